Source: an optimization exercise on an open RTL-to-GDS flow (aim: small area, a short achievable clock period and few clock cycles per item). Production flows keep margins and buffers that such runs may drop. At most, simulation tests tie the RTL to the original design; equivalence was not proved. The runs stand in the order in which they began. Some may have run side by side, so a run need not build on the results above it, and the first need not be the original design. Some runs may be left out. An edit can pass the tests and still lose a function that they never use. Function not checked in runs 8 to 12 and 19: the RTL went through the layout flow alone. No activity file was given, so power comes from the tool's default toggle rates.

===== run.sh =====
#!/bin/bash
# synth_recipe.tcl (not shown) runs the flow's synth.tcl, then flattens the netlist and writes it again
# the make line also repeats each setting of config.mk as NAME=value (left out here)
make -C /OpenROAD-flow-scripts/flow DESIGN_CONFIG=/design/flow/config.mk WORK_HOME=/design/flow/orfs CLKGATE_MAP_FILE= SYNTH_SCRIPT=/design/flow/synth_recipe.tcl finish

===== config.mk =====
export PLATFORM = sky130hd
export DESIGN_NAME = frequency_based_cache_replacement_core
export DESIGN_NICKNAME = frequency_based_cache_replacement_core
export VERILOG_FILES = /design/flow/design.v
export SDC_FILE = /design/flow/constraint.sdc
export NUM_CORES = 4
export LEC_CHECK = 0
export CAP_MARGIN = 20
export CORE_MARGIN = 2
export CORE_UTILIZATION = 40
export SLEW_MARGIN = 20

===== constraint.sdc =====
create_clock -name core_clock -period 10.0 [get_ports {clock}]
set_input_delay 2.0000 -clock core_clock [delete_from_list [all_inputs] [get_ports {clock}]]
set_output_delay 2.0000 -clock core_clock [all_outputs]
set_load 0.01 [all_outputs]

===== design.v =====
package fbrc_pkg;
   localparam int ENTRIES_DEFAULT    = 16;
   localparam int COUNT_BITS_DEFAULT = 16;
   localparam int FD_W   = 16;
   localparam int BN_W   = 31;
   localparam int KEY_W  = FD_W + BN_W;
   localparam int SLOT_W = 4;
   localparam int CFG_W  = 5;
   localparam int REQ_DATA_W = 48;
   localparam int RSP_DATA_W = 56;
   localparam int RSP_USER_W = 2;
   localparam int CSR_INDEX_W = 1;
   localparam logic [CSR_INDEX_W-1:0] CSR_NEW_SECTION = 1'b0;
   localparam logic [CSR_INDEX_W-1:0] CSR_OLD_SECTION = 1'b1;
   localparam logic [CFG_W-1:0] NEW_SECTION_RESET = 5'd4;
   localparam logic [CFG_W-1:0] OLD_SECTION_RESET = 5'd8;
   typedef enum logic [3:0] {
      ST_IDLE,
      ST_ORD,
      ST_KEY,
      ST_CMP,
      ST_DEC,
      ST_SH_RD,
      ST_SH_WR,
      ST_TAIL,
      ST_OUT
   } state_type;
endpackage
module frequency_based_cache_replacement_core #(
   parameter int ENTRIES    = fbrc_pkg::ENTRIES_DEFAULT,
   parameter int COUNT_BITS = fbrc_pkg::COUNT_BITS_DEFAULT
) (
   input  logic                                clock,
   input  logic                                reset,
   input  logic                                req_tvalid,
   output logic                                req_tready,
   input  logic [fbrc_pkg::REQ_DATA_W-1:0]     req_tdata,
   output logic                                rsp_tvalid,
   input  logic                                rsp_tready,
   output logic [fbrc_pkg::RSP_DATA_W-1:0]     rsp_tdata,
   output logic [fbrc_pkg::RSP_USER_W-1:0]     rsp_tuser,
   input  logic                                csr_valid,
   output logic                                csr_ready,
   input  logic [fbrc_pkg::CSR_INDEX_W-1:0]    csr_index,
   input  logic [fbrc_pkg::CFG_W-1:0]          csr_data
);
   localparam int IDX_W = $clog2(ENTRIES);
   localparam int OCC_W = $clog2(ENTRIES + 1);
   localparam int CMP_W = (OCC_W > fbrc_pkg::CFG_W) ? OCC_W : fbrc_pkg::CFG_W;
   localparam int KEY_W = fbrc_pkg::KEY_W;
   localparam int FD_W  = fbrc_pkg::FD_W;
   localparam int BN_W  = fbrc_pkg::BN_W;
   localparam logic [COUNT_BITS-1:0] COUNT_MAX = {COUNT_BITS{1'b1}};
   logic [KEY_W-1:0]      key_mem   [ENTRIES];
   logic [COUNT_BITS-1:0] count_mem [ENTRIES];
   logic [IDX_W-1:0]      order_mem [ENTRIES];
   logic [KEY_W-1:0]      key_rd_ff;
   logic [COUNT_BITS-1:0] count_rd_ff;
   logic [IDX_W-1:0]      order_rd_ff;
   logic                  kc_we;
   logic [IDX_W-1:0]      kc_waddr;
   logic [KEY_W-1:0]      key_wdata;
   logic [COUNT_BITS-1:0] count_wdata;
   logic                  key_we;
   logic [IDX_W-1:0]      kc_raddr;
   logic                  ord_we;
   logic [IDX_W-1:0]      ord_waddr;
   logic [IDX_W-1:0]      ord_wdata;
   logic [IDX_W-1:0]      ord_raddr;
   fbrc_pkg::state_type   state_ff, state_in;
   logic [OCC_W-1:0]      occ_ff, occ_in;
   logic [OCC_W-1:0]      pos_ff, pos_in;
   logic [KEY_W-1:0]      key_ff, key_in;
   logic [IDX_W-1:0]      slot_ff, slot_in;
   logic                  hit_ff, hit_in;
   logic                  ev_ff, ev_in;
   logic [COUNT_BITS-1:0] cnt_ff, cnt_in;
   logic [OCC_W-1:0]      best_pos_ff, best_pos_in;
   logic [IDX_W-1:0]      best_slot_ff, best_slot_in;
   logic [COUNT_BITS-1:0] best_cnt_ff, best_cnt_in;
   logic [KEY_W-1:0]      best_key_ff, best_key_in;
   logic [fbrc_pkg::CFG_W-1:0] new_size_ff, old_size_ff;
   logic                  rsp_valid_ff, rsp_valid_in;
   logic                  rsp_load;
   logic [fbrc_pkg::RSP_DATA_W-1:0] rsp_data_ff;
   logic [fbrc_pkg::RSP_USER_W-1:0] rsp_user_ff;
   logic [CMP_W-1:0]      occ_x, pos_x, new_x, old_x, lim;
   logic                  full;
   logic                  in_new;
   logic [OCC_W-1:0]      pos_nx;
   logic [OCC_W-1:0]      occ_m1;
   logic [IDX_W+3:0]      slot_ext;
   logic [KEY_W-1:0]      ev_key;
   assign occ_x  = CMP_W'(occ_ff);
   assign pos_x  = CMP_W'(pos_ff);
   assign new_x  = CMP_W'(new_size_ff);
   assign old_x  = CMP_W'(old_size_ff);
   assign full   = (occ_ff == OCC_W'(ENTRIES));
   assign pos_nx = pos_ff + OCC_W'(1);
   assign occ_m1 = occ_ff - OCC_W'(1);
   always_comb begin
      lim = (old_x == '0) ? CMP_W'(1) : old_x;
      if (lim > occ_x) lim = occ_x;
   end
   assign in_new = (new_x >= occ_x) || (pos_x >= occ_x - new_x);
   always_ff @(posedge clock) begin
      if (kc_we) begin
         if (key_we) key_mem[kc_waddr] <= key_wdata;
         count_mem[kc_waddr] <= count_wdata;
      end
      key_rd_ff   <= key_mem[kc_raddr];
      count_rd_ff <= count_mem[kc_raddr];
   end
   always_ff @(posedge clock) begin
      if (ord_we) order_mem[ord_waddr] <= ord_wdata;
      order_rd_ff <= order_mem[ord_raddr];
   end
   assign csr_ready = 1'b1;
   always_ff @(posedge clock) begin
      if (reset) begin
         new_size_ff <= fbrc_pkg::NEW_SECTION_RESET;
         old_size_ff <= fbrc_pkg::OLD_SECTION_RESET;
      end else if (csr_valid) begin
         case (csr_index)
            fbrc_pkg::CSR_NEW_SECTION: new_size_ff <= csr_data;
            fbrc_pkg::CSR_OLD_SECTION: old_size_ff <= csr_data;
            default: ;
         endcase
      end
   end
   always_comb begin
      state_in     = state_ff;
      occ_in       = occ_ff;
      pos_in       = pos_ff;
      key_in       = key_ff;
      slot_in      = slot_ff;
      hit_in       = hit_ff;
      ev_in        = ev_ff;
      cnt_in       = cnt_ff;
      best_pos_in  = best_pos_ff;
      best_slot_in = best_slot_ff;
      best_cnt_in  = best_cnt_ff;
      best_key_in  = best_key_ff;
      rsp_load     = 1'b0;
      req_tready   = 1'b0;
      kc_we       = 1'b0;
      key_we      = 1'b0;
      kc_waddr    = slot_ff;
      key_wdata   = key_ff;
      count_wdata = COUNT_BITS'(1);
      kc_raddr    = order_rd_ff;
      ord_we      = 1'b0;
      ord_waddr   = pos_ff[IDX_W-1:0];
      ord_wdata   = order_rd_ff;
      ord_raddr   = pos_ff[IDX_W-1:0];
      case (state_ff)
         fbrc_pkg::ST_IDLE: begin
            req_tready = 1'b1;
            if (req_tvalid) begin
               key_in   = {req_tdata[FD_W-1:0], req_tdata[FD_W+BN_W-1:FD_W]};
               pos_in   = '0;
               hit_in   = 1'b0;
               ev_in    = 1'b0;
               state_in = fbrc_pkg::ST_ORD;
            end
         end
         fbrc_pkg::ST_ORD: begin
            if (pos_ff == occ_ff) state_in = fbrc_pkg::ST_DEC;
            else                  state_in = fbrc_pkg::ST_KEY;
         end
         fbrc_pkg::ST_KEY: begin
            slot_in  = order_rd_ff;
            state_in = fbrc_pkg::ST_CMP;
         end
         fbrc_pkg::ST_CMP: begin
            if (pos_ff == '0 || (pos_x < lim && count_rd_ff < best_cnt_ff)) begin
               best_pos_in  = pos_ff;
               best_slot_in = slot_ff;
               best_cnt_in  = count_rd_ff;
               best_key_in  = key_rd_ff;
            end
            if (key_rd_ff == key_ff) begin
               hit_in   = 1'b1;
               cnt_in   = count_rd_ff;
               state_in = fbrc_pkg::ST_DEC;
            end else begin
               pos_in   = pos_nx;
               state_in = fbrc_pkg::ST_ORD;
            end
         end
         fbrc_pkg::ST_DEC: begin
            if (hit_ff) begin
               if (!in_new && cnt_ff != COUNT_MAX) begin
                  kc_we       = 1'b1;
                  kc_waddr    = slot_ff;
                  count_wdata = cnt_ff + COUNT_BITS'(1);
               end
               state_in = fbrc_pkg::ST_SH_RD;
            end else if (full) begin
               kc_we     = 1'b1;
               key_we    = 1'b1;
               kc_waddr  = best_slot_ff;
               slot_in   = best_slot_ff;
               pos_in    = best_pos_ff;
               ev_in     = 1'b1;
               state_in  = fbrc_pkg::ST_SH_RD;
            end else begin
               kc_we     = 1'b1;
               key_we    = 1'b1;
               kc_waddr  = occ_ff[IDX_W-1:0];
               ord_we    = 1'b1;
               ord_waddr = occ_ff[IDX_W-1:0];
               ord_wdata = occ_ff[IDX_W-1:0];
               slot_in   = occ_ff[IDX_W-1:0];
               occ_in    = occ_ff + OCC_W'(1);
               state_in  = fbrc_pkg::ST_OUT;
            end
         end
         fbrc_pkg::ST_SH_RD: begin
            ord_raddr = pos_nx[IDX_W-1:0];
            if (pos_nx < occ_ff) state_in = fbrc_pkg::ST_SH_WR;
            else                 state_in = fbrc_pkg::ST_TAIL;
         end
         fbrc_pkg::ST_SH_WR: begin
            ord_we    = 1'b1;
            ord_waddr = pos_ff[IDX_W-1:0];
            ord_wdata = order_rd_ff;
            pos_in    = pos_nx;
            state_in  = fbrc_pkg::ST_SH_RD;
         end
         fbrc_pkg::ST_TAIL: begin
            ord_we    = 1'b1;
            ord_waddr = occ_m1[IDX_W-1:0];
            ord_wdata = slot_ff;
            state_in  = fbrc_pkg::ST_OUT;
         end
         fbrc_pkg::ST_OUT: begin
            if (!rsp_valid_ff || rsp_tready) begin
               rsp_load = 1'b1;
               state_in = fbrc_pkg::ST_IDLE;
            end
         end
         default: state_in = fbrc_pkg::ST_IDLE;
      endcase
   end
   always_ff @(posedge clock) begin
      if (reset) begin
         state_ff <= fbrc_pkg::ST_IDLE;
         occ_ff   <= '0;
      end else begin
         state_ff <= state_in;
         occ_ff   <= occ_in;
      end
   end
   always_ff @(posedge clock) begin
      pos_ff       <= pos_in;
      key_ff       <= key_in;
      slot_ff      <= slot_in;
      hit_ff       <= hit_in;
      ev_ff        <= ev_in;
      cnt_ff       <= cnt_in;
      best_pos_ff  <= best_pos_in;
      best_slot_ff <= best_slot_in;
      best_cnt_ff  <= best_cnt_in;
      best_key_ff  <= best_key_in;
   end
   assign slot_ext = {4'b0, slot_ff};
   assign ev_key   = ev_ff ? best_key_ff : '0;
   always_comb begin
      rsp_valid_in = rsp_valid_ff;
      if (rsp_load)        rsp_valid_in = 1'b1;
      else if (rsp_tready) rsp_valid_in = 1'b0;
   end
   always_ff @(posedge clock) begin
      if (reset) rsp_valid_ff <= 1'b0;
      else       rsp_valid_ff <= rsp_valid_in;
   end
   always_ff @(posedge clock) begin
      if (rsp_load) begin
         rsp_data_ff <= {5'b0, ev_key[BN_W-1:0], ev_key[KEY_W-1:BN_W], slot_ext[3:0]};
         rsp_user_ff <= {ev_ff, hit_ff};
      end
   end
   assign rsp_tvalid = rsp_valid_ff;
   assign rsp_tdata  = rsp_data_ff;
   assign rsp_tuser  = rsp_user_ff;
endmodule

==> results of run 1 <==
-- cell usage in the layout, fill, tap and decap left out, types with 5 or more instances in the layout --
| master | n |
|---|---|
| edfxtp_1 | 1271 |
| mux4_2 | 349 |
| clkbuf_16 | 136 |
| clkdlybuf4s50_1 | 112 |
| dfxtp_1 | 83 |
| nor2_1 | 71 |
| xnor2_1 | 62 |
| buf_4 | 57 |
| and2_1 | 48 |
| nand2_1 | 45 |
| ha_1 | 45 |
| inv_1 | 42 |
| clkbuf_1 | 36 |
| a21oi_1 | 33 |
| nand3_1 | 25 |
| nand4_1 | 22 |
| o21ai_0 | 19 |
| mux2_2 | 18 |
| clkinv_2 | 18 |
| clkinv_1 | 17 |
| nor2_4 | 16 |
| xor2_1 | 15 |
| nor3_1 | 14 |
| bufinv_16 | 13 |
| nor3_2 | 12 |
| clkbuf_8 | 12 |
| a21o_1 | 8 |
| nand2b_1 | 7 |
| a32oi_1 | 6 |
| conb_1 | 6 |
| inv_6 | 6 |
| nor2b_1 | 5 |
| nor4_1 | 5 |
| and3_1 | 5 |
| o21a_1 | 5 |
| clkinv_8 | 5 |
-- synth_stat cells, types with 22 or more instances --
master	instances	share of area, %
inv_1	43	0.31
nand2_1	45	0.32
dfxtp_1	87	3.3
a21oi_1	33	0.32
xnor2_1	62	1.0
nor2_1	87	0.62
nor3_1	26	0.25
and2_1	48	0.57
nand4_1	22	0.26
clkbuf_1	79	0.57
edfxtp_1	1271	73
ha_1	45	1.1
mux4_2	349	15
nand3_1	25	0.24
-- cells by family after synthesis --
family / after synthesis
buffers and inverters: 162
and+or+nand+nor: 296
AOI/OAI and AO/OA: 110
other: 2
adders and majority gates: 46
muxes: 373
xor gates and xnor gates: 78
DFF: 1358
-- metal layers --
layer	wire (um)	global-route usage (%)	part of all wire [%]
met1	52400	26.1	44
met2	58500	29.4	49
met3	7100	2.79	5.9
met4	2210	4.85	1.8
met5	0	0	0
-- through the flow --
| step | power [mW] | std cells | utilization (%) | hold slack, ns |
|---|---|---|---|---|
| after floorplan | 8.12 | 2429 | - | 0.417 |
| after global placement | 8.67 | 4223 | 43.0 | 0.437 |
| after detailed placement | 8.71 | 4224 | 43.0 | 0.437 |
| after CTS | 13.8 | 4473 | 46.5 | 0.445 |
| after global routing | 14.2 | 4474 | 46.5 | 0.449 |
| final | 13.7 | 4475 | 46.5 | 0.450 |
-- final cells by class --
class | instances | area, sq um | share of cell area (%)
flip-flops and latches | 1358 | 39900 | 66.2
multi-input cells | 909 | 11900 | 19.8
clock buffers | 184 | 3700 | 6.14
well taps | 1742 | 2180 | 3.62
repair buffers | 171 | 1590 | 2.64
clock inverters | 65 | 781 | 1.30
inverters | 45 | 170 | 0.282
diodes | 1 | 2.50 | 0.00415
-- state kept, by name, indices dropped and copies added, names as in the netlist, 2 cells and up --
register	count
key_mem	752
count_mem	256
order_mem	64
rsp_tdata	51
best_key_ff	47
key_ff	47
key_rd_ff	47
best_cnt_ff	16
cnt_ff	16
count_rd_ff	16
best_pos_ff	5
new_size_ff	5
occ_ff	5
old_size_ff	5
pos_ff	5
best_slot_ff	4
order_rd_ff	4
slot_ff	4
state_ff	4
rsp_user_ff	2
-- final timing paths --
kind / from / end / slack, ns / cells past startpoint
max: occ_ff[1]$_SDFFE_PP0P_ / best_key_ff[22]$_DFFE_PP_ / 4.11 / 14
min: key_rd_ff[16]$_DFF_P_ / best_key_ff[16]$_DFFE_PP_ / 0.45 / 0
max reg2reg: occ_ff[1]$_SDFFE_PP0P_ / best_key_ff[22]$_DFFE_PP_ / 4.11 / 14
min reg2reg: key_rd_ff[16]$_DFF_P_ / best_key_ff[16]$_DFFE_PP_ / 0.45 / 0
-- power by group --
part | switching [mW] | internal (mW)
clock network | 2.15 | 2.96
registers | 0.294 | 6.46
logic | 0.841 | 0.951
==> impl_metrics.json, run 1 <==
{
  "nets": 2726,
  "initialDrtViolationCount": 2742,
  "layout_worst_path_cycle_share_pct": 58.9,
  "wirelength_um": 120000,
  "layout-drive-gt1-share_pct": 24.7,
  "cts-resized-gates": 0,
  "clk_pin_slew_ns": 0.06,
  "insertion_delay_ns": 0.77,
  "numCtsBuffers": 136,
  "syn_inst": 2425,
  "ys_seq_area_share_pct": 76.4,
  "io_pins": 120,
  "grt_pass1_vias": 25600,
  "cap_viol_max_count": 0,
  "finalHoldViolations": 0,
  "fp.dieH_um": 365,
  "fin_tns_setup_ns": 0,
  "post_drt_wl_per_cell_um": 26.9,
  "worstMarginPinSlew_ns": 1.12,
  "worstPathRequired_ns": 10.37,
  "core_area_sq_um": 130000,
  "place_ws_ns": 4.16,
  "synthAdderAreaFrac_pct": 1.12,
  "max_freq_ghz": 0.170,
  "synth_warnings": 1,
  "synth_edf_count": 1271,
  "ys_async_sr_fraction_pct": 0,
  "min_path_type": "reg -> reg",
  "powerDensity_nw_per_um2": 227,
  "cts_hold_buffers": 0,
  "slew_viol_final": 0,
  "synth_area_per_cell_sq_um": 21.5,
  "synth-xor-area-share_pct": 1.32,
  "cts_buffer_depth": 3,
  "fin_skew_ns": 0.0274,
  "cts_setup_buffers": 0,
  "tritoncts": "done",
  "endpoint_kind": "register",
  "rsz0062_at_grt": "false",
  "arrival_ns": 6.26,
  "vdd.ir_drop.worst_uv": 159,
  "layout_setup_ws_ns": 4.11,
  "ys_types": 70,
  "status": "no timing/DRC/antenna violations",
  "grt_max_degree": 103,
  "grt_pass1_wl_um": 175000,
  "dpl.hpwl_um": 64900,
  "slowest_stage": "buf_4",
  "first_pass_iters": 5,
  "vias_per_cell": 5.53,
  "path_buf_inv": 3,
  "vias": 24800,
  "synth.area.mux_share_pct": 15.6,
  "synth_compound_area_share_pct": 1.43,
  "crit_family": "compound AO/OA/AOI/OAI gates",
  "synth_comb_area_leader": "multiplexers",
  "synth_seq_cells": 1358,
  "overflow": 0,
  "gp_congestion": 0.864,
  "worst-path-max-fanout": 46,
  "antenna_left": 0,
  "crit_chain": "inv_1, ha_1, a21o_1, a21o_1, a211oi_1, or2_2, a21oi_1, ha_1, a2111oi_0, o2111ai_1, a41o_1, a22oi_2, buf_4, buf_4",
  "cts-root-buf": "clkbuf_16",
  "port_buffers": 112,
  "cpPeakStageDelay_ns": 0.82,
  "start_util_pct": 40.3,
  "drcViolationCount": 0,
  "fin_crit_ns": 5.89,
  "cellLeakagePower_nw": 18.5,
  "worst_setup_path_start_kind": "register",
  "die_width_um": 365,
  "num_rows": 132,
  "synthSimpleGateAreaFrac_pct": 2.87,
  "synth_flop_cell": "edfxtp_1",
  "fill_cells": 10600,
  "dieArea_sq_um": 134000,
  "htree_levels": 4,
  "placed_area_sq_um": 55800,
  "cts.sinks": 1358,
  "critPathKind": "reg -> reg",
  "grt_antenna_before_repair": 2,
  "synth.cell_area_sq_um": 52300,
  "final_area_sq_um": 60300,
  "max-slew-margin-rel_pct": 25.6,
  "area_growth_pct": 15.4,
  "grt_usage_pct": 18.3,
  "final-setup-viol-count": 0
}
Testbench counts, summed over its fixed seeds: cycles 216,122, items 4,000.
==> inputs of run 2 (changes only) <==
==> design.v (replaced) <==
package fbrc_pkg;
   localparam int ENTRIES = 16;
   localparam int COUNT_W = 16;
   localparam int FD_W    = 16;
   localparam int BN_W    = 31;
   localparam int KEY_W   = FD_W + BN_W;
   localparam int SLOT_W  = 4;
   localparam int CFG_W   = 5;
   localparam logic [CFG_W-1:0] NEW_SECTION_RESET = 5'd4;
   localparam logic [CFG_W-1:0] OLD_SECTION_RESET = 5'd8;
endpackage
module frequency_based_cache_replacement_core (
   input  logic        clock,
   input  logic        reset,
   input  logic        req_tvalid,
   output logic        req_tready,
   input  logic [47:0] req_tdata,
   output logic        rsp_tvalid,
   input  logic        rsp_tready,
   output logic [55:0] rsp_tdata,
   output logic [1:0]  rsp_tuser,
   input  logic        csr_valid,
   output logic        csr_ready,
   input  logic [0:0]  csr_index,
   input  logic [4:0]  csr_data
);
   localparam int N  = fbrc_pkg::ENTRIES;
   localparam int KW = fbrc_pkg::KEY_W;
   localparam int CW = fbrc_pkg::COUNT_W;
   localparam int SW = fbrc_pkg::SLOT_W;
   localparam int RW = 2 + SW + KW;    
   logic [4:0] new_size, old_size;
   assign csr_ready = 1'b1;
   always_ff @(posedge clock) begin
      if (reset) begin
         new_size <= fbrc_pkg::NEW_SECTION_RESET;
         old_size <= fbrc_pkg::OLD_SECTION_RESET;
      end else if (csr_valid) begin
         if (csr_index) old_size <= csr_data;
         else           new_size <= csr_data;
      end
   end
   logic [KW-1:0] key  [N];
   logic [CW-1:0] cnt  [N];
   logic [SW-1:0] slot [N];
   logic [N-1:0]  v;                 
   logic [SW-1:0] occ;               
   logic [N-1:0]  lt [N];            
   logic          in_v;
   logic [KW-1:0] in_key;
   logic          h_v, s_v;
   logic [RW-1:0] h_d, s_d;
   logic          rdy;
   logic          go, deq;
   logic          in_v_n, h_v_n, s_v_n;
   assign go  = in_v & ~(h_v & s_v);
   assign deq = h_v & rsp_tready;
   assign in_v_n = (in_v & ~go) | (req_tvalid & rdy);
   always_comb begin
      h_v_n = h_v;
      s_v_n = s_v;
      if (go) begin
         if (h_v & ~deq) s_v_n = 1'b1;
         h_v_n = 1'b1;
      end else if (deq) begin
         h_v_n = s_v;
         s_v_n = 1'b0;
      end
   end
   always_ff @(posedge clock) begin
      if (reset) begin
         in_v <= 1'b0;
         h_v  <= 1'b0;
         s_v  <= 1'b0;
         rdy  <= 1'b1;
      end else begin
         in_v <= in_v_n;
         h_v  <= h_v_n;
         s_v  <= s_v_n;
         rdy  <= ~(in_v_n & h_v_n & s_v_n);
      end
   end
   always_ff @(posedge clock) begin
      if (rdy) in_key <= req_tdata[KW-1:0];
   end
   assign req_tready = rdy;
   logic [N-1:0]  match, vict, inwin, newm, sh;
   logic          hit, full, ev, in_new, inc;
   logic [4:0]    win;
   logic [N-1:0]  lt0;
   logic [CW-1:0] cm, cnew;
   logic [SW-1:0] sm, sv, snew;
   logic [KW-1:0] evk;
   assign full = v[N-1];
   assign win  = (old_size == 5'd0) ? 5'd1 : (old_size > 5'd16) ? 5'd16 : old_size;
   always_comb begin
      for (int i = 0; i < N; i++) begin
         match[i] = v[i] && (key[i] == in_key);
         inwin[i] = ({1'b0, win} >= 6'(N - i));
         newm[i]  = ({1'b0, new_size} > 6'(i));
         lt0[i]   = (cnt[0] < cnt[i]);
      end
   end
   logic [N-1:0]  rel [N];
   always_comb begin
      for (int i = 0; i < N; i++) begin
         rel[i] = (i == 0) ? lt0 : lt[i];
      end
   end
   always_comb begin
      for (int i = 0; i < N; i++) begin
         vict[i] = inwin[i];
         for (int j = 0; j < N; j++) begin
            if (j > i) vict[i] = vict[i] & rel[i][j];
            if (j < i) vict[i] = vict[i] & ~(inwin[j] & rel[j][i]);
         end
      end
   end
   assign hit = |match;
   assign ev  = ~hit & full;
   always_comb begin
      cm  = '0;
      sm  = '0;
      sv  = '0;
      evk = '0;
      in_new = 1'b0;
      for (int i = 0; i < N; i++) begin
         cm  = cm  | ({CW{match[i]}} & cnt[i]);
         sm  = sm  | ({SW{match[i]}} & slot[i]);
         sv  = sv  | ({SW{vict[i]}}  & slot[i]);
         evk = evk | ({KW{vict[i]}}  & key[i]);
         in_new = in_new | (match[i] & newm[i]);
      end
   end
   assign inc  = ~in_new & ~(&cm);
   assign cnew = hit ? (cm + CW'(inc)) : CW'(1);
   assign snew = hit ? sm : full ? sv : occ;
   always_comb begin
      logic hm, vm;
      hm = 1'b0;
      vm = 1'b0;
      sh = '0;
      for (int i = N - 1; i >= 1; i--) begin
         hm = hm | match[i];
         vm = vm | vict[i];
         sh[i] = hit ? hm : full ? vm : v[i-1];
      end
   end
   always_ff @(posedge clock) begin
      if (go) begin
         key[0]  <= in_key;
         cnt[0]  <= cnew;
         slot[0] <= snew;
         for (int i = 1; i < N; i++) begin
            if (sh[i]) begin
               key[i]  <= key[i-1];
               cnt[i]  <= cnt[i-1];
               slot[i] <= slot[i-1];
            end
         end
         for (int a = 1; a < N; a++) begin
            for (int b = a + 1; b < N; b++) begin
               if (sh[b])      lt[a][b] <= rel[a-1][b-1];
               else if (sh[a]) lt[a][b] <= rel[a-1][b];
            end
         end
      end
   end
   always_ff @(posedge clock) begin
      if (reset) begin
         v   <= '0;
         occ <= '0;
      end else if (go & ~hit & ~full) begin
         v   <= {v[N-2:0], 1'b1};
         occ <= occ + SW'(1);
      end
   end
   logic [RW-1:0] res;
   assign res = {ev, hit, snew, ev ? evk : KW'(0)};
   always_ff @(posedge clock) begin
      if (go) begin
         if (~h_v | (deq & ~s_v)) h_d <= res;
         else if (deq)            h_d <= s_d;
         if (h_v) s_d <= res;
      end else if (deq) begin
         h_d <= s_d;
      end
   end
   assign rsp_tvalid = h_v;
   assign rsp_tuser  = h_d[RW-1:RW-2];
   assign rsp_tdata  = {5'b0, h_d[KW-1:0], h_d[KW+SW-1:KW]};
endmodule
==> run 2 against run 1 <==
Highest routed layer is now met5; sequential power is 6.5% lower; clock power is 12% higher; largest cell class unchanged; maximum frequency is 29% lower.
==> impl_metrics.json, run 2 <==
{
  "cpMostUsedCell": "nand2_1",
  "vias_per_cell": 6.74,
  "post_drt_wl_per_cell_um": 41.9,
  "worst_setup_path_start_kind": "register",
  "final-setup-viol-count": 0,
  "slowest_stage": "nor4_1",
  "cts-resized-gates": 0,
  "gp_congestion": 1.07,
  "dieArea_sq_um": 173000,
  "layout_worst_path_cycle_share_pct": 83.2,
  "start_util_pct": 40.2,
  "fp.dieH_um": 417,
  "fill_cells": 15400,
  "synth_seq_cells": 1364,
  "final_cell_mix": "1277 x edfxtp_1, 500 x xnor2_1, 354 x inv_1",
  "cap_viol_max_count": 0,
  "syn_inst": 5345,
  "slew_viol_final": 0,
  "place_ws_ns": 2.01,
  "swShare_pct": 24.2,
  "critPathKind": "reg -> reg",
  "worst-path-max-fanout": 30,
  "max-slew-margin-rel_pct": 11.6,
  "whs_ns": 0.439,
  "area_growth_pct": 13.0,
  "seqPwrFrac_pct": 49.3,
  "wirelength_um": 328000,
  "antenna_left": 0,
  "placed_area_sq_um": 71900,
  "core_area_sq_um": 169000,
  "drcViolationCount": 0,
  "overflow": 0,
  "grt_max_degree": 68,
  "p_comb_share_pct": 6.0,
  "cpPeakStageDelay_ns": 1.02,
  "io_pins": 120,
  "finalHoldViolations": 0,
  "synth.cell_area_sq_um": 68100,
  "synth_top_area_share_pct": 56.3,
  "regMostFlops": "key",
  "clk_pin_slew_ns": 0.06,
  "ys_types": 100,
  "layout-drive-gt1-share_pct": 10.1,
  "num_rows": 151,
  "grt_pass1_vias": 49300,
  "powerDensity_nw_per_um2": 166,
  "largestRegisters": "key (752), cnt (256), lt (105)",
  "min_path_type": "reg -> reg",
  "layout_commonest_cell": "edfxtp_1",
  "worstMarginPinSlew_ns": 1.31,
  "power_frac_clock_pct": 44.7,
  "synth_most_common_cell": "edfxtp_1",
  "synth_warnings": 6,
  "crit_chain": "inv_1, o221ai_1, nor4bb_1, and4_1, and2_0, nor4_1, nand3_2, a211o_1, nand2_1, nand2_1, inv_4, buf_4",
  "cts-root-buf": "clkbuf_16",
  "path_buf_inv": 3,
  "power.internal_mw": 9.69,
  "port_buffers": 112,
  "dpl.hpwl_um": 237000,
  "rsz0062_at_grt": "false",
  "synth_area_per_cell_sq_um": 12.7,
  "power.switching_mw": 3.09,
  "synth_common_cells": "1277 x edfxtp_1, 500 x xnor2_1, 367 x inv_1, 249 x nand2_1, 228 x ha_1",
  "cts_buffer_depth": 3,
  "synth_edf_count": 1277,
  "htree_levels": 4,
  "ys_seq_area_share_pct": 58.9,
  "worstPathRequired_ns": 10.47,
  "grt_antenna_before_repair": 21,
  "fin_skew_ns": 0.0476,
  "die_width_um": 417,
  "numCtsBuffers": 154,
  "grt_pass1_wl_um": 437000,
  "dp_cells": 7536,
  "vias": 52700,
  "endpoint_kind": "register",
  "insertion_delay_ns": 0.84,
  "seq_area_sq_um": 40100,
  "arrival_ns": 8.80,
  "synthTopCellsByArea": "edfxtp_1 56%, xnor2_1 6.4%, ha_1 4.2%",
  "cts.sinks": 1364,
  "first_pass_iters": 9,
  "instances_no_fill": 7825,
  "final_area_sq_um": 76900,
  "layout_setup_ws_ns": 1.68,
  "cellLeakagePower_nw": 27.8,
  "crit_family": "simple AND/OR/NAND/NOR gates",
  "vdd.ir_drop.worst_uv": 190,
  "nets": 5763,
  "synth_flop_cell": "edfxtp_1",
  "synth_top_area_cell": "edfxtp_1",
  "cts_hold_buffers": 0,
  "largest_register_ffs": 752,
  "max_freq_ghz": 0.120,
  "status": "no timing/DRC/antenna violations",
  "cts_setup_buffers": 0,
  "initialDrtViolationCount": 9610,
  "fin_tns_setup_ns": 0,
  "fin_crit_ns": 8.32,
  "multi_input_area_sq_um": 25200,
  "tritoncts": "done",
  "grt_usage_pct": 37.0,
  "ys_async_sr_fraction_pct": 0
}
-- run 2: path summary, 6_finish.rpt --
| path | startpoint | to | slack [ns] | cells past startpoint |
|---|---|---|---|---|
| worst max-delay path | in_key[15]$_DFFE_PP_ | cnt[13][3]$_DFFE_PP_ | 1.68 | 12 |
| worst min-delay path | cnt[12][5]$_DFFE_PP_ | cnt[13][5]$_DFFE_PP_ | 0.44 | 0 |
| worst max register to register | in_key[15]$_DFFE_PP_ | cnt[13][3]$_DFFE_PP_ | 1.68 | 12 |
| worst min register to register | cnt[12][5]$_DFFE_PP_ | cnt[13][5]$_DFFE_PP_ | 0.44 | 0 |
-- run 2: metal layers --
| layer | up-vias | part of all wire (%) | wire, um | GRT usage (%) |
|---|---|---|---|---|
| met2 | 4380 | 43 | 140000 | 54.9 |
| li1 | 20700 | - | - | - |
| met5 | - | 0.045 | 149 | 0 |
| met3 | 1000 | 12 | 38700 | 9.24 |
| met4 | 20 | 9.5 | 31000 | 27.5 |
| met1 | 26600 | 36 | 118000 | 46.9 |
-- run 2: logic make-up after synthesis --
logic type               share of synthesized area [%]
flip-flops                                        58.9
AND/OR/NAND/NOR                                   8.93
AO/OA/AOI/OAI                                     12.4
buffers and inverters                             4.49
XOR/XNOR                                          8.50
adder cells (fa/ha/maj)                           4.19
multiplexers                                      2.63
other                                           0.0110
-- run 2: area by class of cell --
cell class              instances  share of cell area, %
diodes                          5                 0.0163
multi-input cells            3300                   32.7
clock inverters                85                  0.952
clock buffers                 197                   5.49
repair buffers                284                   3.20
well taps                    2218                   3.61
inverters                     372                   1.86
flip-flops and latches       1364                   52.1
-- run 2: power groups by stage --
| stage | registers [mW] | clock network (mW) | logic, mW |
|---|---|---|---|
| 3_3_place_gp | 6.43 | 0 | 0.721 |
| 3_5_place_dp | 6.43 | 0 | 0.720 |
| 2_1_floorplan | 6.39 | 0 | 0.399 |
| 5_1_grt | 6.31 | 5.96 | 0.770 |
| 6_report | 6.31 | 5.72 | 0.761 |
| 4_1_cts | 6.31 | 5.73 | 0.725 |
-- run 2: per-stage QoR --
| step | power (mW) | util [%] |
|---|---|---|
| global route | 13.0 | 45.4 |
| global placement | 7.15 | 42.5 |
| finish | 12.8 | 45.4 |
| CTS | 12.8 | 45.4 |
| floorplan | 6.79 | - |
| detailed placement | 7.15 | 42.5 |
Testbench counts for the RTL of run 2, summed over its fixed seeds: cycles 4,016, items 4,000.
==> inputs of run 3 (changes only) <==
==> design.v (replaced) <==
package fbrc_pkg;
   localparam int ENTRIES = 16;
   localparam int COUNT_W = 16;
   localparam int FD_W    = 16;
   localparam int BN_W    = 31;
   localparam int KEY_W   = FD_W + BN_W;
   localparam int SLOT_W  = 4;
   localparam int CFG_W   = 5;
   localparam logic [CFG_W-1:0] NEW_SECTION_RESET = 5'd4;
   localparam logic [CFG_W-1:0] OLD_SECTION_RESET = 5'd8;
endpackage
module frequency_based_cache_replacement_core (
   input  logic        clock,
   input  logic        reset,
   input  logic        req_tvalid,
   output logic        req_tready,
   input  logic [47:0] req_tdata,
   output logic        rsp_tvalid,
   input  logic        rsp_tready,
   output logic [55:0] rsp_tdata,
   output logic [1:0]  rsp_tuser,
   input  logic        csr_valid,
   output logic        csr_ready,
   input  logic [0:0]  csr_index,
   input  logic [4:0]  csr_data
);
   localparam int N  = fbrc_pkg::ENTRIES;
   localparam int KW = fbrc_pkg::KEY_W;
   localparam int CW = fbrc_pkg::COUNT_W;
   localparam int SW = fbrc_pkg::SLOT_W;
   localparam int RW = 2 + SW + KW;    
   logic [4:0] new_size, old_size;
   assign csr_ready = 1'b1;
   always_ff @(posedge clock) begin
      if (reset) begin
         new_size <= fbrc_pkg::NEW_SECTION_RESET;
         old_size <= fbrc_pkg::OLD_SECTION_RESET;
      end else if (csr_valid) begin
         if (csr_index[0]) old_size <= csr_data;
         else              new_size <= csr_data;
      end
   end
   logic [KW-1:0] key  [N];
   logic [CW-1:0] cnt  [N];
   logic [SW-1:0] slot [N];
   logic [N-1:0]  v;                 
   logic [SW-1:0] occ;               
   logic [N-1:0]  lt [N];            
   logic          a_v, b_v;          
   logic [KW-1:0] a_key, b_key;
   logic [N-1:0]  b_m;               
   logic [CW-1:0] b_c;               
   logic [SW-1:0] b_s;               
   logic          h_v, s_v;
   logic [RW-1:0] h_d, s_d;
   logic          rdy;
   logic          go, deq, adv;
   logic          a_v_n, b_v_n, h_v_n, s_v_n;
   assign go  = b_v & ~(h_v & s_v);
   assign adv = a_v & (~b_v | go);
   assign deq = h_v & rsp_tready;
   assign a_v_n = (a_v & ~adv) | (req_tvalid & rdy);
   assign b_v_n = (b_v & ~go) | adv;
   always_comb begin
      h_v_n = h_v;
      s_v_n = s_v;
      if (go) begin
         if (h_v & ~deq) s_v_n = 1'b1;
         h_v_n = 1'b1;
      end else if (deq) begin
         h_v_n = s_v;
         s_v_n = 1'b0;
      end
   end
   always_ff @(posedge clock) begin
      if (reset) begin
         a_v <= 1'b0;
         b_v <= 1'b0;
         h_v <= 1'b0;
         s_v <= 1'b0;
         rdy <= 1'b1;
      end else begin
         a_v <= a_v_n;
         b_v <= b_v_n;
         h_v <= h_v_n;
         s_v <= s_v_n;
         rdy <= ~(a_v_n & b_v_n & h_v_n & s_v_n);
      end
   end
   always_ff @(posedge clock) begin
      if (rdy) a_key <= req_tdata[KW-1:0];
   end
   assign req_tready = rdy;
   logic [N-1:0]  m0;
   logic [CW-1:0] c0;
   logic [SW-1:0] s0;
   logic          same;              
   always_comb begin
      c0 = '0;
      s0 = '0;
      for (int i = 0; i < N; i++) begin
         m0[i] = v[i] && (key[i] == a_key);
         c0 = c0 | ({CW{m0[i]}} & cnt[i]);
         s0 = s0 | ({SW{m0[i]}} & slot[i]);
      end
   end
   assign same = (a_key == b_key);
   logic [N-1:0]  vict, inwin, newm, sh, hth, vth;
   logic          hit, full, ev, in_new, inc;
   logic [4:0]    win;
   logic [CW-1:0] cnew, cp1;
   logic [SW-1:0] sv, snew;
   logic [KW-1:0] evk;
   logic [N-1:0]  lt_p, lt_q, lt_o, lt_n;
   assign full = v[N-1];
   assign win  = (old_size == 5'd0) ? 5'd1 : (old_size > 5'd16) ? 5'd16 : old_size;
   always_comb begin
      for (int i = 0; i < N; i++) begin
         inwin[i] = ({1'b0, win} >= 6'(N - i));
         newm[i]  = ({1'b0, new_size} > 6'(i));
      end
   end
   always_comb begin
      for (int i = 0; i < N; i++) begin
         vict[i] = inwin[i];
         for (int j = 0; j < N; j++) begin
            if (j > i) vict[i] = vict[i] & lt[i][j];
            if (j < i) vict[i] = vict[i] & ~(inwin[j] & lt[j][i]);
         end
      end
   end
   assign hit = |b_m;
   assign ev  = ~hit & full;
   assign in_new = |(b_m & newm);
   always_comb begin
      sv  = '0;
      evk = '0;
      for (int i = 0; i < N; i++) begin
         sv  = sv  | ({SW{vict[i]}} & slot[i]);
         evk = evk | ({KW{vict[i]}} & key[i]);
      end
   end
   assign inc  = ~in_new & ~(&b_c);
   assign cp1  = b_c + CW'(1);
   assign cnew = hit ? (inc ? cp1 : b_c) : CW'(1);
   assign snew = hit ? b_s : full ? sv : occ;
   always_comb begin
      logic hm, vm;
      hm = 1'b0;
      vm = 1'b0;
      for (int i = N - 1; i >= 0; i--) begin
         hm = hm | b_m[i];
         vm = vm | vict[i];
         hth[i] = hm;
         vth[i] = vm;
      end
      sh[0] = 1'b1;
      for (int i = 1; i < N; i++) begin
         sh[i] = hit ? hth[i] : full ? vth[i] : v[i-1];
      end
   end
   always_comb begin
      for (int k = 0; k < N; k++) begin
         lt_p[k] = (cp1 < cnt[k]);
         lt_q[k] = (b_c < cnt[k]);
         lt_o[k] = |cnt[k][CW-1:1];
      end
      lt_n = '0;
      for (int j = 1; j < N; j++) begin
         if (sh[j]) lt_n[j] = hit ? (inc ? lt_p[j-1] : lt_q[j-1]) : lt_o[j-1];
         else       lt_n[j] = hit ? (inc ? lt_p[j]   : lt_q[j])   : lt_o[j];
      end
   end
   always_ff @(posedge clock) begin
      if (go) begin
         key[0]  <= b_key;
         cnt[0]  <= cnew;
         slot[0] <= snew;
         lt[0]   <= lt_n;
         for (int i = 1; i < N; i++) begin
            if (sh[i]) begin
               key[i]  <= key[i-1];
               cnt[i]  <= cnt[i-1];
               slot[i] <= slot[i-1];
            end
         end
         for (int a = 1; a < N; a++) begin
            for (int b = a + 1; b < N; b++) begin
               if (sh[b])      lt[a][b] <= lt[a-1][b-1];
               else if (sh[a]) lt[a][b] <= lt[a-1][b];
            end
         end
      end
   end
   always_ff @(posedge clock) begin
      if (reset) begin
         v   <= '0;
         occ <= '0;
      end else if (go & ~hit & ~full) begin
         v   <= {v[N-2:0], 1'b1};
         occ <= occ + SW'(1);
      end
   end
   always_ff @(posedge clock) begin
      if (adv) begin
         b_key <= a_key;
         if (go) begin
            b_m[0] <= same;
            for (int i = 1; i < N; i++) b_m[i] <= sh[i] ? m0[i-1] : m0[i];
            b_c <= same ? cnew : c0;
            b_s <= same ? snew : s0;
         end else begin
            b_m <= m0;
            b_c <= c0;
            b_s <= s0;
         end
      end
   end
   logic [RW-1:0] res;
   assign res = {ev, hit, snew, ev ? evk : KW'(0)};
   always_ff @(posedge clock) begin
      if (go) begin
         if (~h_v | deq) h_d <= res;
         if (h_v)        s_d <= res;
      end else if (deq) begin
         h_d <= s_d;
      end
   end
   assign rsp_tvalid = h_v;
   assign rsp_tuser  = h_d[RW-1:RW-2];
   assign rsp_tdata  = {5'b0, h_d[KW-1:0], h_d[KW+SW-1:KW]};
endmodule
==> run 3 against run 2 <==
Combinational power increased by 41%; largest cell class unchanged; worst setup slack improved by 1.6 ns; sequential share of layout area shrank 2.5 points; global-route usage is 4.4 points lower; critical path depth decreased by 2.
==> impl_metrics.json, run 3 <==
{
  "synth_compound_area_share_pct": 12.7,
  "final-setup-viol-count": 0,
  "port_buffers": 112,
  "num_rows": 161,
  "status": "no timing/DRC/antenna violations",
  "layout-drive-gt1-share_pct": 9.78,
  "area_growth_pct": 12.9,
  "overflow": 0,
  "cts_setup_buffers": 0,
  "vias_per_cell": 6.48,
  "worst_setup_path_start_kind": "register",
  "use_met1_pct": 46.1,
  "rsz0062_at_grt": "false",
  "synth_most_common_cell": "edfxtp_1",
  "synthSimpleGateAreaFrac_pct": 9.27,
  "seqPwrFrac_pct": 49.3,
  "vdd.ir_drop.worst_uv": 114,
  "power.internal_mw": 10.6,
  "worst-path-max-fanout": 47,
  "numCtsBuffers": 166,
  "p_comb_share_pct": 7.5,
  "slowest_stage": "o211ai_2",
  "largest_register_ffs": 752,
  "final_cell_mix": "1428 x edfxtp_1, 503 x xor2_1, 482 x ha_1",
  "cap_viol_max_count": 0,
  "first_pass_iters": 8,
  "cts-root-buf": "clkbuf_16",
  "synth_common_cells": "1428 x edfxtp_1, 503 x xor2_1, 482 x ha_1, 425 x nand2_1, 335 x inv_1",
  "fin_skew_ns": 0.0734,
  "tritoncts": "done",
  "io_pins": 120,
  "synth_edf_count": 1428,
  "ys_seq_area_share_pct": 56.0,
  "swShare_pct": 25.4,
  "cts_hold_buffers": 0,
  "synth_warnings": 5,
  "grt_antenna_before_repair": 18,
  "synth_comb_area_leader": "compound AO/OA/AOI/OAI gates",
  "final_area_sq_um": 87800,
  "placed_area_sq_um": 82400,
  "dieArea_sq_um": 198000,
  "crit_chain": "buf_4, or2_1, and2_1, a222oi_1, and4b_2, a211oi_4, nand3_1, o211ai_2, clkinv_2, buf_4",
  "layout_worst_path_cycle_share_pct": 66.9,
  "htree_levels": 4,
  "cpPeakStageDelay_ns": 1.08,
  "power_frac_clock_pct": 43.2,
  "synthTopCellsByArea": "edfxtp_1 55%, ha_1 7.8%, xor2_1 5.7%",
  "worstMarginPinSlew_ns": 1.21,
  "clk_pin_slew_ns": 0.06,
  "synth_top_area_cell": "edfxtp_1",
  "synthAdderAreaFrac_pct": 7.77,
  "dpl.hpwl_um": 244000,
  "syn_inst": 6230,
  "synth.area.mux_share_pct": 2.15,
  "synth.cell_area_sq_um": 77800,
  "fin_crit_ns": 6.69,
  "insertion_delay_ns": 0.86,
  "max-slew-margin-rel_pct": 18.6,
  "cts.sinks": 1463,
  "grt_usage_pct": 32.7,
  "core_area_sq_um": 193000,
  "ys_async_sr_fraction_pct": 0,
  "grt_pass1_wl_um": 453000,
  "cpMostUsedCell": "buf_4",
  "max_freq_ghz": 0.149,
  "regMostFlops": "key",
  "vias": 58600,
  "gp_congestion": 1.03,
  "synth_top_area_share_pct": 55.1,
  "synth_seq_cells": 1463,
  "post_drt_wl_per_cell_um": 36.6,
  "gr-max-usage-layer": "met2",
  "synth_flop_cell": "edfxtp_1",
  "min_path_type": "reg -> reg",
  "grtUsageMet2_pct": 46.2,
  "cts_buffer_depth": 3,
  "cellLeakagePower_nw": 32.2,
  "critPathKind": "reg -> reg",
  "largestRegisters": "key (752), cnt (256), lt (120)",
  "initialDrtViolationCount": 9326,
  "drcViolationCount": 0,
  "wirelength_um": 331000,
  "slew_viol_final": 0,
  "fin_tns_setup_ns": 0,
  "powerDensity_nw_per_um2": 162,
  "start_util_pct": 40.3,
  "synth_area_per_cell_sq_um": 12.5,
  "grt_max_degree": 68,
  "cts-resized-gates": 0,
  "die_width_um": 445,
  "worstPathRequired_ns": 10.45,
  "gr-usage-met3_pct": 10.4,
  "fill_cells": 17400,
  "grt_pass1_vias": 55900,
  "ys_types": 97,
  "fp.dieH_um": 445,
  "antenna_left": 0,
  "nets": 6916,
  "layout_commonest_cell": "edfxtp_1",
  "finalHoldViolations": 0,
  "power.switching_mw": 3.61,
  "endpoint_kind": "register",
  "arrival_ns": 7.14,
  "synth-xor-area-share_pct": 8.66
}
==> run 3: through the flow <==
step	instances	setup slack, ns	util (%)	total power [mW]	hold WS (ns)
after floorplan	6234	4.09	-	7.67	0.421
after global placement	8732	3.59	42.7	8.17	0.452
after detailed placement	8733	3.51	42.7	8.18	0.456
after CTS	9037	3.48	45.5	14.3	0.449
after global routing	9040	3.16	45.5	14.6	0.456
final	9043	3.31	45.5	14.2	0.435
==> run 3: worst paths after layout <==
| path | from | endpoint | slack [ns] | depth (start not counted) |
|---|---|---|---|---|
| setup / recovery | old_size[4]$_SDFFE_PP0P_ | key[6][13]$_DFFE_PP_ | 3.31 | 10 |
| hold / removal | key[6][31]$_DFFE_PP_ | key[7][31]$_DFFE_PP_ | 0.43 | 0 |
| setup reg to reg | old_size[4]$_SDFFE_PP0P_ | key[6][13]$_DFFE_PP_ | 3.31 | 10 |
| hold reg to reg | key[6][31]$_DFFE_PP_ | key[7][31]$_DFFE_PP_ | 0.43 | 0 |
==> run 3: critical path: cells and delay by family (launching register included) <==
kind,cells,cell delay [ns]
flops,1,0.30
compound gates,3,1.84
simple gates,4,2.12
buf+inv,3,1.96
==> run 3: cell type report <==
cell class	instances	area, sq um	area share (%)
clock buffers	210	4410	5.03
multi-input cells	4115	31900	36.3
flip-flops and latches	1463	43600	49.7
diodes	6	15.0	0.0171
well taps	2526	3160	3.60
repair buffers	290	2480	2.83
clock inverters	94	951	1.08
inverters	339	1300	1.48
==> run 3: power by group through the flow <==
stage          registers [mW]  logic [mW]  clock network, mW
2_1_floorplan            7.08       0.588                  0
3_3_place_gp             7.14        1.03                  0
3_5_place_dp             7.14        1.04                  0
4_1_cts                  7.02        1.04               6.20
5_1_grt                  7.03        1.12               6.41
6_report                 7.02        1.07               6.16
==> run 3: cell families (layout without fill, tap and decap cells) <==
| family | count (synthesis) | count (layout) |
|---|---|---|
| compound gates | 1328 | 1328 |
| xor+xnor | 769 | 769 |
| fa+ha+maj | 483 | 483 |
| buf+inv | 656 | 933 |
| flops | 1463 | 1463 |
| mux | 150 | 150 |
| other cells | 2 | 12 |
| simple gates | 1379 | 1379 |
==> run 3: metal layers <==
layer | up-vias | wire length, um | share of wire, %
met5 | - | 117 | 0.035
met4 | 16 | 15000 | 4.5
met3 | 698 | 45000 | 14
met2 | 4187 | 136000 | 41
met1 | 29300 | 134000 | 41
li1 | 24400 | - | -
Testbench counts for the RTL of run 3, summed over its fixed seeds: cycles 4,024, items 4,000.
==> inputs of run 4 (changes only) <==
--- a/config.mk
+++ b/config.mk
@@ -5,7 +5,9 @@
 export SDC_FILE = /design/flow/constraint.sdc
 export NUM_CORES = 4
 export LEC_CHECK = 0
+export ABC_CLOCK_PERIOD_IN_PS = 3500
 export CAP_MARGIN = 20
 export CORE_MARGIN = 2
 export CORE_UTILIZATION = 40
+export SETUP_SLACK_MARGIN = 5
 export SLEW_MARGIN = 20
==> run 4 against run 3 <==
Still clean on timing, DRC and antenna; register-to-register slack gained 1.7 ns; maximum frequency grew 34%; sequential share of layout area shrank 0.19 points; critical path depth grew 1; hold slack gained 0.030 ns; power is essentially flat; final cell count grew 0.12%; flip-flop and latch count is the same; cell area grew 0.38%.
==> impl_metrics.json, run 4 <==
{
  "status": "no timing/DRC/antenna violations",
  "synth_common_cells": "1428 x edfxtp_1, 503 x xor2_1, 482 x ha_1, 425 x nand2_1, 335 x inv_1",
  "cts.sinks": 1463,
  "drcViolationCount": 0,
  "finalHoldViolations": 0,
  "worst-path-max-fanout": 42,
  "critPathKind": "reg -> reg",
  "layout_setup_ws_ns": 5.00,
  "synth_top_area_share_pct": 55.1,
  "core_area_sq_um": 193000,
  "worstMarginPinSlew_ns": 1.18,
  "min_path_cells": 0,
  "synth_warnings": 5,
  "final_cell_mix": "1428 x edfxtp_1, 501 x xor2_1, 482 x ha_1",
  "whs_ns": 0.464,
  "post_drt_wl_per_cell_um": 36.6,
  "vias": 58500,
  "fill_cells": 17500,
  "grt_usage_pct": 32.7,
  "synth_area_per_cell_sq_um": 12.5,
  "port_buffers": 112,
  "antenna_left": 0,
  "die_width_um": 445,
  "start_util_pct": 40.3,
  "ys_async_sr_fraction_pct": 0,
  "vdd.ir_drop.worst_uv": 178,
  "place_ws_ns": 3.74,
  "synth.cell_area_sq_um": 77800,
  "cts-root-buf": "clkbuf_16",
  "num_rows": 161,
  "max-slew-margin-rel_pct": 20.4,
  "dieArea_sq_um": 198000,
  "clk_pin_slew_ns": 0.06,
  "endpoint_kind": "register",
  "r2r_end": "key[13][19]$_DFFE_PP_",
  "area_growth_pct": 13.3,
  "gp_congestion": 1.05,
  "dpl.hpwl_um": 247000,
  "grt_max_degree": 69,
  "layout_worst_path_cycle_share_pct": 50.0,
  "cellLeakagePower_nw": 32.3,
  "r2r_start": "old_size[2]$_SDFFE_PP0P_",
  "final_area_sq_um": 88100,
  "rrSetupSlack_ns": 5.00,
  "min_path_type": "reg -> reg",
  "vias_per_cell": 6.47,
  "ys_seq_area_share_pct": 56.0,
  "multi_input_area_sq_um": 32000,
  "max_freq_ghz": 0.200,
  "synth_seq_cells": 1463,
  "fp.dieH_um": 445,
  "cap_viol_max_count": 0,
  "min_to": "key[0][42]$_DFFE_PP_",
  "first_pass_iters": 8,
  "wirelength_um": 331000,
  "largestRegisters": "key (752), cnt (256), lt (120)",
  "largest_register_ffs": 752,
  "fin_crit_ns": 5.00,
  "grt_pass1_vias": 54900,
  "final-setup-viol-count": 0,
  "powerDensity_nw_per_um2": 162,
  "ys_types": 97,
  "htree_levels": 4,
  "synthTopCellsByArea": "edfxtp_1 55%, ha_1 7.8%, xor2_1 5.7%",
  "fin_tns_setup_ns": 0,
  "synth_most_common_cell": "edfxtp_1",
  "syn_inst": 6230,
  "arrival_ns": 5.51,
  "grt_antenna_before_repair": 21,
  "nets": 6932,
  "grt_pass1_wl_um": 452000,
  "tritoncts": "done",
  "initialDrtViolationCount": 9229,
  "layout-drive-gt1-share_pct": 10.3,
  "worst_setup_path_start_kind": "register",
  "slew_viol_final": 0,
  "rsz0062_at_grt": "false",
  "cts_buffer_depth": 3,
  "synth_edf_count": 1428,
  "placed_area_sq_um": 82400,
  "reg2reg_depth": 11,
  "synth_flop_cell": "edfxtp_1",
  "cts_hold_buffers": 0,
  "worstPathRequired_ns": 10.52,
  "regMostFlops": "key",
  "io_pins": 120,
  "numCtsBuffers": 167,
  "layout_commonest_cell": "edfxtp_1",
  "seq_area_sq_um": 43600,
  "synth_top_area_cell": "edfxtp_1",
  "insertion_delay_ns": 0.85,
  "fin_skew_ns": 0.0487,
  "worstHoldStart": "b_key[42]$_DFFE_PP_",
  "overflow": 0
}
[run 4: cell counts after synthesis]
No cell type changed its count.
[run 4: cell families (layout without fill, tap and decap cells)]
family,count (synthesis),in the layout,share of synthesized area (%)
buffers and inverters,656,948,3.38
other,2,8,0.00966
and+or+nand+nor,1379,1379,9.27
AOI/OAI and AO/OA,1328,1328,12.7
xor gates and xnor gates,769,769,8.66
muxes,150,150,2.15
DFF,1463,1463,56.0
adders and majority gates,483,483,7.77
[run 4: repair_timing]
action,4_1_cts,5_1_grt
setup buffers,5,4
pin swaps,4,1
gates resized for setup,48,17
setup endpoints to repair,921,527
[run 4: routing by layer]
metal / routed length (um) / share of wire (%) / track usage [%]
met1: 138000 / 42 / 46.8
met2: 137000 / 41 / 46.4
met5: 86 / 0.026 / 0
met4: 14000 / 4.2 / 11.9
met3: 41500 / 13 / 9.81
[run 4: where the power goes]
group          switching (mW)  internal (mW)
registers               0.170           6.85
logic                   0.726          0.347
clock network            2.69           3.46
[run 4: metrics by stage]
step                      util, %  power (mW)  instances
after floorplan                 -        7.67       6234
after global placement       42.7        8.17       8739
after detailed placement     42.7        8.18       8739
after CTS                    45.6        14.3       9048
after global routing         45.7        14.6       9053
final                        45.7        14.2       9054
[run 4: how the worst max path moves through the flow]
| stage | startpoint | slack (ns) | cells past startpoint | end |
|---|---|---|---|---|
| floorplan | h_v$_SDFF_PP0_ | 5.04 | 3 | b_c[0]$_DFFE_PP_ |
| global placement | old_size[4]$_SDFFE_PP0P_ | 3.61 | 10 | key[6][0]$_DFFE_PP_ |
| detailed placement | old_size[4]$_SDFFE_PP0P_ | 3.74 | 11 | key[14][19]$_DFFE_PP_ |
| CTS | b_c[2]$_DFFE_PP_ | 5.01 | 15 | lt[0][7]$_DFFE_PP_ |
| global route | old_size[4]$_SDFFE_PP0P_ | 4.93 | 11 | key[13][19]$_DFFE_PP_ |
| finish | old_size[2]$_SDFFE_PP0P_ | 5.00 | 11 | key[13][19]$_DFFE_PP_ |
[run 4: critical path, cell delays in order, from the launching register on]
cell	delay (ns)
dfxtp_1	0.30
buf_4	0.40
o211a_1	0.30
or2_1	0.50
a222oi_1	0.25
and4_2	0.29
buf_4	0.26
a2111oi_1	0.57
o21ba_4	0.45
nand2b_4	0.38
clkinv_4	0.39
buf_6	0.42
[run 4: cell type report]
cell class	count	share of cell area [%]
antenna	2	0.00568
clock buffer	203	4.95
clock inverter	101	1.09
inverter	339	1.51
multi-input combinational	4115	36.4
sequential	1463	49.5
tap	2526	3.59
timing repair buffer	305	3.04
==> inputs of run 5 (changes only) <==
--- a/design.v
+++ b/design.v
@@ -29,15 +29,22 @@
    localparam int CW = fbrc_pkg::COUNT_W;
    localparam int SW = fbrc_pkg::SLOT_W;
    localparam int RW = 2 + SW + KW;    
-   logic [4:0] new_size, old_size;
+   logic [N-1:0] newm, inwin;
+   logic [N-1:0] newm_w, inwin_w;
    assign csr_ready = 1'b1;
+   always_comb begin
+      for (int i = 0; i < N; i++) begin
+         newm_w[i]  = ({1'b0, csr_data} > 6'(i));
+         inwin_w[i] = (csr_data == 5'd0) ? (i == N - 1) : ({1'b0, csr_data} >= 6'(N - i));
+      end
+   end
    always_ff @(posedge clock) begin
       if (reset) begin
-         new_size <= fbrc_pkg::NEW_SECTION_RESET;
-         old_size <= fbrc_pkg::OLD_SECTION_RESET;
+         newm  <= N'(16'h000f);    
+         inwin <= N'(16'hff00);    
       end else if (csr_valid) begin
-         if (csr_index[0]) old_size <= csr_data;
-         else              new_size <= csr_data;
+         if (csr_index[0]) inwin <= inwin_w;
+         else              newm  <= newm_w;
       end
    end
    logic [KW-1:0] key  [N];
@@ -105,21 +112,17 @@
       end
    end
    assign same = (a_key == b_key);
-   logic [N-1:0]  vict, inwin, newm, sh, hth, vth;
+   logic [N-1:0]  vict, sh, hth, vth;
    logic          hit, full, ev, in_new, inc;
-   logic [4:0]    win;
    logic [CW-1:0] cnew, cp1;
    logic [SW-1:0] sv, snew;
    logic [KW-1:0] evk;
-   logic [N-1:0]  lt_p, lt_q, lt_o, lt_n;
+   logic [N-1:0]  lt_c, lt_n;
    assign full = v[N-1];
-   assign win  = (old_size == 5'd0) ? 5'd1 : (old_size > 5'd16) ? 5'd16 : old_size;
-   always_comb begin
-      for (int i = 0; i < N; i++) begin
-         inwin[i] = ({1'b0, win} >= 6'(N - i));
-         newm[i]  = ({1'b0, new_size} > 6'(i));
-      end
-   end
+   function automatic logic less(input logic [CW-1:0] a, input logic [CW-1:0] b);
+      less = 1'b0;
+      for (int i = 0; i < CW; i++) less = (~a[i] & b[i]) | (~(a[i] ^ b[i]) & less);
+   endfunction
    always_comb begin
       for (int i = 0; i < N; i++) begin
          vict[i] = inwin[i];
@@ -160,16 +163,9 @@
       end
    end
    always_comb begin
-      for (int k = 0; k < N; k++) begin
-         lt_p[k] = (cp1 < cnt[k]);
-         lt_q[k] = (b_c < cnt[k]);
-         lt_o[k] = |cnt[k][CW-1:1];
-      end
+      for (int k = 0; k < N; k++) lt_c[k] = less(cnew, cnt[k]);
       lt_n = '0;
-      for (int j = 1; j < N; j++) begin
-         if (sh[j]) lt_n[j] = hit ? (inc ? lt_p[j-1] : lt_q[j-1]) : lt_o[j-1];
-         else       lt_n[j] = hit ? (inc ? lt_p[j]   : lt_q[j])   : lt_o[j];
-      end
+      for (int j = 1; j < N; j++) lt_n[j] = sh[j] ? lt_c[j-1] : lt_c[j];
    end
    always_ff @(posedge clock) begin
       if (go) begin
--- a/config.mk
+++ b/config.mk
@@ -5,7 +5,6 @@
 export SDC_FILE = /design/flow/constraint.sdc
 export NUM_CORES = 4
 export LEC_CHECK = 0
-export ABC_CLOCK_PERIOD_IN_PS = 3500
 export CAP_MARGIN = 20
 export CORE_MARGIN = 2
 export CORE_UTILIZATION = 40
==> run 5 against run 4 <==
Largest cell class unchanged; count of clock-buffer cells in the layout rose by 2; core utilization up 0.78 points; critical endpoint is now slot[11][1]$_DFFE_PP_; maximum frequency is 1.1% lower.
==> impl_metrics.json, run 5 <==
{
  "status": "no timing/DRC/antenna violations",
  "vias": 53500,
  "syn_inst": 5116,
  "grt_usage_pct": 38.4,
  "max_freq_ghz": 0.198,
  "max-slew-margin-rel_pct": 8.14,
  "numCtsBuffers": 170,
  "synth_area_per_cell_sq_um": 13.8,
  "io_pins": 120,
  "cts.sinks": 1485,
  "insertion_delay_ns": 0.87,
  "totalPowerFinal_mw": 14.7,
  "synth_seq_cells": 1485,
  "dp_cells": 7427,
  "fin_skew_ns": 0.0473,
  "layout_worst_path_cycle_share_pct": 50.5,
  "nets": 5596,
  "synth_warnings": 5,
  "area_growth_pct": 15.6,
  "cts_buffer_depth": 3,
  "fp.dieH_um": 425,
  "cap_viol_max_count": 0,
  "overflow": 0,
  "worstMarginPinSlew_ns": 1.37,
  "r2r_start": "lt[0][12]$_DFFE_PP_",
  "worstHoldStart": "b_key[32]$_DFFE_PP_",
  "htree_levels": 4,
  "finalHoldViolations": 0,
  "ys_async_sr_fraction_pct": 0,
  "cellLeakagePower_nw": 28.0,
  "fill_cells": 15600,
  "final_cell_mix": "1428 x edfxtp_1, 521 x xor2_1, 283 x nand2_1",
  "finish.utilization_pct": 46.5,
  "layout_commonest_cell": "edfxtp_1",
  "layout-drive-gt1-share_pct": 14.4,
  "start_util_pct": 40.2,
  "worst-path-max-fanout": 35,
  "core_area_sq_um": 176000,
  "dpl.hpwl_um": 248000,
  "largest_register_ffs": 752,
  "ys_seq_area_share_pct": 62.2,
  "dieArea_sq_um": 180000,
  "post_drt_wl_per_cell_um": 45.5,
  "grt_antenna_before_repair": 39,
  "port_buffers": 112,
  "die_width_um": 425,
  "first_pass_iters": 9,
  "wirelength_um": 354000,
  "reg2reg_depth": 10,
  "slew_viol_final": 0,
  "synthTopCellsByArea": "edfxtp_1 61%, xor2_1 6.5%, ha_1 4.3%",
  "arrival_ns": 5.53,
  "clk_pin_slew_ns": 0.06,
  "vdd.ir_drop.worst_uv": 159,
  "cts_hold_buffers": 0,
  "min_path_type": "reg -> reg",
  "vias_per_cell": 6.88,
  "instances_no_fill": 7782,
  "min_to": "key[0][32]$_DFFE_PP_",
  "fin_tns_setup_ns": 0,
  "synth.cell_area_sq_um": 70800,
  "grt_pass1_vias": 48300,
  "largestRegisters": "key (752), cnt (256), lt (120)",
  "antenna_left": 0,
  "rrSetupSlack_ns": 4.95,
  "initialDrtViolationCount": 11000,
  "synth_most_common_cell": "edfxtp_1",
  "grt_max_degree": 65,
  "endpoint_kind": "register",
  "gp_congestion": 1.13,
  "synth_top_area_cell": "edfxtp_1",
  "synth_flop_cell": "edfxtp_1",
  "fin_crit_ns": 5.05,
  "ys_types": 72,
  "worst_setup_path_start_kind": "register",
  "regMostFlops": "key",
  "grt_pass1_wl_um": 462000,
  "powerDensity_nw_per_um2": 180,
  "drcViolationCount": 0,
  "min_path_cells": 0,
  "rsz0062_at_grt": "true",
  "synth_common_cells": "1428 x edfxtp_1, 523 x xor2_1, 292 x nand2_1, 242 x ha_1, 230 x clkbuf_1",
  "r2r_end": "slot[11][1]$_DFFE_PP_",
  "critPathKind": "reg -> reg",
  "synth_top_area_share_pct": 60.6,
  "cts-root-buf": "clkbuf_16",
  "synth_edf_count": 1428,
  "num_rows": 154,
  "tritoncts": "done",
  "whs_ns": 0.456,
  "final-setup-viol-count": 0,
  "worstPathRequired_ns": 10.48
}
run 5: worst max-delay path by stage:
| stage | from | to | slack, ns |
|---|---|---|---|
| floorplan | b_m[15]$_DFFE_PP_ | lt[0][15]$_DFFE_PP_ | 5.00 |
| global placement | b_m[7]$_DFFE_PP_ | lt[0][12]$_DFFE_PP_ | 3.66 |
| detailed placement | b_c[4]$_DFFE_PP_ | lt[0][12]$_DFFE_PP_ | 3.67 |
| CTS | b_m[7]$_DFFE_PP_ | lt[0][4]$_DFFE_PP_ | 5.00 |
| global route | lt[0][9]$_DFFE_PP_ | key[6][35]$_DFFE_PP_ | 4.90 |
| finish | lt[0][12]$_DFFE_PP_ | slot[11][1]$_DFFE_PP_ | 4.95 |
run 5: through the flow:
step	cell area [sq um]	setup slack [ns]
2_1_floorplan	70800	5.00
3_3_place_gp	75000	3.66
3_5_place_dp	75100	3.67
4_1_cts	81300	5.00
5_1_grt	81800	4.90
6_report	81800	4.95
run 5: worst max-delay path: stages, from the launching register on:
cell	delay (ns)
edfxtp_1	0.50
a22o_1	0.30
a221oi_4	0.68
and4_4	0.44
or4_1	0.24
nor2_1	0.12
o21bai_1	0.19
buf_4	0.28
nand2_1	0.63
clkinv_8	0.57
buf_6	0.59
run 5: kinds of logic after synthesis:
| group | Yosys count | share of synthesized area [%] |
|---|---|---|
| flops | 1485 | 62.2 |
| mux | 200 | 3.15 |
| xor+xnor | 731 | 9.05 |
| fa+ha+maj | 242 | 4.28 |
| simple gates | 998 | 7.42 |
| other cells | 2 | 0.0106 |
| compound gates | 1056 | 11.6 |
| buf+inv | 402 | 2.27 |
run 5: report_power, final:
part	switching (mW)	internal, mW
logic	0.796	0.298
clock network	2.79	3.74
registers	0.174	6.95
run 5: layout make-up:
type / instances / area, sq um / share of cell area, %
sequential: 1485 / 44000 / 53.8
multi-input combinational: 3234 / 25900 / 31.7
clock buffer: 205 / 4570 / 5.59
tap: 2340 / 2930 / 3.58
timing repair buffer: 304 / 2670 / 3.26
clock inverter: 106 / 1130 / 1.38
inverter: 100 / 524 / 0.641
antenna: 8 / 20.0 / 0.0245
run 5: timing repair:
item	in CTS	in global routing
pin swaps	3	5
cloned	1	0
resized for setup	97	32
endpoints found under the setup margin	699	428
setup buffers	12	22
run 5: metal layers:
layer	vias up	track usage (%)	part of all wire [%]
met5	-	0	0.088
met2	4723	52.1	40
met3	834	16.6	16
met4	42	16.5	5.4
met1	27400	53.0	39
li1	20500	-	-
Testbench counts for the RTL of run 5, summed over its fixed seeds: cycles 4,024, items 4,000.
==> inputs of run 6 (changes only) <==
==> flow/run.sh (new file) <==
#!/bin/bash
set -euo pipefail
MARGIN=$(cat flow/margin.txt)
sed "s/SETUP_SLACK_MARGIN=5/SETUP_SLACK_MARGIN=${MARGIN}/" standard.sh > standard_margin.sh
grep -q "SETUP_SLACK_MARGIN=${MARGIN}" standard_margin.sh
bash standard_margin.sh > make.log 2>&1
==> flow/margin.txt (new file) <==
6.5
==> standard.sh (new file) <==
#!/bin/bash
# synth_recipe.tcl (not shown) runs the flow's synth.tcl, then flattens the netlist and writes it again
# the make line also repeats each setting of config.mk as NAME=value (left out here)
make -C /OpenROAD-flow-scripts/flow DESIGN_CONFIG=/design/flow/config.mk WORK_HOME=/design/flow/orfs CLKGATE_MAP_FILE= SYNTH_SCRIPT=/design/flow/synth_recipe.tcl "${@:-finish}"
removed: run.sh
==> run 6 against run 5 <==
Flip-flop and latch count stayed put; first-iteration DRC count is 3.4% lower; largest power group unchanged; via count is 5.2% higher; power is 1.9% lower; still clean; wire length is 5.2% higher; critical path depth is 7 higher; cell area is 10% higher; final cell count is 4.8% higher; synthesized cell count stayed put; clock skew is 0.0089 ns lower; clock power is 8.4% lower.
==> impl_metrics.json, run 6 <==
{
  "largestRegisters": "key (752), cnt (256), lt (120)",
  "cts_hold_buffers": 0,
  "overflow": 0,
  "gr-max-usage-layer": "met2",
  "rsz0062_at_grt": "true",
  "synth_area_per_cell_sq_um": 13.8,
  "synth.cell_area_sq_um": 70800,
  "arrival_ns": 4.80,
  "layout_worst_path_cycle_share_pct": 42.1,
  "cellLeakagePower_nw": 31.2,
  "layout-drive-gt1-share_pct": 25.7,
  "powerDensity_nw_per_um2": 160,
  "vdd.ir_drop.worst_uv": 114,
  "grt_pass1_vias": 50400,
  "grtUsageMet2_pct": 52.0,
  "endpoint_kind": "register",
  "synth_flop_cell": "edfxtp_1",
  "finalHoldViolations": 0,
  "use_met1_pct": 51.8,
  "layout_commonest_cell": "edfxtp_1",
  "initialDrtViolationCount": 10600,
  "cts_buffer_depth": 3,
  "instances_no_fill": 8152,
  "fin_crit_ns": 4.21,
  "clk_pin_slew_ns": 0.06,
  "synth_comb_area_leader": "compound AO/OA/AOI/OAI gates",
  "grt_max_degree": 62,
  "synth_edf_count": 1428,
  "tritoncts": "done",
  "synth_top_area_cell": "edfxtp_1",
  "grt_usage_pct": 39.2,
  "grt_pass1_wl_um": 472000,
  "status": "no timing/DRC/antenna violations",
  "gr-usage-met3_pct": 19.5,
  "cap_viol_max_count": 0,
  "regMostFlops": "key",
  "first_pass_iters": 7,
  "ys_seq_area_share_pct": 62.2,
  "wirelength_um": 373000,
  "synth_seq_cells": 1485,
  "ys_async_sr_fraction_pct": 0,
  "core_area_sq_um": 176000,
  "synth_compound_area_share_pct": 11.6,
  "die_width_um": 425,
  "whs_ns": 0.461,
  "synthSimpleGateAreaFrac_pct": 7.42,
  "syn_inst": 5116,
  "final-setup-viol-count": 0,
  "largest_register_ffs": 752,
  "dieArea_sq_um": 180000,
  "worst_setup_path_start_kind": "register",
  "antenna_left": 0,
  "dp_cells": 7428,
  "io_pins": 120,
  "cts-root-buf": "clkbuf_16",
  "num_rows": 154,
  "synth_most_common_cell": "edfxtp_1",
  "htree_levels": 4,
  "min_path_type": "reg -> reg",
  "placed_area_sq_um": 75500,
  "grt_antenna_before_repair": 47,
  "synthAdderAreaFrac_pct": 4.28,
  "slew_viol_final": 0,
  "insertion_delay_ns": 0.85,
  "synth_common_cells": "1428 x edfxtp_1, 523 x xor2_1, 292 x nand2_1, 242 x ha_1, 230 x clkbuf_1",
  "start_util_pct": 40.2,
  "final_area_sq_um": 90200,
  "ys_types": 72,
  "max-slew-margin-rel_pct": 22.9,
  "max_freq_ghz": 0.237,
  "nets": 5958,
  "cts.sinks": 1485,
  "worstMarginPinSlew_ns": 1.16,
  "fin_skew_ns": 0.0384,
  "synth-xor-area-share_pct": 9.05,
  "fp.dieH_um": 425,
  "worstPathRequired_ns": 10.59,
  "port_buffers": 112,
  "dpl.hpwl_um": 242000,
  "synth.area.mux_share_pct": 3.15,
  "gp_congestion": 1.11,
  "final_cell_mix": "1428 x edfxtp_1, 472 x xor2_1, 302 x buf_4",
  "fin_tns_setup_ns": 0,
  "synthTopCellsByArea": "edfxtp_1 61%, xor2_1 6.5%, ha_1 4.3%",
  "vias_per_cell": 6.91,
  "post_drt_wl_per_cell_um": 45.7,
  "worst-path-max-fanout": 8,
  "drcViolationCount": 0,
  "vias": 56300,
  "area_growth_pct": 27.5,
  "synth_top_area_share_pct": 60.6,
  "critPathKind": "reg -> reg",
  "numCtsBuffers": 165,
  "synth_warnings": 5
}
run 6: kinds of logic (layout without fill, tap and decap cells):
| logic type | count (synthesis) | after routing |
|---|---|---|
| buffers and inverters | 402 | 1066 |
| other | 2 | 32 |
| xor gates and xnor gates | 731 | 731 |
| AOI/OAI and AO/OA | 1056 | 1056 |
| and+or+nand+nor | 998 | 1000 |
| DFF | 1485 | 1485 |
| adders and majority gates | 242 | 242 |
| muxes | 200 | 200 |
run 6: worst max-delay path: stages (launching register included):
cell and delay, ns:
edfxtp_1 0.46, a22o_1 0.24, a221oi_2 0.18, and4_4 0.35, nor4b_4 0.23, buf_6 0.19
nand2_4 0.07, xor2_4 0.16, nor2_4 0.19, clkinvlp_4 0.14, buf_12 0.16, ha_1 0.35
o21a_1 0.14, o22ai_2 0.17, nor2_1 0.10, a211oi_4 0.41, o21ai_4 0.14, mux2_4 0.28
run 6: worst paths after layout:
| kind | cells past startpoint | from | end | slack (ns) |
|---|---|---|---|---|
| min reg2reg | 1 | inwin[15]$_SDFFE_PP1P_ | inwin[15]$_SDFFE_PP1P_ | 0.46 |
| min | 1 | inwin[15]$_SDFFE_PP1P_ | inwin[15]$_SDFFE_PP1P_ | 0.46 |
| max reg2reg | 17 | b_m[15]$_DFFE_PP_ | lt[0][13]$_DFFE_PP_ | 5.79 |
| max | 17 | b_m[15]$_DFFE_PP_ | lt[0][13]$_DFFE_PP_ | 5.79 |
run 6: power by group:
| group | switching [mW] | internal, mW | total [mW] |
|---|---|---|---|
| sequential | 0.168 | 6.95 | 7.11 |
| combinational | 0.920 | 0.451 | 1.37 |
| clock | 2.65 | 3.34 | 5.98 |
run 6: metrics by stage:
stage                     worst slack, ns  total power [mW]  util (%)
after detailed placement             3.81              8.23      42.9
final                                5.79              14.5      51.3
after global routing                 5.71              14.7      51.3
after floorplan                      5.75              7.67         -
after global placement               3.93              8.23      42.9
after CTS                            5.83              14.3      49.3
run 6: what timing repair did:
action	CTS	global route
setup endpoints to repair	1400	1031
setup buffers	226	106
gates cloned	35	35
endpoints found under the hold margin	0	0
gates resized for setup	788	293
pin swaps	92	109
run 6: per-layer routing:
| layer | wire length, um | share of wire [%] | up-vias |
|---|---|---|---|
| met5 | 754 | 0.20 | - |
| met1 | 135000 | 36 | 28400 |
| li1 | - | - | 21300 |
| met2 | 144000 | 39 | 5375 |
| met4 | 27700 | 7.4 | 44 |
| met3 | 65100 | 17 | 1231 |
run 6: cell type report:
class	instances	area, sq um
flip-flops and latches	1485	44100
repair inverters	6	88.8
repair buffers	664	8180
multi-input cells	3235	29300
well taps	2340	2930
clock inverters	80	596
inverters	100	495
clock buffers	216	4470
fillers	14700	85700
diodes	26	65.1
==> inputs of run 7 (changes only) <==
--- a/design.v
+++ b/design.v
@@ -53,21 +53,18 @@
    logic [N-1:0]  v;                 
    logic [SW-1:0] occ;               
    logic [N-1:0]  lt [N];            
-   logic          a_v, b_v;          
-   logic [KW-1:0] a_key, b_key;
+   logic          b_v;               
+   logic [KW-1:0] b_key;
    logic [N-1:0]  b_m;               
-   logic [CW-1:0] b_c;               
-   logic [SW-1:0] b_s;               
    logic          h_v, s_v;
    logic [RW-1:0] h_d, s_d;
    logic          rdy;
-   logic          go, deq, adv;
-   logic          a_v_n, b_v_n, h_v_n, s_v_n;
+   logic          go, deq, acc;
+   logic          b_v_n, h_v_n, s_v_n;
    assign go  = b_v & ~(h_v & s_v);
-   assign adv = a_v & (~b_v | go);
+   assign acc = req_tvalid & rdy;
    assign deq = h_v & rsp_tready;
-   assign a_v_n = (a_v & ~adv) | (req_tvalid & rdy);
-   assign b_v_n = (b_v & ~go) | adv;
+   assign b_v_n = (b_v & ~go) | acc;
    always_comb begin
       h_v_n = h_v;
       s_v_n = s_v;
@@ -81,41 +78,28 @@
    end
    always_ff @(posedge clock) begin
       if (reset) begin
-         a_v <= 1'b0;
          b_v <= 1'b0;
          h_v <= 1'b0;
          s_v <= 1'b0;
          rdy <= 1'b1;
       end else begin
-         a_v <= a_v_n;
          b_v <= b_v_n;
          h_v <= h_v_n;
          s_v <= s_v_n;
-         rdy <= ~(a_v_n & b_v_n & h_v_n & s_v_n);
-      end
-   end
-   always_ff @(posedge clock) begin
-      if (rdy) a_key <= req_tdata[KW-1:0];
+         rdy <= ~(b_v_n & h_v_n & s_v_n);
+      end
    end
    assign req_tready = rdy;
    logic [N-1:0]  m0;
-   logic [CW-1:0] c0;
-   logic [SW-1:0] s0;
    logic          same;              
    always_comb begin
-      c0 = '0;
-      s0 = '0;
-      for (int i = 0; i < N; i++) begin
-         m0[i] = v[i] && (key[i] == a_key);
-         c0 = c0 | ({CW{m0[i]}} & cnt[i]);
-         s0 = s0 | ({SW{m0[i]}} & slot[i]);
-      end
-   end
-   assign same = (a_key == b_key);
+      for (int i = 0; i < N; i++) m0[i] = v[i] && (key[i] == req_tdata[KW-1:0]);
+   end
+   assign same = (req_tdata[KW-1:0] == b_key);
    logic [N-1:0]  vict, sh, hth, vth;
    logic          hit, full, ev, in_new, inc;
-   logic [CW-1:0] cnew, cp1;
-   logic [SW-1:0] sv, snew;
+   logic [CW-1:0] cm, cnew;
+   logic [SW-1:0] sm, sv, snew;
    logic [KW-1:0] evk;
    logic [N-1:0]  lt_c, lt_n;
    assign full = v[N-1];
@@ -136,17 +120,20 @@
    assign ev  = ~hit & full;
    assign in_new = |(b_m & newm);
    always_comb begin
+      cm  = '0;
+      sm  = '0;
       sv  = '0;
       evk = '0;
       for (int i = 0; i < N; i++) begin
+         cm  = cm  | ({CW{b_m[i]}}  & cnt[i]);
+         sm  = sm  | ({SW{b_m[i]}}  & slot[i]);
          sv  = sv  | ({SW{vict[i]}} & slot[i]);
          evk = evk | ({KW{vict[i]}} & key[i]);
       end
    end
-   assign inc  = ~in_new & ~(&b_c);
-   assign cp1  = b_c + CW'(1);
-   assign cnew = hit ? (inc ? cp1 : b_c) : CW'(1);
-   assign snew = hit ? b_s : full ? sv : occ;
+   assign inc  = ~in_new & ~(&cm);
+   assign cnew = hit ? (cm + CW'(inc)) : CW'(1);
+   assign snew = hit ? sm : full ? sv : occ;
    always_comb begin
       logic hm, vm;
       hm = 1'b0;
@@ -198,17 +185,13 @@
       end
    end
    always_ff @(posedge clock) begin
-      if (adv) begin
-         b_key <= a_key;
+      if (rdy) begin
+         b_key <= req_tdata[KW-1:0];
          if (go) begin
             b_m[0] <= same;
             for (int i = 1; i < N; i++) b_m[i] <= sh[i] ? m0[i-1] : m0[i];
-            b_c <= same ? cnew : c0;
-            b_s <= same ? snew : s0;
          end else begin
             b_m <= m0;
-            b_c <= c0;
-            b_s <= s0;
          end
       end
    end
==> run.sh (new file) <==
#!/bin/bash
# synth_recipe.tcl (not shown) runs the flow's synth.tcl, then flattens the netlist and writes it again
# the make line also repeats each setting of config.mk as NAME=value (left out here)
make -C /OpenROAD-flow-scripts/flow DESIGN_CONFIG=/design/flow/config.mk WORK_HOME=/design/flow/orfs CLKGATE_MAP_FILE= SYNTH_SCRIPT=/design/flow/synth_recipe.tcl finish
removed: flow/run.sh
removed: flow/margin.txt
removed: standard.sh
==> run 7 against run 6 <==
Register-to-register slack lost 0.92 ns; sequential share of layout area increased by 3.7 points; largest cell class unchanged; critical endpoint is now b_m[0]$_DFFE_PP_; non-clock buffer count down 316; synthesized cell count is 2.6% lower; largest power group unchanged; still clean on timing, DRC and antenna; count of clock-buffer cells in the layout down 11; clock skew is 0.018 ns higher; worst setup slack worse by 1.1 ns; maximum frequency is 21% lower.
==> impl_metrics.json, run 7 <==
{
  "final_cell_mix": "1361 x edfxtp_1, 683 x xnor2_1, 276 x a22oi_1",
  "first_pass_iters": 7,
  "grt_usage_pct": 36.7,
  "grt_max_degree": 57,
  "finalHoldViolations": 0,
  "layout_setup_ws_ns": 4.69,
  "status": "no timing/DRC/antenna violations",
  "largest_register_ffs": 752,
  "cts-root-buf": "clkbuf_16",
  "dp_cells": 7165,
  "cts_hold_buffers": 0,
  "antenna_left": 0,
  "port_buffers": 112,
  "drcViolationCount": 0,
  "fin_crit_ns": 5.31,
  "synth_seq_cells": 1417,
  "overflow": 0,
  "grt_pass1_wl_um": 434000,
  "synth_flop_cell": "edfxtp_1",
  "syn_inst": 4981,
  "arrival_ns": 5.92,
  "min_path_type": "reg -> reg",
  "vias_per_cell": 6.88,
  "num_rows": 151,
  "totalPowerFinal_mw": 13.9,
  "initialDrtViolationCount": 8563,
  "area_growth_pct": 16.8,
  "layout-drive-gt1-share_pct": 15.6,
  "worst-path-max-fanout": 18,
  "max_freq_ghz": 0.188,
  "vdd.ir_drop.worst_uv": 173,
  "layout_worst_path_cycle_share_pct": 53.1,
  "max-slew-margin-rel_pct": 11.6,
  "grt_pass1_vias": 48800,
  "synth_most_common_cell": "edfxtp_1",
  "critPathKind": "in -> reg",
  "slew_viol_final": 0,
  "die_width_um": 418,
  "cap_viol_max_count": 0,
  "endpoint_kind": "register",
  "regMostFlops": "key",
  "synth.cell_area_sq_um": 68400,
  "instances_no_fill": 7554,
  "place_ws_ns": 2.73,
  "ys_types": 76,
  "grt_antenna_before_repair": 14,
  "fin_tns_setup_ns": 0,
  "rsz0062_at_grt": "true",
  "largestRegisters": "key (752), cnt (256), lt (120)",
  "synth_warnings": 5,
  "whs_ns": 0.450,
  "crit_chain": "clkdlybuf4s50_1, buf_4, xnor2_1, nand4_1, nor4_1, nand3_1, o32ai_1",
  "wirelength_um": 328000,
  "final-setup-viol-count": 0,
  "nets": 5496,
  "layout_commonest_cell": "edfxtp_1",
  "synth_edf_count": 1361,
  "worst_setup_path_start_kind": "primary input",
  "fp.dieH_um": 418,
  "ys_async_sr_fraction_pct": 0,
  "synthTopCellsByArea": "edfxtp_1 60%, xnor2_1 8.9%, ha_1 4.4%",
  "tritoncts": "done",
  "synth_common_cells": "1361 x edfxtp_1, 692 x xnor2_1, 285 x a22oi_1, 270 x nand4_1, 243 x ha_1",
  "slowest_stage": "nor4_1",
  "vias": 52000,
  "ys_seq_area_share_pct": 61.4,
  "synth_top_area_share_pct": 59.7,
  "worstPathRequired_ns": 10.61,
  "clk_pin_slew_ns": 0.06,
  "synth_top_area_cell": "edfxtp_1",
  "final_area_sq_um": 79900,
  "fin_skew_ns": 0.0565,
  "dieArea_sq_um": 174000,
  "dpl.hpwl_um": 229000,
  "core_area_sq_um": 170000,
  "numCtsBuffers": 160,
  "cpPeakStageDelay_ns": 1.14,
  "finish.utilization_pct": 47.1,
  "insertion_delay_ns": 0.87,
  "post_drt_wl_per_cell_um": 43.4,
  "htree_levels": 4,
  "cts_buffer_depth": 3,
  "cellLeakagePower_nw": 26.2,
  "io_pins": 120,
  "synth_area_per_cell_sq_um": 13.7,
  "powerDensity_nw_per_um2": 173,
  "gp_congestion": 1.13,
  "start_util_pct": 40.3,
  "cts.sinks": 1417,
  "placed_area_sq_um": 72500,
  "worstMarginPinSlew_ns": 1.32
}
==> run 7: kinds of logic (layout without fill, tap and decap cells) <==
group / count (synthesis) / count (layout) / synth area share (%)
flops: 1417 / 1417 / 61.4
compound gates: 1076 / 1076 / 12.2
simple gates: 934 / 934 / 7.40
buf+inv: 386 / 724 / 2.25
other cells: 2 / 19 / 0.0110
xor+xnor: 763 / 763 / 9.77
fa+ha+maj: 243 / 243 / 4.44
mux: 160 / 160 / 2.59
==> run 7: timing repair <==
item,CTS,global route
cloned,0,3
pin swaps,58,53
resized for setup,248,112
setup endpoints to repair,787,355
setup buffers,51,30
==> run 7: power by group <==
group / leakage [nW] / total, mW / internal [mW] / switching, mW
Clock: 2.50 / 6.00 / 3.39 / 2.61
Sequential: 12.9 / 6.71 / 6.58 / 0.125
Combinational: 10.7 / 1.16 / 0.372 / 0.788
Total: 26.2 / 13.9 / 10.3 / 3.53
==> run 7: path summary, 6_finish.rpt <==
check / startpoint / endpoint / slack (ns) / cells after the start
setup / recovery: req_tdata[15] / b_m[0]$_DFFE_PP_ / 4.69 / 7
hold reg to reg: inwin[15]$_SDFFE_PP1P_ / inwin[15]$_SDFFE_PP1P_ / 0.45 / 1
setup reg to reg: inwin[5]$_SDFFE_PP0P_ / key[3][27]$_DFFE_PP_ / 4.87 / 10
hold / removal: inwin[15]$_SDFFE_PP1P_ / inwin[15]$_SDFFE_PP1P_ / 0.45 / 1
==> run 7: cell type report <==
cell class / instances / area, sq um
Fill cell: 15100 / 89700
Sequential cell: 1417 / 42000
Multi-Input combinational cell: 3182 / 26300
Clock buffer: 205 / 4320
Timing Repair Buffer: 348 / 3210
Tap cell: 2218 / 2780
Clock inverter: 86 / 817
Inverter: 85 / 507
Antenna cell: 13 / 32.5
==> run 7: routing by layer <==
layer	vias to the layer above	global-route usage, %	wire length, um
li1	20200	-	-
met1	26600	45.7	118000
met2	4149	54.6	141000
met3	1039	10.6	39200
met4	10	26.4	30100
met5	-	0	71
==> run 7: critical path: cells and delay by family <==
family | cells | cell delay [ns]
compound gates | 1 | 0.34
simple gates | 3 | 2.09
buf+inv | 2 | 0.64
xor+xnor | 1 | 0.84
Testbench counts for the RTL of run 7, summed over its fixed seeds: cycles 4,016, items 4,000.
==> inputs of run 8 (changes only) <==
--- a/design.v
+++ b/design.v
@@ -53,18 +53,21 @@
    logic [N-1:0]  v;                 
    logic [SW-1:0] occ;               
    logic [N-1:0]  lt [N];            
-   logic          b_v;               
-   logic [KW-1:0] b_key;
+   logic          a_v, b_v;          
+   logic [KW-1:0] a_key, b_key;
    logic [N-1:0]  b_m;               
+   logic [CW-1:0] b_c;               
+   logic [SW-1:0] b_s;               
    logic          h_v, s_v;
    logic [RW-1:0] h_d, s_d;
    logic          rdy;
-   logic          go, deq, acc;
-   logic          b_v_n, h_v_n, s_v_n;
+   logic          go, deq, adv;
+   logic          a_v_n, b_v_n, h_v_n, s_v_n;
    assign go  = b_v & ~(h_v & s_v);
-   assign acc = req_tvalid & rdy;
+   assign adv = a_v & (~b_v | go);
    assign deq = h_v & rsp_tready;
-   assign b_v_n = (b_v & ~go) | acc;
+   assign a_v_n = (a_v & ~adv) | (req_tvalid & rdy);
+   assign b_v_n = (b_v & ~go) | adv;
    always_comb begin
       h_v_n = h_v;
       s_v_n = s_v;
@@ -78,30 +81,43 @@
    end
    always_ff @(posedge clock) begin
       if (reset) begin
+         a_v <= 1'b0;
          b_v <= 1'b0;
          h_v <= 1'b0;
          s_v <= 1'b0;
          rdy <= 1'b1;
       end else begin
+         a_v <= a_v_n;
          b_v <= b_v_n;
          h_v <= h_v_n;
          s_v <= s_v_n;
-         rdy <= ~(b_v_n & h_v_n & s_v_n);
-      end
+         rdy <= ~(a_v_n & b_v_n & h_v_n & s_v_n);
+      end
+   end
+   always_ff @(posedge clock) begin
+      if (rdy) a_key <= req_tdata[KW-1:0];
    end
    assign req_tready = rdy;
    logic [N-1:0]  m0;
+   logic [CW-1:0] c0;
+   logic [SW-1:0] s0;
    logic          same;              
    always_comb begin
-      for (int i = 0; i < N; i++) m0[i] = v[i] && (key[i] == req_tdata[KW-1:0]);
-   end
-   assign same = (req_tdata[KW-1:0] == b_key);
+      c0 = '0;
+      s0 = '0;
+      for (int i = 0; i < N; i++) begin
+         m0[i] = v[i] && (key[i] == a_key);
+         c0 = c0 | ({CW{m0[i]}} & cnt[i]);
+         s0 = s0 | ({SW{m0[i]}} & slot[i]);
+      end
+   end
+   assign same = (a_key == b_key);
    logic [N-1:0]  vict, sh, hth, vth;
    logic          hit, full, ev, in_new, inc;
-   logic [CW-1:0] cm, cnew;
-   logic [SW-1:0] sm, sv, snew;
+   logic [CW-1:0] cnew, cp1;
+   logic [SW-1:0] sv, snew;
    logic [KW-1:0] evk;
-   logic [N-1:0]  lt_c, lt_n;
+   logic [N-1:0]  lt_p, lt_q, lt_o, lt_c, lt_n;
    assign full = v[N-1];
    function automatic logic less(input logic [CW-1:0] a, input logic [CW-1:0] b);
       less = 1'b0;
@@ -120,20 +136,17 @@
    assign ev  = ~hit & full;
    assign in_new = |(b_m & newm);
    always_comb begin
-      cm  = '0;
-      sm  = '0;
       sv  = '0;
       evk = '0;
       for (int i = 0; i < N; i++) begin
-         cm  = cm  | ({CW{b_m[i]}}  & cnt[i]);
-         sm  = sm  | ({SW{b_m[i]}}  & slot[i]);
          sv  = sv  | ({SW{vict[i]}} & slot[i]);
          evk = evk | ({KW{vict[i]}} & key[i]);
       end
    end
-   assign inc  = ~in_new & ~(&cm);
-   assign cnew = hit ? (cm + CW'(inc)) : CW'(1);
-   assign snew = hit ? sm : full ? sv : occ;
+   assign inc  = ~in_new & ~(&b_c);
+   assign cp1  = b_c + CW'(1);
+   assign cnew = hit ? (inc ? cp1 : b_c) : CW'(1);
+   assign snew = hit ? b_s : full ? sv : occ;
    always_comb begin
       logic hm, vm;
       hm = 1'b0;
@@ -150,7 +163,12 @@
       end
    end
    always_comb begin
-      for (int k = 0; k < N; k++) lt_c[k] = less(cnew, cnt[k]);
+      for (int k = 0; k < N; k++) begin
+         lt_p[k] = less(cp1, cnt[k]);
+         lt_q[k] = less(b_c, cnt[k]);
+         lt_o[k] = |cnt[k][CW-1:1];
+         lt_c[k] = hit ? (inc ? lt_p[k] : lt_q[k]) : lt_o[k];
+      end
       lt_n = '0;
       for (int j = 1; j < N; j++) lt_n[j] = sh[j] ? lt_c[j-1] : lt_c[j];
    end
@@ -185,13 +203,17 @@
       end
    end
    always_ff @(posedge clock) begin
-      if (rdy) begin
-         b_key <= req_tdata[KW-1:0];
+      if (adv) begin
+         b_key <= a_key;
          if (go) begin
             b_m[0] <= same;
             for (int i = 1; i < N; i++) b_m[i] <= sh[i] ? m0[i-1] : m0[i];
+            b_c <= same ? cnew : c0;
+            b_s <= same ? snew : s0;
          end else begin
             b_m <= m0;
+            b_c <= c0;
+            b_s <= s0;
          end
       end
    end
==> flow/run.sh (new file) <==
#!/bin/bash
set -euo pipefail
MARGIN=$(cat flow/margin.txt)
sed "s/SETUP_SLACK_MARGIN=5/SETUP_SLACK_MARGIN=${MARGIN}/" standard.sh > standard_margin.sh
grep -q "SETUP_SLACK_MARGIN=${MARGIN}" standard_margin.sh
bash standard_margin.sh > make.log 2>&1
==> flow/margin.txt (new file) <==
6.5
==> standard.sh (new file) <==
#!/bin/bash
# synth_recipe.tcl (not shown) runs the flow's synth.tcl, then flattens the netlist and writes it again
# the make line also repeats each setting of config.mk as NAME=value (left out here)
make -C /OpenROAD-flow-scripts/flow DESIGN_CONFIG=/design/flow/config.mk WORK_HOME=/design/flow/orfs CLKGATE_MAP_FILE= SYNTH_SCRIPT=/design/flow/synth_recipe.tcl "${@:-finish}"
removed: run.sh
==> run 8 against run 7 <==
Still clean on timing, DRC and antenna; power grew 4.3%; clock power up 8.8%; final cell count is 16% higher; first-iteration DRC count grew 44%.
==> impl_metrics.json, run 8 <==
{
  "status": "no timing/DRC/antenna violations",
  "slew_viol_final": 0,
  "fin_tns_setup_ns": 0,
  "clk_pin_slew_ns": 0.07,
  "rrSetupSlack_ns": 5.91,
  "r2r_end": "b_c[11]$_DFFE_PP_",
  "tritoncts": "done",
  "grt_pass1_wl_um": 499000,
  "die_width_um": 441,
  "rsz0062_at_grt": "true",
  "arrival_ns": 4.71,
  "synth_common_cells": "1428 x edfxtp_1, 576 x xor2_1, 482 x ha_1, 283 x nand2_1, 209 x nor4_1",
  "largest_register_ffs": 752,
  "worst_setup_path_start_kind": "register",
  "numCtsBuffers": 167,
  "syn_inst": 5705,
  "regMostFlops": "key",
  "ys_async_sr_fraction_pct": 0,
  "worstHoldStart": "b_key[36]$_DFFE_PP_",
  "synth_seq_cells": 1485,
  "fill_cells": 16300,
  "synth_edf_count": 1428,
  "final-setup-viol-count": 0,
  "min_path_cells": 0,
  "ys_types": 89,
  "synth_top_area_share_pct": 56.0,
  "critPathKind": "reg -> reg",
  "synth.cell_area_sq_um": 76500,
  "vias_per_cell": 7.11,
  "path_buf_inv": 2,
  "antenna_left": 0,
  "port_buffers": 112,
  "post_drt_wl_per_cell_um": 43.6,
  "ys_seq_area_share_pct": 57.5,
  "gr-usage-met3_pct": 16.8,
  "layout_commonest_cell": "edfxtp_1",
  "powerDensity_nw_per_um2": 154,
  "insertion_delay_ns": 0.88,
  "whs_ns": 0.446,
  "dpl.hpwl_um": 251000,
  "layout-drive-gt1-share_pct": 22.2,
  "min_path_type": "reg -> reg",
  "synth_flop_cell": "edfxtp_1",
  "first_pass_iters": 10,
  "start_util_pct": 40.2,
  "grt_usage_pct": 37.7,
  "nets": 6662,
  "synth_warnings": 5,
  "place_ws_ns": 4.01,
  "dieArea_sq_um": 195000,
  "endpoint_kind": "register",
  "final_cell_mix": "1428 x edfxtp_1, 496 x xor2_1, 455 x ha_1",
  "grtUsageMet2_pct": 52.6,
  "min_to": "key[0][36]$_DFFE_PP_",
  "grt_max_degree": 71,
  "finalHoldViolations": 0,
  "r2r_start": "a_key[15]$_DFFE_PP_",
  "crit_chain": "buf_12, xor2_4, nor4_4, nand4_1, nor4_4, bufbuf_16, a222oi_1, nand4_1, or3b_4, o21a_1",
  "layout_worst_path_cycle_share_pct": 40.9,
  "gr-max-usage-layer": "met2",
  "max_freq_ghz": 0.245,
  "max-slew-margin-rel_pct": 21.3,
  "core_area_sq_um": 190000,
  "num_rows": 160,
  "synth_most_common_cell": "edfxtp_1",
  "cap_viol_max_count": 0,
  "area_growth_pct": 22.9,
  "synth_top_area_cell": "edfxtp_1",
  "worstMarginPinSlew_ns": 1.17,
  "synthTopCellsByArea": "edfxtp_1 56%, ha_1 7.9%, xor2_1 6.6%",
  "fp.dieH_um": 441,
  "gp_congestion": 1.17,
  "cellLeakagePower_nw": 33.1,
  "fin_skew_ns": 0.0445,
  "htree_levels": 4,
  "cts-root-buf": "clkbuf_16",
  "use_met1_pct": 47.4,
  "layout_setup_ws_ns": 5.91,
  "slowest_stage": "a222oi_1",
  "cts.sinks": 1485,
  "largestRegisters": "key (752), cnt (256), lt (120)",
  "cts_buffer_depth": 3,
  "wirelength_um": 384000,
  "worstPathRequired_ns": 10.62,
  "grt_pass1_vias": 56300,
  "synth_area_per_cell_sq_um": 13.4,
  "io_pins": 120,
  "drcViolationCount": 0,
  "initialDrtViolationCount": 12300,
  "vias": 62600,
  "cp.depth": 10,
  "fin_crit_ns": 4.09,
  "reg2reg_depth": 10,
  "grt_antenna_before_repair": 28,
  "worst-path-max-fanout": 20,
  "crit_family": "simple AND/OR/NAND/NOR gates",
  "overflow": 0,
  "vdd.ir_drop.worst_uv": 199,
  "cpPeakStageDelay_ns": 0.85
}
-- run 8: cell types whose count changed after synthesis, moves of 41 or more --
cell,previous run,this run
nand4_1,270,157
ha_1,243,482
a22oi_1,285,208
xnor2_1,692,197
nand2_1,238,283
xor2_1,71,576
buf_2,35,170
a31oi_1,35,76
edfxtp_1,1361,1428
nor4_1,77,209
a21oi_1,82,156
clkbuf_1,218,121
-- run 8: power by group --
part	switching (mW)	internal (mW)	total, mW
logic	0.739	0.351	1.09
clock network	2.81	3.72	6.53
registers	0.0605	6.79	6.85
-- run 8: cell type report --
class,count,area (sq um),area share (%)
multi-input cells,3807,34400,36.6
diodes,21,52.6,0.0559
flip-flops and latches,1485,44100,46.8
clock buffers,205,4460,4.74
clock inverters,104,1190,1.27
repair inverters,10,75.1,0.0798
inverters,103,479,0.510
well taps,2511,3140,3.34
repair buffers,547,6210,6.60
-- run 8: worst max-delay path by stage --
stage	start	endpoint
2_1_floorplan	inwin[9]$_SDFFE_PP1P_	cnt[7][0]$_DFFE_PP_
5_1_grt	a_key[15]$_DFFE_PP_	b_c[11]$_DFFE_PP_
6_report	a_key[15]$_DFFE_PP_	b_c[11]$_DFFE_PP_
3_5_place_dp	inwin[5]$_SDFFE_PP0P_	key[13][24]$_DFFE_PP_
3_3_place_gp	inwin[5]$_SDFFE_PP0P_	key[13][13]$_DFFE_PP_
4_1_cts	b_c[1]$_DFFE_PP_	lt[0][14]$_DFFE_PP_
-- run 8: through the flow --
step,total power [mW],util (%),cells,instance area (sq um)
2_1_floorplan,7.41,-,5709,76900
3_3_place_gp,7.84,42.7,8194,81100
3_5_place_dp,7.84,42.7,8194,81200
4_1_cts,14.4,48.1,8664,91600
5_1_grt,14.7,49.4,8774,94000
6_report,14.5,49.5,8793,94100
-- run 8: cells by family after synthesis --
family	synth area share (%)
XOR/XNOR	8.84
multiplexers	2.69
AO/OA/AOI/OAI	12.9
AND/OR/NAND/NOR	7.70
buffers and inverters	2.42
adder cells (fa/ha/maj)	7.88
other	0.00981
flip-flops	57.5
-- run 8: routing by layer --
metal  vias up  share of wire, %
li1      23600                 -
met1     31200                35
met2      6068                40
met3      1646                16
met4        22               8.9
met5         -              0.10
-- run 8: repair_timing --
action	CTS	global route
setup buffers	139	82
gates resized for setup	772	201
endpoints found under the hold margin	0	0
hold buffers	0	0
endpoints found under the setup margin	1347	537
pin swaps	118	92
gates cloned	22	23
-- run 8: worst reg2reg max path, stage by stage (launching register included) --
cell and delay (ns):
edfxtp_1 0.43, buf_12 0.20, xor2_4 0.58, nor4_4 0.18, nand4_1 0.20, nor4_4 0.07, bufbuf_16 0.32, a222oi_1 0.88
nand4_1 0.37, or3b_4 0.51, o21a_1 0.12
==> inputs of run 9 (changes only) <==
--- a/config.mk
+++ b/config.mk
@@ -7,6 +7,7 @@
 export LEC_CHECK = 0
 export CAP_MARGIN = 20
 export CORE_MARGIN = 2
-export CORE_UTILIZATION = 40
+export CORE_UTILIZATION = 55
+export CTS_BUF_LIST = sky130_fd_sc_hd__clkbuf_4 sky130_fd_sc_hd__clkbuf_8
 export SETUP_SLACK_MARGIN = 5
 export SLEW_MARGIN = 20
==> run 9 against run 8 <==
Sequential share of layout area is 0.72 points higher; core utilization is 18 points higher; clock skew is 0.011 ns higher; critical path depth is 6 higher; sequential power hardly changed; combinational power hardly changed; cell area is 1.5% lower; count of clock-buffer cells in the layout is 112 higher; worst setup slack better by 0.12 ns; clock power is 17% lower; largest cell class unchanged; largest power group unchanged; highest routed layer unchanged.
==> impl_metrics.json, run 9 <==
{
  "port_buffers": 112,
  "finalHoldViolations": 0,
  "vdd.ir_drop.worst_uv": 141,
  "worstPathRequired_ns": 10.67,
  "critPathKind": "reg -> reg",
  "synth_top_area_share_pct": 56.0,
  "worstMarginPinSlew_ns": 1.41,
  "slew_viol_final": 0,
  "start_util_pct": 55.5,
  "synth_seq_cells": 1485,
  "fin_crit_ns": 3.97,
  "endpoint_kind": "register",
  "ys_async_sr_fraction_pct": 0,
  "grt_antenna_before_repair": 35,
  "dp_cells": 7463,
  "cellLeakagePower_nw": 33.0,
  "grt_pass1_vias": 58000,
  "synth_common_cells": "1428 x edfxtp_1, 576 x xor2_1, 482 x ha_1, 283 x nand2_1, 209 x nor4_1",
  "synthTopCellsByArea": "edfxtp_1 56%, ha_1 7.9%, xor2_1 6.6%",
  "first_pass_iters": 14,
  "layout_setup_ws_ns": 6.03,
  "drcViolationCount": 0,
  "place_ws_ns": 3.75,
  "r2r_start": "b_c[2]$_DFFE_PP_",
  "clk_pin_slew_ns": 0.07,
  "final-setup-viol-count": 0,
  "r2r_end": "lt[0][15]$_DFFE_PP_",
  "multi_input_area_sq_um": 34500,
  "gp_congestion": 1.15,
  "vias": 64500,
  "synth_edf_count": 1428,
  "reg2reg_depth": 16,
  "crit_chain": "nand2_2, nor2_4, or4b_4, nor4_4, and3_4, xnor2_4, buf_12, buf_4, buf_12, buf_6, ha_4, nand3_2, a21oi_2, a221o_1, o211ai_1, a32oi_2",
  "io_pins": 120,
  "htree_levels": 4,
  "synth_flop_cell": "edfxtp_1",
  "cap_viol_max_count": 0,
  "worst-path-max-fanout": 6,
  "cts.sinks": 1485,
  "min_path_type": "reg -> reg",
  "largest_register_ffs": 752,
  "core_area_sq_um": 138000,
  "worst_setup_path_start_kind": "register",
  "min_to": "key[0][23]$_DFFE_PP_",
  "cts_buffer_depth": 3,
  "antenna_left": 0,
  "grt_max_degree": 65,
  "arrival_ns": 4.64,
  "grt_usage_pct": 52.3,
  "post_drt_wl_per_cell_um": 46.8,
  "numCtsBuffers": 241,
  "rsz0062_at_grt": "true",
  "max_freq_ghz": 0.252,
  "fin_tns_setup_ns": 0,
  "rrSetupSlack_ns": 6.03,
  "fp.dieH_um": 377,
  "largestRegisters": "key (752), cnt (256), lt (120)",
  "totalPowerFinal_mw": 13.4,
  "dpl.hpwl_um": 249000,
  "layout_worst_path_cycle_share_pct": 39.7,
  "finish.utilization_pct": 67.2,
  "layout-drive-gt1-share_pct": 24.5,
  "seq_area_sq_um": 44100,
  "layout_commonest_cell": "edfxtp_1",
  "status": "no timing/DRC/antenna violations",
  "synth_most_common_cell": "edfxtp_1",
  "insertion_delay_ns": 1.02,
  "synth_top_area_cell": "edfxtp_1",
  "whs_ns": 0.460,
  "overflow": 0,
  "instances_no_fill": 8256,
  "fin_skew_ns": 0.0555,
  "fill_cells": 9980,
  "vias_per_cell": 7.81,
  "cts_hold_buffers": 0,
  "regMostFlops": "key",
  "cts-root-buf": "clkbuf_8",
  "cpMostUsedCell": "buf_12",
  "ys_types": 89,
  "dieArea_sq_um": 142000,
  "initialDrtViolationCount": 14300,
  "max-slew-margin-rel_pct": 5.75,
  "powerDensity_nw_per_um2": 145,
  "worstHoldStart": "b_key[23]$_DFFE_PP_",
  "syn_inst": 5705,
  "area_growth_pct": 21.0,
  "ys_seq_area_share_pct": 57.5,
  "tritoncts": "done",
  "synth_area_per_cell_sq_um": 13.4,
  "wirelength_um": 387000,
  "grt_pass1_wl_um": 500000,
  "final_cell_mix": "1428 x edfxtp_1, 502 x xor2_1, 456 x ha_1",
  "die_width_um": 377,
  "min_path_cells": 0,
  "synth.cell_area_sq_um": 76500,
  "cpPeakStageDelay_ns": 0.59,
  "slowest_stage": "or4b_4",
  "placed_area_sq_um": 80200,
  "synth_warnings": 5,
  "nets": 6771,
  "num_rows": 136,
  "final_area_sq_um": 92600
}
## run 9: what timing repair did
| action | in CTS | in global routing |
|---|---|---|
| cloned | 25 | 16 |
| setup buffers | 188 | 89 |
| setup endpoints to repair | 1355 | 534 |
| gates resized for setup | 801 | 222 |
| pin swaps | 111 | 84 |
## run 9: worst max-delay path, delay by kind of cell (launching register included)
family | cells | cell delay [ns]
buffers and inverters | 4 | 0.52
adders and majority gates | 1 | 0.19
and+or+nand+nor | 6 | 1.53
xor gates and xnor gates | 1 | 0.13
DFF | 1 | 0.43
AOI/OAI and AO/OA | 4 | 0.83
## run 9: cells by family (layout without fill, tap and decap cells)
kind of cell | count (synthesis) | in the layout | share of synthesized area [%]
xor+xnor | 773 | 773 | 8.84
fa+ha+maj | 482 | 482 | 7.88
mux | 183 | 183 | 2.69
simple gates | 1063 | 1068 | 7.70
flops | 1485 | 1485 | 57.5
buf+inv | 419 | 1142 | 2.42
compound gates | 1298 | 1298 | 12.9
other cells | 2 | 31 | 0.00981
## run 9: per-layer routing
| metal | share of wire [%] | up-vias | wire length, um | global-route usage, % |
|---|---|---|---|---|
| li1 | - | 23900 | - | - |
| met5 | 0.39 | - | 1520 | 3.74 |
| met1 | 35 | 31800 | 134000 | 67.7 |
| met3 | 20 | 1713 | 77100 | 30.1 |
| met2 | 37 | 7072 | 144000 | 68.6 |
| met4 | 7.8 | 48 | 30200 | 26.4 |
## run 9: report_power, final
group / switching [mW] / leakage [nW] / internal (mW) / total, mW
clock network: 2.74 / 2.51 / 2.70 / 5.44
registers: 0.0598 / 13.6 / 6.79 / 6.85
logic: 0.762 / 17.0 / 0.358 / 1.12
total: 3.56 / 33.0 / 9.84 / 13.4
## run 9: final cells by class
class	instances	share of cell area (%)
Inverter	103	0.521
Timing Repair Buffer	586	7.01
Clock buffer	317	4.22
Clock inverter	133	0.875
Multi-Input combinational cell	3810	37.3
Sequential cell	1485	47.6
Timing Repair inverter	3	0.0243
Antenna cell	25	0.0675
Tap cell	1794	2.42
## run 9: worst max-delay path by stage
stage                          startpoint              endpoint  slack, ns  depth (start not counted)
floorplan           inwin[9]$_SDFFE_PP1P_   cnt[7][0]$_DFFE_PP_       6.31                         12
global placement    inwin[5]$_SDFFE_PP0P_  cnt[13][0]$_DFFE_PP_       3.85                         10
detailed placement  inwin[5]$_SDFFE_PP0P_  cnt[13][0]$_DFFE_PP_       3.75                         10
CTS                      b_c[0]$_DFFE_PP_   lt[0][13]$_DFFE_PP_       6.08                         18
global route             b_c[0]$_DFFE_PP_   lt[0][12]$_DFFE_PP_       5.95                         18
finish                   b_c[2]$_DFFE_PP_   lt[0][15]$_DFFE_PP_       6.03                         16
==> inputs of run 10 (changes only) <==
==> flow/run.sh (replaced) <==
#!/bin/bash
set -euo pipefail
MARGIN=$(cat flow/margin.txt)
CTS=$(cat flow/cts_args.txt)
sed -e "s/SETUP_SLACK_MARGIN=5/SETUP_SLACK_MARGIN=${MARGIN}/" \
    -e "s|\"\${@:-finish}\"|'CTS_ARGS=${CTS}' \"\${@:-finish}\"|" \
    standard.sh > standard_tuned.sh
grep -q "SETUP_SLACK_MARGIN=${MARGIN}" standard_tuned.sh
grep -q "CTS_ARGS=" standard_tuned.sh
bash standard_tuned.sh > make.log 2>&1
==> flow/cts_args.txt (new file) <==
-sink_clustering_enable -repair_clock_nets -dont_use_dummy_load -buf_list {sky130_fd_sc_hd__clkbuf_4 sky130_fd_sc_hd__clkbuf_8}
--- a/config.mk
+++ b/config.mk
@@ -8,6 +8,5 @@
 export CAP_MARGIN = 20
 export CORE_MARGIN = 2
 export CORE_UTILIZATION = 55
-export CTS_BUF_LIST = sky130_fd_sc_hd__clkbuf_4 sky130_fd_sc_hd__clkbuf_8
 export SETUP_SLACK_MARGIN = 5
 export SLEW_MARGIN = 20
==> run 10 against run 9 <==
Still clean on timing, DRC and antenna; sequential power about the same; synthesized cell count did not move; power down 6.9%; clock skew rose by 0.050 ns; clock power fell by 17%; maximum frequency is 1.4% lower; register-to-register slack got worse by 0.06 ns; sequential share of layout area is 0.46 points higher; wire length up 0.50%; synthesized area did not move; global-route usage rose by 0.32 points; non-clock buffer count is 16 lower; critical endpoint is now lt[0][14]$_DFFE_PP_; highest routed layer unchanged.
==> impl_metrics.json, run 10 <==
{
  "grt_usage_pct": 52.6,
  "synth_top_area_share_pct": 56.0,
  "post_drt_wl_per_cell_um": 48.4,
  "power.switching_mw": 3.23,
  "clk_pin_slew_ns": 0.06,
  "layout_commonest_cell": "edfxtp_1",
  "critPathKind": "reg -> reg",
  "synthTopCellsByArea": "edfxtp_1 56%, ha_1 7.9%, xor2_1 6.6%",
  "fin_skew_ns": 0.105,
  "synth_warnings": 5,
  "dpl.hpwl_um": 249000,
  "largest_register_ffs": 752,
  "dieArea_sq_um": 142000,
  "cts-root-buf": "clkbuf_8",
  "die_width_um": 377,
  "grt_pass1_vias": 57700,
  "slowest_stage": "edfxtp_1",
  "worstMarginPinSlew_ns": 1.31,
  "fill_cells": 10000,
  "final-setup-viol-count": 0,
  "start_util_pct": 55.5,
  "cap_viol_max_count": 0,
  "synth_common_cells": "1428 x edfxtp_1, 576 x xor2_1, 482 x ha_1, 283 x nand2_1, 209 x nor4_1",
  "tritoncts": "done",
  "place_ws_ns": 3.75,
  "worstPathRequired_ns": 10.66,
  "powerDensity_nw_per_um2": 136,
  "swShare_pct": 25.8,
  "fin_tns_setup_ns": 0,
  "antenna_left": 0,
  "port_buffers": 112,
  "synth_area_per_cell_sq_um": 13.4,
  "core_area_sq_um": 138000,
  "crit_chain": "buf_6, buf_6, ha_4, nand3_4, nor4_4, buf_6, nand3_1, xnor2_2, buf_12, ha_1, a21o_1, a2111oi_2, a211oi_1, buf_4, nor3_4, a31oi_4",
  "finalHoldViolations": 0,
  "cellLeakagePower_nw": 32.4,
  "synth_edf_count": 1428,
  "grt_max_degree": 65,
  "endpoint_kind": "register",
  "worst-path-max-fanout": 16,
  "totalPowerFinal_mw": 12.5,
  "largestRegisters": "key (752), cnt (256), lt (120)",
  "first_pass_iters": 10,
  "fp.dieH_um": 377,
  "cpMostUsedCell": "buf_6",
  "max-slew-margin-rel_pct": 12.3,
  "ys_async_sr_fraction_pct": 0,
  "arrival_ns": 4.69,
  "area_growth_pct": 19.9,
  "ys_seq_area_share_pct": 57.5,
  "layout-drive-gt1-share_pct": 23.4,
  "power.internal_mw": 9.26,
  "synth_top_area_cell": "edfxtp_1",
  "cpPeakStageDelay_ns": 0.41,
  "seq_area_sq_um": 44100,
  "whs_ns": 0.401,
  "insertion_delay_ns": 1.02,
  "power_frac_clock_pct": 36.0,
  "slew_viol_final": 0,
  "vdd.ir_drop.worst_uv": 130,
  "wirelength_um": 389000,
  "initialDrtViolationCount": 13200,
  "worst_setup_path_start_kind": "register",
  "ys_types": 89,
  "cts.sinks": 1485,
  "min_path_type": "reg -> reg",
  "max_freq_ghz": 0.248,
  "io_pins": 120,
  "nets": 6754,
  "num_rows": 136,
  "regMostFlops": "key",
  "seqPwrFrac_pct": 54.9,
  "cts_buffer_depth": 3,
  "synth.cell_area_sq_um": 76500,
  "multi_input_area_sq_um": 35000,
  "gp_congestion": 1.15,
  "layout_worst_path_cycle_share_pct": 40.3,
  "numCtsBuffers": 241,
  "vias": 64300,
  "p_comb_share_pct": 9.1,
  "fin_crit_ns": 4.03,
  "htree_levels": 4,
  "grt_antenna_before_repair": 38,
  "synth_seq_cells": 1485,
  "syn_inst": 5705,
  "synth_flop_cell": "edfxtp_1",
  "rsz0062_at_grt": "true",
  "vias_per_cell": 8.00,
  "overflow": 0,
  "synth_most_common_cell": "edfxtp_1",
  "status": "no timing/DRC/antenna violations",
  "drcViolationCount": 0,
  "final_cell_mix": "1428 x edfxtp_1, 489 x xor2_1, 449 x ha_1",
  "layout_setup_ws_ns": 5.97,
  "grt_pass1_wl_um": 502000
}
-- run 10: cell counts after synthesis --
Identical to the previous run, type by type.
-- run 10: area by class of cell --
type	count	share of cell area, %
Timing Repair Buffer	570	7.19
Timing Repair inverter	3	0.0245
Inverter	103	0.533
Clock buffer	241	3.62
Multi-Input combinational cell	3809	38.1
Antenna cell	26	0.0709
Sequential cell	1485	48.0
Tap cell	1794	2.45
-- run 10: what timing repair did --
action	in CTS	in global routing
setup buffers	177	75
gates cloned	31	18
hold buffers	0	0
resized for setup	839	242
pin swaps	118	102
endpoints found under the setup margin	1359	627
-- run 10: power groups by stage --
| stage | Sequential [mW] | Combinational (mW) | Clock (mW) |
|---|---|---|---|
| after floorplan | 6.95 | 0.459 | 0 |
| after global placement | 7.00 | 0.831 | 0 |
| after detailed placement | 7.00 | 0.839 | 0 |
| after CTS | 6.85 | 0.989 | 4.44 |
| after global routing | 6.85 | 1.13 | 4.67 |
| final | 6.85 | 1.13 | 4.50 |
-- run 10: cell families (layout without fill, tap and decap cells) --
family / Yosys count / in the layout / synth area share, %
mux: 183 / 183 / 2.69
xor+xnor: 773 / 773 / 8.84
fa+ha+maj: 482 / 482 / 7.88
compound gates: 1298 / 1298 / 12.9
flops: 1485 / 1485 / 57.5
buf+inv: 419 / 917 / 2.42
other cells: 2 / 32 / 0.00981
simple gates: 1063 / 1067 / 7.70
-- run 10: routing by layer --
layer  vias to the layer above  share of wire [%]  track usage, %
met5                         -               0.43            1.85
met4                        54                8.0            26.6
met3                      1794                 21            31.7
met2                      7189                 37            68.7
met1                     31600                 34            67.6
li1                      23600                  -               -
-- run 10: worst paths after layout --
kind,end,slack (ns),cells after the start,from
setup / recovery,lt[0][14]$_DFFE_PP_,5.97,16,b_c[0]$_DFFE_PP_
hold / removal,key[0][23]$_DFFE_PP_,0.40,0,b_key[23]$_DFFE_PP_
setup reg to reg,lt[0][14]$_DFFE_PP_,5.97,16,b_c[0]$_DFFE_PP_
hold reg to reg,key[0][23]$_DFFE_PP_,0.40,0,b_key[23]$_DFFE_PP_
-- run 10: metrics by stage --
stage	util (%)	instances	cell area [sq um]
6_report	66.6	8031	91800
5_1_grt	66.5	8009	91700
4_1_cts	64.6	7912	89100
3_5_place_dp	58.2	7463	80200
3_3_place_gp	58.2	7462	80200
2_1_floorplan	-	5709	76900
-- run 10: worst max-delay path, delay by kind of cell (launching register included) --
kind,cells,cell delay (ns)
AND/OR/NAND/NOR,4,0.96
buffers and inverters,5,0.84
AO/OA/AOI/OAI,4,0.71
adder cells (fa/ha/maj),2,0.48
flip-flops,1,0.41
XOR/XNOR,1,0.26
==> inputs of run 11 (changes only) <==
--- a/design.v
+++ b/design.v
@@ -56,6 +56,8 @@
    logic          a_v, b_v;          
    logic [KW-1:0] a_key, b_key;
    logic [N-1:0]  b_m;               
+   logic          b_hit;             
+   logic          b_innew;           
    logic [CW-1:0] b_c;               
    logic [SW-1:0] b_s;               
    logic          h_v, s_v;
@@ -117,7 +119,7 @@
    logic [CW-1:0] cnew, cp1;
    logic [SW-1:0] sv, snew;
    logic [KW-1:0] evk;
-   logic [N-1:0]  lt_p, lt_q, lt_o, lt_c, lt_n;
+   logic [N-1:0]  lt_c, lt_n;
    assign full = v[N-1];
    function automatic logic less(input logic [CW-1:0] a, input logic [CW-1:0] b);
       less = 1'b0;
@@ -132,9 +134,9 @@
          end
       end
    end
-   assign hit = |b_m;
+   assign hit = b_hit;
    assign ev  = ~hit & full;
-   assign in_new = |(b_m & newm);
+   assign in_new = b_innew;
    always_comb begin
       sv  = '0;
       evk = '0;
@@ -163,12 +165,7 @@
       end
    end
    always_comb begin
-      for (int k = 0; k < N; k++) begin
-         lt_p[k] = less(cp1, cnt[k]);
-         lt_q[k] = less(b_c, cnt[k]);
-         lt_o[k] = |cnt[k][CW-1:1];
-         lt_c[k] = hit ? (inc ? lt_p[k] : lt_q[k]) : lt_o[k];
-      end
+      for (int k = 0; k < N; k++) lt_c[k] = less(cnew, cnt[k]);
       lt_n = '0;
       for (int j = 1; j < N; j++) lt_n[j] = sh[j] ? lt_c[j-1] : lt_c[j];
    end
@@ -202,18 +199,32 @@
          occ <= occ + SW'(1);
       end
    end
+   logic [N-1:0] m0x;
+   logic         innew0x;
+   always_comb begin
+      m0x = m0 & ~({N{ev}} & vict);
+      innew0x = 1'b0;
+      for (int r = 0; r < N; r++) begin
+         if (r < N - 1) innew0x = innew0x | (m0x[r] & (sh[r+1] ? newm[r+1] : newm[r]));
+         else           innew0x = innew0x | (m0x[r] & newm[r]);
+      end
+   end
    always_ff @(posedge clock) begin
       if (adv) begin
          b_key <= a_key;
          if (go) begin
             b_m[0] <= same;
             for (int i = 1; i < N; i++) b_m[i] <= sh[i] ? m0[i-1] : m0[i];
-            b_c <= same ? cnew : c0;
-            b_s <= same ? snew : s0;
+            b_c     <= same ? cnew : c0;
+            b_s     <= same ? snew : s0;
+            b_hit   <= same | (|m0x);
+            b_innew <= same ? newm[0] : innew0x;
          end else begin
-            b_m <= m0;
-            b_c <= c0;
-            b_s <= s0;
+            b_m     <= m0;
+            b_c     <= c0;
+            b_s     <= s0;
+            b_hit   <= |m0;
+            b_innew <= |(m0 & newm);
          end
       end
    end
--- a/config.mk
+++ b/config.mk
@@ -7,6 +7,6 @@
 export LEC_CHECK = 0
 export CAP_MARGIN = 20
 export CORE_MARGIN = 2
-export CORE_UTILIZATION = 55
+export CORE_UTILIZATION = 45
 export SETUP_SLACK_MARGIN = 5
 export SLEW_MARGIN = 20
==> run 11 against run 10 <==
Highest routed layer unchanged; global-route usage decreased by 5.7 points; hold slack gained 0.010 ns; maximum frequency fell by 13%; critical path depth is 1 higher; largest power group unchanged; worst setup slack got worse by 0.59 ns; first-iteration DRC count fell by 16%; still clean; cell area is 4.3% lower; synthesized area shrank 7.2%; non-clock buffer count grew 34; clock skew rose by 0.0030 ns; count of clock-buffer cells in the layout is 43 higher.
==> impl_metrics.json, run 11 <==
{
  "synthTopCellsByArea": "edfxtp_1 60%, xor2_1 6.2%, ha_1 4.3%",
  "first_pass_iters": 7,
  "cts_buffer_depth": 4,
  "finalHoldViolations": 0,
  "final_cell_mix": "1429 x edfxtp_1, 446 x xor2_1, 385 x nand2_1",
  "layout_commonest_cell": "edfxtp_1",
  "dieArea_sq_um": 161000,
  "vias_per_cell": 7.38,
  "largest_register_ffs": 752,
  "grt_max_degree": 65,
  "cellLeakagePower_nw": 29.9,
  "area_growth_pct": 23.5,
  "critPathKind": "reg -> reg",
  "worst_setup_path_start_kind": "register",
  "gp_congestion": 1.11,
  "grt_antenna_before_repair": 36,
  "fp.dieH_um": 401,
  "synth_warnings": 5,
  "endpoint_kind": "register",
  "die_width_um": 401,
  "htree_levels": 5,
  "finish.utilization_pct": 56.1,
  "initialDrtViolationCount": 11100,
  "synth_common_cells": "1429 x edfxtp_1, 502 x xor2_1, 415 x nand2_1, 258 x clkbuf_1, 242 x ha_1",
  "numCtsBuffers": 284,
  "rsz0062_at_grt": "true",
  "layout_worst_path_cycle_share_pct": 46.1,
  "grt_pass1_vias": 53400,
  "io_pins": 120,
  "crit_chain": "and4_4, nand4_1, buf_6, o31a_1, nand4_1, buf_6, nor3_4, xor2_2, nand2_2, ha_4, o21a_1, o2111ai_2, o21ai_2, or3_4, o221ai_4, o21ai_2, mux2_2",
  "core_area_sq_um": 157000,
  "wirelength_um": 390000,
  "final-setup-viol-count": 0,
  "clk_pin_slew_ns": 0.06,
  "overflow": 0,
  "layout-drive-gt1-share_pct": 24.8,
  "worstHoldStart": "key[2][0]$_DFFE_PP_",
  "reg2reg_depth": 17,
  "num_rows": 145,
  "arrival_ns": 5.38,
  "fin_crit_ns": 4.61,
  "worst-path-max-fanout": 5,
  "ys_seq_area_share_pct": 62.0,
  "layout_setup_ws_ns": 5.39,
  "regMostFlops": "key",
  "slew_viol_final": 0,
  "min_path_type": "reg -> reg",
  "rrSetupSlack_ns": 5.39,
  "max_freq_ghz": 0.217,
  "worstMarginPinSlew_ns": 1.34,
  "synth_top_area_share_pct": 60.4,
  "min_to": "key[3][0]$_DFFE_PP_",
  "powerDensity_nw_per_um2": 153,
  "drcViolationCount": 0,
  "placed_area_sq_um": 75700,
  "fin_tns_setup_ns": 0,
  "ys_async_sr_fraction_pct": 0,
  "worstPathRequired_ns": 10.76,
  "r2r_start": "b_c[3]$_DFFE_PP_",
  "place_ws_ns": 4.01,
  "status": "no timing/DRC/antenna violations",
  "grt_pass1_wl_um": 503000,
  "start_util_pct": 45.4,
  "largestRegisters": "key (752), cnt (256), lt (120)",
  "insertion_delay_ns": 1.05,
  "dpl.hpwl_um": 253000,
  "tritoncts": "done",
  "cpPeakStageDelay_ns": 0.41,
  "vdd.ir_drop.worst_uv": 133,
  "post_drt_wl_per_cell_um": 49.2,
  "cap_viol_max_count": 0,
  "cts.sinks": 1486,
  "synth.cell_area_sq_um": 71100,
  "syn_inst": 5272,
  "whs_ns": 0.412,
  "grt_usage_pct": 46.9,
  "final_area_sq_um": 87800,
  "synth_most_common_cell": "edfxtp_1",
  "cts-root-buf": "clkbuf_8",
  "antenna_left": 0,
  "synth_top_area_cell": "edfxtp_1",
  "ys_types": 71,
  "max-slew-margin-rel_pct": 10.6,
  "fin_skew_ns": 0.108,
  "slowest_stage": "or3_4",
  "min_path_cells": 0,
  "synth_flop_cell": "edfxtp_1",
  "synth_edf_count": 1429,
  "r2r_end": "lt[0][3]$_DFFE_PP_",
  "synth_seq_cells": 1486,
  "vias": 58500,
  "synth_area_per_cell_sq_um": 13.5,
  "nets": 6146,
  "port_buffers": 112
}
[run 11: cell types whose count changed in the layout (fill, tap and decap cells not counted), moves of 25 or more]
cell	change
xor2_1	-43
buf_16	+25
a21oi_1	-71
nor4_1	-27
nand2_1	+107
clkbuf_8	+44
a2111oi_0	-26
a21o_1	-39
o22ai_1	+26
ha_1	-245
xnor2_1	+45
mux2_2	-46
[run 11: metal layers]
layer	up-vias	routed length, um	global-route usage, %
met5	-	510	0.714
li1	21700	-	-
met2	6072	147000	60.5
met3	1372	71700	26.2
met1	29300	139000	60.5
met4	25	31000	27.9
[run 11: how the worst max path moves through the flow]
stage | slack [ns] | end | start
after CTS | 5.55 | lt[0][2]$_DFFE_PP_ | b_c[3]$_DFFE_PP_
after floorplan | 5.83 | cnt[2][0]$_DFFE_PP_ | b_m[14]$_DFFE_PP_
after detailed placement | 4.01 | key[5][11]$_DFFE_PP_ | inwin[0]$_SDFFE_PP0P_
after global placement | 4.02 | key[5][11]$_DFFE_PP_ | inwin[0]$_SDFFE_PP0P_
final | 5.39 | lt[0][3]$_DFFE_PP_ | b_c[3]$_DFFE_PP_
after global routing | 5.32 | lt[0][1]$_DFFE_PP_ | b_c[3]$_DFFE_PP_
[run 11: logic make-up (layout without fill, tap and decap cells)]
logic type               Yosys count  after routing  share of synthesized area (%)
other                              2             31                         0.0106
AO/OA/AOI/OAI                   1133           1133                           12.4
flip-flops                      1486           1486                           62.0
adder cells (fa/ha/maj)          242            242                           4.26
buffers and inverters            445           1009                           2.42
AND/OR/NAND/NOR                 1095           1098                           7.77
multiplexers                     149            149                           2.32
XOR/XNOR                         720            720                           8.87
[run 11: area by class of cell]
cell class / count / area (sq um)
Clock buffer: 284 / 3910
Sequential cell: 1486 / 44100
Antenna cell: 25 / 62.6
Multi-Input combinational cell: 3348 / 29300
Tap cell: 2058 / 2570
Timing Repair Buffer: 604 / 7330
Inverter: 121 / 568
Fill cell: 12900 / 68800
[run 11: metrics by stage]
step           cells  total power, mW
2_1_floorplan   5276             7.61
3_3_place_gp    7296             8.14
3_5_place_dp    7297             8.15
4_1_cts         7843             13.2
5_1_grt         7902             13.6
6_report        7926             13.4
[run 11: critical path: cells and delay by family (launching register included)]
family	cells	cell delay, ns
mux	1	0.28
simple gates	6	1.22
compound gates	6	1.47
xor+xnor	1	0.31
flops	1	0.39
buf+inv	2	0.33
fa+ha+maj	1	0.34
[run 11: what timing repair did]
| action | 4_1_cts | 5_1_grt |
|---|---|---|
| pin swaps | 102 | 89 |
| setup endpoints to repair | 1370 | 638 |
| hold endpoints to repair | 0 | 0 |
| resized for setup | 920 | 137 |
| setup buffers | 213 | 44 |
| gates cloned | 49 | 14 |
| hold buffers | 0 | 0 |
[run 11: power breakdown]
part / switching [mW] / internal [mW]
registers: 0.143 / 6.92
logic: 0.879 / 0.408
clock network: 2.54 / 2.51
total: 3.56 / 9.83
==> inputs of run 12 (changes only) <==
--- a/design.v
+++ b/design.v
@@ -119,7 +119,7 @@
    logic [CW-1:0] cnew, cp1;
    logic [SW-1:0] sv, snew;
    logic [KW-1:0] evk;
-   logic [N-1:0]  lt_c, lt_n;
+   logic [N-1:0]  lt_q, lt_e, lt_o, lt_c, lt_n;
    assign full = v[N-1];
    function automatic logic less(input logic [CW-1:0] a, input logic [CW-1:0] b);
       less = 1'b0;
@@ -164,8 +164,15 @@
          sh[i] = hit ? hth[i] : full ? vth[i] : v[i-1];
       end
    end
-   always_comb begin
-      for (int k = 0; k < N; k++) lt_c[k] = less(cnew, cnt[k]);
+   logic [CW-1:0] incm;
+   assign incm = b_c ^ cp1;
+   always_comb begin
+      for (int k = 0; k < N; k++) begin
+         lt_q[k] = less(b_c, cnt[k]);
+         lt_e[k] = ((cnt[k] ^ b_c) == incm);
+         lt_o[k] = |cnt[k][CW-1:1];
+         lt_c[k] = hit ? (lt_q[k] & ~(inc & lt_e[k])) : lt_o[k];
+      end
       lt_n = '0;
       for (int j = 1; j < N; j++) lt_n[j] = sh[j] ? lt_c[j-1] : lt_c[j];
    end
==> run 12 against run 11 <==
Still clean on timing, DRC and antenna; synthesized area up 5.3%; power is 0.22% lower; critical path depth down 4; cell area is 5.6% higher; critical path type unchanged; largest cell class unchanged.
==> impl_metrics.json, run 12 <==
{
  "layout-drive-gt1-share_pct": 23.8,
  "arrival_ns": 5.07,
  "vias": 63600,
  "grt_usage_pct": 47.1,
  "grt_max_degree": 103,
  "min_path_type": "reg -> reg",
  "synthTopCellsByArea": "edfxtp_1 57%, xor2_1 7.3%, ha_1 4.3%",
  "vias_per_cell": 7.31,
  "seq_area_sq_um": 44100,
  "regMostFlops": "key",
  "dpl.hpwl_um": 267000,
  "synth_common_cells": "1429 x edfxtp_1, 626 x xor2_1, 455 x nand2_1, 334 x xnor2_1, 258 x ha_1",
  "grt_antenna_before_repair": 47,
  "port_buffers": 112,
  "reg2reg_depth": 13,
  "first_pass_iters": 9,
  "synth_flop_cell": "edfxtp_1",
  "worstPathRequired_ns": 10.88,
  "grt_pass1_wl_um": 532000,
  "fill_cells": 13600,
  "io_pins": 120,
  "cap_viol_max_count": 0,
  "min_path_cells": 0,
  "cellLeakagePower_nw": 32.1,
  "rsz0062_at_grt": "true",
  "overflow": 0,
  "multi_input_area_sq_um": 32600,
  "endpoint_kind": "register",
  "num_rows": 149,
  "post_drt_wl_per_cell_um": 47.9,
  "synth_seq_cells": 1486,
  "cts-root-buf": "clkbuf_8",
  "cts_hold_buffers": 0,
  "fin_skew_ns": 0.0791,
  "start_util_pct": 45.3,
  "worst-path-max-fanout": 24,
  "final-setup-viol-count": 0,
  "fin_crit_ns": 4.19,
  "layout_commonest_cell": "edfxtp_1",
  "synth_top_area_share_pct": 57.4,
  "synth_area_per_cell_sq_um": 12.9,
  "synth_edf_count": 1429,
  "synth_warnings": 5,
  "synth_most_common_cell": "edfxtp_1",
  "largestRegisters": "key (752), cnt (256), lt (120)",
  "dieArea_sq_um": 170000,
  "syn_inst": 5814,
  "largest_register_ffs": 752,
  "initialDrtViolationCount": 12300,
  "powerDensity_nw_per_um2": 144,
  "synth_top_area_cell": "edfxtp_1",
  "final_cell_mix": "1429 x edfxtp_1, 555 x xor2_1, 430 x nand2_1",
  "drcViolationCount": 0,
  "cts_buffer_depth": 4,
  "vdd.ir_drop.worst_uv": 161,
  "htree_levels": 5,
  "ys_types": 77,
  "max_freq_ghz": 0.239,
  "die_width_um": 412,
  "tritoncts": "done",
  "layout_worst_path_cycle_share_pct": 41.9,
  "nets": 6811,
  "wirelength_um": 416000,
  "max-slew-margin-rel_pct": 17.4,
  "antenna_left": 0,
  "clk_pin_slew_ns": 0.06,
  "area_growth_pct": 23.9,
  "whs_ns": 0.420,
  "critPathKind": "reg -> reg",
  "fin_tns_setup_ns": 0,
  "fp.dieH_um": 412,
  "ys_async_sr_fraction_pct": 0,
  "finalHoldViolations": 0,
  "ys_seq_area_share_pct": 58.9,
  "slew_viol_final": 0,
  "synth.cell_area_sq_um": 74800,
  "status": "no timing/DRC/antenna violations",
  "insertion_delay_ns": 1.09,
  "grt_pass1_vias": 57100,
  "core_area_sq_um": 165000,
  "cts.sinks": 1486,
  "worstMarginPinSlew_ns": 1.24,
  "gp_congestion": 1.12,
  "numCtsBuffers": 288,
  "worst_setup_path_start_kind": "register"
}
run 12: changes by cell type after synthesis, moves of 22 or more:
cell / previous run / this run
xnor2_1: 218 / 334
nand2_1: 415 / 455
nor3_1: 41 / 89
nor4_1: 151 / 233
nor2b_1: 15 / 50
a21oi_1: 74 / 115
nand4_1: 151 / 185
o22ai_1: 38 / 11
nor2_1: 114 / 136
clkbuf_1: 258 / 228
xor2_1: 502 / 626
buf_2: 22 / 60
nand3_1: 45 / 71
run 12: path summary, 6_finish.rpt:
path,start,endpoint,slack [ns]
worst min register to register,slot[13][1]$_DFFE_PP_,slot[14][1]$_DFFE_PP_,0.42
worst max register to register,a_key[16]$_DFFE_PP_,b_innew$_DFFE_PP_,5.81
worst max-delay path,a_key[16]$_DFFE_PP_,b_innew$_DFFE_PP_,5.81
worst min-delay path,slot[13][1]$_DFFE_PP_,slot[14][1]$_DFFE_PP_,0.42
run 12: timing repair:
item | CTS | global route
resized for setup | 810 | 362
gates cloned | 44 | 33
endpoints found under the setup margin | 1413 | 1009
pin swaps | 64 | 167
setup buffers | 208 | 135
run 12: logic make-up (layout without fill, tap and decap cells):
logic type / count (synthesis) / in the layout / synth area share [%]
adder cells (fa/ha/maj): 258 / 258 / 4.31
buffers and inverters: 442 / 1116 / 2.35
other: 2 / 26 / 0.0100
multiplexers: 140 / 140 / 2.08
AND/OR/NAND/NOR: 1367 / 1367 / 9.32
flip-flops: 1486 / 1486 / 58.9
XOR/XNOR: 960 / 960 / 11.2
AO/OA/AOI/OAI: 1159 / 1159 / 11.8
run 12: final cells by class:
cell class,instances,area share [%]
sequential,1486,47.6
multi-input combinational,3890,35.2
timing repair buffer,726,9.44
clock buffer,288,4.28
tap,2189,2.95
inverter,97,0.510
antenna,20,0.0540
timing repair inverter,5,0.0432
run 12: metrics by stage:
stage          cell area [sq um]  total power [mW]  cells  utilization [%]  setup WS (ns)
2_1_floorplan              75100              7.57   5818                -           5.70
3_3_place_gp               79300              8.08   7973             48.1           3.94
3_5_place_dp               79300              8.08   7973             48.1           3.86
4_1_cts                    89000              13.2   8513             53.9           6.14
5_1_grt                    92700              13.6   8687             56.2           5.99
6_report                   92700              13.4   8701             56.2           5.81
run 12: layer usage:
| metal | part of all wire [%] | global-route usage, % | vias up |
|---|---|---|---|
| met5 | 0.35 | 0.622 | - |
| met4 | 7.4 | 23.9 | 51 |
| met3 | 19 | 25.2 | 1547 |
| met2 | 38 | 61.8 | 6529 |
| met1 | 36 | 62.3 | 31600 |
| li1 | - | - | 23900 |
run 12: report_power, final:
group          total [mW]  switching [mW]  leakage, nW  internal [mW]
sequential           7.01           0.128         13.5           6.88
combinational        1.24           0.836         16.5          0.408
clock                5.11            2.57         2.07           2.54
total                13.4            3.54         32.1           9.83
run 12: worst max-delay path: stages (launching register included):
cell	delay, ns
edfxtp_1	0.35
buf_4	0.25
xnor2_1	0.85
nand4_1	0.25
nor4_2	0.56
and3_1	0.28
buf_6	0.35
a22o_1	0.21
a211oi_1	0.07
o211ai_1	0.12
a31o_2	0.14
a311oi_1	0.05
o211ai_1	0.20
a2bb2oi_4	0.27
==> inputs of run 13 (changes only) <==
--- a/design.v
+++ b/design.v
@@ -55,6 +55,7 @@
    logic [N-1:0]  lt [N];            
    logic          a_v, b_v;          
    logic [KW-1:0] a_key, b_key;
+   logic [N-1:0]  a_m;               
    logic [N-1:0]  b_m;               
    logic          b_hit;             
    logic          b_innew;           
@@ -100,15 +101,20 @@
       if (rdy) a_key <= req_tdata[KW-1:0];
    end
    assign req_tready = rdy;
-   logic [N-1:0]  m0;
+   logic [N-1:0]  m_in, m0;
    logic [CW-1:0] c0;
    logic [SW-1:0] s0;
    logic          same;              
+   logic          same_in;           
+   always_comb begin
+      for (int i = 0; i < N; i++) m_in[i] = v[i] && (key[i] == req_tdata[KW-1:0]);
+   end
+   assign same_in = (req_tdata[KW-1:0] == b_key);
+   assign m0      = a_m;
    always_comb begin
       c0 = '0;
       s0 = '0;
       for (int i = 0; i < N; i++) begin
-         m0[i] = v[i] && (key[i] == a_key);
          c0 = c0 | ({CW{m0[i]}} & cnt[i]);
          s0 = s0 | ({SW{m0[i]}} & slot[i]);
       end
@@ -204,6 +210,16 @@
       end else if (go & ~hit & ~full) begin
          v   <= {v[N-2:0], 1'b1};
          occ <= occ + SW'(1);
+      end
+   end
+   always_ff @(posedge clock) begin
+      if (rdy) begin
+         if (go) begin
+            a_m[0] <= same_in;
+            for (int i = 1; i < N; i++) a_m[i] <= sh[i] ? m_in[i-1] : m_in[i];
+         end else begin
+            a_m <= m_in;
+         end
       end
    end
    logic [N-1:0] m0x;
==> run 13 against run 12 <==
Still clean on timing, DRC and antenna; synthesized area rose by 1.3%; clock skew up 0.028 ns; die area is 1.3% higher; highest routed layer unchanged; via count is 0.81% higher; core utilization is 1.1 points lower; sequential power is 2% higher; clock power about the same.
==> impl_metrics.json, run 13 <==
{
  "start_util_pct": 45.3,
  "tritoncts": "done",
  "ys_async_sr_fraction_pct": 0,
  "port_buffers": 112,
  "min_path_type": "reg -> reg",
  "cap_viol_max_count": 0,
  "vias": 64100,
  "cellLeakagePower_nw": 31.8,
  "status": "no timing/DRC/antenna violations",
  "max_freq_ghz": 0.262,
  "endpoint_kind": "register",
  "io_pins": 120,
  "final-setup-viol-count": 0,
  "synth_area_per_cell_sq_um": 12.9,
  "regMostFlops": "key",
  "dieArea_sq_um": 172000,
  "die_width_um": 414,
  "worst_setup_path_start_kind": "register",
  "crit_end": "h_d[13]$_DFFE_PP_",
  "synth_seq_cells": 1502,
  "post_drt_wl_per_cell_um": 49.7,
  "vias_per_cell": 7.31,
  "fin_crit_ns": 3.81,
  "fin_skew_ns": 0.107,
  "cts_buffer_depth": 4,
  "insertion_delay_ns": 1.11,
  "gr-usage-met3_pct": 16.4,
  "r2r_start": "lt[1][7]$_DFFE_PP_",
  "rrSetupSlack_ns": 6.19,
  "synth_top_area_cell": "edfxtp_1",
  "vdd.ir_drop.worst_uv": 152,
  "initialDrtViolationCount": 11400,
  "cts.sinks": 1502,
  "finalHoldViolations": 0,
  "synth_top_area_share_pct": 57.3,
  "use_met1_pct": 57.9,
  "layout_worst_path_cycle_share_pct": 38.1,
  "num_rows": 150,
  "rsz0062_at_grt": "true",
  "cts-root-buf": "clkbuf_8",
  "gp_congestion": 1.10,
  "largest_register_ffs": 752,
  "wirelength_um": 436000,
  "fp.dieH_um": 414,
  "htree_levels": 5,
  "max-slew-margin-rel_pct": 12.1,
  "fin_tns_setup_ns": 0,
  "layout_commonest_cell": "edfxtp_1",
  "grt_usage_pct": 48.6,
  "ys_types": 82,
  "layout-drive-gt1-share_pct": 22.2,
  "first_pass_iters": 7,
  "reg2reg_depth": 10,
  "powerDensity_nw_per_um2": 148,
  "synth_warnings": 5,
  "critPathKind": "reg -> reg",
  "numCtsBuffers": 288,
  "grt_pass1_wl_um": 555000,
  "arrival_ns": 4.74,
  "clk_pin_slew_ns": 0.06,
  "synth.cell_area_sq_um": 75800,
  "synth_common_cells": "1445 x edfxtp_1, 677 x xnor2_1, 409 x nand2_1, 290 x xor2_1",
  "synth_most_common_cell": "edfxtp_1",
  "grt_antenna_before_repair": 34,
  "synth_flop_cell": "edfxtp_1",
  "totalPowerFinal_mw": 13.7,
  "grt_pass1_vias": 58700,
  "critPathLaunch": "lt[1][7]$_DFFE_PP_",
  "area_growth_pct": 21.6,
  "overflow": 0,
  "gr-max-usage-layer": "met2",
  "worstPathRequired_ns": 10.92,
  "largestRegisters": "key (752), cnt (256), lt (120)",
  "grt_max_degree": 63,
  "final_cell_mix": "1445 x edfxtp_1, 600 x xnor2_1, 409 x buf_4",
  "worstMarginPinSlew_ns": 1.31,
  "core_area_sq_um": 167000,
  "dpl.hpwl_um": 285000,
  "syn_inst": 5872,
  "drcViolationCount": 0,
  "grtUsageMet2_pct": 69.7,
  "r2r_end": "h_d[13]$_DFFE_PP_",
  "slew_viol_final": 0,
  "synthTopCellsByArea": "edfxtp_1 57%, xnor2_1 7.8%, ha_1 4.3%",
  "nets": 6854,
  "synth_edf_count": 1445,
  "ys_seq_area_share_pct": 58.8,
  "antenna_left": 0,
  "whs_ns": 0.449,
  "worst-path-max-fanout": 32
}
-- run 13: changes by cell type after synthesis, moves of 25 or more --
cell,previous run,this run
xnor2_1,334,677
a221oi_1,165,197
nand2_1,455,409
a22o_1,158,191
nand2b_1,49,8
nor4_1,233,192
nand4_1,185,231
nor2b_1,50,9
o22ai_1,11,40
buf_2,60,35
xor2_1,626,290
clkbuf_1,228,256
-- run 13: layout make-up --
| class | instances | area [sq um] |
|---|---|---|
| diodes | 29 | 72.6 |
| repair buffers | 728 | 8120 |
| multi-input cells | 3897 | 32100 |
| fillers | 14100 | 75100 |
| repair inverters | 3 | 22.5 |
| inverters | 117 | 557 |
| clock buffers | 288 | 3960 |
| well taps | 2204 | 2760 |
| flip-flops and latches | 1502 | 44600 |
-- run 13: timing repair --
item	in CTS	in global routing
cloned	27	21
setup buffers	145	226
pin swaps	64	99
endpoints found under the setup margin	1383	796
hold buffers	0	0
resized for setup	736	225
endpoints found under the hold margin	0	0
-- run 13: cell families (layout without fill, tap and decap cells) --
logic type      Yosys count  in the layout  synth area share, %
simple gates           1259           1259                 8.60
other cells               2             35              0.00991
flops                  1502           1502                 58.8
mux                     162            162                 2.35
xor+xnor                967            967                 11.2
buf+inv                 477           1136                 2.49
compound gates         1244           1244                 12.3
fa+ha+maj               259            259                 4.27
-- run 13: worst min path at each step --
| stage | from | to | depth (start not counted) |
|---|---|---|---|
| 2_1_floorplan | inwin[15]$_SDFFE_PP1P_ | inwin[15]$_SDFFE_PP1P_ | 1 |
| 3_3_place_gp | a_key[35]$_DFFE_PP_ | b_key[35]$_DFFE_PP_ | 0 |
| 3_5_place_dp | a_key[35]$_DFFE_PP_ | b_key[35]$_DFFE_PP_ | 0 |
| 4_1_cts | key[8][11]$_DFFE_PP_ | key[9][11]$_DFFE_PP_ | 0 |
| 5_1_grt | a_key[26]$_DFFE_PP_ | b_key[26]$_DFFE_PP_ | 0 |
| 6_report | key[8][11]$_DFFE_PP_ | key[9][11]$_DFFE_PP_ | 0 |
-- run 13: critical path, stage by stage, from the launching register on --
cell and delay, ns:
edfxtp_1 0.48, nand4_1 0.20, nor3_1 0.28, and4_4 0.69, buf_6 0.53, a22o_1 0.25, a221oi_1 0.05, and3_1 0.23
a31oi_2 0.53, nand2_1 0.13, nand2_1 0.10
-- run 13: metal layers --
layer / wire length (um) / part of all wire (%)
met1: 146000 / 33
met2: 181000 / 41
met3: 59300 / 14
met4: 50200 / 12
met5: 83 / 0.019
-- run 13: through the flow --
stage | cells | cell area, sq um | setup slack [ns] | utilization [%]
3_5_place_dp | 8029 | 80100 | 4.27 | 47.9
2_1_floorplan | 5876 | 76200 | 5.83 | -
5_1_grt | 8743 | 92100 | 6.25 | 55.1
6_report | 8768 | 92200 | 6.19 | 55.1
3_3_place_gp | 8029 | 80100 | 4.29 | 47.9
4_1_cts | 8489 | 88500 | 6.23 | 52.9
-- run 13: where the power goes --
group          switching (mW)  internal (mW)
Clock                    2.59           2.54
Combinational           0.905          0.499
Sequential              0.165           6.99
Total                    3.66           10.0
Testbench counts for the RTL of run 13, summed over its fixed seeds: cycles 4,024, items 4,000.
==> inputs of run 14 (changes only) <==
--- a/config.mk
+++ b/config.mk
@@ -10,3 +10,4 @@
 export CORE_UTILIZATION = 45
 export SETUP_SLACK_MARGIN = 5
 export SLEW_MARGIN = 20
+export TNS_END_PERCENT = 0
==> run 14 against run 13 <==
Count of clock-buffer cells in the layout fell by 1; hold slack got worse by 0.012 ns; register-to-register slack got worse by 0.13 ns; cell area fell by 5.7%; combinational power fell by 15%; critical path depth fell by 3; first-iteration DRC count fell by 3.3%; maximum frequency fell by 6.9%; via count fell by 3.6%; global-route usage fell by 2.4 points; largest cell class unchanged; largest power group unchanged.
==> impl_metrics.json, run 14 <==
{
  "status": "no timing/DRC/antenna violations",
  "worstMarginPinSlew_ns": 1.30,
  "fp.dieH_um": 414,
  "port_buffers": 112,
  "layout_worst_path_cycle_share_pct": 41.0,
  "synth_warnings": 5,
  "fin_tns_setup_ns": 0,
  "synth_flop_cell": "edfxtp_1",
  "rsz0062_at_grt": "true",
  "synth_top_area_share_pct": 57.3,
  "powerDensity_nw_per_um2": 155,
  "totalPowerFinal_mw": 13.5,
  "syn_inst": 5872,
  "first_pass_iters": 9,
  "synth_common_cells": "1445 x edfxtp_1, 677 x xnor2_1, 409 x nand2_1, 290 x xor2_1",
  "synth_most_common_cell": "edfxtp_1",
  "gp_congestion": 1.10,
  "r2r_end": "s_d[25]$_DFFE_PP_",
  "die_width_um": 414,
  "drcViolationCount": 0,
  "synth_edf_count": 1445,
  "vias_per_cell": 7.33,
  "area_growth_pct": 14.8,
  "numCtsBuffers": 287,
  "r2r_start": "lt[1][7]$_DFFE_PP_",
  "min_to": "key[2][0]$_DFFE_PP_",
  "start_util_pct": 45.3,
  "grt_max_degree": 80,
  "antenna_left": 0,
  "cpMostUsedCell": "nand4_1",
  "min_path_cells": 0,
  "ys_types": 82,
  "cap_viol_max_count": 0,
  "clk_pin_slew_ns": 0.06,
  "reg2reg_depth": 7,
  "crit_chain": "clkdlybuf4s50_1, buf_4, xnor2_1, nand4_1, nor4_2, nand4_1, mux2i_1",
  "fin_crit_ns": 4.10,
  "critPathKind": "in -> reg",
  "cts-root-buf": "clkbuf_8",
  "num_rows": 150,
  "cellLeakagePower_nw": 29.1,
  "synth.cell_area_sq_um": 75800,
  "synth_area_per_cell_sq_um": 12.9,
  "core_area_sq_um": 167000,
  "endpoint_kind": "register",
  "whs_ns": 0.437,
  "place_ws_ns": 3.94,
  "layout-drive-gt1-share_pct": 15.1,
  "path_buf_inv": 2,
  "grt_pass1_vias": 57700,
  "nets": 6521,
  "slowest_stage": "xnor2_1",
  "grt_antenna_before_repair": 36,
  "crit_family": "simple AND/OR/NAND/NOR gates",
  "worst-path-max-fanout": 18,
  "cpPeakStageDelay_ns": 0.68,
  "min_path_type": "reg -> reg",
  "cp.depth": 7,
  "insertion_delay_ns": 1.15,
  "synth_seq_cells": 1502,
  "finalHoldViolations": 0,
  "layout_setup_ws_ns": 5.90,
  "largest_register_ffs": 752,
  "vdd.ir_drop.worst_uv": 172,
  "slew_viol_final": 0,
  "worstPathRequired_ns": 10.97,
  "ys_seq_area_share_pct": 58.8,
  "wirelength_um": 404000,
  "initialDrtViolationCount": 11000,
  "arrival_ns": 5.07,
  "largestRegisters": "key (752), cnt (256), lt (120)",
  "grt_pass1_wl_um": 532000,
  "layout_commonest_cell": "edfxtp_1",
  "post_drt_wl_per_cell_um": 47.9,
  "cts.sinks": 1502,
  "worstHoldStart": "key[1][0]$_DFFE_PP_",
  "overflow": 0,
  "worst_setup_path_start_kind": "primary input",
  "ys_async_sr_fraction_pct": 0,
  "grt_usage_pct": 46.1,
  "max-slew-margin-rel_pct": 13.3,
  "final-setup-viol-count": 0,
  "cts_buffer_depth": 4,
  "rrSetupSlack_ns": 6.06,
  "fin_skew_ns": 0.116,
  "tritoncts": "done",
  "regMostFlops": "key",
  "vias": 61800,
  "dpl.hpwl_um": 274000,
  "synthTopCellsByArea": "edfxtp_1 57%, xnor2_1 7.8%, ha_1 4.3%",
  "final_cell_mix": "1445 x edfxtp_1, 625 x xnor2_1, 401 x nand2_1",
  "htree_levels": 5,
  "io_pins": 120,
  "max_freq_ghz": 0.244,
  "dieArea_sq_um": 172000,
  "synth_top_area_cell": "edfxtp_1"
}
==> run 14: area by class of cell <==
class / instances / area, sq um
fillers: 14400 / 80300
flip-flops and latches: 1502 / 44600
multi-input cells: 3897 / 30800
repair buffers: 386 / 3960
clock buffers: 287 / 3950
well taps: 2204 / 2760
inverters: 117 / 769
repair inverters: 13 / 114
diodes: 27 / 67.6
==> run 14: worst max-delay path by stage <==
stage	startpoint	end	slack, ns
after floorplan	h_v$_SDFF_PP0_	h_d[0]$_DFFE_PP_	5.17
after global placement	inwin[1]$_SDFFE_PP0P_	key[6][18]$_DFFE_PP_	3.96
after detailed placement	inwin[1]$_SDFFE_PP0P_	key[6][18]$_DFFE_PP_	3.94
after CTS	h_d[15]$_DFFE_PP_	rsp_tdata[19]	6.20
after global routing	h_v$_SDFF_PP0_	rsp_tvalid	6.20
final	req_tdata[40]	a_m[5]$_DFFE_PP_	5.90
==> run 14: stage by stage <==
| stage | util, % | instances | instance area (sq um) |
|---|---|---|---|
| CTS | 51.3 | 8363 | 85800 |
| floorplan | - | 5876 | 75800 |
| finish | 52.0 | 8433 | 87000 |
| detailed placement | 47.8 | 8009 | 79900 |
| global route | 52.0 | 8412 | 86900 |
| global placement | 47.7 | 8009 | 79800 |
==> run 14: layer usage <==
metal  GRT usage [%]  up-vias  wire length [um]
met5               0        -               143
met3            17.1     1637             53400
met1            55.2    30900            139000
li1                -    23500                 -
met4            37.8       22             42400
met2            66.4     5769            169000
==> run 14: cells by family after synthesis <==
logic type,count (synthesis),synth area share [%]
AOI/OAI and AO/OA,1244,12.3
adders and majority gates,259,4.27
DFF,1502,58.8
xor gates and xnor gates,967,11.2
muxes,162,2.35
buffers and inverters,477,2.49
other,2,0.00991
and+or+nand+nor,1259,8.60
==> run 14: timing repair <==
action	CTS	global route
gates cloned	22	1
pin swaps	20	18
hold buffers	0	0
setup endpoints to repair	1382	958
resized for setup	369	133
setup buffers	45	41
==> run 14: power breakdown <==
group	total, mW	internal, mW	switching (mW)	leakage [nW]
combinational	1.19	0.375	0.817	13.3
sequential	7.15	6.99	0.162	13.7
clock	5.12	2.53	2.59	2.06
total	13.5	9.90	3.56	29.1
==> inputs of run 15 (changes only) <==
==> flow/run.sh (replaced) <==
#!/bin/bash
set -euo pipefail
MARGIN=$(cat flow/margin.txt)
EXTRA=""
while IFS= read -r line; do
  [[ -z "$line" ]] && continue
  EXTRA="$EXTRA '$line'"
done < flow/make_args.txt
sed -e "s/SETUP_SLACK_MARGIN=5/SETUP_SLACK_MARGIN=${MARGIN}/" \
    -e "s|\"\${@:-finish}\"|${EXTRA} \"\${@:-finish}\"|" \
    standard.sh > standard_tuned.sh
grep -q "SETUP_SLACK_MARGIN=${MARGIN}" standard_tuned.sh
bash standard_tuned.sh > make.log 2>&1
==> flow/make_args.txt (new file) <==
CTS_ARGS=-sink_clustering_enable -repair_clock_nets -dont_use_dummy_load
BUFFER_PORTS_ARGS=-buffer_cell sky130_fd_sc_hd__buf_4
--- a/config.mk
+++ b/config.mk
@@ -7,7 +7,7 @@
 export LEC_CHECK = 0
 export CAP_MARGIN = 20
 export CORE_MARGIN = 2
-export CORE_UTILIZATION = 45
+export CORE_UTILIZATION = 50
 export SETUP_SLACK_MARGIN = 5
 export SLEW_MARGIN = 20
-export TNS_END_PERCENT = 0
+export TNS_END_PERCENT = 10
removed: flow/cts_args.txt
==> run 15 against run 14 <==
Non-clock buffer count grew 35; clock power is 5.1% higher; hold slack better by 0.031 ns; core utilization is 6.5 points higher; flip-flop and latch count unchanged; count of clock-buffer cells in the layout decreased by 120; still clean; synthesized area unchanged; sequential power about the same; final cell count decreased by 3.3%; register-to-register slack improved by 0.08 ns.
==> impl_metrics.json, run 15 <==
{
  "insertion_delay_ns": 0.85,
  "grt_max_degree": 79,
  "num_rows": 142,
  "slew_viol_final": 0,
  "cp.depth": 6,
  "largest_register_ffs": 752,
  "worstPathRequired_ns": 10.64,
  "gp_congestion": 1.13,
  "initialDrtViolationCount": 11600,
  "nets": 6440,
  "wirelength_um": 397000,
  "layout-drive-gt1-share_pct": 16.6,
  "instances_no_fill": 8152,
  "cap_viol_max_count": 0,
  "synth_edf_count": 1445,
  "synth_area_per_cell_sq_um": 12.9,
  "drcViolationCount": 0,
  "rsz0062_at_grt": "true",
  "overflow": 0,
  "ys_seq_area_share_pct": 58.8,
  "fin_tns_setup_ns": 0,
  "ys_types": 82,
  "worstMarginPinSlew_ns": 1.37,
  "synth_top_area_share_pct": 57.3,
  "max-slew-margin-rel_pct": 8.39,
  "worst_setup_path_start_kind": "primary input",
  "grt_pass1_wl_um": 516000,
  "cts.sinks": 1502,
  "post_drt_wl_per_cell_um": 48.7,
  "ys_async_sr_fraction_pct": 0,
  "critPathKind": "in -> reg",
  "status": "no timing/DRC/antenna violations",
  "min_path_type": "reg -> reg",
  "cts-root-buf": "clkbuf_16",
  "synth_most_common_cell": "edfxtp_1",
  "layout_worst_path_cycle_share_pct": 41.0,
  "tritoncts": "done",
  "slowest_stage": "nand4_1",
  "cpPeakStageDelay_ns": 0.95,
  "crit_chain": "buf_4, xnor2_1, nand4_1, nor4_4, nand3_2, mux2i_1",
  "vdd.ir_drop.worst_uv": 156,
  "synth.cell_area_sq_um": 75800,
  "core_area_sq_um": 150000,
  "dpl.hpwl_um": 267000,
  "synthTopCellsByArea": "edfxtp_1 57%, xnor2_1 7.8%, ha_1 4.3%",
  "grt_usage_pct": 50.4,
  "reg2reg_depth": 12,
  "final_cell_mix": "1445 x edfxtp_1, 624 x xnor2_1, 401 x nand2_1",
  "die_width_um": 393,
  "fin_skew_ns": 0.0929,
  "synth_top_area_cell": "edfxtp_1",
  "area_growth_pct": 16.0,
  "io_pins": 120,
  "dieArea_sq_um": 155000,
  "max_freq_ghz": 0.244,
  "layout_commonest_cell": "edfxtp_1",
  "endpoint_kind": "register",
  "crit_family": "simple AND/OR/NAND/NOR gates",
  "regMostFlops": "key",
  "worst-path-max-fanout": 17,
  "grt_pass1_vias": 57000,
  "start_util_pct": 50.5,
  "synth_seq_cells": 1502,
  "cellLeakagePower_nw": 29.6,
  "fin_crit_ns": 4.10,
  "synth_warnings": 5,
  "final-setup-viol-count": 0,
  "synth_common_cells": "1445 x edfxtp_1, 677 x xnor2_1, 409 x nand2_1, 290 x xor2_1",
  "largestRegisters": "key (752), cnt (256), lt (120)",
  "grt_antenna_before_repair": 33,
  "dp_cells": 7774,
  "htree_levels": 4,
  "antenna_left": 0,
  "clk_pin_slew_ns": 0.06,
  "port_buffers": 112,
  "arrival_ns": 4.74,
  "first_pass_iters": 8,
  "powerDensity_nw_per_um2": 156,
  "path_buf_inv": 1,
  "syn_inst": 5872,
  "vias": 61800,
  "finalHoldViolations": 0,
  "fp.dieH_um": 393,
  "vias_per_cell": 7.58,
  "numCtsBuffers": 167,
  "synth_flop_cell": "edfxtp_1",
  "min_path_cells": 0,
  "cts_buffer_depth": 3,
  "cts_hold_buffers": 0
}
==> run 15: cell counts after synthesis <==
Identical to the previous run, type by type.
==> run 15: report_power, final <==
| part | switching [mW] | internal, mW |
|---|---|---|
| clock | 2.47 | 2.91 |
| combinational | 0.839 | 0.388 |
| sequential | 0.158 | 6.98 |
==> run 15: cells by family (layout without fill, tap and decap cells) <==
kind of cell / Yosys count / count (layout) / share of synthesized area, %
fa+ha+maj: 259 / 259 / 4.27
mux: 162 / 162 / 2.35
flops: 1502 / 1502 / 58.8
simple gates: 1259 / 1259 / 8.60
compound gates: 1244 / 1244 / 12.3
xor+xnor: 967 / 967 / 11.2
other cells: 2 / 21 / 0.00991
buf+inv: 477 / 722 / 2.49
==> run 15: per-layer routing <==
layer | part of all wire (%) | global-route usage (%) | up-vias | wire, um
met1 | 33 | 59.7 | 30600 | 130000
met4 | 12 | 42.9 | 18 | 45800
met5 | 0.077 | 0.766 | - | 306
li1 | - | - | 23400 | -
met2 | 40 | 71.2 | 6114 | 161000
met3 | 15 | 20.2 | 1712 | 60300
==> run 15: what timing repair did <==
action / CTS / global route
resized for setup: 341 / 207
setup buffers: 67 / 95
cloned: 26 / 6
pin swaps: 26 / 63
setup endpoints to repair: 1344 / 666
==> run 15: final timing paths <==
check / start / to / slack [ns]
worst min register to register: a_key[45]$_DFFE_PP_ / b_key[45]$_DFFE_PP_ / 0.47
worst max-delay path: req_tdata[30] / a_m[11]$_DFFE_PP_ / 5.90
worst min-delay path: a_key[45]$_DFFE_PP_ / b_key[45]$_DFFE_PP_ / 0.47
worst max register to register: inwin[2]$_SDFFE_PP0P_ / h_d[5]$_DFFE_PP_ / 6.14
==> run 15: final cells by class <==
cell class / instances / area (sq um)
Multi-Input combinational cell: 3897 / 31400
Timing Repair Buffer: 421 / 4340
Sequential cell: 1502 / 44600
Tap cell: 2016 / 2520
Clock buffer: 167 / 4180
Fill cell: 12100 / 62200
Inverter: 117 / 718
Timing Repair inverter: 17 / 141
Antenna cell: 15 / 37.5
==> run 15: stage by stage <==
stage	instance area [sq um]	power, mW	util, %	worst slack [ns]	hold slack [ns]
after floorplan	75800	7.76	-	5.70	0.415
after global placement	78900	8.26	52.5	3.89	0.452
after detailed placement	78900	8.27	52.6	3.81	0.456
after CTS	85700	13.6	57.1	6.34	0.470
after global routing	87900	13.9	58.5	6.10	0.475
final	87900	13.7	58.5	5.90	0.468
==> inputs of run 16 (changes only) <==
--- a/config.mk
+++ b/config.mk
@@ -7,7 +7,7 @@
 export LEC_CHECK = 0
 export CAP_MARGIN = 20
 export CORE_MARGIN = 2
-export CORE_UTILIZATION = 50
+export CORE_UTILIZATION = 45
 export SETUP_SLACK_MARGIN = 5
 export SLEW_MARGIN = 20
-export TNS_END_PERCENT = 10
+export TNS_END_PERCENT = 20
==> run 16 against run 15 <==
Still clean on timing, DRC and antenna; via count increased by 1.3%; clock power about the same; combinational power is essentially flat; sequential share of layout area fell by 0.42 points; maximum frequency up 5.0%; synthesized area unchanged; sequential power hardly changed; count of clock-buffer cells in the layout fell by 1; synthesized cell count unchanged; final cell count increased by 3.0%.
==> impl_metrics.json, run 16 <==
{
  "status": "no timing/DRC/antenna violations",
  "layout_commonest_cell": "edfxtp_1",
  "synth_top_area_share_pct": 57.3,
  "first_pass_iters": 10,
  "slew_viol_final": 0,
  "power.internal_mw": 10.3,
  "initialDrtViolationCount": 11800,
  "reg2reg_depth": 9,
  "syn_inst": 5872,
  "htree_levels": 4,
  "critPathKind": "reg -> reg",
  "ys_async_sr_fraction_pct": 0,
  "fin_tns_setup_ns": 0,
  "fin_crit_ns": 3.91,
  "grt_antenna_before_repair": 32,
  "r2r_start": "lt[1][9]$_DFFE_PP_",
  "r2r_end": "s_d[16]$_DFFE_PP_",
  "grt_pass1_vias": 56500,
  "slowest_stage": "a31oi_1",
  "synthTopCellsByArea": "edfxtp_1 57%, xnor2_1 7.8%, ha_1 4.3%",
  "antenna_left": 0,
  "layout-drive-gt1-share_pct": 16.9,
  "worstHoldStart": "a_key[34]$_DFFE_PP_",
  "die_width_um": 414,
  "numCtsBuffers": 166,
  "worstMarginPinSlew_ns": 1.17,
  "totalPowerFinal_mw": 13.8,
  "largest_register_ffs": 752,
  "start_util_pct": 45.3,
  "cpPeakStageDelay_ns": 0.82,
  "cts_buffer_depth": 3,
  "ys_types": 82,
  "min_path_type": "reg -> reg",
  "dp_cells": 7960,
  "vias": 62600,
  "worst_setup_path_start_kind": "register",
  "synth_warnings": 5,
  "insertion_delay_ns": 0.87,
  "cts.sinks": 1502,
  "wirelength_um": 396000,
  "cap_viol_max_count": 0,
  "swShare_pct": 25.3,
  "max-slew-margin-rel_pct": 21.5,
  "arrival_ns": 4.38,
  "synth_seq_cells": 1502,
  "seqPwrFrac_pct": 51.9,
  "p_comb_share_pct": 9.0,
  "multi_input_area_sq_um": 31300,
  "cts_hold_buffers": 0,
  "worstPathRequired_ns": 10.47,
  "endpoint_kind": "register",
  "final_cell_mix": "1445 x edfxtp_1, 631 x xnor2_1, 401 x nand2_1",
  "synth.cell_area_sq_um": 75800,
  "fin_skew_ns": 0.0615,
  "synth_edf_count": 1445,
  "cts-root-buf": "clkbuf_16",
  "largestRegisters": "key (752), cnt (256), lt (120)",
  "crit_chain": "a222oi_1, nand3_1, nor4_4, buf_12, buf_4, a22o_1, a221oi_1, and3_1, a31oi_1",
  "grt_usage_pct": 43.9,
  "power.switching_mw": 3.48,
  "placed_area_sq_um": 79200,
  "min_to": "b_key[34]$_DFFE_PP_",
  "place_ws_ns": 3.95,
  "max_freq_ghz": 0.256,
  "io_pins": 120,
  "rrSetupSlack_ns": 6.09,
  "fill_cells": 14000,
  "cellLeakagePower_nw": 29.9,
  "worst-path-max-fanout": 11,
  "synth_common_cells": "1445 x edfxtp_1, 677 x xnor2_1, 409 x nand2_1, 290 x xor2_1",
  "clk_pin_slew_ns": 0.06,
  "regMostFlops": "key",
  "layout_setup_ws_ns": 6.09,
  "gp_congestion": 1.15,
  "drcViolationCount": 0,
  "vias_per_cell": 7.45,
  "grt_pass1_wl_um": 511000,
  "dieArea_sq_um": 172000,
  "rsz0062_at_grt": "true",
  "layout_worst_path_cycle_share_pct": 39.1,
  "instances_no_fill": 8393,
  "vdd.ir_drop.worst_uv": 206,
  "ys_seq_area_share_pct": 58.8,
  "final-setup-viol-count": 0,
  "port_buffers": 112,
  "seq_area_sq_um": 44600,
  "num_rows": 150,
  "overflow": 0,
  "min_path_cells": 0,
  "synth_most_common_cell": "edfxtp_1",
  "final_area_sq_um": 88600,
  "core_area_sq_um": 167000,
  "dpl.hpwl_um": 262000,
  "powerDensity_nw_per_um2": 155,
  "synth_top_area_cell": "edfxtp_1",
  "tritoncts": "done",
  "nets": 6483,
  "area_growth_pct": 16.9,
  "post_drt_wl_per_cell_um": 47.2,
  "grt_max_degree": 60,
  "fp.dieH_um": 414,
  "synth_area_per_cell_sq_um": 12.9,
  "power_frac_clock_pct": 39.1,
  "finalHoldViolations": 0,
  "synth_flop_cell": "edfxtp_1"
}
==> run 16: cell count changes in the layout (fill, tap and decap cells not counted), moves of 4 or more <==
cell       before  now
xnor2_2        45   41
nor4_1        138  146
clkbuf_16     173  181
buf_8          12    7
xor2_4          4    8
nor4_2         30   20
xor2_2         11    4
diode_2        15   25
buf_16         13   22
xnor2_1       624  631
buf_4         308  339
==> run 16: through the flow <==
stage	hold slack, ns	utilization (%)
3_3_place_gp	0.450	47.3
4_1_cts	0.423	51.1
6_report	0.444	53.0
5_1_grt	0.464	53.0
3_5_place_dp	0.457	47.3
2_1_floorplan	0.415	-
==> run 16: logic make-up after synthesis <==
| group | Yosys count | share of synthesized area, % |
|---|---|---|
| AO/OA/AOI/OAI | 1244 | 12.3 |
| XOR/XNOR | 967 | 11.2 |
| adder cells (fa/ha/maj) | 259 | 4.27 |
| buffers and inverters | 477 | 2.49 |
| flip-flops | 1502 | 58.8 |
| multiplexers | 162 | 2.35 |
| other | 2 | 0.00991 |
| AND/OR/NAND/NOR | 1259 | 8.60 |
==> run 16: routing by layer <==
| metal | GRT usage, % | vias up | share of wire [%] |
|---|---|---|---|
| li1 | - | 23500 | - |
| met1 | 52.3 | 30900 | 33 |
| met2 | 61.9 | 6343 | 40 |
| met3 | 19.0 | 1810 | 16 |
| met4 | 34.5 | 14 | 11 |
| met5 | 0.583 | - | 0.031 |
==> run 16: worst max path at each step <==
stage                                      from                    to  slack (ns)  cells after the start
after floorplan              lt[1][9]$_DFFE_PP_   cnt[3][0]$_DFFE_PP_        5.81                     11
after global placement    inwin[0]$_SDFFE_PP0P_  key[6][44]$_DFFE_PP_        4.04                     10
after detailed placement  inwin[0]$_SDFFE_PP0P_   cnt[6][5]$_DFFE_PP_        3.95                     10
after CTS                      b_c[2]$_DFFE_PP_   lt[0][11]$_DFFE_PP_        6.23                     11
after global routing         lt[0][4]$_DFFE_PP_     h_d[49]$_DFFE_PP_        6.26                     10
final                        lt[1][9]$_DFFE_PP_     s_d[16]$_DFFE_PP_        6.09                      9
==> run 16: critical path: cells and delay by family, from the launching register on <==
family                 cells  cell delay, ns
AND/OR/NAND/NOR            3            0.84
AO/OA/AOI/OAI              4            1.60
flip-flops                 1            0.45
buffers and inverters      2            0.58
==> run 16: final cells by class <==
cell class                 count  share of cell area [%]
sequential                  1502                    50.3
multi-input combinational   3898                    35.3
timing repair buffer         461                    5.50
clock buffer                 166                    4.69
tap                         2204                    3.11
inverter                     117                   0.835
timing repair inverter        20                   0.192
antenna                       25                  0.0706
==> run 16: repair_timing <==
action | in CTS | in global routing
setup endpoints to repair | 1359 | 812
pin swaps | 20 | 75
setup buffers | 41 | 153
gates cloned | 29 | 18
endpoints found under the hold margin | 0 | 0
resized for setup | 279 | 284
==> run 16: power groups by stage <==
stage	clock network, mW	logic [mW]	registers [mW]
4_1_cts	5.34	1.07	7.13
5_1_grt	5.58	1.23	7.14
6_report	5.38	1.23	7.14
2_1_floorplan	0	0.573	7.19
3_5_place_dp	0	1.00	7.26
3_3_place_gp	0	0.998	7.26
==> inputs of run 17 (changes only) <==
==> flow/margin.txt (replaced) <==
6.3
--- a/config.mk
+++ b/config.mk
@@ -10,4 +10,4 @@
 export CORE_UTILIZATION = 45
 export SETUP_SLACK_MARGIN = 5
 export SLEW_MARGIN = 20
-export TNS_END_PERCENT = 20
+export TNS_END_PERCENT = 30
==> run 17 against run 16 <==
Still clean; clock skew increased by 0.028 ns; die area unchanged; clock power increased by 0.7%; count of clock-buffer cells in the layout increased by 3; worst setup slack got worse by 0.051 ns; sequential share of layout area increased by 1.2 points; power decreased by 0.21%; wire length decreased by 0.76%; critical path type unchanged; largest cell class unchanged; largest power group unchanged.
==> impl_metrics.json, run 17 <==
{
  "fin_skew_ns": 0.0893,
  "multi_input_area_sq_um": 30800,
  "max-slew-margin-rel_pct": 13.0,
  "layout-drive-gt1-share_pct": 14.5,
  "cts_hold_buffers": 0,
  "min_path_type": "reg -> reg",
  "synth_warnings": 5,
  "post_drt_wl_per_cell_um": 47.6,
  "grt_pass1_vias": 56100,
  "ys_async_sr_fraction_pct": 0,
  "slew_viol_final": 0,
  "vias": 60200,
  "vias_per_cell": 7.28,
  "cellLeakagePower_nw": 28.9,
  "syn_inst": 5872,
  "cts.sinks": 1502,
  "seq_area_sq_um": 44500,
  "powerDensity_nw_per_um2": 159,
  "layout_commonest_cell": "edfxtp_1",
  "synth_seq_cells": 1502,
  "layout_worst_path_cycle_share_pct": 39.6,
  "worst_setup_path_start_kind": "register",
  "dieArea_sq_um": 172000,
  "fill_cells": 14400,
  "die_width_um": 414,
  "initialDrtViolationCount": 10700,
  "placed_area_sq_um": 79200,
  "largest_register_ffs": 752,
  "clk_pin_slew_ns": 0.06,
  "nets": 6364,
  "grt_antenna_before_repair": 26,
  "start_util_pct": 45.3,
  "gp_congestion": 1.16,
  "synth_edf_count": 1445,
  "fp.dieH_um": 414,
  "wirelength_um": 393000,
  "insertion_delay_ns": 0.84,
  "ys_types": 82,
  "io_pins": 120,
  "final-setup-viol-count": 0,
  "synth_flop_cell": "edfxtp_1",
  "synth_common_cells": "1445 x edfxtp_1, 677 x xnor2_1, 409 x nand2_1, 290 x xor2_1",
  "worstPathRequired_ns": 10.46,
  "finalHoldViolations": 0,
  "dpl.hpwl_um": 274000,
  "first_pass_iters": 8,
  "endpoint_kind": "register",
  "antenna_left": 0,
  "overflow": 0,
  "critPathKind": "reg -> reg",
  "grt_usage_pct": 44.7,
  "worst-path-max-fanout": 36,
  "grt_max_degree": 78,
  "core_area_sq_um": 167000,
  "vdd.ir_drop.worst_uv": 195,
  "fin_crit_ns": 3.96,
  "cap_viol_max_count": 0,
  "area_growth_pct": 14.3,
  "arrival_ns": 4.42,
  "largestRegisters": "key (752), cnt (256), lt (120)",
  "tritoncts": "done",
  "final_area_sq_um": 86600,
  "max_freq_ghz": 0.253,
  "synth.cell_area_sq_um": 75800,
  "drcViolationCount": 0,
  "regMostFlops": "key",
  "num_rows": 150,
  "synth_area_per_cell_sq_um": 12.9,
  "htree_levels": 4,
  "rsz0062_at_grt": "true",
  "synth_top_area_cell": "edfxtp_1",
  "synthTopCellsByArea": "edfxtp_1 57%, xnor2_1 7.8%, ha_1 4.3%",
  "numCtsBuffers": 169,
  "cts_buffer_depth": 3,
  "final_cell_mix": "1445 x edfxtp_1, 637 x xnor2_1, 401 x nand2_1",
  "worstMarginPinSlew_ns": 1.29,
  "port_buffers": 112,
  "fin_tns_setup_ns": 0,
  "grt_pass1_wl_um": 518000,
  "status": "no timing/DRC/antenna violations",
  "synth_top_area_share_pct": 57.3,
  "cts-root-buf": "clkbuf_16",
  "ys_seq_area_share_pct": 58.8,
  "synth_most_common_cell": "edfxtp_1"
}
[run 17: cell types whose count changed in the layout (fill, tap and decap cells not counted), sizes merged]
cell,previous run,this run
buf,441,339
inv,121,104
clkbuf,182,173
clkinvlp,12,18
diode,25,20
bufinv,0,3
bufbuf,4,5
clkinv,4,3
[run 17: final timing paths]
check                       from                  to  slack (ns)  cells after the start
max          lt[2][11]$_DFFE_PP_    s_d[2]$_DFFE_PP_        6.04                      8
min           a_key[5]$_DFFE_PP_  b_key[5]$_DFFE_PP_        0.45                      0
max reg2reg  lt[2][11]$_DFFE_PP_    s_d[2]$_DFFE_PP_        6.04                      8
min reg2reg   a_key[5]$_DFFE_PP_  b_key[5]$_DFFE_PP_        0.45                      0
[run 17: layout make-up]
type	count	area share [%]
clock buffer	169	4.88
timing repair inverter	11	0.104
tap	2204	3.19
antenna	20	0.0578
sequential	1502	51.5
multi-input combinational	3898	35.5
timing repair buffer	348	3.94
inverter	117	0.845
[run 17: kinds of logic (layout without fill, tap and decap cells)]
| family | after synthesis | in the layout | synth area share (%) |
|---|---|---|---|
| AO/OA/AOI/OAI | 1244 | 1244 | 12.3 |
| AND/OR/NAND/NOR | 1259 | 1260 | 8.60 |
| flip-flops | 1502 | 1502 | 58.8 |
| adder cells (fa/ha/maj) | 259 | 259 | 4.27 |
| other | 2 | 26 | 0.00991 |
| buffers and inverters | 477 | 645 | 2.49 |
| multiplexers | 162 | 162 | 2.35 |
| XOR/XNOR | 967 | 967 | 11.2 |
[run 17: critical path, cell delays in order, from the launching register on]
cell      delay, ns
edfxtp_1       0.48
a22o_1         0.27
a211o_1        0.26
nor3_4         0.24
buf_6          0.33
buf_6          0.62
a22o_1         0.25
a221oi_1       0.05
a31oi_1        0.94
[run 17: report_power, final]
part           total [mW]  internal [mW]  switching [mW]  leakage [nW]
Combinational        1.16          0.356           0.803          13.1
Clock                5.42           2.94            2.48          2.08
Sequential           7.14           6.98           0.158          13.7
[run 17: metrics by stage]
stage	cells	util [%]	power [mW]	hold WS, ns	setup WS (ns)
after floorplan	5876	-	7.76	0.415	5.83
after global placement	7965	47.4	8.28	0.451	3.71
after detailed placement	7965	47.4	8.28	0.456	3.70
after CTS	8186	50.7	13.6	0.438	5.91
after global routing	8250	51.7	14.0	0.476	6.13
final	8269	51.8	13.7	0.454	6.04
[run 17: timing repair]
item / 4_1_cts / 5_1_grt
gates cloned: 16 / 3
setup endpoints to repair: 1291 / 480
pin swaps: 10 / 20
resized for setup: 184 / 183
setup buffers: 36 / 60
[run 17: metal layers]
metal	track usage (%)	vias up	wire, um
met2	66.1	5510	167000
met3	13.7	1359	50600
met4	35.1	12	41000
li1	-	23200	-
met5	0.472	-	138
met1	54.5	30100	135000
==> inputs of run 18 (changes only) <==
--- a/design.v
+++ b/design.v
@@ -29,6 +29,7 @@
    localparam int CW = fbrc_pkg::COUNT_W;
    localparam int SW = fbrc_pkg::SLOT_W;
    localparam int RW = 2 + SW + KW;    
+   localparam int LW = 24;             
    logic [N-1:0] newm, inwin;
    logic [N-1:0] newm_w, inwin_w;
    assign csr_ready = 1'b1;
@@ -107,10 +108,12 @@
    logic          same;              
    logic          same_in;           
    always_comb begin
-      for (int i = 0; i < N; i++) m_in[i] = v[i] && (key[i] == req_tdata[KW-1:0]);
-   end
-   assign same_in = (req_tdata[KW-1:0] == b_key);
-   assign m0      = a_m;
+      for (int i = 0; i < N; i++) m_in[i] = v[i] && (key[i][LW-1:0] == req_tdata[LW-1:0]);
+   end
+   assign same_in = (req_tdata[LW-1:0] == b_key[LW-1:0]);
+   always_comb begin
+      for (int i = 0; i < N; i++) m0[i] = a_m[i] && (key[i][KW-1:LW] == a_key[KW-1:LW]);
+   end
    always_comb begin
       c0 = '0;
       s0 = '0;
@@ -147,8 +150,8 @@
       sv  = '0;
       evk = '0;
       for (int i = 0; i < N; i++) begin
-         sv  = sv  | ({SW{vict[i]}} & slot[i]);
-         evk = evk | ({KW{vict[i]}} & key[i]);
+         sv  = sv  | ({SW{vict[i] & ev}} & slot[i]);
+         evk = evk | ({KW{vict[i] & ev}} & key[i]);
       end
    end
    assign inc  = ~in_new & ~(&b_c);
@@ -252,7 +255,7 @@
       end
    end
    logic [RW-1:0] res;
-   assign res = {ev, hit, snew, ev ? evk : KW'(0)};
+   assign res = {ev, hit, snew, evk};
    always_ff @(posedge clock) begin
       if (go) begin
          if (~h_v | deq) h_d <= res;
==> flow/margin.txt (replaced) <==
6.5
--- a/config.mk
+++ b/config.mk
@@ -10,4 +10,4 @@
 export CORE_UTILIZATION = 45
 export SETUP_SLACK_MARGIN = 5
 export SLEW_MARGIN = 20
-export TNS_END_PERCENT = 30
+export TNS_END_PERCENT = 20
==> run 18 against run 17 <==
Register-to-register slack improved by 0.32 ns; still clean; largest power group unchanged; clock power down 3%; final cell count down 0.47%; flip-flop and latch count unchanged; clock skew rose by 0.0053 ns; worst setup slack better by 0.22 ns; largest cell class unchanged; critical path depth is 1 lower; via count fell by 4.1%; sequential power about the same.
==> impl_metrics.json, run 18 <==
{
  "status": "no timing/DRC/antenna violations",
  "numCtsBuffers": 164,
  "synth_area_per_cell_sq_um": 13.1,
  "fin_crit_ns": 3.74,
  "power.switching_mw": 3.26,
  "power.internal_mw": 10.2,
  "layout-drive-gt1-share_pct": 15.8,
  "cap_viol_max_count": 0,
  "min_path_type": "reg -> reg",
  "multi_input_area_sq_um": 30600,
  "use_met1_pct": 51.4,
  "synth_compound_area_share_pct": 10.9,
  "powerDensity_nw_per_um2": 155,
  "fin_skew_ns": 0.0946,
  "synth-xor-area-share_pct": 12.3,
  "syn_inst": 5761,
  "worst-path-max-fanout": 18,
  "worstPathRequired_ns": 10.58,
  "regMostFlops": "key",
  "layout_commonest_cell": "edfxtp_1",
  "arrival_ns": 4.32,
  "area_growth_pct": 15.4,
  "synth_top_area_cell": "edfxtp_1",
  "grt_pass1_wl_um": 447000,
  "gp_congestion": 1.02,
  "critPathKind": "in -> reg",
  "vias": 57800,
  "gr-max-usage-layer": "met2",
  "slew_viol_final": 0,
  "vdd.ir_drop.worst_uv": 194,
  "port_buffers": 112,
  "first_pass_iters": 6,
  "cts-root-buf": "clkbuf_16",
  "largestRegisters": "key (752), cnt (256), lt (120)",
  "num_rows": 150,
  "synth_seq_cells": 1502,
  "synth_top_area_share_pct": 57.5,
  "final-setup-viol-count": 0,
  "drcViolationCount": 0,
  "grtUsageMet2_pct": 53.7,
  "synth.area.mux_share_pct": 2.63,
  "synthTopCellsByArea": "edfxtp_1 57%, xor2_1 7.4%, xnor2_1 4.9%",
  "max_freq_ghz": 0.267,
  "wirelength_um": 336000,
  "synthAdderAreaFrac_pct": 4.29,
  "totalPowerFinal_mw": 13.5,
  "initialDrtViolationCount": 10500,
  "vias_per_cell": 7.02,
  "dpl.hpwl_um": 215000,
  "seq_area_sq_um": 44600,
  "dp_cells": 7873,
  "overflow": 0,
  "antenna_left": 0,
  "synth_common_cells": "1445 x edfxtp_1, 637 x xor2_1, 420 x xnor2_1, 311 x nand2_1, 258 x ha_1",
  "finalHoldViolations": 0,
  "cts_hold_buffers": 0,
  "synth.cell_area_sq_um": 75500,
  "layout_setup_ws_ns": 6.26,
  "power_frac_clock_pct": 39.2,
  "swShare_pct": 24.2,
  "placed_area_sq_um": 79100,
  "start_util_pct": 45.2,
  "final_area_sq_um": 87100,
  "endpoint_kind": "register",
  "fp.dieH_um": 414,
  "layout_worst_path_cycle_share_pct": 37.4,
  "insertion_delay_ns": 0.84,
  "fin_tns_setup_ns": 0,
  "largest_register_ffs": 752,
  "synth_flop_cell": "edfxtp_1",
  "rsz0062_at_grt": "true",
  "clk_pin_slew_ns": 0.06,
  "whs_ns": 0.443,
  "ys_types": 73,
  "worstMarginPinSlew_ns": 1.27,
  "grt_max_degree": 62,
  "grt_pass1_vias": 53700,
  "synthSimpleGateAreaFrac_pct": 8.80,
  "max-slew-margin-rel_pct": 15.2,
  "final_cell_mix": "1445 x edfxtp_1, 636 x xor2_1, 418 x xnor2_1",
  "post_drt_wl_per_cell_um": 40.8,
  "synth_most_common_cell": "edfxtp_1",
  "worst_setup_path_start_kind": "primary input",
  "htree_levels": 4,
  "place_ws_ns": 4.08,
  "ys_async_sr_fraction_pct": 0,
  "min_path_cells": 1,
  "seqPwrFrac_pct": 53.1,
  "synth_edf_count": 1445,
  "fill_cells": 14100,
  "io_pins": 120,
  "instances_no_fill": 8230,
  "grt_usage_pct": 37.9,
  "die_width_um": 414,
  "gr-usage-met3_pct": 12.1,
  "core_area_sq_um": 167000,
  "cts_buffer_depth": 3,
  "dieArea_sq_um": 171000,
  "cellLeakagePower_nw": 29.6,
  "cts.sinks": 1502,
  "nets": 6332,
  "reg2reg_depth": 9,
  "finish.utilization_pct": 52.2,
  "tritoncts": "done",
  "p_comb_share_pct": 7.7,
  "grt_antenna_before_repair": 12,
  "synth_comb_area_leader": "XOR/XNOR gates",
  "synth_warnings": 5,
  "ys_seq_area_share_pct": 59.0
}
run 18: layout make-up:
class	count	share of cell area (%)
antenna	13	0.0374
clock buffer	164	4.71
timing repair buffer	410	5.04
tap	2204	3.17
sequential	1502	51.2
multi-input combinational	3869	35.2
timing repair inverter	8	0.0805
inverter	60	0.589
run 18: worst paths after layout:
check	start	to	slack (ns)
worst max register to register	a_key[32]$_DFFE_PP_	b_c[7]$_DFFE_PP_	6.36
worst min register to register	inwin[15]$_SDFFE_PP1P_	inwin[15]$_SDFFE_PP1P_	0.44
worst max-delay path	req_tdata[23]	a_m[2]$_DFFE_PP_	6.26
worst min-delay path	inwin[15]$_SDFFE_PP1P_	inwin[15]$_SDFFE_PP1P_	0.44
run 18: kinds of logic (layout without fill, tap and decap cells):
kind of cell | Yosys count | count (layout)
fa+ha+maj | 259 | 259
compound gates | 1078 | 1080
simple gates | 1285 | 1286
xor+xnor | 1057 | 1057
flops | 1502 | 1502
buf+inv | 397 | 642
mux | 181 | 181
other cells | 2 | 19
run 18: power by group through the flow:
stage / registers [mW] / clock network, mW / logic, mW
after floorplan: 7.20 / 0 / 0.544
after global placement: 7.28 / 0 / 0.877
after detailed placement: 7.29 / 0 / 0.878
after CTS: 7.14 / 5.28 / 0.967
after global routing: 7.15 / 5.50 / 1.07
final: 7.15 / 5.28 / 1.04
run 18: worst max-delay path, stage by stage:
cell     delay [ns]
buf_4          0.36
xor2_1         0.21
nor4_4         0.41
nand3_1        0.32
nor3_1         0.24
nand4_1        0.36
mux2i_2        0.40
run 18: timing repair:
item	4_1_cts	5_1_grt
pin swaps	22	37
setup buffers	91	57
endpoints found under the setup margin	1338	609
cloned	19	13
resized for setup	236	194
run 18: per-layer routing:
layer / part of all wire, % / up-vias / wire [um]
met3: 14 / 1138 / 48100
li1: - / 22800 / -
met1: 37 / 28700 / 125000
met5: 0.029 / - / 98
met4: 7.0 / 10 / 23400
met2: 41 / 5029 / 139000
Testbench counts for the RTL of run 18, summed over its fixed seeds: cycles 4,024, items 4,000.
==> inputs of run 19 (changes only) <==
--- a/design.v
+++ b/design.v
@@ -29,7 +29,7 @@
    localparam int CW = fbrc_pkg::COUNT_W;
    localparam int SW = fbrc_pkg::SLOT_W;
    localparam int RW = 2 + SW + KW;    
-   localparam int LW = 24;             
+   localparam int LW = 16;             
    logic [N-1:0] newm, inwin;
    logic [N-1:0] newm_w, inwin_w;
    assign csr_ready = 1'b1;
==> run 19 against run 18 <==
Register-to-register slack lost 0.15 ns; sequential power grew 0.6%; highest routed layer unchanged; cell area shrank 0.33%; largest power group unchanged; largest cell class unchanged; non-clock buffer count shrank 4; count of clock-buffer cells in the layout grew 4; sequential share of layout area grew 0.14 points.
==> impl_metrics.json, run 19 <==
{
  "status": "no timing/DRC/antenna violations",
  "final_cell_mix": "1445 x edfxtp_1, 519 x xor2_1, 504 x xnor2_1",
  "cts.sinks": 1502,
  "synthTopCellsByArea": "edfxtp_1 58%, xor2_1 6.2%, xnor2_1 6.0%",
  "num_rows": 150,
  "grt_usage_pct": 37.7,
  "rsz0062_at_grt": "true",
  "r2r_start": "a_key[17]$_DFFE_PP_",
  "cts_hold_buffers": 0,
  "core_area_sq_um": 167000,
  "largestRegisters": "key (752), cnt (256), lt (120)",
  "cts_buffer_depth": 3,
  "antenna_left": 0,
  "fin_crit_ns": 3.79,
  "largest_register_ffs": 752,
  "layout_worst_path_cycle_share_pct": 37.9,
  "grt_max_degree": 78,
  "regMostFlops": "key",
  "grt_antenna_before_repair": 16,
  "synth_most_common_cell": "edfxtp_1",
  "synth_flop_cell": "edfxtp_1",
  "cts-root-buf": "clkbuf_16",
  "arrival_ns": 4.49,
  "overflow": 0,
  "initialDrtViolationCount": 10600,
  "area_growth_pct": 15.4,
  "worst-path-max-fanout": 25,
  "slew_viol_final": 0,
  "placed_area_sq_um": 78800,
  "syn_inst": 5746,
  "dieArea_sq_um": 170000,
  "io_pins": 120,
  "vias_per_cell": 7.03,
  "worstPathRequired_ns": 10.70,
  "vias": 57700,
  "die_width_um": 413,
  "cap_viol_max_count": 0,
  "insertion_delay_ns": 0.86,
  "place_ws_ns": 4.64,
  "post_drt_wl_per_cell_um": 40.2,
  "endpoint_kind": "register",
  "final-setup-viol-count": 0,
  "worstHoldStart": "b_key[25]$_DFFE_PP_",
  "fin_skew_ns": 0.0931,
  "drcViolationCount": 0,
  "vdd.ir_drop.worst_uv": 196,
  "gp_congestion": 1.06,
  "ys_types": 88,
  "fin_tns_setup_ns": 0,
  "synth_top_area_cell": "edfxtp_1",
  "worst_setup_path_start_kind": "register",
  "critPathKind": "reg -> reg",
  "grt_pass1_vias": 53600,
  "synth_common_cells": "1445 x edfxtp_1, 530 x xor2_1, 513 x xnor2_1, 437 x nand2_1, 258 x ha_1",
  "layout_commonest_cell": "edfxtp_1",
  "port_buffers": 112,
  "synth_edf_count": 1445,
  "ys_seq_area_share_pct": 59.2,
  "seq_area_sq_um": 44500,
  "fp.dieH_um": 413,
  "max_freq_ghz": 0.264,
  "wirelength_um": 330000,
  "synth_area_per_cell_sq_um": 13.1,
  "dpl.hpwl_um": 216000,
  "grt_pass1_wl_um": 444000,
  "final_area_sq_um": 86800,
  "clk_pin_slew_ns": 0.06,
  "start_util_pct": 45.1,
  "synth_warnings": 5,
  "fill_cells": 14100,
  "min_path_type": "reg -> reg",
  "max-slew-margin-rel_pct": 18.0,
  "htree_levels": 4,
  "critPathLaunch": "a_key[17]$_DFFE_PP_",
  "layout-drive-gt1-share_pct": 15.7,
  "synth_seq_cells": 1502,
  "ys_async_sr_fraction_pct": 0,
  "multi_input_area_sq_um": 30400,
  "nets": 6314,
  "cellLeakagePower_nw": 29.5,
  "layout_setup_ws_ns": 6.21,
  "tritoncts": "done",
  "powerDensity_nw_per_um2": 157,
  "synth.cell_area_sq_um": 75200,
  "first_pass_iters": 10,
  "numCtsBuffers": 168,
  "synth_top_area_share_pct": 57.7,
  "finalHoldViolations": 0,
  "worstMarginPinSlew_ns": 1.22
}
[run 19: changes by cell type after synthesis, moves of 24 or more]
cell / previous run / this run
nand2_1: 311 / 437
xor2_1: 637 / 530
xnor2_1: 420 / 513
nor3_1: 151 / 81
nand4_1: 205 / 254
nand3_1: 101 / 68
nand2b_1: 39 / 11
buf_2: 65 / 89
mux2i_1: 43 / 19
[run 19: through the flow]
| step | total power, mW | utilization, % | hold slack, ns | cells |
|---|---|---|---|---|
| 2_1_floorplan | 7.81 | - | 0.415 | 5750 |
| 6_report | 13.7 | 52.1 | 0.462 | 8208 |
| 3_5_place_dp | 8.26 | 47.3 | 0.450 | 7862 |
| 5_1_grt | 13.9 | 52.1 | 0.469 | 8200 |
| 4_1_cts | 13.6 | 51.2 | 0.447 | 8148 |
| 3_3_place_gp | 8.26 | 47.3 | 0.440 | 7862 |
[run 19: cells by family (layout without fill, tap and decap cells)]
logic type / count (synthesis) / in the layout / synth area share [%]
other cells: 2 / 15 / 0.00998
buf+inv: 392 / 635 / 2.19
mux: 154 / 154 / 2.29
xor+xnor: 1043 / 1043 / 12.1
flops: 1502 / 1502 / 59.2
simple gates: 1306 / 1308 / 8.85
compound gates: 1089 / 1089 / 11.0
fa+ha+maj: 258 / 258 / 4.29
[run 19: critical path, stage by stage (launching register included)]
cell	delay, ns
edfxtp_1	0.36
buf_4	0.37
xor2_1	0.27
nor4_2	0.44
nand4_1	0.38
nor4_2	0.39
clkbuf_8	0.42
o21ai_0	0.29
a21oi_1	0.29
a2111oi_2	0.09
nand4_1	0.11
o21a_1	0.13
[run 19: layout make-up]
cell class,instances,share of cell area (%)
sequential,1502,51.3
multi-input combinational,3858,35.0
timing repair buffer,406,4.95
clock buffer,168,4.84
tap,2204,3.18
inverter,55,0.564
timing repair inverter,6,0.0606
antenna,9,0.0260
[run 19: repair_timing]
action                                  4_1_cts  5_1_grt
cloned                                       18        8
pin swaps                                    15       39
endpoints found under the setup margin     1297      581
resized for setup                           253      160
setup buffers                               100       43
[run 19: power breakdown]
group	switching (mW)	total, mW	internal [mW]
Sequential	0.172	7.19	7.02
Clock	2.44	5.36	2.93
Combinational	0.730	1.10	0.375
[run 19: path summary, 6_finish.rpt]
| kind | end | slack (ns) | depth (start not counted) |
|---|---|---|---|
| worst max-delay path | b_innew$_DFFE_PP_ | 6.21 | 11 |
| worst min-delay path | key[0][25]$_DFFE_PP_ | 0.46 | 0 |
| worst max register to register | b_innew$_DFFE_PP_ | 6.21 | 11 |
| worst min register to register | key[0][25]$_DFFE_PP_ | 0.46 | 0 |
[run 19: metal layers]
layer  vias up  global-route usage (%)  part of all wire (%)
li1      22800                       -                     -
met1     28600                    51.1                    37
met3      1118                    13.2                    15
met4        16                    20.0                   6.7
met5         -                   0.141                 0.070
met2      5184                    52.9                    41

==> port drivers added, routing unchanged <==
The flow's constraints put no driver on any port. The routed layouts listed below were extracted and timed again, unchanged, in two steps. Step 1 assumes that a clkbuf_16 drives the clock port and a buf_2 every other input. Step 2 times the ports against the registers' clock, not the clock port: input delays grow and output delays shrink by t, the midpoint of the rising clock arrivals with the driver on. a / b / c = ideal / step 1 / step 2; a / b = the first two.
run	t (ns)	slack for setup (ns)	worst setup path at the end
run 1	0.825	4.107 / 4.107 / 4.107	register to register
run 2	0.899	1.675 / 1.675 / 1.675	register to register
run 3	0.900	3.311 / 3.311 / 3.311	register to register
run 4	0.911	5.005 / 5.005 / 5.005	register to register
run 5	0.941	4.951 / 4.951 / 4.951	register to register
run 6	0.925	5.789 / 5.789 / 5.789	register to register
run 7	0.922	4.689 / 4.753 / 3.830	input to register
run 8	0.944	5.912 / 5.912 / 5.912	register to register
run 9	1.075	6.030 / 6.030 / 6.018	input to register
run 10	1.060	5.973 / 5.973 / 5.973	register to register
run 11	1.079	5.386 / 5.386 / 5.386	register to register
run 12	1.145	5.810 / 5.810 / 5.810	register to register
run 13	1.147	6.187 / 6.187 / 5.280	input to register
run 14	1.184	5.905 / 5.975 / 4.791	input to register
run 15	0.889	5.899 / 5.965 / 5.076	input to register
run 16	0.932	6.092 / 6.092 / 5.226	input to register
run 17	0.889	6.042 / 6.042 / 5.258	input to register
run 18	0.867	6.259 / 6.256 / 5.390	input to register
run 19	0.910	6.211 / 6.211 / 5.569	input to register
After both steps every run listed still meets setup and hold. For run 14, which loses most, drivers alone change the setup slack by +0.070 ns; drivers and shift together by -1.114 ns.
